From an optimization exercise on the open Yosys and OpenROAD flow, aimed at a short achievable clock period and few clock cycles per item; shortcuts taken in it are not production practice.
RTL that was checked went through simulation tests only; none was proved equivalent to the original.
The runs stand in the order in which they began. Some may have run side by side, so a run need not build on the results above it, and the first need not be the original design.
The series may have gaps, and a smaller design here may also do less where the tests do not look.
Function not checked in runs 2 to 6 and 11: the RTL went through the layout flow alone.
The clock cells of runs 3 to 14 come from the design's own scripts or RTL, not from TritonCTS.
The clock port is modelled as an ideal driver, which makes a skipped or thinned clock tree look cheaper than it is; a real chip needs a root buffer or a tree.
Power is estimated from default activity; no workload was simulated.

**design/flow/run.sh**
```bash
#!/bin/bash
# synth_recipe.tcl (not shown) runs the flow's synth.tcl, then flattens the netlist and writes it again
# the make line also repeats each setting of config.mk as NAME=value (left out here)
make -C /OpenROAD-flow-scripts/flow DESIGN_CONFIG=/design/flow/config.mk WORK_HOME=/design/flow/orfs CLKGATE_MAP_FILE= SYNTH_SCRIPT=/design/flow/synth_recipe.tcl finish
```
**design/flow/config.mk**
```make
export PLATFORM = sky130hd
export DESIGN_NAME = framebuffer_center_or_nn_scale_addr_top
export DESIGN_NICKNAME = framebuffer_center_or_nn_scale_addr_top
export VERILOG_FILES = /design/flow/design.v
export SDC_FILE = /design/flow/constraint.sdc
export NUM_CORES = 4
export LEC_CHECK = 0
export CAP_MARGIN = 20
export CORE_MARGIN = 2
export CORE_UTILIZATION = 40
export SLEW_MARGIN = 20
```
**design/flow/design.v**
```verilog
package fbnn_pkg;
    localparam int unsigned FracBits = 16;
    localparam int unsigned DimW   = 10;
    localparam int unsigned IdxW   = 20;
    localparam int unsigned AccW   = 27;
    localparam int unsigned StepW  = 26;
    localparam int unsigned CountW = 30;
    localparam int unsigned FsizeW = 19;
    localparam int unsigned OffW   = 9;
    localparam int unsigned ModeW  = 3;
    localparam int unsigned PayW   = 1 + IdxW + IdxW + 1 + CountW + 1;
endpackage
import fbnn_pkg::*;
module fbnn_cfg #(
    parameter int unsigned MAX_CANVAS_DIM = 1024
) (
    input  logic                clk,
    input  logic                rst_n,
    input  logic                psel,
    input  logic                penable,
    input  logic                pwrite,
    input  logic [4:0]          paddr,
    input  logic [31:0]         pwdata,
    output logic [31:0]         prdata,
    output logic                cfg_ok,      
    output logic                close_evt,   
    output logic                clr_evt,     
    output logic                rej,
    output logic                fits,
    output logic [FsizeW-1:0]   fsize,
    output logic [DimW-1:0]     wlim1,
    output logic [DimW-1:0]     hlim1,
    output logic [DimW-1:0]     djump,
    output logic [IdxW-1:0]     drel0,
    output logic [IdxW-1:0]     srow0,
    output logic [AccW-1:0]     cstep_e,
    output logic [AccW-1:0]     cacc0,
    output logic [AccW-1:0]     rstep_e,
    output logic [AccW-1:0]     racc0,
    output logic [DimW-1:0]     wdim
);
    localparam int unsigned DimMax = MAX_CANVAS_DIM - 1;
    logic             enabled_reg;
    logic [ModeW-1:0] mode_reg;
    logic             pal_reg;
    logic [DimW-1:0]  width_reg;
    logic [DimW-1:0]  height_reg;
    logic [2:0]       idx;
    logic             wr;
    logic [DimW-1:0]  val;
    logic [ModeW-1:0] eff_old, eff_new, mode_nx;
    logic             pal_nx;
    logic             clr_now;
    assign idx = paddr[4:2];
    assign wr  = psel && penable && pwrite;
    assign val = pwdata[DimW-1:0];
    assign mode_nx = (wr && idx == 3'd1) ? val[ModeW-1:0] : mode_reg;
    assign pal_nx  = (wr && idx == 3'd2) ? val[0] : pal_reg;
    assign eff_old = (mode_reg != '0) ? mode_reg : (pal_reg ? 3'd2 : 3'd0);
    assign eff_new = (mode_nx != '0) ? mode_nx : (pal_nx ? 3'd2 : 3'd0);
    assign clr_now = (wr && idx == 3'd0 && val[0] && !enabled_reg) ||
                     (wr && (idx == 3'd1 || idx == 3'd2) && enabled_reg && eff_new != eff_old);
    always_ff @(posedge clk or negedge rst_n)
    begin
        if (!rst_n)
        begin
            enabled_reg <= 1'b0;
            mode_reg    <= '0;
            pal_reg     <= 1'b0;
            width_reg   <= 10'd320;
            height_reg  <= 10'd240;
            close_evt   <= 1'b1;
            clr_evt     <= 1'b0;
        end
        else
        begin
            if (wr && idx == 3'd0) enabled_reg <= val[0];
            if (wr && idx == 3'd1) mode_reg    <= val[ModeW-1:0];
            if (wr && idx == 3'd2) pal_reg     <= val[0];
            if (wr && idx == 3'd3) width_reg   <= val;
            if (wr && idx == 3'd4) height_reg  <= val;
            close_evt <= wr && (idx <= 3'd4);
            clr_evt   <= clr_now;
        end
    end
    logic [DimW-1:0] rd_reg;
    always_ff @(posedge clk)
    begin
        case (idx)
            3'd0:    rd_reg <= {9'b0, enabled_reg};
            3'd1:    rd_reg <= {7'b0, mode_reg};
            3'd2:    rd_reg <= {9'b0, pal_reg};
            3'd3:    rd_reg <= width_reg;
            3'd4:    rd_reg <= height_reg;
            default: rd_reg <= '0;
        endcase
    end
    assign prdata = {22'b0, rd_reg};
    logic [DimW-1:0]   w_sat, h_sat, rw_c, rl_c;
    logic [FsizeW-1:0] fsize_c;
    assign w_sat = (32'(width_reg) > DimMax) ? DimW'(DimMax) : width_reg;
    assign h_sat = (32'(height_reg) > DimMax) ? DimW'(DimMax) : height_reg;
    always_comb
    begin
        case (eff_old)
            3'd0:    begin rw_c = 10'd320; rl_c = 10'd240; fsize_c = 19'd76800;  end
            3'd1:    begin rw_c = 10'd640; rl_c = 10'd480; fsize_c = 19'd307200; end
            3'd2:    begin rw_c = 10'd352; rl_c = 10'd288; fsize_c = 19'd101376; end
            3'd3:    begin rw_c = 10'd720; rl_c = 10'd480; fsize_c = 19'd345600; end
            3'd4:    begin rw_c = 10'd720; rl_c = 10'd576; fsize_c = 19'd414720; end
            3'd5:    begin rw_c = 10'd720; rl_c = 10'd480; fsize_c = 19'd345600; end
            3'd6:    begin rw_c = 10'd720; rl_c = 10'd576; fsize_c = 19'd414720; end
            default: begin rw_c = 10'd640; rl_c = 10'd480; fsize_c = 19'd307200; end
        endcase
    end
    logic [DimW-1:0] s1_w, s1_h, s1_rw, s1_rl;
    logic [OffW-1:0] s1_xo, s1_yo;
    logic            s1_fits;
    logic [DimW-1:0] dxc, dyc;
    assign dxc = rw_c - w_sat;
    assign dyc = rl_c - h_sat;
    always_ff @(posedge clk)
    begin
        s1_w    <= w_sat;
        s1_h    <= h_sat;
        s1_rw   <= rw_c;
        s1_rl   <= rl_c;
        s1_xo   <= dxc[DimW-1:1];
        s1_yo   <= dyc[DimW-1:1];
        s1_fits <= (w_sat <= rw_c) && (h_sat <= rl_c);
        rej     <= !enabled_reg || (w_sat < 10'd2) || (h_sat < 10'd2);
        fsize   <= fsize_c;
    end
    logic [13:0] s2_plo;
    logic [14:0] s2_phi;
    logic [OffW-1:0] s2_xo;
    always_ff @(posedge clk)
    begin
        fits   <= s1_fits;
        wdim   <= s1_w;
        wlim1  <= (s1_fits ? s1_w : s1_rw) - 1'b1;
        hlim1  <= (s1_fits ? s1_h : s1_rl) - 1'b1;
        djump  <= s1_fits ? (s1_rw - s1_w + 1'b1) : 10'd1;
        s2_plo <= 14'(s1_yo[3:0] * s1_rw);
        s2_phi <= 15'(s1_yo[8:4] * s1_rw);
        s2_xo  <= s1_xo;
    end
    always_ff @(posedge clk)
    begin
        drel0 <= fits ? IdxW'({s2_phi, 4'b0} + {6'b0, s2_plo} + {11'b0, s2_xo}) : '0;
    end
    logic             div_go;
    logic [StepW-1:0] cq, rq;
    assign div_go = close_evt;
    fbnn_div u_div_c (
        .clk   (clk),
        .start (div_go),
        .num   (w_sat),
        .den   (rw_c),
        .quo   (cq)
    );
    fbnn_div u_div_r (
        .clk   (clk),
        .start (div_go),
        .num   (h_sat),
        .den   (rl_c),
        .quo   (rq)
    );
    always_ff @(posedge clk)
    begin
        cstep_e <= fits ? 27'h10000 : {1'b0, cq};
        cacc0   <= fits ? '0 : {2'b0, cq[StepW-1:1]};
        rstep_e <= {1'b0, rq};
        racc0   <= {2'b0, rq[StepW-1:1]};
        srow0   <= fits ? '0 : IdxW'(rq[StepW-1:17] * wdim);
    end
    localparam logic [2:0] CntFit = 3'd1;
    localparam logic [4:0] CntDiv = 5'd13;
    logic [2:0] fit_cnt;
    logic [4:0] div_cnt;
    always_ff @(posedge clk or negedge rst_n)
    begin
        if (!rst_n)
        begin
            fit_cnt <= CntFit;
            div_cnt <= CntDiv;
        end
        else if (close_evt)
        begin
            fit_cnt <= CntFit;
            div_cnt <= CntDiv;
        end
        else
        begin
            if (fit_cnt != '0) fit_cnt <= fit_cnt - 1'b1;
            if (div_cnt != '0) div_cnt <= div_cnt - 1'b1;
        end
    end
    assign cfg_ok = (fit_cnt == '0) && (fits || div_cnt == '0);
endmodule
import fbnn_pkg::*;
module fbnn_front #(
    parameter int unsigned Credits = 5
) (
    input  logic clk,
    input  logic rst_n,
    input  logic req_valid,
    output logic req_ready,
    input  logic buffer_select,
    input  logic block,       
    input  logic cfg_ok,      
    input  logic rsp_pop,     
    output logic a_valid,
    output logic a_bsel
);
    logic       ready_reg;
    logic [2:0] cnt_reg;
    logic       acc;
    assign req_ready = ready_reg;
    assign acc       = req_valid && ready_reg;
    always_ff @(posedge clk)
    begin
        a_bsel <= buffer_select;
    end
    always_ff @(posedge clk or negedge rst_n)
    begin
        if (!rst_n)
        begin
            ready_reg <= 1'b0;
            cnt_reg   <= '0;
            a_valid   <= 1'b0;
        end
        else
        begin
            a_valid <= acc;
            if (acc && !rsp_pop)
            begin
                cnt_reg <= cnt_reg + 1'b1;
            end
            else if (!acc && rsp_pop)
            begin
                cnt_reg <= cnt_reg - 1'b1;
            end
            ready_reg <= (cnt_reg <= 3'(Credits - 2)) && cfg_ok && !block;
        end
    end
endmodule
import fbnn_pkg::*;
module fbnn_div (
    input  logic              clk,
    input  logic              start,
    input  logic [DimW-1:0]   num,
    input  logic [DimW-1:0]   den,
    output logic [StepW-1:0]  quo
);
    logic [3:0]        cnt_reg;
    logic [DimW-1:0]   rem_reg;
    logic [StepW-1:0]  quo_reg;
    logic [DimW-1:0]   dvs_reg;
    logic [DimW:0]     sh1, sh2;
    logic [DimW+1:0]   d1, d2;
    logic              ge1, ge2;
    logic [DimW-1:0]   r1, r2;
    assign sh1 = {rem_reg, quo_reg[StepW-1]};
    assign d1  = {1'b0, sh1} - {2'b0, dvs_reg};
    assign ge1 = !d1[DimW+1];
    assign r1  = ge1 ? d1[DimW-1:0] : sh1[DimW-1:0];
    assign sh2 = {r1, quo_reg[StepW-2]};
    assign d2  = {1'b0, sh2} - {2'b0, dvs_reg};
    assign ge2 = !d2[DimW+1];
    assign r2  = ge2 ? d2[DimW-1:0] : sh2[DimW-1:0];
    always_ff @(posedge clk)
    begin
        if (start)
        begin
            cnt_reg <= 4'd13;
            rem_reg <= '0;
            quo_reg <= {num, 16'b0};
            dvs_reg <= den;
        end
        else if (cnt_reg != 4'd0)
        begin
            cnt_reg <= cnt_reg - 1'b1;
            rem_reg <= r2;
            quo_reg <= {quo_reg[StepW-3:0], ge1, ge2};
        end
    end
    assign quo = quo_reg;
endmodule
import fbnn_pkg::*;
module fbnn_back #(
    parameter int unsigned QDepth = 4
) (
    input  logic                clk,
    input  logic                rst_n,
    input  logic                a_valid,
    input  logic                a_bsel,
    input  logic                close_evt,
    input  logic                clr_evt,
    input  logic                rej,
    input  logic                fits,
    input  logic [FsizeW-1:0]   fsize,
    input  logic [DimW-1:0]     wlim1,
    input  logic [DimW-1:0]     hlim1,
    input  logic [DimW-1:0]     djump,
    input  logic [IdxW-1:0]     drel0,
    input  logic [IdxW-1:0]     srow0,
    input  logic [AccW-1:0]     cstep_e,
    input  logic [AccW-1:0]     cacc0,
    input  logic [AccW-1:0]     rstep_e,
    input  logic [AccW-1:0]     racc0,
    input  logic [DimW-1:0]     wdim,
    output logic                rsp_valid,
    input  logic                rsp_ready,
    output logic                rsp_pop,
    output logic                status,
    output logic [19:0]         source_index,
    output logic [19:0]         dest_index,
    output logic                frame_last,
    output logic [31:0]         control_word
);
    localparam int unsigned QAw = $clog2(QDepth);
    logic               inf_reg;
    logic               lat_reg;
    logic [DimW-1:0]    rem_reg;      
    logic               eol_reg;      
    logic [DimW-1:0]    rrem_reg;     
    logic               lrow_reg;     
    logic [AccW-1:0]    cacc_reg;
    logic [AccW-1:0]    racc_reg;
    logic [IdxW-1:0]    srow_reg;     
    logic [IdxW-1:0]    drel_reg;     
    logic [CountW-1:0]  fc_reg;
    logic [DimW:0]      nx_hi_reg;
    logic [DimW:0]      cur_hi_reg;
    logic [2:0]         dlt_reg;
    logic [IdxW-1:0]    sinc_reg;
    logic               pix, last, lat_eff, start, adv;
    logic [CountW-1:0]  fc_inc;
    logic [AccW-1:0]    racc_nx;
    assign pix     = a_valid && !rej;
    assign last    = eol_reg && lrow_reg;
    assign lat_eff = inf_reg ? lat_reg : a_bsel;
    assign start   = (a_valid && (rej || last)) || (!inf_reg && !a_valid) || close_evt;
    assign adv     = pix && !last;
    assign fc_inc  = fc_reg + 1'b1;
    assign racc_nx = racc_reg + rstep_e;
    always_ff @(posedge clk)
    begin
        nx_hi_reg  <= racc_nx[AccW-1:FracBits];
        cur_hi_reg <= racc_reg[AccW-1:FracBits];
        dlt_reg    <= 3'(nx_hi_reg - cur_hi_reg);
        sinc_reg   <= fits ? {10'b0, wdim} : IdxW'(dlt_reg * wdim);
    end
    always_ff @(posedge clk)
    begin
        if (start)
        begin
            rem_reg  <= wlim1;
            eol_reg  <= 1'b0;
            rrem_reg <= hlim1;
            lrow_reg <= 1'b0;
            cacc_reg <= cacc0;
            racc_reg <= racc0;
            srow_reg <= srow0;
            drel_reg <= drel0;
        end
        else if (adv)
        begin
            if (eol_reg)
            begin
                rem_reg  <= wlim1;
                eol_reg  <= 1'b0;
                rrem_reg <= rrem_reg - 1'b1;
                lrow_reg <= (rrem_reg == 10'd1);
                cacc_reg <= cacc0;
                racc_reg <= racc_nx;
                srow_reg <= srow_reg + sinc_reg;
                drel_reg <= drel_reg + {10'b0, djump};
            end
            else
            begin
                rem_reg  <= rem_reg - 1'b1;
                eol_reg  <= (rem_reg == 10'd1);
                cacc_reg <= cacc_reg + cstep_e;
                drel_reg <= drel_reg + 1'b1;
            end
        end
        if (pix)
        begin
            lat_reg <= lat_eff;
        end
    end
    always_ff @(posedge clk or negedge rst_n)
    begin
        if (!rst_n)
        begin
            inf_reg <= 1'b0;
            fc_reg  <= '0;
        end
        else
        begin
            if (close_evt || (a_valid && (rej || last)))
            begin
                inf_reg <= 1'b0;
            end
            else if (pix)
            begin
                inf_reg <= 1'b1;
            end
            if (clr_evt)
            begin
                fc_reg <= '0;
            end
            else if (pix && last)
            begin
                fc_reg <= fc_inc;
            end
        end
    end
    logic [PayW-1:0] res;
    logic [IdxW-1:0] src_c, dst_c;
    assign src_c = srow_reg + {9'b0, cacc_reg[AccW-1:FracBits]};
    assign dst_c = drel_reg + (lat_eff ? {1'b0, fsize} : 20'b0);
    always_comb
    begin
        if (rej)
        begin
            res = {1'b1, {(PayW-1){1'b0}}};
        end
        else
        begin
            res = {1'b0, src_c, dst_c, last,
                   last ? fc_inc : {CountW{1'b0}}, last && lat_eff};
        end
    end
    logic [PayW-1:0] q_mem [0:QDepth-1];
    logic [QAw-1:0]  wp_reg, rp_reg;
    logic [QAw:0]    qc_reg;
    logic            ov_reg;
    logic [PayW-1:0] o_reg;
    logic            load, q_ne, take;
    assign q_ne    = (qc_reg != '0);
    assign load    = !ov_reg || rsp_ready;
    assign take    = load && q_ne;
    assign rsp_pop = ov_reg && rsp_ready;
    always_ff @(posedge clk)
    begin
        if (a_valid)
        begin
            q_mem[wp_reg] <= res;
        end
        if (load)
        begin
            o_reg <= q_mem[rp_reg];
        end
    end
    always_ff @(posedge clk or negedge rst_n)
    begin
        if (!rst_n)
        begin
            wp_reg <= '0;
            rp_reg <= '0;
            qc_reg <= '0;
            ov_reg <= 1'b0;
        end
        else
        begin
            if (a_valid)
            begin
                wp_reg <= wp_reg + 1'b1;
            end
            if (take)
            begin
                rp_reg <= rp_reg + 1'b1;
            end
            if (a_valid && !take)
            begin
                qc_reg <= qc_reg + 1'b1;
            end
            else if (!a_valid && take)
            begin
                qc_reg <= qc_reg - 1'b1;
            end
            if (load)
            begin
                ov_reg <= q_ne;
            end
        end
    end
    assign rsp_valid    = ov_reg;
    assign status       = o_reg[PayW-1];
    assign source_index = o_reg[PayW-2 -: IdxW];
    assign dest_index   = o_reg[PayW-2-IdxW -: IdxW];
    assign frame_last   = o_reg[CountW+1];
    assign control_word = {o_reg[CountW:1], 1'b0, o_reg[0]};
endmodule
import fbnn_pkg::*;
module framebuffer_center_or_nn_scale_addr_top #(
    parameter int unsigned MAX_CANVAS_DIM = 1024
) (
    input  logic        clk,
    input  logic        rst_n,
    input  logic        psel,
    input  logic        penable,
    input  logic        pwrite,
    input  logic [4:0]  paddr,
    input  logic [31:0] pwdata,
    output logic [31:0] prdata,
    output logic        pready,
    input  logic        req_valid,
    output logic        req_ready,
    input  logic        buffer_select,
    output logic        rsp_valid,
    input  logic        rsp_ready,
    output logic        status,
    output logic [19:0] source_index,
    output logic [19:0] dest_index,
    output logic        frame_last,
    output logic [31:0] control_word
);
    logic               cfg_ok, close_evt, clr_evt, rej, fits;
    logic [FsizeW-1:0]  fsize;
    logic [DimW-1:0]    wlim1, hlim1, djump, wdim;
    logic [IdxW-1:0]    drel0, srow0;
    logic [AccW-1:0]    cstep_e, cacc0, rstep_e, racc0;
    logic               a_valid, a_bsel, rsp_pop;
    assign pready = 1'b1;
    fbnn_cfg #(
        .MAX_CANVAS_DIM(MAX_CANVAS_DIM)
    ) u_cfg (
        .clk       (clk),
        .rst_n     (rst_n),
        .psel      (psel),
        .penable   (penable),
        .pwrite    (pwrite),
        .paddr     (paddr),
        .pwdata    (pwdata),
        .prdata    (prdata),
        .cfg_ok    (cfg_ok),
        .close_evt (close_evt),
        .clr_evt   (clr_evt),
        .rej       (rej),
        .fits      (fits),
        .fsize     (fsize),
        .wlim1     (wlim1),
        .hlim1     (hlim1),
        .djump     (djump),
        .drel0     (drel0),
        .srow0     (srow0),
        .cstep_e   (cstep_e),
        .cacc0     (cacc0),
        .rstep_e   (rstep_e),
        .racc0     (racc0),
        .wdim      (wdim)
    );
    fbnn_front u_front (
        .clk           (clk),
        .rst_n         (rst_n),
        .req_valid     (req_valid),
        .req_ready     (req_ready),
        .buffer_select (buffer_select),
        .block         ((psel && pwrite) || close_evt),
        .cfg_ok        (cfg_ok),
        .rsp_pop       (rsp_pop),
        .a_valid       (a_valid),
        .a_bsel        (a_bsel)
    );
    fbnn_back u_back (
        .clk          (clk),
        .rst_n        (rst_n),
        .a_valid      (a_valid),
        .a_bsel       (a_bsel),
        .close_evt    (close_evt),
        .clr_evt      (clr_evt),
        .rej          (rej),
        .fits         (fits),
        .fsize        (fsize),
        .wlim1        (wlim1),
        .hlim1        (hlim1),
        .djump        (djump),
        .drel0        (drel0),
        .srow0        (srow0),
        .cstep_e      (cstep_e),
        .cacc0        (cacc0),
        .rstep_e      (rstep_e),
        .racc0        (racc0),
        .wdim         (wdim),
        .rsp_valid    (rsp_valid),
        .rsp_ready    (rsp_ready),
        .rsp_pop      (rsp_pop),
        .status       (status),
        .source_index (source_index),
        .dest_index   (dest_index),
        .frame_last   (frame_last),
        .control_word (control_word)
    );
endmodule
```
**design/flow/constraint.sdc**
```tcl
create_clock -name core_clock -period 10.0 [get_ports {clk}]
set_input_delay 2.0000 -clock core_clock [delete_from_list [all_inputs] [get_ports {clk}]]
set_output_delay 2.0000 -clock core_clock [all_outputs]
set_load 0.01 [all_outputs]
```
==> out/metrics.csv, run 1 <==
stage;metric;value;unit
grt;grt_pass1_vias;27600;
synth;netlist_area;44200;µm²
clocking;cts_setup_buffers;0;
clocking;cts_tree;done;
placed_design;place_ws;4.60;ns
worst_setup_path;crit_chain;nand2_1 -> fa_1 -> inv_1 -> fa_1 -> ha_1 -> fa_1 -> fa_1 -> a21o_1 -> a21o_1 -> a2111oi_2 -> nor3_1 -> or2_2 -> o41ai_1 -> mux2_2;
run;maxCapViolations;0;
grt;grt_pass1_wl;151;mm
drt;drc_errors;0;
worst_setup_path;required;10.56;ns
power_and_ir_drop;peakVddDrop;0.330;mV
sta;clock.fmax;0.184;GHz
finish;largest_register_ff_count;292;
synth;ys_ff_latch;895;
clocking;cts_resized;0;
synth;synthDistinctLibCells;73;
worst_setup_path;setup.worst_path.class;reg -> reg;
status;status;no timing/DRC/antenna violations;
synth;ys_warn_count;4;
clocking;cts-root-buf;clkbuf_16;
sta;fin_crit_sh;54.4;%
sta;fin_worst_skew;0.0354;ns
clocking;clock_path_buffers;3;
floorplan;initial_core_util;40.5;%
worst_setup_path;critPathCaptureType;register;
clocking;clk_latency;0.69;ns
synth;synth_area_leaders;edfxtp_1 (34%), dfxtp_1 (14%), ha_1 (7.2%);
synth;synthArstFlopShare;8.83;%
drt;vias;27700;
clocking;clkTransAtPathRegs;0.06;ns
finish;area_delta_synth_final;13.0;%
floorplan;die_h;336;µm
placed_design;gp_congestion;0.847;
placed_design;place.detailed.hpwl;65.8;mm
synth;synth_edf_count;503;
power_and_ir_drop;p_leak;0.0203;µW
drt;wl_per_cell;17.0;µm
worst_setup_path;worstPathMaxFanout;13;
drt;first_pass_iters;5;
grt;grt.total_usage;16.7;%
clocking;clkSinkCount;895;
synth;syn_inst;3871;
hold_path;hold_path.class;reg -> reg;
worst_setup_path;ff2ff_path_depth;14;
drt;drt_iter0_markers;1749;
floorplan;die_x;336;µm
power_and_ir_drop;power;18100;µW
sta;fin_ws;4.56;ns
floorplan;core.rowCount;121;
sta;worstMarginPinSlew;1.11;ns
worst_setup_path;worst_setup_path_start_kind;register;
drt;viasPerCell;5.04;
placed_design;dp_cells;5328;
synth;ys.flop_type;edfxtp_1;
grt;grt_max_degree;84;
sta;rsz0062_at_grt;no;
grt;antenna_found_initial;2;
synth;ys_seq_area_share;52.9;%
sta;final.setup.tns;0;ns
floorplan;die_area;113000;µm²
worst_setup_path;worst_path_max_delay_cell;dfxtp_1;
placed_design;port_buffers;105;
clocking;ctsHoldBuffers;0;
clocking;numCtsBuffers;96;
floorplan;boundaryPins;154;
hold_path;holdPathStages;0;
drt;ant_nets;0;
finish;utilization;45.8;%
power_and_ir_drop;power_density;363;nW/µm²
sta;hold_violations;0;
finish;nets;4351;
grt;grt_remaining_overflow;0;
worst_setup_path;crit_top_cell;fa_1;
floorplan;core_area;109000;µm²
sta;setup_viol;0;
synth;synth_top_area_share;34.2;%
sta;slew_violations;0;
clocking;htree_num_levels;3;
finish;layout-drive-gt1-share;8.41;%
worst_setup_path;critPathArrivalTime;6.00;ns
worst_setup_path;max_stage_delay;0.66;ns
synth;yosysTopAreaCell;edfxtp_1;
synth;avgSynthCellArea;11.4;µm²
drt;routed_wl;93.6;mm
finish;final_cells;5510;
sta;max_slew_margin;24.7;%
sta;finalCriticalPeriod;5.44;ns
[cells in the final DEF (no fill, tap or decap), types with 67 or more instances in the layout]
cell | netlist | routed
inv_1 | 261 | 261
edfxtp_1 | 503 | 503
dfxtp_1 | 313 | 311
fa_1 | 101 | 101
nand3_1 | 67 | 67
nor2b_1 | 84 | 84
and2_1 | 132 | 127
ha_1 | 255 | 255
xor2_1 | 99 | 99
o21ai_0 | 214 | 214
mux4_2 | 74 | 74
nor2_1 | 215 | 215
clkdlybuf4s50_1 | 0 | 104
nand2_1 | 447 | 446
xnor2_1 | 144 | 144
a21oi_1 | 168 | 168
clkbuf_16 | 0 | 98
[cell type report]
cell class	count	area, µm²
diodes	2	5.00
clock buffers	132	2730
clock inverters	48	538
fillers	10000	59200
inverters	261	980
multi-input cells	2563	19200
flip-flops and latches	895	23400
well taps	1476	1850
repair buffers	133	1260
[metrics by stage]
| step | cell area, µm² | hold slack, ns |
|---|---|---|
| floorplan | 44300 | 0.310 |
| global placement | 46700 | 0.312 |
| detailed placement | 46700 | 0.315 |
| CTS | 49900 | 0.318 |
| global route | 49900 | 0.330 |
| finish | 50000 | 0.325 |
[report_power, final]
part / switching, µW / total [µW] / internal, µW
Clock: 1490 / 3600 / 2110
Sequential: 818 / 5940 / 5120
Combinational: 4680 / 8610 / 3930
[Yosys cell counts (all sizes together) (20+ instances only)]
cell type	number
a211oi	25
a21o	50
a21oi	168
and2	132
and3	23
buf	40
clkbuf	134
dfrtp	68
dfxtp	313
edfxtp	503
fa	101
ha	255
inv	261
mux2	33
mux2i	23
mux4	74
nand2	448
nand2b	30
nand3	67
nand4	20
nor2	216
nor2b	84
nor3	67
o21a	33
o21ai	214
or3	32
xnor2	144
xor2	99
[kinds of logic (layout without fill, tap and decap cells)]
family / Yosys count / count (layout) / synth area share (%)
AO/OA/AOI/OAI: 631 / 631 / 8.76
XOR/XNOR: 243 / 243 / 4.82
adder cells (fa/ha/maj): 356 / 356 / 11.8
buffers and inverters: 435 / 574 / 3.90
flip-flops: 895 / 895 / 52.9
multiplexers: 130 / 130 / 5.13
other: 2 / 26 / 0.0170
AND/OR/NAND/NOR: 1179 / 1179 / 12.7
[worst max-delay path, delay by kind of cell (launching register included)]
kind / cells / cell delay [ns]
AOI/OAI and AO/OA: 4 / 1.25
adders and majority gates: 5 / 2.32
buffers and inverters: 1 / 0.06
DFF: 1 / 0.66
muxes: 1 / 0.38
and+or+nand+nor: 3 / 0.65
[worst paths after layout]
kind,start,end,slack [ns]
min in group asynchronous,rst_n,u_cfg.clr_evt$_DFF_PN0_,1.30
max reg2reg,u_cfg.wdim[3]$_DFF_P_,u_cfg.srow0[16]$_SDFF_PP0_,4.56
max,u_cfg.wdim[3]$_DFF_P_,u_cfg.srow0[16]$_SDFF_PP0_,4.56
min,u_cfg.s1_xo[2]$_DFF_P_,u_cfg.s2_xo[2]$_DFF_P_,0.32
max in group asynchronous,rst_n,u_back.rp_reg[1]$_DFFE_PN0P_,7.54
min reg2reg,u_cfg.s1_xo[2]$_DFF_P_,u_cfg.s2_xo[2]$_DFF_P_,0.32
[per-layer routing]
layer | GRT usage (%) | share of wire, % | routed length, µm | up-vias
li1 | - | - | - | 13700
met1 | 23.5 | 48 | 44900 | 13400
met2 | 26.5 | 45 | 42000 | 499
met3 | 2.73 | 4.5 | 4170 | 143
met4 | 4.99 | 2.7 | 2510 | 0
met5 | 0 | 0 | 0 | -
Testbench counts, summed over its fixed seeds: cycles 694,492, items 693,268.
==> run 2: changes to the inputs <==
--- a/design/flow/design.v
+++ b/design/flow/design.v
@@ -37,7 +37,9 @@
     output logic [AccW-1:0]     cacc0,
     output logic [AccW-1:0]     rstep_e,
     output logic [AccW-1:0]     racc0,
-    output logic [DimW-1:0]     wdim
+    output logic [DimW-1:0]     wdim,
+    output logic [DimW+1:0]     w3,
+    output logic [DimW+2:0]     w5
 );
     localparam int unsigned DimMax = MAX_CANVAS_DIM - 1;
     logic             enabled_reg;
@@ -131,23 +133,31 @@
         rej     <= !enabled_reg || (w_sat < 10'd2) || (h_sat < 10'd2);
         fsize   <= fsize_c;
     end
-    logic [13:0] s2_plo;
-    logic [14:0] s2_phi;
+    logic [18:0]     s2_pa;
+    logic [15:0]     s2_pb;
     logic [OffW-1:0] s2_xo;
     always_ff @(posedge clk)
     begin
         fits   <= s1_fits;
         wdim   <= s1_w;
+        w3     <= {2'b0, s1_w} + {1'b0, s1_w, 1'b0};
+        w5     <= {3'b0, s1_w} + {1'b0, s1_w, 2'b0};
         wlim1  <= (s1_fits ? s1_w : s1_rw) - 1'b1;
         hlim1  <= (s1_fits ? s1_h : s1_rl) - 1'b1;
         djump  <= s1_fits ? (s1_rw - s1_w + 1'b1) : 10'd1;
-        s2_plo <= 14'(s1_yo[3:0] * s1_rw);
-        s2_phi <= 15'(s1_yo[8:4] * s1_rw);
+        s2_pa  <= s1_rw[9] ? ({1'b0, s1_yo, 9'b0} + {3'b0, s1_yo, 7'b0})
+                           : ({2'b0, s1_yo, 8'b0} + {4'b0, s1_yo, 6'b0});
+        s2_pb  <= (s1_rw == 10'd720) ? ({1'b0, s1_yo, 6'b0} + {3'b0, s1_yo, 4'b0}) :
+                  (s1_rw == 10'd352) ? {2'b0, s1_yo, 5'b0} : 16'b0;
         s2_xo  <= s1_xo;
     end
+    logic [IdxW-1:0] s3_pab;
+    logic [OffW-1:0] s3_xo;
     always_ff @(posedge clk)
     begin
-        drel0 <= fits ? IdxW'({s2_phi, 4'b0} + {6'b0, s2_plo} + {11'b0, s2_xo}) : '0;
+        s3_pab <= IdxW'({1'b0, s2_pa} + {4'b0, s2_pb});
+        s3_xo  <= s2_xo;
+        drel0  <= fits ? (s3_pab + {11'b0, s3_xo}) : '0;
     end
     logic             div_go;
     logic [StepW-1:0] cq, rq;
@@ -172,10 +182,15 @@
         cacc0   <= fits ? '0 : {2'b0, cq[StepW-1:1]};
         rstep_e <= {1'b0, rq};
         racc0   <= {2'b0, rq[StepW-1:1]};
-        srow0   <= fits ? '0 : IdxW'(rq[StepW-1:17] * wdim);
+        case (rq[18:17])
+            2'd0:    srow0 <= '0;
+            2'd1:    srow0 <= fits ? '0 : {10'b0, wdim};
+            2'd2:    srow0 <= fits ? '0 : {9'b0, wdim, 1'b0};
+            default: srow0 <= fits ? '0 : {8'b0, w3};
+        endcase
     end
-    localparam logic [2:0] CntFit = 3'd1;
-    localparam logic [4:0] CntDiv = 5'd13;
+    localparam logic [2:0] CntFit = 3'd2;
+    localparam logic [4:0] CntDiv = 5'd10;
     logic [2:0] fit_cnt;
     logic [4:0] div_cnt;
     always_ff @(posedge clk or negedge rst_n)
@@ -218,6 +233,9 @@
     logic       acc;
     assign req_ready = ready_reg;
     assign acc       = req_valid && ready_reg;
+    logic [2:0] cnt_p1, cnt_m1;
+    assign cnt_p1 = cnt_reg + 1'b1;
+    assign cnt_m1 = cnt_reg - 1'b1;
     always_ff @(posedge clk)
     begin
         a_bsel <= buffer_select;
@@ -233,14 +251,7 @@
         else
         begin
             a_valid <= acc;
-            if (acc && !rsp_pop)
-            begin
-                cnt_reg <= cnt_reg + 1'b1;
-            end
-            else if (!acc && rsp_pop)
-            begin
-                cnt_reg <= cnt_reg - 1'b1;
-            end
+            cnt_reg <= rsp_pop ? (acc ? cnt_reg : cnt_m1) : (acc ? cnt_p1 : cnt_reg);
             ready_reg <= (cnt_reg <= 3'(Credits - 2)) && cfg_ok && !block;
         end
     end
@@ -255,37 +266,58 @@
 );
     logic [3:0]        cnt_reg;
     logic [DimW-1:0]   rem_reg;
-    logic [StepW-1:0]  quo_reg;
-    logic [DimW-1:0]   dvs_reg;
-    logic [DimW:0]     sh1, sh2;
-    logic [DimW+1:0]   d1, d2;
-    logic              ge1, ge2;
-    logic [DimW-1:0]   r1, r2;
-    assign sh1 = {rem_reg, quo_reg[StepW-1]};
-    assign d1  = {1'b0, sh1} - {2'b0, dvs_reg};
-    assign ge1 = !d1[DimW+1];
-    assign r1  = ge1 ? d1[DimW-1:0] : sh1[DimW-1:0];
-    assign sh2 = {r1, quo_reg[StepW-2]};
-    assign d2  = {1'b0, sh2} - {2'b0, dvs_reg};
-    assign ge2 = !d2[DimW+1];
-    assign r2  = ge2 ? d2[DimW-1:0] : sh2[DimW-1:0];
+    logic [19:0]       sh_reg;      
+    logic [DimW+1:0]   d1_reg, d2_reg, d3_reg;
+    logic [DimW+1:0]   t;
+    logic [DimW+2:0]   s1, s2, s3;
+    logic [1:0]        qd;
+    logic [DimW-1:0]   rn;
+    assign t  = {rem_reg, sh_reg[19:18]};
+    assign s1 = {1'b0, t} - {1'b0, d1_reg};
+    assign s2 = {1'b0, t} - {1'b0, d2_reg};
+    assign s3 = {1'b0, t} - {1'b0, d3_reg};
+    always_comb
+    begin
+        if (!s3[DimW+2])
+        begin
+            qd = 2'd3;
+            rn = s3[DimW-1:0];
+        end
+        else if (!s2[DimW+2])
+        begin
+            qd = 2'd2;
+            rn = s2[DimW-1:0];
+        end
+        else if (!s1[DimW+2])
+        begin
+            qd = 2'd1;
+            rn = s1[DimW-1:0];
+        end
+        else
+        begin
+            qd = 2'd0;
+            rn = t[DimW-1:0];
+        end
+    end
     always_ff @(posedge clk)
     begin
         if (start)
         begin
-            cnt_reg <= 4'd13;
-            rem_reg <= '0;
-            quo_reg <= {num, 16'b0};
-            dvs_reg <= den;
+            cnt_reg <= 4'd10;
+            rem_reg <= {4'b0, num[9:4]};
+            sh_reg  <= {num[3:0], 16'b0};
+            d1_reg  <= {2'b0, den};
+            d2_reg  <= {1'b0, den, 1'b0};
+            d3_reg  <= {2'b0, den} + {1'b0, den, 1'b0};
         end
         else if (cnt_reg != 4'd0)
         begin
             cnt_reg <= cnt_reg - 1'b1;
-            rem_reg <= r2;
-            quo_reg <= {quo_reg[StepW-3:0], ge1, ge2};
+            rem_reg <= rn;
+            sh_reg  <= {sh_reg[17:0], qd};
         end
     end
-    assign quo = quo_reg;
+    assign quo = {6'b0, sh_reg};
 endmodule
 import fbnn_pkg::*;
 module fbnn_back #(
@@ -310,6 +342,8 @@
     input  logic [AccW-1:0]     rstep_e,
     input  logic [AccW-1:0]     racc0,
     input  logic [DimW-1:0]     wdim,
+    input  logic [DimW+1:0]     w3,
+    input  logic [DimW+2:0]     w5,
     output logic                rsp_valid,
     input  logic                rsp_ready,
     output logic                rsp_pop,
@@ -331,26 +365,41 @@
     logic [IdxW-1:0]    srow_reg;     
     logic [IdxW-1:0]    drel_reg;     
     logic [CountW-1:0]  fc_reg;
-    logic [DimW:0]      nx_hi_reg;
-    logic [DimW:0]      cur_hi_reg;
-    logic [2:0]         dlt_reg;
-    logic [IdxW-1:0]    sinc_reg;
+    logic [FracBits:0]      p1_lo_reg;
+    logic [AccW-FracBits-1:0] p1_hia_reg, p1_hib_reg;
+    logic [AccW-1:0]        racc_nx_reg;
+    logic [2:0]             p2_cur_reg;
+    logic [2:0]             dlt_reg;
+    logic [IdxW-1:0]        sinc_reg;
     logic               pix, last, lat_eff, start, adv;
     logic [CountW-1:0]  fc_inc;
-    logic [AccW-1:0]    racc_nx;
     assign pix     = a_valid && !rej;
     assign last    = eol_reg && lrow_reg;
     assign lat_eff = inf_reg ? lat_reg : a_bsel;
     assign start   = (a_valid && (rej || last)) || (!inf_reg && !a_valid) || close_evt;
     assign adv     = pix && !last;
     assign fc_inc  = fc_reg + 1'b1;
-    assign racc_nx = racc_reg + rstep_e;
     always_ff @(posedge clk)
     begin
-        nx_hi_reg  <= racc_nx[AccW-1:FracBits];
-        cur_hi_reg <= racc_reg[AccW-1:FracBits];
-        dlt_reg    <= 3'(nx_hi_reg - cur_hi_reg);
-        sinc_reg   <= fits ? {10'b0, wdim} : IdxW'(dlt_reg * wdim);
+        p1_lo_reg   <= {1'b0, racc_reg[FracBits-1:0]} + {1'b0, rstep_e[FracBits-1:0]};
+        p1_hia_reg  <= racc_reg[AccW-1:FracBits];
+        p1_hib_reg  <= rstep_e[AccW-1:FracBits];
+        racc_nx_reg <= {p1_hia_reg + p1_hib_reg + {10'b0, p1_lo_reg[FracBits]},
+                        p1_lo_reg[FracBits-1:0]};
+        p2_cur_reg  <= p1_hia_reg[2:0];
+        dlt_reg     <= racc_nx_reg[FracBits+2:FracBits] - p2_cur_reg;
+        case (dlt_reg)
+            3'd0:    sinc_reg <= '0;
+            3'd1:    sinc_reg <= {10'b0, wdim};
+            3'd2:    sinc_reg <= {9'b0, wdim, 1'b0};
+            3'd3:    sinc_reg <= {8'b0, w3};
+            3'd4:    sinc_reg <= {8'b0, wdim, 2'b0};
+            default: sinc_reg <= {7'b0, w5};
+        endcase
+        if (fits)
+        begin
+            sinc_reg <= {10'b0, wdim};
+        end
     end
     always_ff @(posedge clk)
     begin
@@ -374,7 +423,7 @@
                 rrem_reg <= rrem_reg - 1'b1;
                 lrow_reg <= (rrem_reg == 10'd1);
                 cacc_reg <= cacc0;
-                racc_reg <= racc_nx;
+                racc_reg <= racc_nx_reg;
                 srow_reg <= srow_reg + sinc_reg;
                 drel_reg <= drel_reg + {10'b0, djump};
             end
@@ -440,6 +489,12 @@
     logic            ov_reg;
     logic [PayW-1:0] o_reg;
     logic            load, q_ne, take;
+    logic [QAw-1:0]  wp_p1, rp_p1;
+    logic [QAw:0]    qc_p1, qc_m1;
+    assign wp_p1   = wp_reg + 1'b1;
+    assign rp_p1   = rp_reg + 1'b1;
+    assign qc_p1   = qc_reg + 1'b1;
+    assign qc_m1   = qc_reg - 1'b1;
     assign q_ne    = (qc_reg != '0);
     assign load    = !ov_reg || rsp_ready;
     assign take    = load && q_ne;
@@ -468,20 +523,13 @@
         begin
             if (a_valid)
             begin
-                wp_reg <= wp_reg + 1'b1;
+                wp_reg <= wp_p1;
             end
             if (take)
             begin
-                rp_reg <= rp_reg + 1'b1;
-            end
-            if (a_valid && !take)
-            begin
-                qc_reg <= qc_reg + 1'b1;
-            end
-            else if (!a_valid && take)
-            begin
-                qc_reg <= qc_reg - 1'b1;
+                rp_reg <= rp_p1;
             end
+            qc_reg <= take ? (a_valid ? qc_reg : qc_m1) : (a_valid ? qc_p1 : qc_reg);
             if (load)
             begin
                 ov_reg <= q_ne;
@@ -522,6 +570,8 @@
     logic               cfg_ok, close_evt, clr_evt, rej, fits;
     logic [FsizeW-1:0]  fsize;
     logic [DimW-1:0]    wlim1, hlim1, djump, wdim;
+    logic [DimW+1:0]    w3;
+    logic [DimW+2:0]    w5;
     logic [IdxW-1:0]    drel0, srow0;
     logic [AccW-1:0]    cstep_e, cacc0, rstep_e, racc0;
     logic               a_valid, a_bsel, rsp_pop;
@@ -552,7 +602,9 @@
         .cacc0     (cacc0),
         .rstep_e   (rstep_e),
         .racc0     (racc0),
-        .wdim      (wdim)
+        .wdim      (wdim),
+        .w3        (w3),
+        .w5        (w5)
     );
     fbnn_front u_front (
         .clk           (clk),
@@ -586,6 +638,8 @@
         .rstep_e      (rstep_e),
         .racc0        (racc0),
         .wdim         (wdim),
+        .w3           (w3),
+        .w5           (w5),
         .rsp_valid    (rsp_valid),
         .rsp_ready    (rsp_ready),
         .rsp_pop      (rsp_pop),
==> design/flow/flow/run.sh (new file) <==
#!/bin/bash
# Standard ORFS layout, with timing repair aimed at a shorter period than the
# clock's: repair_timing's setup margin makes it keep improving paths until
# their slack reaches the margin. Everything else is the standard flow.
set -euo pipefail
MARGIN=$(cat flow/margin.txt)
bash standard.sh SETUP_SLACK_MARGIN=$MARGIN finish > make.log 2>&1
==> design/flow/flow/margin.txt (new file) <==
7.3
==> design/flow/standard.sh (new file) <==
#!/bin/bash
# synth_recipe.tcl (not shown) runs the flow's synth.tcl, then flattens the netlist and writes it again
# the make line also repeats each setting of config.mk as NAME=value (left out here)
make -C /OpenROAD-flow-scripts/flow DESIGN_CONFIG=/design/flow/config.mk WORK_HOME=/design/flow/orfs CLKGATE_MAP_FILE= SYNTH_SCRIPT=/design/flow/synth_recipe.tcl "${@:-finish}"
--- a/design/flow/config.mk
+++ b/design/flow/config.mk
@@ -5,6 +5,7 @@
 export SDC_FILE = /design/flow/constraint.sdc
 export NUM_CORES = 4
 export LEC_CHECK = 0
+export ABC_CLOCK_PERIOD_IN_PS = 2700
 export CAP_MARGIN = 20
 export CORE_MARGIN = 2
 export CORE_UTILIZATION = 40
removed: design/flow/run.sh
==> out/metrics.csv, run 2 <==
stage;metric;value;unit;change
placed_design;port_buffers;105;;unchanged
drt;met1_length;44.3;mm;was 44.9 mm
sta;worstMarginPinSlew;0.923;ns;was 1.11 ns
drt;top_layer_used;met5;;was met4
worst_setup_path;setup.worst_path.class;reg -> out;;was reg -> reg
sta;fin_crit_sh;32.9;%;was 54.4%
synth;ys_ff_latch;972;;was 895
grt;grt_remaining_overflow;0;;unchanged
sta;rsz0062_at_grt;yes;;was no
worst_setup_path;worstPathMaxFanout;1;;was 13
finish;mostFrequentLayoutCells;edfxtp_1 (516), nand2_1 (378), dfxtp_1 (363);;was edfxtp_1 (503), nand2_1 (446), dfxtp_1 (311)
drt;drc_errors;0;;unchanged
finish;area_delta_synth_final;15.6;%;was 13.0%
worst_setup_path;worst_path_max_delay_cell;edfxtp_1;;was dfxtp_1
synth;synth_area_leaders;edfxtp_1 (36%), dfxtp_1 (18%), ha_1 (5.8%);;was edfxtp_1 (34%), dfxtp_1 (14%), ha_1 (7.2%)
drt;drt_iter0_markers;1939;;was 1749
synth;synthTopCellsByCount;edfxtp_1 (516), nand2_1 (383), dfxtp_1 (377);;was edfxtp_1 (503), nand2_1 (447), dfxtp_1 (313)
grt;grt_max_degree;75;;was 84
sta;hold_violations;0;;unchanged
synth;synth_edf_count;516;;was 503
floorplan;die_x;331;µm;was 336 µm
finish;fin_area;49600;µm²;was 50000 µm²
drt;wl_met2;45.0;mm;was 42.0 mm
power_and_ir_drop;internal-power;9850;µW;was 11200 µW
power_and_ir_drop;power_density;298;nW/µm²;was 363 nW/µm²
finish;layout_commonest_cell;edfxtp_1;;unchanged
clocking;numCtsBuffers;98;;was 96
power_and_ir_drop;clockPowerShare;25.2;%;was 19.8%
placed_design;place_area;45400;µm²;was 46700 µm²
clocking;clkTransAtPathRegs;0.06;ns;about the same
worst_setup_path;worst_setup_path_start_kind;register;;unchanged
sta;clock.fmax;0.304;GHz;was 0.184 GHz
drt;viasPerCell;5.08;;was 5.04
drt;routed_wl;95.2;mm;was 93.6 mm
synth;avgSynthCellArea;11.9;µm²;was 11.4 µm²
power_and_ir_drop;power_frac_seq;41.6;%;was 32.7%
sta;final.setup.tns;0;ns;unchanged
clocking;cts-root-buf;clkbuf_16;;unchanged
drt;vias;26800;;was 27700
power_and_ir_drop;p_leak;0.0192;µW;was 0.0203 µW
floorplan;boundaryPins;154;;unchanged
sta;setup_viol;0;;unchanged
finish;seqCellArea;25100;µm²;was 23400 µm²
worst_setup_path;critPathCaptureType;output port;;was register
floorplan;core.rowCount;120;;was 121
drt;ant_nets;0;;unchanged
drt;first_pass_iters;5;;unchanged
worst_setup_path;critPathArrivalTime;1.29;ns;was 6.00 ns
floorplan;initial_core_util;40.2;%;was 40.5%
status;status;no timing/DRC/antenna violations;;unchanged
clocking;clock_path_buffers;3;;unchanged
clocking;htree_num_levels;3;;unchanged
power_and_ir_drop;p_sw;4910;µW;was 6990 µW
worst_setup_path;max_stage_delay;0.45;ns;was 0.66 ns
synth;ys.flop_type;edfxtp_1;;unchanged
sta;finalCriticalPeriod;3.29;ns;was 5.44 ns
drt;wl_per_cell;18.1;µm;was 17.0 µm
synth;ys_seq_area_share;58.3;%;was 52.9%
run;maxCapViolations;0;;unchanged
placed_design;gp_congestion;0.830;;was 0.847
clocking;clk_latency;0.66;ns;was 0.69 ns
finish;nets;4046;;was 4351
hold_path;hold_path.class;reg -> reg;;unchanged
grt;grt_pass1_wl;149;mm;was 151 mm
synth;netlist_area;42900;µm²;was 44200 µm²
worst_setup_path;crit_chain;buf_2;;was nand2_1 -> fa_1 -> inv_1 -> fa_1 -> ha_1 -> fa_1 -> fa_1 -> a21o_1 -> a21o_1 -> a2111oi_2 -> nor3_1 -> or2_2 -> o41ai_1 -> mux2_2
sta;max_slew_margin;38.4;%;was 24.7%
drt;met3_length;3.85;mm;was 4.17 mm
power_and_ir_drop;power_frac_comb;33.2;%;was 47.5%
floorplan;core_area;107000;µm²;was 109000 µm²
worst_setup_path;crit_family;flip-flops;;was adder cells
synth;synth_most_common_cell;edfxtp_1;;unchanged
synth;synthDistinctLibCells;94;;was 73
finish;layout-drive-gt1-share;16.3;%;was 8.41%
clocking;cts_tree;done;;unchanged
floorplan;die_area;110000;µm²;was 113000 µm²
finish;fillCellCount;9445;;was 10000
sta;slew_violations;0;;unchanged
sta;fin_worst_skew;0.0460;ns;was 0.0354 ns
synth;syn_inst;3620;;was 3871
clocking;clkSinkCount;972;;was 895
worst_setup_path;required;8.00;ns;was 10.56 ns
power_and_ir_drop;peakVddDrop;0.134;mV;was 0.330 mV
finish;largest_register_ff_count;292;;unchanged
grt;antenna_found_initial;4;;was 2
synth;yosysTopAreaCell;edfxtp_1;;unchanged
placed_design;place.detailed.hpwl;63.1;mm;was 65.8 mm
worst_setup_path;path_buf_inv;1;;unchanged
floorplan;die_h;331;µm;was 336 µm
finish;multi_input_area;17300;µm²;was 19200 µm²
synth;synthArstFlopShare;8.13;%;was 8.83%
synth;ys_warn_count;4;;unchanged
grt;grt_pass1_vias;26400;;was 27600
power_and_ir_drop;p_sw_share;33.3;%;was 38.5%
synth;synth_top_area_share;36.1;%;was 34.2%
grt;grt.total_usage;17.0;%;was 16.7%
[run 2: cell count changes in the layout (fill, tap and decap cells not counted), moves of 21 or more]
cell,previous run,this run
fa_1,101,15
buf_6,0,21
ha_1,255,190
nand2_1,446,378
and2_1,127,32
buf_2,0,74
buf_4,29,80
clkdlybuf4s50_1,104,12
dfxtp_1,311,363
inv_1,261,169
[run 2: timing repair]
action                                  4_1_cts  5_1_grt
hold buffers                                  0        0
endpoints found under the hold margin         0        0
gates resized for setup                     472       82
endpoints found under the setup margin      450      249
pin swaps                                    21       39
setup buffers                                27       37
gates cloned                                  4        1
[run 2: area by class of cell]
| type | instances | area share (%) |
|---|---|---|
| Sequential cell | 972 | 50.6 |
| Timing Repair Buffer | 196 | 3.01 |
| Clock inverter | 45 | 0.958 |
| Antenna cell | 4 | 0.0202 |
| Clock buffer | 140 | 5.72 |
| Inverter | 177 | 1.37 |
| Multi-Input combinational cell | 2334 | 34.8 |
| Tap cell | 1403 | 3.54 |
[run 2: per-layer routing]
layer,vias to the layer above,GRT usage [%]
li1,13200,-
met1,13000,23.3
met2,457,28.0
met3,122,2.59
met4,2,5.01
met5,-,0
[run 2: worst paths after layout]
kind	depth (start not counted)	slack (ns)	to	from
worst min-delay path	0	0.32	u_cfg.s3_xo[7]$_DFF_P_	u_cfg.s2_xo[7]$_DFF_P_
min in group asynchronous	1	1.28	u_back.fc_reg[8]$_DFFE_PN0P_	rst_n
worst min register to register	0	0.32	u_cfg.s3_xo[7]$_DFF_P_	u_cfg.s2_xo[7]$_DFF_P_
max in group asynchronous	2	7.62	u_cfg.mode_reg[2]$_DFF_PN0_	rst_n
worst max register to register	12	7.01	u_back.q_mem[0][51]$_DFFE_PP_	u_back.inf_reg$_DFFE_PN0P_
worst max-delay path	1	6.71	dest_index[3]	u_back.o_reg[35]$_DFFE_PP_
[run 2: cell families (layout without fill, tap and decap cells)]
group	Yosys count	count (layout)	synth area share (%)
AOI/OAI and AO/OA	663	666	9.58
xor gates and xnor gates	258	258	5.27
adders and majority gates	222	222	6.86
buffers and inverters	341	558	3.28
DFF	972	972	58.3
muxes	131	131	5.29
other	2	29	0.0175
and+or+nand+nor	1031	1032	11.4
[run 2: through the flow]
step	hold slack [ns]	util, %	cells	worst slack, ns	power (µW)
6_report	0.324	46.5	5271	6.71	14800
5_1_grt	0.329	46.5	5270	6.67	15800
4_1_cts	0.323	45.9	5229	6.64	14700
3_5_place_dp	0.312	42.5	5013	5.57	11000
3_3_place_gp	0.310	42.5	5013	5.58	10900
2_1_floorplan	0.310	-	3643	6.37	9580
[run 2: power groups by stage]
stage / Combinational, µW / Sequential (µW) / Clock [µW]
after detailed placement: 4750 / 6230 / 0
after CTS: 4780 / 6150 / 3800
final: 4900 / 6140 / 3710
after global routing: 5510 / 6270 / 3970
after floorplan: 3660 / 5920 / 0
after global placement: 4690 / 6220 / 0
[run 2: worst reg2reg max path: cells and delay by family (launching register included)]
| family | cells | cell delay, ns |
|---|---|---|
| simple gates | 2 | 0.15 |
| flops | 1 | 0.41 |
| buf+inv | 1 | 0.19 |
| xor+xnor | 1 | 0.29 |
| mux | 1 | 0.15 |
| compound gates | 5 | 1.02 |
| fa+ha+maj | 2 | 0.51 |
==> run 3: changes to the inputs <==
--- a/design/flow/design.v
+++ b/design/flow/design.v
@@ -50,18 +50,17 @@
     logic [2:0]       idx;
     logic             wr;
     logic [DimW-1:0]  val;
-    logic [ModeW-1:0] eff_old, eff_new, mode_nx;
-    logic             pal_nx;
-    logic             clr_now;
+    logic [ModeW-1:0] eff_old, effo_reg;
+    logic             c1_reg, c2_reg;
     assign idx = paddr[4:2];
     assign wr  = psel && penable && pwrite;
     assign val = pwdata[DimW-1:0];
-    assign mode_nx = (wr && idx == 3'd1) ? val[ModeW-1:0] : mode_reg;
-    assign pal_nx  = (wr && idx == 3'd2) ? val[0] : pal_reg;
     assign eff_old = (mode_reg != '0) ? mode_reg : (pal_reg ? 3'd2 : 3'd0);
-    assign eff_new = (mode_nx != '0) ? mode_nx : (pal_nx ? 3'd2 : 3'd0);
-    assign clr_now = (wr && idx == 3'd0 && val[0] && !enabled_reg) ||
-                     (wr && (idx == 3'd1 || idx == 3'd2) && enabled_reg && eff_new != eff_old);
+    assign clr_evt = c1_reg || (c2_reg && eff_old != effo_reg);
+    always_ff @(posedge clk)
+    begin
+        effo_reg <= eff_old;
+    end
     always_ff @(posedge clk or negedge rst_n)
     begin
         if (!rst_n)
@@ -72,7 +71,8 @@
             width_reg   <= 10'd320;
             height_reg  <= 10'd240;
             close_evt   <= 1'b1;
-            clr_evt     <= 1'b0;
+            c1_reg      <= 1'b0;
+            c2_reg      <= 1'b0;
         end
         else
         begin
@@ -82,7 +82,8 @@
             if (wr && idx == 3'd3) width_reg   <= val;
             if (wr && idx == 3'd4) height_reg  <= val;
             close_evt <= wr && (idx <= 3'd4);
-            clr_evt   <= clr_now;
+            c1_reg    <= wr && idx == 3'd0 && val[0] && !enabled_reg;
+            c2_reg    <= wr && (idx == 3'd1 || idx == 3'd2) && enabled_reg;
         end
     end
     logic [DimW-1:0] rd_reg;
@@ -236,6 +237,9 @@
     logic [2:0] cnt_p1, cnt_m1;
     assign cnt_p1 = cnt_reg + 1'b1;
     assign cnt_m1 = cnt_reg - 1'b1;
+    logic cnt_le0, cnt_lem1;
+    assign cnt_le0  = (cnt_reg <= 3'(Credits - 1));
+    assign cnt_lem1 = (cnt_reg <= 3'(Credits - 2));
     always_ff @(posedge clk)
     begin
         a_bsel <= buffer_select;
@@ -252,7 +256,8 @@
         begin
             a_valid <= acc;
             cnt_reg <= rsp_pop ? (acc ? cnt_reg : cnt_m1) : (acc ? cnt_p1 : cnt_reg);
-            ready_reg <= (cnt_reg <= 3'(Credits - 2)) && cfg_ok && !block;
+            ready_reg <= (rsp_pop ? (!acc || cnt_le0) : (acc ? cnt_lem1 : cnt_le0))
+                         && cfg_ok && !block;
         end
     end
 endmodule
@@ -321,7 +326,7 @@
 endmodule
 import fbnn_pkg::*;
 module fbnn_back #(
-    parameter int unsigned QDepth = 4
+    parameter int unsigned QDepth = 5
 ) (
     input  logic                clk,
     input  logic                rst_n,
@@ -353,7 +358,6 @@
     output logic                frame_last,
     output logic [31:0]         control_word
 );
-    localparam int unsigned QAw = $clog2(QDepth);
     logic               inf_reg;
     logic               lat_reg;
     logic [DimW-1:0]    rem_reg;      
@@ -467,48 +471,75 @@
             end
         end
     end
+    logic               r_valid;
+    logic               r_rej;
+    logic [IdxW-1:0]    r_srow;
+    logic [DimW:0]      r_col;
+    logic [IdxW-1:0]    r_drel;
+    logic               r_hi;         
+    logic               r_last;
+    logic [CountW:0]    r_ctrl;       
+    always_ff @(posedge clk)
+    begin
+        r_rej  <= rej;
+        r_srow <= srow_reg;
+        r_col  <= cacc_reg[AccW-1:FracBits];
+        r_drel <= drel_reg;
+        r_hi   <= lat_eff;
+        r_last <= last;
+        r_ctrl <= last ? {fc_inc, lat_eff} : '0;
+    end
+    always_ff @(posedge clk or negedge rst_n)
+    begin
+        if (!rst_n)
+        begin
+            r_valid <= 1'b0;
+        end
+        else
+        begin
+            r_valid <= a_valid;
+        end
+    end
     logic [PayW-1:0] res;
     logic [IdxW-1:0] src_c, dst_c;
-    assign src_c = srow_reg + {9'b0, cacc_reg[AccW-1:FracBits]};
-    assign dst_c = drel_reg + (lat_eff ? {1'b0, fsize} : 20'b0);
+    assign src_c = r_srow + {9'b0, r_col};
+    assign dst_c = r_drel + (r_hi ? {1'b0, fsize} : 20'b0);
     always_comb
     begin
-        if (rej)
+        if (r_rej)
         begin
             res = {1'b1, {(PayW-1){1'b0}}};
         end
         else
         begin
-            res = {1'b0, src_c, dst_c, last,
-                   last ? fc_inc : {CountW{1'b0}}, last && lat_eff};
+            res = {1'b0, src_c, dst_c, r_last, r_ctrl};
         end
     end
     logic [PayW-1:0] q_mem [0:QDepth-1];
-    logic [QAw-1:0]  wp_reg, rp_reg;
-    logic [QAw:0]    qc_reg;
+    logic [2:0]      wp_reg, rp_reg;
+    logic [2:0]      qc_reg;
     logic            ov_reg;
     logic [PayW-1:0] o_reg;
-    logic            load, q_ne, take;
-    logic [QAw-1:0]  wp_p1, rp_p1;
-    logic [QAw:0]    qc_p1, qc_m1;
-    assign wp_p1   = wp_reg + 1'b1;
-    assign rp_p1   = rp_reg + 1'b1;
+    logic            pop;
+    logic [2:0]      wp_p1, rp_p1, rp_nx;
+    logic [2:0]      qc_p1, qc_m1;
+    logic            qc_ge1, qc_ge2;
+    assign wp_p1   = (wp_reg == 3'(QDepth - 1)) ? 3'd0 : wp_reg + 1'b1;
+    assign rp_p1   = (rp_reg == 3'(QDepth - 1)) ? 3'd0 : rp_reg + 1'b1;
     assign qc_p1   = qc_reg + 1'b1;
     assign qc_m1   = qc_reg - 1'b1;
-    assign q_ne    = (qc_reg != '0);
-    assign load    = !ov_reg || rsp_ready;
-    assign take    = load && q_ne;
-    assign rsp_pop = ov_reg && rsp_ready;
+    assign qc_ge1  = (qc_reg != 3'd0);
+    assign qc_ge2  = (qc_reg >= 3'd2);
+    assign pop     = ov_reg && rsp_ready;
+    assign rsp_pop = pop;
+    assign rp_nx   = pop ? rp_p1 : rp_reg;
     always_ff @(posedge clk)
     begin
-        if (a_valid)
+        if (r_valid)
         begin
             q_mem[wp_reg] <= res;
         end
-        if (load)
-        begin
-            o_reg <= q_mem[rp_reg];
-        end
+        o_reg <= q_mem[rp_nx];
     end
     always_ff @(posedge clk or negedge rst_n)
     begin
@@ -521,19 +552,13 @@
         end
         else
         begin
-            if (a_valid)
+            if (r_valid)
             begin
                 wp_reg <= wp_p1;
             end
-            if (take)
-            begin
-                rp_reg <= rp_p1;
-            end
-            qc_reg <= take ? (a_valid ? qc_reg : qc_m1) : (a_valid ? qc_p1 : qc_reg);
-            if (load)
-            begin
-                ov_reg <= q_ne;
-            end
+            rp_reg <= rp_nx;
+            qc_reg <= pop ? (r_valid ? qc_reg : qc_m1) : (r_valid ? qc_p1 : qc_reg);
+            ov_reg <= pop ? qc_ge2 : qc_ge1;
         end
     end
     assign rsp_valid    = ov_reg;
==> design/flow/flow/run.sh (replaced) <==
#!/bin/bash
# Standard ORFS layout with two changes:
#  - timing repair aims at a shorter period than the clock's (repair_timing's
#    setup margin, from flow/margin.txt);
#  - the clock tree is a balanced two-level buffer tree built by
#    flow/clock_tree.tcl in place of TritonCTS (hooked in as PRE_CTS_TCL).
# All make/OpenROAD output goes to make.log; ORFS keeps per-step logs under orfs/logs.
set -euo pipefail
HERE=$(pwd)
MARGIN=$(cat flow/margin.txt)
bash standard.sh SETUP_SLACK_MARGIN=$MARGIN PRE_CTS_TCL=$HERE/flow/clock_tree.tcl finish > make.log 2>&1
==> design/flow/flow/clock_tree.tcl (new file) <==
set ct_leaf_size [expr {[info exists ::env(CT_LEAF_SIZE)] ? $::env(CT_LEAF_SIZE) : 24}]
set ct_roots     [expr {[info exists ::env(CT_ROOTS)] ? $::env(CT_ROOTS) : 4}]
set ct_leaf_cell [expr {[info exists ::env(CT_LEAF_CELL)] ? $::env(CT_LEAF_CELL) : "sky130_fd_sc_hd__clkbuf_16"}]
set ct_root_cell [expr {[info exists ::env(CT_ROOT_CELL)] ? $::env(CT_ROOT_CELL) : "sky130_fd_sc_hd__clkbuf_16"}]

proc ct_split {pts k} {
  # pts: list of {item x y}; returns k groups of nearly equal size.
  if {$k <= 1 || [llength $pts] <= 1} { return [list $pts] }
  set xs [lmap p $pts {lindex $p 1}]
  set ys [lmap p $pts {lindex $p 2}]
  set dx [expr {[tcl::mathfunc::max {*}$xs] - [tcl::mathfunc::min {*}$xs]}]
  set dy [expr {[tcl::mathfunc::max {*}$ys] - [tcl::mathfunc::min {*}$ys]}]
  set idx [expr {$dx >= $dy ? 1 : 2}]
  set sorted [lsort -real -index $idx $pts]
  set k1 [expr {$k / 2}]
  set k2 [expr {$k - $k1}]
  set n [llength $sorted]
  set n1 [expr {int(round(double($n) * $k1 / $k))}]
  set a [lrange $sorted 0 [expr {$n1 - 1}]]
  set b [lrange $sorted $n1 end]
  return [concat [ct_split $a $k1] [ct_split $b $k2]]
}

proc ct_centroid {grp} {
  set sx 0.0; set sy 0.0
  foreach p $grp { set sx [expr {$sx + [lindex $p 1]}]; set sy [expr {$sy + [lindex $p 2]}] }
  set n [llength $grp]
  return [list [expr {int($sx / $n)}] [expr {int($sy / $n)}]]
}

proc ct_place {inst xy} {
  set m [$inst getMaster]
  set x [expr {[lindex $xy 0] - [$m getWidth] / 2}]
  set y [expr {[lindex $xy 1] - [$m getHeight] / 2}]
  $inst setLocation $x $y
  $inst setPlacementStatus PLACED
}

set ct_block [ord::get_db_block]
set ct_db [ord::get_db]
set ct_port [$ct_block findBTerm clk]
set ct_net [$ct_port getNet]
set ct_leafm [$ct_db findMaster $ct_leaf_cell]
set ct_rootm [$ct_db findMaster $ct_root_cell]

set ct_sinks {}
foreach it [$ct_net getITerms] {
  set inst [$it getInst]
  lassign [$inst getLocation] x y
  set m [$inst getMaster]
  lappend ct_sinks [list $it [expr {$x + [$m getWidth] / 2}] [expr {$y + [$m getHeight] / 2}]]
}
set ct_n [llength $ct_sinks]
set ct_nleaf [expr {int(ceil(double($ct_n) / $ct_leaf_size))}]
if {$ct_nleaf < $ct_roots} { set ct_nleaf $ct_roots }
puts "clock_tree: $ct_n sinks, $ct_nleaf leaf buffers, $ct_roots root buffers"

# Leaf level.
set ct_leaves {}
set i 0
foreach grp [ct_split $ct_sinks $ct_nleaf] {
  set inst [odb::dbInst_create $ct_block $ct_leafm "clkleaf_$i"]
  set net [odb::dbNet_create $ct_block "clk_leaf_$i"]
  $net setSigType CLOCK
  [$inst findITerm X] connect $net
  foreach p $grp {
    set it [lindex $p 0]
    $it disconnect
    $it connect $net
  }
  set xy [ct_centroid $grp]
  ct_place $inst $xy
  lappend ct_leaves [list $inst {*}$xy]
  incr i
}

# Root level: the clock port drives the root buffers directly.
set i 0
foreach grp [ct_split $ct_leaves $ct_roots] {
  set inst [odb::dbInst_create $ct_block $ct_rootm "clkroot_$i"]
  set net [odb::dbNet_create $ct_block "clk_root_$i"]
  $net setSigType CLOCK
  [$inst findITerm A] connect $ct_net
  [$inst findITerm X] connect $net
  foreach p $grp {
    [[lindex $p 0] findITerm A] connect $net
  }
  ct_place $inst [ct_centroid $grp]
  incr i
}
$ct_net setSigType CLOCK

# Skip TritonCTS: the tree is built.
proc clock_tree_synthesis {args} { puts "clock_tree: TritonCTS skipped, tree built by clock_tree.tcl" }
set_propagated_clock [all_clocks]
==> out/metrics.csv, run 3 <==
stage;metric;value;unit;change
grt;grt_max_degree;70;;was 75
finish;nets;4289;;was 4046
worst_setup_path;worst_setup_path_start_kind;primary input;;was register
status;status;no timing/DRC/antenna violations;;unchanged
finish;fillCellCount;10600;;was 9445
grt;grt_remaining_overflow;0;;unchanged
sta;clock.fmax;0.297;GHz;was 0.304 GHz
finish;mostFrequentLayoutCells;edfxtp_1 (516), dfxtp_1 (468), nand2_1 (371);;was edfxtp_1 (516), nand2_1 (378), dfxtp_1 (363)
synth;ys_seq_area_share;59.7;%;was 58.3%
grt;grt.total_usage;16.1;%;was 17.0%
finish;seqCellArea;28500;µm²;was 25100 µm²
clocking;clk_latency;0.45;ns;was 0.66 ns
sta;final.setup.tns;0;ns;unchanged
floorplan;boundaryPins;154;;unchanged
placed_design;place_area;50200;µm²;was 45400 µm²
synth;ys.flop_type;dfxtp_1;;was edfxtp_1
floorplan;initial_core_util;40.3;%;was 40.2%
drt;wl_met2;48.0;mm;was 45.0 mm
synth;synth-adder-area-share;6.25;%;was 6.86%
power_and_ir_drop;power_frac_seq;45.4;%;was 41.6%
synth;yosys.area_share.xor_xnor;4.45;%;was 5.27%
drt;wl_per_cell;18.2;µm;was 18.1 µm
finish;multi_input_area;18500;µm²;was 17300 µm²
synth;ys_warn_count;4;;unchanged
floorplan;die_x;349;µm;was 331 µm
floorplan;core_area;118000;µm²;was 107000 µm²
sta;fin_crit_sh;33.7;%;was 32.9%
placed_design;place.detailed.hpwl;64.4;mm;was 63.1 mm
floorplan;die_h;349;µm;was 331 µm
worst_setup_path;worstPathMaxFanout;5;;was 1
synth;synth_edf_count;516;;unchanged
sta;hold_violations;0;;unchanged
sta;finalCriticalPeriod;3.37;ns;was 3.29 ns
worst_setup_path;crit_chain;buf_12 -> nand2_8 -> a21oi_4 -> a22oi_2 -> buf_6 -> buf_12 -> buf_12 -> buf_16 -> mux4_2 -> mux2_4;;was buf_2
power_and_ir_drop;peakVddDrop;0.125;mV;was 0.134 mV
drt;met1_length;46.7;mm;was 44.3 mm
synth;synthTopCellsByCount;dfxtp_1 (538), edfxtp_1 (516), nand2_1 (379);;was edfxtp_1 (516), nand2_1 (383), dfxtp_1 (377)
sta;max_slew_margin;34.7;%;was 38.4%
floorplan;die_area;121000;µm²;was 110000 µm²
finish;utilization;45.0;%;was 46.5%
synth;synth_comb_area_leader;simple AND/OR/NAND/NOR gates;;unchanged
worst_setup_path;critPathCaptureType;register;;was output port
synth;synth_area_leaders;edfxtp_1 (33%), dfxtp_1 (23%), ha_1 (5.3%);;was edfxtp_1 (36%), dfxtp_1 (18%), ha_1 (5.8%)
hold_path;hold_start;u_cfg.s2_xo[2]$_DFF_P_;;was u_cfg.s2_xo[7]$_DFF_P_
worst_setup_path;crit_family;multiplexers;;was flip-flops
worst_setup_path;crit_top_cell;buf_12;;
finish;layout_commonest_cell;edfxtp_1;;unchanged
synth;synthArstFlopShare;7.30;%;was 8.13%
power_and_ir_drop;clockPowerShare;14.7;%;was 25.2%
drt;first_pass_iters;5;;unchanged
drt;top_layer_used;met4;;was met5
synth;synth_mux_area_share;6.67;%;was 5.29%
finish;insertedDiodeCount;0;;was 4
sta;fin_worst_skew;0.0187;ns;was 0.0460 ns
finish;largest_register_ff_count;365;;was 292
hold_path;hold_path.class;reg -> reg;;unchanged
synth;netlist_area;47500;µm²;was 42900 µm²
placed_design;port_buffers;105;;unchanged
synth;yosysTopAreaCell;edfxtp_1;;unchanged
power_and_ir_drop;internal-power;10200;µW;was 9850 µW
clocking;ctsHoldBuffers;0;;unchanged
synth;synth_compound_area_share;9.12;%;was 9.58%
drt;vias;28400;;was 26800
power_and_ir_drop;p_sw_share;33.9;%;was 33.3%
floorplan;core.rowCount;126;;was 120
finish;fin_area;53100;µm²;was 49600 µm²
worst_setup_path;critPathLaunch;rsp_ready;;was u_back.o_reg[35]$_DFFE_PP_
worst_setup_path;critPathArrivalTime;3.70;ns;was 1.29 ns
worst_setup_path;path_buf_inv;5;;was 1
clocking;clkTransAtPathRegs;0.09;ns;was 0.06 ns
drt;ant_nets;0;;unchanged
power_and_ir_drop;power_frac_comb;39.9;%;was 33.2%
worst_setup_path;r2r_start;u_back.cacc_reg[0]$_DFFE_PP_;;was u_back.inf_reg$_DFFE_PN0P_
power_and_ir_drop;p_leak;0.0206;µW;was 0.0192 µW
grt;grt_pass1_vias;28100;;was 26400
sta;setup_viol;0;;unchanged
synth;synth_most_common_cell;dfxtp_1;;was edfxtp_1
drt;met3_length;4.23;mm;was 3.85 mm
finish;final_cells;5554;;was 5271
synth;synth_top_area_share;32.6;%;was 36.1%
power_and_ir_drop;power_density;289;nW/µm²;was 298 nW/µm²
drt;viasPerCell;5.11;;was 5.08
placed_design;gp_congestion;0.820;;was 0.830
synth;syn_inst;3907;;was 3620
worst_setup_path;required;10.33;ns;was 8.00 ns
finish;area_delta_synth_final;11.9;%;was 15.6%
sta;slew_violations;0;;unchanged
finish;layout-drive-gt1-share;16.3;%;about the same
drt;routed_wl;101;mm;was 95.2 mm
synth;synthDistinctLibCells;95;;was 94
drt;drt_iter0_markers;1812;;was 1939
power_and_ir_drop;p_sw;5200;µW;was 4910 µW
synth;avgSynthCellArea;12.2;µm²;was 11.9 µm²
placed_design;dp_cells;5431;;was 5013
grt;grt_pass1_wl;158;mm;was 149 mm
sta;worstMarginPinSlew;0.978;ns;was 0.923 ns
worst_setup_path;worst_path_max_delay_cell;mux4_2;;was edfxtp_1
synth;ys_ff_latch;1137;;was 972
drt;drc_errors;0;;unchanged
grt;antenna_found_initial;2;;was 4
synth;yosys.area_share.simple;10.8;%;was 11.4%
sta;rsz0062_at_grt;yes;;unchanged
run;maxCapViolations;0;;unchanged
worst_setup_path;max_stage_delay;0.49;ns;was 0.45 ns
worst_setup_path;setup.worst_path.class;in -> reg;;was reg -> out
==> run 3: cell count changes after synthesis, moves of 18 or more <==
cell	previous run	this run
dfxtp_1	377	538
mux2_2	31	113
nor2b_1	85	109
a31oi_1	9	27
and2_1	36	54
==> run 3: through the flow <==
step	power [µW]	setup slack [ns]	hold WS [ns]
final	15400	6.63	0.326
after global routing	16400	6.61	0.335
after CTS	15300	6.64	0.328
after detailed placement	12600	4.89	0.312
after global placement	12500	4.92	0.310
after floorplan	11000	6.40	0.310
==> run 3: repair_timing <==
action | in CTS | in global routing
endpoints found under the setup margin | 389 | 426
pin swaps | 22 | 44
hold endpoints to repair | 0 | 0
resized for setup | 595 | 105
setup buffers | 31 | 21
gates cloned | 14 | 5
==> run 3: layer usage <==
layer / vias to the layer above / global-route usage, %
li1: 14000 / -
met1: 13800 / 22.2
met2: 484 / 27.7
met3: 111 / 1.41
met4: 0 / 3.32
met5: - / 0
==> run 3: kinds of logic (layout without fill, tap and decap cells) <==
family                     Yosys count  after routing
muxes                              211            212
xor gates and xnor gates           241            241
adders and majority gates          224            224
DFF                               1137           1137
other                                2             24
and+or+nand+nor                   1063           1064
AOI/OAI and AO/OA                  688            690
buffers and inverters              341            426
==> run 3: power groups by stage <==
stage	logic (µW)	clock network (µW)	registers, µW
floorplan	4270	0	6760
global placement	5450	0	7030
detailed placement	5530	0	7030
CTS	5960	2340	6970
global route	6840	2480	7100
finish	6130	2260	6960
==> run 3: final timing paths <==
check	slack, ns	end	cells after the start
hold / removal	0.33	u_cfg.s3_xo[2]$_DFF_P_	0
min in group asynchronous	1.45	u_cfg.width_reg[3]$_DFFE_PN0P_	1
max in group asynchronous	7.56	u_back.ov_reg$_DFF_PN0_	2
hold reg to reg	0.33	u_cfg.s3_xo[2]$_DFF_P_	0
setup / recovery	6.63	u_back.o_reg[47]$_DFF_P_	10
setup reg to reg	7.31	u_back.cacc_reg[22]$_SDFFCE_PP0P_	10
==> run 3: cell type report <==
class / count / share of cell area, %
Buffer: 52 / 2.45
Tap cell: 1536 / 3.62
Timing Repair Buffer: 208 / 4.42
Inverter: 166 / 1.18
Multi-Input combinational cell: 2455 / 34.7
Sequential cell: 1137 / 53.6
==> run 4: changes to the inputs <==
--- a/design/flow/flow/clock_tree.tcl
+++ b/design/flow/flow/clock_tree.tcl
@@ -1,4 +1,4 @@
-set ct_leaf_size [expr {[info exists ::env(CT_LEAF_SIZE)] ? $::env(CT_LEAF_SIZE) : 24}]
+set ct_leaf_size [expr {[info exists ::env(CT_LEAF_SIZE)] ? $::env(CT_LEAF_SIZE) : 32}]
 set ct_roots     [expr {[info exists ::env(CT_ROOTS)] ? $::env(CT_ROOTS) : 4}]
 set ct_leaf_cell [expr {[info exists ::env(CT_LEAF_CELL)] ? $::env(CT_LEAF_CELL) : "sky130_fd_sc_hd__clkbuf_16"}]
 set ct_root_cell [expr {[info exists ::env(CT_ROOT_CELL)] ? $::env(CT_ROOT_CELL) : "sky130_fd_sc_hd__clkbuf_16"}]
==> out/metrics.csv, run 4 <==
stage;metric;value;unit;change
status;status;no timing/DRC/antenna violations;;unchanged
sta;worstMarginPinSlew;0.957;ns;was 0.978 ns
sta;setup_viol;0;;unchanged
grt;met1_usage;22.2;%;about the same
floorplan;boundaryPins;154;;unchanged
power_and_ir_drop;power_frac_seq;46.1;%;was 45.4%
finish;layout_commonest_cell;edfxtp_1;;unchanged
finish;layout-drive-gt1-share;16.1;%;was 16.3%
worst_setup_path;regToRegSetupSlack;7.31;ns;about the same
synth;synth_top_area_share;32.6;%;unchanged
synth;synthTopCellsByCount;dfxtp_1 (538), edfxtp_1 (516), nand2_1 (379);;unchanged
synth;yosysTopAreaCell;edfxtp_1;;unchanged
floorplan;die_x;349;µm;unchanged
drt;vias;28400;;about the same
drt;first_pass_iters;5;;unchanged
drt;wl_per_cell;18.1;µm;was 18.2 µm
worst_setup_path;setup.worst_path.class;in -> reg;;unchanged
sta;fin_crit_sh;33.8;%;was 33.7%
synth;synth_edf_count;516;;unchanged
hold_path;hold_path.class;reg -> reg;;unchanged
finish;area_delta_synth_final;11.2;%;was 11.9%
finish;mostFrequentLayoutCells;edfxtp_1 (516), dfxtp_1 (468), nand2_1 (371);;unchanged
sta;finalCriticalPeriod;3.38;ns;was 3.37 ns
run;maxCapViolations;0;;unchanged
clocking;ctsHoldBuffers;0;;unchanged
power_and_ir_drop;peakVddDrop;0.115;mV;was 0.125 mV
sta;hold_violations;0;;unchanged
placed_design;gp_congestion;0.820;;unchanged
sta;final.setup.tns;0;ns;unchanged
synth;netlist_area;47500;µm²;unchanged
power_and_ir_drop;clockPowerShare;13.4;%;was 14.7%
sta;max_slew_margin;36.1;%;was 34.7%
grt;grt_remaining_overflow;0;;unchanged
power_and_ir_drop;p_sw;5140;µW;was 5200 µW
synth;synthDistinctLibCells;95;;unchanged
synth;synth_most_common_cell;dfxtp_1;;unchanged
worst_setup_path;r2r_start;u_back.cacc_reg[0]$_DFFE_PP_;;unchanged
synth;avgSynthCellArea;12.2;µm²;unchanged
worst_setup_path;required;10.32;ns;was 10.33 ns
worst_setup_path;ff2ff_path_depth;10;;unchanged
hold_path;whs_endpoint;u_back.racc_nx_reg[5]$_DFF_P_;;was u_cfg.s3_xo[2]$_DFF_P_
grt;grt_max_degree;70;;unchanged
synth;ys_seq_area_share;59.7;%;unchanged
power_and_ir_drop;p_sw_share;34.1;%;was 33.9%
finish;nets;4277;;was 4289
grt;grt_pass1_wl;157;mm;was 158 mm
floorplan;die_h;349;µm;unchanged
power_and_ir_drop;internal-power;9950;µW;was 10200 µW
sta;clock.fmax;0.296;GHz;was 0.297 GHz
power_and_ir_drop;p_leak;0.0205;µW;was 0.0206 µW
synth;ys.flop_type;dfxtp_1;;unchanged
power_and_ir_drop;power_frac_comb;40.5;%;was 39.9%
grt;antenna_found_initial;3;;was 2
grt;grt_pass1_vias;28000;;was 28100
placed_design;port_buffers;105;;unchanged
drt;drt_iter0_markers;1699;;was 1812
drt;ant_nets;0;;unchanged
power_and_ir_drop;power;15100;µW;was 15400 µW
grt;top_usage_layer;met2;;unchanged
finish;fillCellCount;10700;;was 10600
synth;syn_inst;3907;;unchanged
finish;insertedDiodeCount;0;;unchanged
sta;fin_worst_skew;0.0382;ns;was 0.0187 ns
hold_path;holdPathStages;0;;unchanged
hold_path;hold_start;u_back.p1_lo_reg[5]$_DFF_P_;;was u_cfg.s2_xo[2]$_DFF_P_
floorplan;core.rowCount;126;;unchanged
placed_design;place.detailed.hpwl;64.4;mm;unchanged
worst_setup_path;critPathArrivalTime;3.70;ns;about the same
clocking;clk_latency;0.45;ns;about the same
grt;met2_usage;27.4;%;was 27.7%
finish;largest_register_ff_count;365;;unchanged
clocking;clkTransAtPathRegs;0.11;ns;was 0.09 ns
floorplan;core_area;118000;µm²;unchanged
synth;synthArstFlopShare;7.30;%;unchanged
sta;slew_violations;0;;unchanged
synth;synth_area_leaders;edfxtp_1 (33%), dfxtp_1 (23%), ha_1 (5.3%);;unchanged
drt;viasPerCell;5.12;;was 5.11
sta;rsz0062_at_grt;yes;;unchanged
synth;ys_ff_latch;1137;;unchanged
drt;drc_errors;0;;unchanged
worst_setup_path;r2r_end;u_back.cacc_reg[22]$_SDFFCE_PP0P_;;unchanged
power_and_ir_drop;power_density;286;nW/µm²;was 289 nW/µm²
synth;ys_warn_count;4;;unchanged
worst_setup_path;worst_setup_path_start_kind;primary input;;unchanged
worst_setup_path;worstPathMaxFanout;5;;unchanged
grt;grt.met3_usage;1.47;%;was 1.41%
floorplan;die_area;121000;µm²;unchanged
drt;routed_wl;100;mm;was 101 mm
floorplan;initial_core_util;40.3;%;unchanged
grt;grt.total_usage;16.0;%;was 16.1%
worst_setup_path;critPathCaptureType;register;;unchanged
[run 4: cells by family (layout without fill, tap and decap cells)]
group / after synthesis / in the layout / synth area share, %
flops: 1137 / 1137 / 59.7
fa+ha+maj: 224 / 224 / 6.25
simple gates: 1063 / 1064 / 10.8
xor+xnor: 241 / 241 / 4.45
mux: 211 / 212 / 6.67
other cells: 2 / 24 / 0.0158
buf+inv: 341 / 414 / 3.00
compound gates: 688 / 690 / 9.12
[run 4: repair_timing]
action	4_1_cts	5_1_grt
gates resized for setup	593	104
endpoints found under the hold margin	0	0
setup buffers	36	19
pin swaps	22	40
gates cloned	14	2
setup endpoints to repair	383	469
[run 4: worst max-delay path by stage]
| stage | from | endpoint | cells after the start |
|---|---|---|---|
| after global routing | rsp_ready | u_back.o_reg[69]$_DFF_P_ | 10 |
| after CTS | rsp_ready | u_back.o_reg[69]$_DFF_P_ | 10 |
| after floorplan | rsp_ready | u_back.o_reg[63]$_DFF_P_ | 7 |
| final | rsp_ready | u_back.o_reg[69]$_DFF_P_ | 10 |
| after detailed placement | rsp_ready | u_back.o_reg[41]$_DFF_P_ | 7 |
| after global placement | rsp_ready | u_back.o_reg[47]$_DFF_P_ | 7 |
[run 4: layer usage]
| layer | share of wire (%) | wire, µm |
|---|---|---|
| met5 | 0 | 0 |
| met4 | 2.3 | 2270 |
| met3 | 4.0 | 4040 |
| met2 | 47 | 47400 |
| met1 | 46 | 46400 |
[run 4: final cells by class]
| cell class | count | area [µm²] | share of cell area, % |
|---|---|---|---|
| Sequential cell | 1137 | 28500 | 53.9 |
| Multi-Input combinational cell | 2455 | 18500 | 35.0 |
| Timing Repair Buffer | 208 | 2300 | 4.35 |
| Tap cell | 1536 | 1920 | 3.64 |
| Buffer | 40 | 1000 | 1.90 |
| Inverter | 166 | 627 | 1.19 |
[run 4: power groups by stage]
stage / registers, µW / clock network, µW / logic (µW)
floorplan: 6760 / 0 / 4270
global placement: 7030 / 0 / 5450
detailed placement: 7030 / 0 / 5530
CTS: 6970 / 2090 / 5980
global route: 7100 / 2230 / 6820
finish: 6960 / 2020 / 6110
[run 4: worst max-delay path, cell delays in order]
cell and delay (ns):
buf_12 0.11, nand2_8 0.07, a21oi_4 0.04, a22oi_2 0.13
buf_6 0.16, buf_12 0.16, buf_12 0.11, buf_16 0.12
mux4_2 0.50, mux2_4 0.28
[run 4: stage by stage]
step	hold slack (ns)	setup slack, ns	instances	utilization (%)	instance area (µm²)
finish	0.334	6.62	5542	44.8	52800
global route	0.335	6.58	5542	44.8	52800
CTS	0.335	6.63	5521	44.3	52200
detailed placement	0.312	4.89	5431	42.6	50200
global placement	0.310	4.92	5431	42.6	50200
floorplan	0.310	6.40	3929	-	47900
==> run 5: changes to the inputs <==
--- a/design/flow/design.v
+++ b/design/flow/design.v
@@ -521,25 +521,27 @@
     logic            ov_reg;
     logic [PayW-1:0] o_reg;
     logic            pop;
-    logic [2:0]      wp_p1, rp_p1, rp_nx;
+    logic [2:0]      wp_p1, rp1_reg;
+    logic [PayW-1:0] head0, head1, headp;
     logic [2:0]      qc_p1, qc_m1;
     logic            qc_ge1, qc_ge2;
     assign wp_p1   = (wp_reg == 3'(QDepth - 1)) ? 3'd0 : wp_reg + 1'b1;
-    assign rp_p1   = (rp_reg == 3'(QDepth - 1)) ? 3'd0 : rp_reg + 1'b1;
     assign qc_p1   = qc_reg + 1'b1;
     assign qc_m1   = qc_reg - 1'b1;
     assign qc_ge1  = (qc_reg != 3'd0);
     assign qc_ge2  = (qc_reg >= 3'd2);
     assign pop     = ov_reg && rsp_ready;
     assign rsp_pop = pop;
-    assign rp_nx   = pop ? rp_p1 : rp_reg;
+    assign head0   = q_mem[rp_reg];
+    assign head1   = q_mem[rp1_reg];
+    assign headp   = ov_reg ? head1 : head0;
     always_ff @(posedge clk)
     begin
         if (r_valid)
         begin
             q_mem[wp_reg] <= res;
         end
-        o_reg <= q_mem[rp_nx];
+        o_reg <= rsp_ready ? headp : head0;
     end
     always_ff @(posedge clk or negedge rst_n)
     begin
@@ -547,6 +549,7 @@
         begin
             wp_reg <= '0;
             rp_reg <= '0;
+            rp1_reg <= 3'd1;
             qc_reg <= '0;
             ov_reg <= 1'b0;
         end
@@ -556,7 +559,11 @@
             begin
                 wp_reg <= wp_p1;
             end
-            rp_reg <= rp_nx;
+            if (pop)
+            begin
+                rp_reg  <= rp1_reg;
+                rp1_reg <= (rp1_reg == 3'(QDepth - 1)) ? 3'd0 : rp1_reg + 1'b1;
+            end
             qc_reg <= pop ? (r_valid ? qc_reg : qc_m1) : (r_valid ? qc_p1 : qc_reg);
             ov_reg <= pop ? qc_ge2 : qc_ge1;
         end
--- a/design/flow/flow/clock_tree.tcl
+++ b/design/flow/flow/clock_tree.tcl
@@ -1,4 +1,4 @@
-set ct_leaf_size [expr {[info exists ::env(CT_LEAF_SIZE)] ? $::env(CT_LEAF_SIZE) : 32}]
+set ct_leaf_size [expr {[info exists ::env(CT_LEAF_SIZE)] ? $::env(CT_LEAF_SIZE) : 24}]
 set ct_roots     [expr {[info exists ::env(CT_ROOTS)] ? $::env(CT_ROOTS) : 4}]
 set ct_leaf_cell [expr {[info exists ::env(CT_LEAF_CELL)] ? $::env(CT_LEAF_CELL) : "sky130_fd_sc_hd__clkbuf_16"}]
 set ct_root_cell [expr {[info exists ::env(CT_ROOT_CELL)] ? $::env(CT_ROOT_CELL) : "sky130_fd_sc_hd__clkbuf_16"}]
==> out/metrics.csv, run 5 <==
stage;metric;value;unit;change
placed_design;dp_cells;5753;;was 5431
floorplan;die_x;356;µm;was 349 µm
hold_path;holdPathStages;0;;unchanged
placed_design;place.detailed.hpwl;70.3;mm;was 64.4 mm
finish;nets;4522;;was 4277
sta;worstMarginPinSlew;1.11;ns;was 0.957 ns
status;status;no timing/DRC/antenna violations;;unchanged
worst_setup_path;r2r_end;u_back.srow_reg[6]$_DFFE_PP_;;was u_back.cacc_reg[22]$_SDFFCE_PP0P_
worst_setup_path;critPathCaptureType;output port;;was register
grt;antenna_found_initial;2;;was 3
floorplan;core_area;123000;µm²;was 118000 µm²
synth;synth_edf_count;516;;unchanged
sta;slew_violations;0;;unchanged
finish;insertedDiodeCount;0;;unchanged
clocking;clk_latency;0.46;ns;was 0.45 ns
sta;setup_viol;0;;unchanged
finish;layout-drive-gt1-share;17.8;%;was 16.1%
synth;yosysTopAreaCell;edfxtp_1;;unchanged
synth;synth_area_leaders;edfxtp_1 (31%), dfxtp_1 (22%), mux4_2 (6.6%);;was edfxtp_1 (33%), dfxtp_1 (23%), ha_1 (5.3%)
sta;fin_worst_skew;0.0221;ns;was 0.0382 ns
worst_setup_path;path_buf_inv;1;;was 5
hold_path;hold_path.class;reg -> reg;;unchanged
drt;drt_iter0_markers;2019;;was 1699
drt;wl_per_cell;19.0;µm;was 18.1 µm
grt;grt_remaining_overflow;0;;unchanged
worst_setup_path;r2r_start;u_front.a_valid$_DFF_PN0_;;was u_back.cacc_reg[0]$_DFFE_PP_
sta;final.setup.tns;0;ns;unchanged
floorplan;core.rowCount;129;;was 126
worst_setup_path;critPathArrivalTime;1.08;ns;was 3.70 ns
floorplan;initial_core_util;40.1;%;was 40.3%
worst_setup_path;ff2ff_path_depth;6;;was 10
finish;largest_register_ff_count;365;;unchanged
drt;first_pass_iters;7;;was 5
worst_setup_path;required;8.00;ns;was 10.32 ns
clocking;clkTransAtPathRegs;0.10;ns;was 0.11 ns
worst_setup_path;worstPathMaxFanout;2;;was 5
finish;layout_commonest_cell;edfxtp_1;;unchanged
synth;synthDistinctLibCells;96;;was 95
finish;final_cells;5886;;was 5542
sta;rsz0062_at_grt;yes;;unchanged
hold_path;whs_endpoint;u_cfg.s3_xo[0]$_DFF_P_;;was u_back.racc_nx_reg[5]$_DFF_P_
worst_setup_path;crit_family;flip-flops;;was multiplexers
hold_path;hold_start;u_cfg.s2_xo[0]$_DFF_P_;;was u_back.p1_lo_reg[5]$_DFF_P_
placed_design;gp_congestion;0.801;;was 0.820
run;maxCapViolations;0;;unchanged
sta;finalCriticalPeriod;3.08;ns;was 3.38 ns
floorplan;die_h;356;µm;was 349 µm
synth;avgSynthCellArea;11.9;µm²;was 12.2 µm²
worst_setup_path;worst_setup_path_start_kind;register;;was primary input
worst_setup_path;worst_path_max_delay_cell;dfrtp_2;;was mux4_2
worst_setup_path;crit_chain;buf_6;;was buf_12 -> nand2_8 -> a21oi_4 -> a22oi_2 -> buf_6 -> buf_12 -> buf_12 -> buf_16 -> mux4_2 -> mux2_4
drt;viasPerCell;5.22;;was 5.12
drt;ant_nets;0;;unchanged
floorplan;boundaryPins;154;;unchanged
sta;clock.fmax;0.325;GHz;was 0.296 GHz
grt;grt_pass1_vias;30300;;was 28000
synth;synth_top_area_share;31.3;%;was 32.6%
synth;netlist_area;49500;µm²;was 47500 µm²
power_and_ir_drop;power_density;283;nW/µm²;was 286 nW/µm²
synth;ys_seq_area_share;57.4;%;was 59.7%
finish;area_delta_synth_final;12.7;%;was 11.2%
synth;synthArstFlopShare;7.55;%;was 7.30%
power_and_ir_drop;p_leak;0.0209;µW;was 0.0205 µW
worst_setup_path;regToRegSetupSlack;7.36;ns;was 7.31 ns
synth;syn_inst;4155;;was 3907
drt;drc_errors;0;;unchanged
worst_setup_path;max_stage_delay;0.48;ns;was 0.50 ns
sta;fin_crit_sh;30.8;%;was 33.8%
grt;grt.total_usage;17.1;%;was 16.0%
power_and_ir_drop;peakVddDrop;0.193;mV;was 0.115 mV
floorplan;die_area;127000;µm²;was 121000 µm²
drt;vias;30700;;was 28400
grt;grt_pass1_wl;173;mm;was 157 mm
finish;mostFrequentLayoutCells;edfxtp_1 (516), dfxtp_1 (460), nand2_1 (370);;was edfxtp_1 (516), dfxtp_1 (468), nand2_1 (371)
drt;routed_wl;112;mm;was 100 mm
synth;ys.flop_type;dfxtp_1;;unchanged
grt;grt_max_degree;78;;was 70
synth;synthTopCellsByCount;dfxtp_1 (537), edfxtp_1 (516), nand2_1 (378);;was dfxtp_1 (538), edfxtp_1 (516), nand2_1 (379)
synth;synth_most_common_cell;dfxtp_1;;unchanged
sta;max_slew_margin;25.9;%;was 36.1%
sta;hold_violations;0;;unchanged
worst_setup_path;setup.worst_path.class;reg -> out;;was in -> reg
synth;ys_warn_count;4;;unchanged
placed_design;port_buffers;105;;unchanged
synth;ys_ff_latch;1139;;was 1137
==> run 5: worst max path at each step <==
stage                     slack [ns]                         from                              end  depth (start not counted)
final                           6.92  u_front.ready_reg$_DFF_PN0_                        req_ready                          1
after global routing            6.89  u_front.ready_reg$_DFF_PN0_                        req_ready                          1
after CTS                       6.90  u_front.ready_reg$_DFF_PN0_                        req_ready                          1
after detailed placement        4.73                    rsp_ready         u_back.o_reg[59]$_DFF_P_                          7
after global placement          4.72                    rsp_ready         u_back.o_reg[43]$_DFF_P_                          7
after floorplan                 6.92                     paddr[2]  u_cfg.height_reg[2]$_DFFE_PN0P_                          3
==> run 5: layer usage <==
metal  global-route usage, %  part of all wire, %  vias up  wire length, µm
met3                    1.35                  4.3      123             4820
met1                    24.1                   46    15100            51000
met4                    3.39                  2.3        0             2610
met5                       0                    0        -                0
li1                        -                    -    14900                -
met2                    29.1                   48      626            53600
==> run 5: area by class of cell <==
| cell class | count | area [µm²] |
|---|---|---|
| plain buffers | 52 | 1300 |
| fillers | 11200 | 67500 |
| inverters | 170 | 651 |
| multi-input cells | 2675 | 20900 |
| flip-flops and latches | 1139 | 28600 |
| well taps | 1637 | 2050 |
| repair buffers | 213 | 2300 |
==> run 5: logic make-up after synthesis <==
logic type | count (synthesis) | synth area share, %
xor gates and xnor gates | 248 | 4.39
DFF | 1139 | 57.4
muxes | 217 | 8.18
other | 2 | 0.0152
AOI/OAI and AO/OA | 764 | 9.63
buffers and inverters | 374 | 3.09
adders and majority gates | 226 | 6.05
and+or+nand+nor | 1185 | 11.2
==> run 5: what timing repair did <==
action / CTS / global route
endpoints found under the hold margin: 0 / 0
endpoints found under the setup margin: 477 / 335
cloned: 13 / 7
hold buffers: 0 / 0
resized for setup: 588 / 107
pin swaps: 20 / 36
setup buffers: 42 / 19
==> run 5: per-stage QoR <==
step           setup slack (ns)  power, µW  hold WS [ns]  util (%)  area (µm²)
6_report                   6.92      15800         0.327      45.2       55800
4_1_cts                    6.90      15700         0.328      44.6       55000
3_3_place_gp               4.72      12900         0.310      42.7       52700
3_5_place_dp               4.73      13000         0.312      42.7       52700
5_1_grt                    6.89      16900         0.335      45.2       55800
2_1_floorplan              6.92      11400         0.310         -       50500
==> run 5: power breakdown <==
group | internal [µW] | switching [µW] | leakage (µW) | total (µW)
combinational | 3070 | 3330 | 0.00990 | 6410
clock | 929 | 1350 | 0.000641 | 2280
sequential | 6190 | 921 | 0.0104 | 7110
==> run 6: changes to the inputs <==
--- a/design/flow/config.mk
+++ b/design/flow/config.mk
@@ -8,5 +8,5 @@
 export ABC_CLOCK_PERIOD_IN_PS = 2700
 export CAP_MARGIN = 20
 export CORE_MARGIN = 2
-export CORE_UTILIZATION = 40
+export CORE_UTILIZATION = 65
 export SLEW_MARGIN = 20
==> out/metrics.csv, run 6 <==
stage;metric;value;unit;change
status;status;no timing/DRC/antenna violations;;unchanged
sta;clock.fmax;0.335;GHz;was 0.325 GHz
hold_path;whs_endpoint;u_cfg.s2_xo[6]$_DFF_P_;;was u_cfg.s3_xo[0]$_DFF_P_
sta;worstMarginPinSlew;1.08;ns;was 1.11 ns
worst_setup_path;ff2ff_path_depth;12;;was 6
drt;ant_nets;0;;unchanged
worst_setup_path;worst_setup_path_start_kind;register;;unchanged
worst_setup_path;regToRegSetupSlack;7.34;ns;was 7.36 ns
finish;fillCellCount;5147;;was 11200
worst_setup_path;critPathArrivalTime;0.98;ns;was 1.08 ns
finish;fin_area;55600;µm²;was 55800 µm²
synth;synthArstFlopShare;7.55;%;unchanged
hold_path;hold_start;u_cfg.s1_xo[6]$_DFF_P_;;was u_cfg.s2_xo[0]$_DFF_P_
worst_setup_path;worst_path_max_delay_cell;dfrtp_2;;unchanged
synth;ys_warn_count;4;;unchanged
sta;max_slew_margin;26.7;%;was 25.9%
finish;seqCellArea;28600;µm²;about the same
worst_setup_path;crit_cells;1;;unchanged
synth;avgSynthCellArea;11.9;µm²;unchanged
synth;synth_area_leaders;edfxtp_1 (31%), dfxtp_1 (22%), mux4_2 (6.6%);;unchanged
drt;drt_iter0_markers;2190;;was 2019
clocking;ctsHoldBuffers;0;;unchanged
finish;nets;4539;;was 4522
finish;area_delta_synth_final;12.4;%;was 12.7%
grt;grt_pass1_wl;170;mm;was 173 mm
finish;layout-drive-gt1-share;19.6;%;was 17.8%
sta;finalCriticalPeriod;2.98;ns;was 3.08 ns
drt;first_pass_iters;7;;unchanged
floorplan;die_area;78400;µm²;was 127000 µm²
synth;synth_edf_count;516;;unchanged
worst_setup_path;max_stage_delay;0.44;ns;was 0.48 ns
synth;syn_inst;4155;;unchanged
sta;final.setup.tns;0;ns;unchanged
clocking;clkTransAtPathRegs;0.09;ns;was 0.10 ns
placed_design;port_buffers;105;;unchanged
placed_design;place.detailed.hpwl;67.7;mm;was 70.3 mm
drt;drc_errors;0;;unchanged
clocking;clk_latency;0.44;ns;was 0.46 ns
worst_setup_path;path_buf_inv;1;;unchanged
grt;grt.total_usage;27.6;%;was 17.1%
sta;fin_crit_sh;29.8;%;was 30.8%
drt;met3_length;5.07;mm;was 4.82 mm
floorplan;die_h;280;µm;was 356 µm
worst_setup_path;critPathCaptureType;output port;;unchanged
power_and_ir_drop;p_leak;0.0211;µW;was 0.0209 µW
synth;ys_seq_area_share;57.4;%;unchanged
worst_setup_path;required;8.00;ns;about the same
synth;ys_ff_latch;1139;;unchanged
placed_design;dp_cells;5097;;was 5753
sta;setup_viol;0;;unchanged
power_and_ir_drop;power_density;288;nW/µm²;was 283 nW/µm²
drt;wl_per_cell;21.0;µm;was 19.0 µm
sta;fin_worst_skew;0.0169;ns;was 0.0221 ns
drt;wl_met2;54.3;mm;was 53.6 mm
drt;top_layer_used;met4;;unchanged
worst_setup_path;crit_chain;buf_6;;unchanged
synth;yosysTopAreaCell;edfxtp_1;;unchanged
finish;multi_input_area;21200;µm²;was 20900 µm²
grt;grt_pass1_vias;30300;;about the same
drt;routed_wl;110;mm;was 112 mm
synth;ys.flop_type;dfxtp_1;;unchanged
finish;final_cells;5244;;was 5886
placed_design;place_area;51900;µm²;was 52700 µm²
worst_setup_path;worstPathMaxFanout;2;;unchanged
hold_path;holdPathStages;0;;unchanged
floorplan;die_x;280;µm;was 356 µm
run;maxCapViolations;0;;unchanged
floorplan;boundaryPins;154;;unchanged
drt;met1_length;48.2;mm;was 51.0 mm
hold_path;hold_path.class;reg -> reg;;unchanged
grt;grt_max_degree;70;;was 78
synth;synth_top_area_share;31.3;%;unchanged
sta;hold_violations;0;;unchanged
finish;utilization;73.5;%;was 45.2%
synth;synthTopCellsByCount;dfxtp_1 (537), edfxtp_1 (516), nand2_1 (378);;unchanged
finish;insertedDiodeCount;0;;unchanged
worst_setup_path;crit_family;flip-flops;;unchanged
finish;mostFrequentLayoutCells;edfxtp_1 (516), dfxtp_1 (464), nand2_1 (371);;was edfxtp_1 (516), dfxtp_1 (460), nand2_1 (370)
placed_design;gp_congestion;0.854;;was 0.801
floorplan;initial_core_util;65.4;%;was 40.1%
finish;layout_commonest_cell;edfxtp_1;;unchanged
grt;antenna_found_initial;1;;was 2
finish;largest_register_ff_count;365;;unchanged
floorplan;core.rowCount;101;;was 129
synth;synth_most_common_cell;dfxtp_1;;unchanged
drt;vias;31500;;was 30700
sta;rsz0062_at_grt;yes;;unchanged
power_and_ir_drop;peakVddDrop;0.210;mV;was 0.193 mV
worst_setup_path;r2r_start;u_cfg.mode_reg[0]$_DFFE_PN0P_;;was u_front.a_valid$_DFF_PN0_
synth;netlist_area;49500;µm²;unchanged
floorplan;core_area;75700;µm²;was 123000 µm²
sta;slew_violations;0;;unchanged
synth;synthDistinctLibCells;96;;unchanged
worst_setup_path;r2r_end;u_cfg.s1_xo[8]$_DFF_P_;;was u_back.srow_reg[6]$_DFFE_PP_
grt;grt_remaining_overflow;0;;unchanged
drt;viasPerCell;6.00;;was 5.22
worst_setup_path;setup.worst_path.class;reg -> out;;unchanged
## run 6: cell counts after synthesis
No cell type changed its count.
## run 6: metal layers
layer,GRT usage (%),vias up
met3,1.80,140
li1,-,15000
met4,5.32,0
met1,38.5,15500
met5,0,-
met2,48.4,839
## run 6: stage by stage
stage / power, µW / hold slack [ns] / setup slack, ns
2_1_floorplan: 11400 / 0.310 / 6.92
3_3_place_gp: 12900 / 0.310 / 4.93
3_5_place_dp: 13000 / 0.312 / 4.87
4_1_cts: 15700 / 0.333 / 7.00
5_1_grt: 17000 / 0.338 / 6.99
6_report: 16000 / 0.332 / 7.02
## run 6: worst max-delay path by stage
stage          slack, ns                    start                         endpoint
3_5_place_dp        4.87                rsp_ready         u_back.o_reg[38]$_DFF_P_
3_3_place_gp        4.93                rsp_ready         u_back.o_reg[47]$_DFF_P_
4_1_cts             7.00  u_back.ov_reg$_DFF_PN0_                        rsp_valid
6_report            7.02  u_back.ov_reg$_DFF_PN0_                        rsp_valid
2_1_floorplan       6.92                 paddr[2]  u_cfg.height_reg[2]$_DFFE_PN0P_
5_1_grt             6.99  u_back.ov_reg$_DFF_PN0_                        rsp_valid
## run 6: worst register-to-register path, stage by stage, from the launching register on
cell     delay [ns]
dfrtp_2        0.42
buf_4          0.15
nor2_4         0.09
inv_2          0.07
or3_4          0.41
buf_4          0.19
ha_1           0.22
inv_2          0.10
ha_1           0.26
or2_2          0.31
o31ai_1        0.07
a21oi_1        0.08
xor2_1         0.16
## run 6: cell type report
cell class	count	area share [%]
flip-flops and latches	1139	51.3
multi-input cells	2670	38.1
repair buffers	235	4.85
plain buffers	52	2.34
well taps	978	2.20
inverters	170	1.17
## run 6: power breakdown
group | switching (µW) | leakage (µW) | internal, µW
clock | 1320 | 0.000641 | 929
sequential | 951 | 0.0104 | 6190
combinational | 3410 | 0.0101 | 3210
## run 6: what timing repair did
action                                 in CTS  in global routing
setup buffers                              38                 35
pin swaps                                  50                 81
endpoints found under the hold margin       0                  0
cloned                                     19                  3
resized for setup                         647                165
setup endpoints to repair                 442                360
## run 6: cell families (layout without fill, tap and decap cells)
logic type               Yosys count  in the layout  share of synthesized area (%)
AO/OA/AOI/OAI                    764            765                           9.63
XOR/XNOR                         248            248                           4.39
adder cells (fa/ha/maj)          226            226                           6.05
buffers and inverters            374            457                           3.09
flip-flops                      1139           1139                           57.4
multiplexers                     217            217                           8.18
other                              2             25                         0.0152
AND/OR/NAND/NOR                 1185           1189                           11.2
==> run 7: changes to the inputs <==
--- a/design/flow/design.v
+++ b/design/flow/design.v
@@ -229,17 +229,13 @@
     output logic a_valid,
     output logic a_bsel
 );
-    logic       ready_reg;
-    logic [2:0] cnt_reg;
+    logic       ready_reg, ready_out;
+    logic [Credits-1:0] th_reg, th_nx;
     logic       acc;
-    assign req_ready = ready_reg;
+    assign req_ready = ready_out;
     assign acc       = req_valid && ready_reg;
-    logic [2:0] cnt_p1, cnt_m1;
-    assign cnt_p1 = cnt_reg + 1'b1;
-    assign cnt_m1 = cnt_reg - 1'b1;
-    logic cnt_le0, cnt_lem1;
-    assign cnt_le0  = (cnt_reg <= 3'(Credits - 1));
-    assign cnt_lem1 = (cnt_reg <= 3'(Credits - 2));
+    assign th_nx     = rsp_pop ? (acc ? th_reg : {1'b0, th_reg[Credits-1:1]})
+                               : (acc ? {th_reg[Credits-2:0], 1'b1} : th_reg);
     always_ff @(posedge clk)
     begin
         a_bsel <= buffer_select;
@@ -249,15 +245,19 @@
         if (!rst_n)
         begin
             ready_reg <= 1'b0;
-            cnt_reg   <= '0;
+            ready_out <= 1'b0;
+            th_reg    <= '0;
             a_valid   <= 1'b0;
         end
         else
         begin
             a_valid <= acc;
-            cnt_reg <= rsp_pop ? (acc ? cnt_reg : cnt_m1) : (acc ? cnt_p1 : cnt_reg);
-            ready_reg <= (rsp_pop ? (!acc || cnt_le0) : (acc ? cnt_lem1 : cnt_le0))
+            th_reg  <= th_nx;
+            ready_reg <= (rsp_pop ? (!acc || !th_reg[Credits-1])
+                                  : (acc ? !th_reg[Credits-2]
+                                         : !(th_reg[Credits-1] && th_reg[Credits-2])))
                          && cfg_ok && !block;
+            ready_out <= !th_nx[Credits-1] && cfg_ok && !block;
         end
     end
 endmodule
@@ -517,19 +517,13 @@
     end
     logic [PayW-1:0] q_mem [0:QDepth-1];
     logic [2:0]      wp_reg, rp_reg;
-    logic [2:0]      qc_reg;
-    logic            ov_reg;
+    logic [QDepth-1:0] qth_reg;    
+    logic            ov_reg, ov_out;
     logic [PayW-1:0] o_reg;
     logic            pop;
     logic [2:0]      wp_p1, rp1_reg;
     logic [PayW-1:0] head0, head1, headp;
-    logic [2:0]      qc_p1, qc_m1;
-    logic            qc_ge1, qc_ge2;
     assign wp_p1   = (wp_reg == 3'(QDepth - 1)) ? 3'd0 : wp_reg + 1'b1;
-    assign qc_p1   = qc_reg + 1'b1;
-    assign qc_m1   = qc_reg - 1'b1;
-    assign qc_ge1  = (qc_reg != 3'd0);
-    assign qc_ge2  = (qc_reg >= 3'd2);
     assign pop     = ov_reg && rsp_ready;
     assign rsp_pop = pop;
     assign head0   = q_mem[rp_reg];
@@ -550,8 +544,9 @@
             wp_reg <= '0;
             rp_reg <= '0;
             rp1_reg <= 3'd1;
-            qc_reg <= '0;
+            qth_reg <= '0;
             ov_reg <= 1'b0;
+            ov_out <= 1'b0;
         end
         else
         begin
@@ -564,11 +559,13 @@
                 rp_reg  <= rp1_reg;
                 rp1_reg <= (rp1_reg == 3'(QDepth - 1)) ? 3'd0 : rp1_reg + 1'b1;
             end
-            qc_reg <= pop ? (r_valid ? qc_reg : qc_m1) : (r_valid ? qc_p1 : qc_reg);
-            ov_reg <= pop ? qc_ge2 : qc_ge1;
+            qth_reg <= pop ? (r_valid ? qth_reg : {1'b0, qth_reg[QDepth-1:1]})
+                           : (r_valid ? {qth_reg[QDepth-2:0], 1'b1} : qth_reg);
+            ov_reg <= pop ? qth_reg[1] : qth_reg[0];
+            ov_out <= qth_reg[1] || (qth_reg[0] && !pop);
         end
     end
-    assign rsp_valid    = ov_reg;
+    assign rsp_valid    = ov_out;
     assign status       = o_reg[PayW-1];
     assign source_index = o_reg[PayW-2 -: IdxW];
     assign dest_index   = o_reg[PayW-2-IdxW -: IdxW];
--- a/design/flow/flow/clock_tree.tcl
+++ b/design/flow/flow/clock_tree.tcl
@@ -1,7 +1,7 @@
 set ct_leaf_size [expr {[info exists ::env(CT_LEAF_SIZE)] ? $::env(CT_LEAF_SIZE) : 24}]
 set ct_roots     [expr {[info exists ::env(CT_ROOTS)] ? $::env(CT_ROOTS) : 4}]
 set ct_leaf_cell [expr {[info exists ::env(CT_LEAF_CELL)] ? $::env(CT_LEAF_CELL) : "sky130_fd_sc_hd__clkbuf_16"}]
-set ct_root_cell [expr {[info exists ::env(CT_ROOT_CELL)] ? $::env(CT_ROOT_CELL) : "sky130_fd_sc_hd__clkbuf_16"}]
+set ct_root_cell [expr {[info exists ::env(CT_ROOT_CELL)] ? $::env(CT_ROOT_CELL) : "sky130_fd_sc_hd__buf_16"}]
 
 proc ct_split {pts k} {
   # pts: list of {item x y}; returns k groups of nearly equal size.
--- a/design/flow/config.mk
+++ b/design/flow/config.mk
@@ -8,5 +8,5 @@
 export ABC_CLOCK_PERIOD_IN_PS = 2700
 export CAP_MARGIN = 20
 export CORE_MARGIN = 2
-export CORE_UTILIZATION = 65
+export CORE_UTILIZATION = 80
 export SLEW_MARGIN = 20
==> out/metrics.csv, run 7 <==
stage;metric;value;unit;change
drt;drt_iter0_markers;6496;;was 2190
worst_setup_path;r2r_end;u_back.fc_reg[26]$_DFFE_PN0P_;;was u_cfg.s1_xo[8]$_DFF_P_
synth;synth_edf_count;516;;unchanged
synth;ys_warn_count;4;;unchanged
drt;ant_nets;0;;unchanged
floorplan;core_area;61500;µm²;was 75700 µm²
drt;drc_errors;0;;unchanged
hold_path;hold_start;u_back.p1_lo_reg[7]$_DFF_P_;;was u_cfg.s1_xo[6]$_DFF_P_
power_and_ir_drop;power_frac_seq;43.2;%;was 44.6%
synth;netlist_area;49500;µm²;unchanged
hold_path;holdPathStages;0;;unchanged
grt;grt_pass1_wl;191;mm;was 170 mm
finish;layout-drive-gt1-share;18.7;%;was 19.6%
sta;worstMarginPinSlew;1.12;ns;was 1.08 ns
synth;synthDistinctLibCells;82;;was 96
sta;fin_ws;6.80;ns;was 7.02 ns
grt;grt_max_degree;83;;was 70
drt;routed_wl;147;mm;was 110 mm
synth;ys_seq_area_share;57.8;%;was 57.4%
worst_setup_path;setup.worst_path.class;reg -> out;;unchanged
power_and_ir_drop;power_density;306;nW/µm²;was 288 nW/µm²
sta;clock.fmax;0.312;GHz;was 0.335 GHz
worst_setup_path;path_buf_inv;1;;unchanged
sta;final.setup.tns;0;ns;unchanged
finish;layout_commonest_cell;edfxtp_1;;unchanged
placed_design;port_buffers;105;;unchanged
run;maxCapViolations;0;;unchanged
floorplan;core.rowCount;91;;was 101
worst_setup_path;r2r_start;u_back.fc_reg[0]$_DFFE_PN0P_;;was u_cfg.mode_reg[0]$_DFFE_PN0P_
grt;antenna_found_initial;8;;was 1
synth;ys.flop_type;dfxtp_1;;unchanged
synth;synth_most_common_cell;dfxtp_1;;unchanged
finish;nets;4540;;was 4539
clocking;ctsHoldBuffers;0;;unchanged
drt;top_layer_used;met5;;was met4
finish;utilization;89.8;%;was 73.5%
sta;finalCriticalPeriod;3.20;ns;was 2.98 ns
synth;avgSynthCellArea;11.8;µm²;was 11.9 µm²
placed_design;dp_cells;4923;;was 5097
grt;grt.total_usage;38.7;%;was 27.6%
power_and_ir_drop;p_sw_share;38.6;%;was 35.5%
worst_setup_path;crit_family;flip-flops;;unchanged
finish;fillCellCount;2369;;was 5147
hold_path;hold_path.class;reg -> reg;;unchanged
floorplan;die_x;253;µm;was 280 µm
worst_setup_path;worst_setup_path_start_kind;register;;unchanged
power_and_ir_drop;power_frac_comb;43.0;%;was 41.4%
drt;met3_length;20.0;mm;was 5.07 mm
placed_design;place.detailed.hpwl;71.7;mm;was 67.7 mm
drt;wl_per_cell;29.1;µm;was 21.0 µm
power_and_ir_drop;p_leak;0.0214;µW;was 0.0211 µW
worst_setup_path;crit_chain;buf_6;;unchanged
synth;synth_top_area_share;31.3;%;unchanged
sta;hold_violations;0;;unchanged
floorplan;initial_core_util;80.5;%;was 65.4%
finish;largest_register_ff_count;365;;unchanged
worst_setup_path;ff2ff_path_depth;8;;was 12
worst_setup_path;critPathCaptureType;output port;;unchanged
drt;vias;36500;;was 31500
worst_setup_path;max_stage_delay;0.61;ns;was 0.44 ns
clocking;clkTransAtPathRegs;0.11;ns;was 0.09 ns
status;status;no timing/DRC/antenna violations;;unchanged
floorplan;die_h;253;µm;was 280 µm
power_and_ir_drop;peakVddDrop;0.317;mV;was 0.210 mV
floorplan;boundaryPins;154;;unchanged
drt;wl_met2;65.8;mm;was 54.3 mm
drt;met1_length;49.0;mm;was 48.2 mm
drt;first_pass_iters;12;;was 7
finish;area_delta_synth_final;11.5;%;was 12.4%
power_and_ir_drop;p_sw;6530;µW;was 5680 µW
floorplan;die_area;63900;µm²;was 78400 µm²
hold_path;whs_endpoint;u_back.racc_nx_reg[7]$_DFF_P_;;was u_cfg.s2_xo[6]$_DFF_P_
finish;fin_area;55200;µm²;was 55600 µm²
grt;grt_remaining_overflow;0;;unchanged
placed_design;place_ws;5.20;ns;was 4.87 ns
clocking;clk_latency;0.43;ns;was 0.44 ns
sta;setup_viol;0;;unchanged
drt;viasPerCell;7.21;;was 6.00
sta;fin_crit_sh;32.0;%;was 29.8%
grt;grt_pass1_vias;33900;;was 30300
synth;synth_area_leaders;edfxtp_1 (31%), dfxtp_1 (22%), mux4_2 (6.6%);;unchanged
synth;ys_ff_latch;1146;;was 1139
power_and_ir_drop;internal-power;10400;µW;was 10300 µW
worst_setup_path;critPathArrivalTime;1.20;ns;was 0.98 ns
synth;synthTopCellsByCount;dfxtp_1 (538), edfxtp_1 (516), nor2_1 (391);;was dfxtp_1 (537), edfxtp_1 (516), nand2_1 (378)
worst_setup_path;worst_path_max_delay_cell;dfrtp_1;;was dfrtp_2
power_and_ir_drop;clockPowerShare;13.8;%;was 14.0%
synth;synthArstFlopShare;8.03;%;was 7.55%
finish;mostFrequentLayoutCells;edfxtp_1 (516), dfxtp_1 (454), nand2_1 (359);;was edfxtp_1 (516), dfxtp_1 (464), nand2_1 (371)
sta;rsz0062_at_grt;yes;;unchanged
worst_setup_path;worstPathMaxFanout;1;;was 2
sta;slew_violations;0;;unchanged
sta;fin_worst_skew;0.0281;ns;was 0.0169 ns
placed_design;place_area;51400;µm²;was 51900 µm²
synth;syn_inst;4177;;was 4155
synth;yosysTopAreaCell;edfxtp_1;;unchanged
placed_design;gp_congestion;0.880;;was 0.854
worst_setup_path;regToRegSetupSlack;7.02;ns;was 7.34 ns
worst_setup_path;required;8.00;ns;about the same
sta;max_slew_margin;24.9;%;was 26.7%
finish;final_cells;5065;;was 5244
[run 7: what timing repair did]
item,CTS,global route
resized for setup,608,254
setup endpoints to repair,611,467
gates cloned,9,16
setup buffers,25,37
pin swaps,16,47
[run 7: final cells by class]
type / instances / area, µm² / area share (%)
multi-input cells: 2689 / 21000 / 38.0
plain buffers: 52 / 1310 / 2.38
diodes: 3 / 7.51 / 0.0136
inverters: 166 / 632 / 1.14
repair buffers: 219 / 2560 / 4.64
flip-flops and latches: 1146 / 28700 / 52.0
well taps: 790 / 988 / 1.79
[run 7: metrics by stage]
step | hold slack, ns | power (µW)
CTS | 0.333 | 15600
detailed placement | 0.312 | 13100
floorplan | 0.310 | 11400
global route | 0.338 | 17600
global placement | 0.310 | 12800
finish | 0.332 | 16900
[run 7: layer usage]
metal  global-route usage, %  up-vias
met5                       0        -
li1                        -    15100
met1                    50.7    17300
met3                    6.35      901
met4                    18.0        6
met2                    63.9     3225
[run 7: worst max path at each step]
stage	slack, ns	from	depth (start not counted)	endpoint
finish	6.80	u_front.ready_out$_DFF_PN0_	1	req_ready
global route	6.84	u_front.ready_out$_DFF_PN0_	1	req_ready
CTS	7.02	u_front.ready_out$_DFF_PN0_	1	req_ready
detailed placement	5.20	rsp_ready	7	u_back.o_reg[46]$_DFF_P_
global placement	5.29	rsp_ready	7	u_back.o_reg[25]$_DFF_P_
floorplan	6.89	u_back.r_valid$_DFF_PN0_	4	u_back.q_mem[3][0]$_DFFE_PP_
[run 7: cell families after synthesis]
family | synth area share [%]
AOI/OAI and AO/OA | 9.58
xor gates and xnor gates | 4.16
adders and majority gates | 5.89
buffers and inverters | 3.01
DFF | 57.8
muxes | 8.05
other | 0.0152
and+or+nand+nor | 11.5
[run 7: power by group through the flow]
stage	clock network, µW	logic [µW]	registers (µW)
after global routing	2460	7750	7370
after CTS	2270	6150	7190
final	2340	7270	7300
after global placement	0	5580	7170
after floorplan	0	4560	6810
after detailed placement	0	5840	7230
Testbench counts for the RTL of run 7, summed over its fixed seeds: cycles 694,532, items 693,268.
==> run 8: changes to the inputs <==
--- a/design/flow/config.mk
+++ b/design/flow/config.mk
@@ -8,5 +8,5 @@
 export ABC_CLOCK_PERIOD_IN_PS = 2700
 export CAP_MARGIN = 20
 export CORE_MARGIN = 2
-export CORE_UTILIZATION = 80
+export CORE_UTILIZATION = 65
 export SLEW_MARGIN = 20
==> out/metrics.csv, run 8 <==
stage;metric;value;unit;change
status;status;no timing/DRC/antenna violations;;unchanged
synth;syn_inst;4177;;unchanged
hold_path;holdPathStages;0;;unchanged
synth;ys_warn_count;4;;unchanged
worst_setup_path;required;8.00;ns;about the same
worst_setup_path;crit_chain;buf_2;;was buf_6
worst_setup_path;worst_path_max_delay_cell;dfrtp_1;;unchanged
power_and_ir_drop;power_frac_seq;45.8;%;was 43.2%
power_and_ir_drop;power;15700;µW;was 16900 µW
finish;fillCellCount;5352;;was 2369
drt;wl_met2;53.0;mm;was 65.8 mm
power_and_ir_drop;power_density;288;nW/µm²;was 306 nW/µm²
synth;yosysTopAreaCell;edfxtp_1;;unchanged
synth;synthTopCellsByCount;dfxtp_1 (538), edfxtp_1 (516), nor2_1 (391);;unchanged
grt;antenna_found_initial;3;;was 8
placed_design;place.detailed.hpwl;68.7;mm;was 71.7 mm
placed_design;place_ws;5.05;ns;was 5.20 ns
finish;layout-drive-gt1-share;16.1;%;was 18.7%
drt;drt_iter0_markers;2320;;was 6496
finish;layout_commonest_cell;edfxtp_1;;unchanged
sta;rsz0062_at_grt;yes;;unchanged
hold_path;hold_path.class;reg -> reg;;unchanged
sta;max_slew_margin;26.2;%;was 24.9%
drt;wl_per_cell;20.7;µm;was 29.1 µm
worst_setup_path;path_buf_inv;1;;unchanged
synth;netlist_area;49500;µm²;unchanged
finish;final_cells;5244;;was 5065
drt;viasPerCell;5.97;;was 7.21
drt;top_layer_used;met4;;was met5
floorplan;initial_core_util;65.4;%;was 80.5%
power_and_ir_drop;peakVddDrop;0.191;mV;was 0.317 mV
power_and_ir_drop;p_sw;5550;µW;was 6530 µW
floorplan;core.rowCount;101;;was 91
worst_setup_path;worstPathMaxFanout;1;;unchanged
sta;slew_violations;0;;unchanged
sta;final.setup.tns;0;ns;unchanged
placed_design;dp_cells;5112;;was 4923
power_and_ir_drop;internal-power;10100;µW;was 10400 µW
power_and_ir_drop;clockPowerShare;14.5;%;was 13.8%
clocking;clkTransAtPathRegs;0.09;ns;was 0.11 ns
synth;synth_area_leaders;edfxtp_1 (31%), dfxtp_1 (22%), mux4_2 (6.6%);;unchanged
worst_setup_path;max_stage_delay;0.40;ns;was 0.61 ns
worst_setup_path;critPathArrivalTime;0.95;ns;was 1.20 ns
floorplan;boundaryPins;154;;unchanged
worst_setup_path;crit_family;flip-flops;;unchanged
power_and_ir_drop;power_frac_comb;39.7;%;was 43.0%
sta;setup_viol;0;;unchanged
synth;synthArstFlopShare;8.03;%;unchanged
synth;synth_most_common_cell;dfxtp_1;;unchanged
synth;avgSynthCellArea;11.8;µm²;unchanged
floorplan;die_x;280;µm;was 253 µm
drt;first_pass_iters;5;;was 12
sta;worstMarginPinSlew;1.11;ns;was 1.12 ns
finish;area_delta_synth_final;9.84;%;was 11.5%
drt;routed_wl;109;mm;was 147 mm
grt;grt_max_degree;79;;was 83
synth;ys.flop_type;dfxtp_1;;unchanged
worst_setup_path;ff2ff_path_depth;10;;was 8
sta;fin_worst_skew;0.0198;ns;was 0.0281 ns
worst_setup_path;crit_cells;1;;unchanged
grt;grt_remaining_overflow;0;;unchanged
run;maxCapViolations;0;;unchanged
finish;mostFrequentLayoutCells;edfxtp_1 (516), dfxtp_1 (476), nor2_1 (381);;was edfxtp_1 (516), dfxtp_1 (454), nand2_1 (359)
sta;finalCriticalPeriod;2.95;ns;was 3.20 ns
clocking;clk_latency;0.42;ns;was 0.43 ns
finish;largest_register_ff_count;365;;unchanged
finish;nets;4533;;was 4540
finish;multi_input_area;20400;µm²;was 21000 µm²
sta;fin_ws;7.05;ns;was 6.80 ns
synth;synth_edf_count;516;;unchanged
worst_setup_path;setup.worst_path.class;reg -> out;;unchanged
power_and_ir_drop;p_sw_share;35.5;%;was 38.6%
synth;ys_seq_area_share;57.8;%;unchanged
synth;synth_top_area_share;31.3;%;unchanged
clocking;ctsHoldBuffers;0;;unchanged
placed_design;port_buffers;105;;unchanged
floorplan;core_area;75700;µm²;was 61500 µm²
power_and_ir_drop;p_leak;0.0211;µW;was 0.0214 µW
worst_setup_path;worst_setup_path_start_kind;register;;unchanged
drt;met1_length;48.9;mm;was 49.0 mm
grt;grt.total_usage;27.4;%;was 38.7%
floorplan;die_area;78400;µm²;was 63900 µm²
placed_design;gp_congestion;0.852;;was 0.880
worst_setup_path;regToRegSetupSlack;7.35;ns;was 7.02 ns
drt;ant_nets;0;;unchanged
synth;ys_ff_latch;1146;;unchanged
drt;met3_length;4.92;mm;was 20.0 mm
sta;fin_crit_sh;29.5;%;was 32.0%
synth;synthDistinctLibCells;82;;unchanged
grt;grt_pass1_vias;30400;;was 33900
sta;whs;0.326;ns;was 0.332 ns
worst_setup_path;critPathCaptureType;output port;;unchanged
drt;vias;31300;;was 36500
finish;seqCellArea;28700;µm²;about the same
grt;grt_pass1_wl;170;mm;was 191 mm
drt;drc_errors;0;;unchanged
sta;clock.fmax;0.339;GHz;was 0.312 GHz
floorplan;die_h;280;µm;was 253 µm
sta;hold_violations;0;;unchanged
-- run 8: cell counts after synthesis --
No cell type changed its count.
-- run 8: metal layers --
layer / global-route usage, % / up-vias
met4: 4.48 / 0
met3: 1.99 / 108
li1: - / 15100
met2: 46.9 / 716
met5: 0 / -
met1: 39.5 / 15500
-- run 8: metrics by stage --
| step | area [µm²] | util [%] |
|---|---|---|
| after floorplan | 50300 | - |
| after global placement | 51700 | 68.3 |
| after detailed placement | 51700 | 68.3 |
| after CTS | 53700 | 70.9 |
| after global routing | 54400 | 71.8 |
| final | 54400 | 71.8 |
-- run 8: area by class of cell --
cell class,instances,share of cell area (%)
sequential,1146,52.8
multi-input combinational,2689,37.6
inverter,166,1.16
buffer,52,2.41
antenna,1,0.00460
timing repair buffer,212,3.79
tap,978,2.25
-- run 8: power by group through the flow --
stage	combinational [µW]	clock [µW]	sequential, µW
2_1_floorplan	4560	0	6810
3_3_place_gp	5670	0	7230
3_5_place_dp	5770	0	7250
4_1_cts	6020	2320	7170
5_1_grt	6900	2470	7300
6_report	6210	2270	7170
-- run 8: timing repair --
item / 4_1_cts / 5_1_grt
setup buffers: 28 / 40
pin swaps: 22 / 30
cloned: 9 / 2
gates resized for setup: 571 / 92
setup endpoints to repair: 615 / 462
-- run 8: path summary, 6_finish.rpt --
| path | startpoint | to |
|---|---|---|
| min in group asynchronous | rst_n | u_cfg.width_reg[3]$_DFFE_PN0P_ |
| worst max-delay path | u_back.ov_out$_DFF_PN0_ | rsp_valid |
| worst min-delay path | u_cfg.s1_xo[6]$_DFF_P_ | u_cfg.s2_xo[6]$_DFF_P_ |
| worst min register to register | u_cfg.s1_xo[6]$_DFF_P_ | u_cfg.s2_xo[6]$_DFF_P_ |
| max in group asynchronous | rst_n | u_back.rp_reg[1]$_DFFE_PN0P_ |
| worst max register to register | u_back.r_hi$_DFF_P_ | u_back.q_mem[4][51]$_DFFE_PP_ |
-- run 8: cell families (layout without fill, tap and decap cells) --
logic type	Yosys count	after routing	share of synthesized area, %
buf+inv	371	430	3.01
xor+xnor	235	235	4.16
simple gates	1222	1227	11.5
compound gates	770	771	9.58
flops	1146	1146	57.8
mux	210	210	8.05
fa+ha+maj	221	221	5.89
other cells	2	26	0.0152
==> run 9: changes to the inputs <==
==> design/flow/flow/run.sh (replaced) <==
#!/bin/bash
# Standard ORFS layout with these changes:
#  - timing repair aims at a shorter period than the clock's (repair_timing's
#    setup margin, from flow/margin.txt);
#  - before clock tree synthesis, each flip-flop that only drives an output
#    port's buffer is moved next to that buffer (flow/io_pull.tcl);
#  - the clock tree is a balanced two-level buffer tree built by
#    flow/clock_tree.tcl in place of TritonCTS.
# Both scripts run in the CTS step through its PRE_CTS_TCL hook (pre_cts.tcl).
# All make/OpenROAD output goes to make.log; ORFS keeps per-step logs under orfs/logs.
set -euo pipefail
HERE=$(pwd)
MARGIN=$(cat flow/margin.txt)
bash standard.sh SETUP_SLACK_MARGIN=$MARGIN PRE_CTS_TCL=$HERE/flow/pre_cts.tcl finish > make.log 2>&1
==> design/flow/flow/io_pull.tcl (new file) <==
# Move each flip-flop that drives an output port's buffer (and nothing else)
# next to that buffer, so the flip-flop's output wire is short; the buffer
# then drives the wire to the pin. Detailed placement legalizes afterwards.
set iop_block [ord::get_db_block]
set iop_core [$iop_block getCoreArea]
set iop_cx [expr {([$iop_core xMin] + [$iop_core xMax]) / 2}]
set iop_cy [expr {([$iop_core yMin] + [$iop_core yMax]) / 2}]
set iop_moved 0
foreach bterm [$iop_block getBTerms] {
  if {[$bterm getIoType] ne "OUTPUT"} { continue }
  set net [$bterm getNet]
  if {$net eq "NULL"} { continue }
  set buf ""
  foreach it [$net getITerms] { if {[$it isOutputSignal]} { set buf [$it getInst] } }
  if {$buf eq ""} { continue }
  set bin ""
  foreach it [$buf getITerms] { if {[$it isInputSignal]} { set bin $it } }
  if {$bin eq ""} { continue }
  set n2 [$bin getNet]
  if {$n2 eq "NULL"} { continue }
  set drv ""; set nl 0
  foreach it [$n2 getITerms] { if {[$it isOutputSignal]} { set drv [$it getInst] } else { incr nl } }
  if {$drv eq "" || $nl != 1} { continue }
  if {![string match "*__df*" [[$drv getMaster] getName]]} { continue }
  lassign [$buf getLocation] bx by
  set w [[$drv getMaster] getWidth]
  set x [expr {$bx < $iop_cx ? $bx + [[$buf getMaster] getWidth] : $bx - $w}]
  $drv setLocation $x $by
  incr iop_moved
}
puts "io_pull: moved $iop_moved output flip-flops next to their port buffers"
==> design/flow/flow/pre_cts.tcl (new file) <==
# Hook for the CTS step: place output flip-flops, then build the clock tree.
set pre_cts_dir [file dirname [info script]]
source [file join $pre_cts_dir io_pull.tcl]
source [file join $pre_cts_dir clock_tree.tcl]
==> out/metrics.csv, run 9 <==
stage;metric;value;unit;change
drt;wl_per_cell;21.2;µm;was 20.7 µm
floorplan;boundaryPins;154;;unchanged
clocking;clkTransAtPathRegs;0.09;ns;about the same
finish;fillCellCount;5258;;was 5352
sta;fin_crit_sh;28.9;%;was 29.5%
power_and_ir_drop;power_density;290;nW/µm²;was 288 nW/µm²
worst_setup_path;crit_cells;1;;unchanged
worst_setup_path;r2r_end;u_back.q_mem[4][51]$_DFFE_PP_;;unchanged
synth;synth_area_leaders;edfxtp_1 (31%), dfxtp_1 (22%), mux4_2 (6.6%);;unchanged
drt;drc_errors;0;;unchanged
sta;rsz0062_at_grt;yes;;unchanged
worst_setup_path;crit_chain;buf_6;;was buf_2
worst_setup_path;critPathCaptureType;output port;;unchanged
worst_setup_path;r2r_start;u_back.r_hi$_DFF_P_;;unchanged
floorplan;core.rowCount;101;;unchanged
worst_setup_path;worstPathMaxFanout;1;;unchanged
drt;drt_iter0_markers;2160;;was 2320
grt;grt_pass1_wl;172;mm;was 170 mm
worst_setup_path;ff2ff_path_depth;10;;unchanged
finish;final_cells;5259;;was 5244
placed_design;dp_cells;5112;;unchanged
floorplan;core_area;75700;µm²;unchanged
sta;max_slew_margin;28.1;%;was 26.2%
synth;synth_edf_count;516;;unchanged
synth;ys_ff_latch;1146;;unchanged
synth;synthTopCellsByCount;dfxtp_1 (538), edfxtp_1 (516), nor2_1 (391);;unchanged
sta;final.setup.tns;0;ns;unchanged
drt;ant_nets;0;;unchanged
worst_setup_path;regToRegSetupSlack;7.37;ns;was 7.35 ns
grt;grt.total_usage;28.0;%;was 27.4%
worst_setup_path;max_stage_delay;0.38;ns;was 0.40 ns
synth;ys_warn_count;4;;unchanged
drt;first_pass_iters;5;;unchanged
run;maxCapViolations;0;;unchanged
finish;layout-drive-gt1-share;17.4;%;was 16.1%
drt;routed_wl;111;mm;was 109 mm
finish;fin_area;54900;µm²;was 54400 µm²
drt;vias;31700;;was 31300
worst_setup_path;critPathLaunch;u_front.ready_out$_DFF_PN0_;;was u_back.ov_out$_DFF_PN0_
hold_path;hold_path.class;reg -> reg;;unchanged
worst_setup_path;required;8.00;ns;about the same
synth;synthArstFlopShare;8.03;%;unchanged
power_and_ir_drop;power;16000;µW;was 15700 µW
finish;area_delta_synth_final;11.0;%;was 9.84%
floorplan;die_area;78400;µm²;unchanged
synth;synth_top_area_share;31.3;%;unchanged
floorplan;die_h;280;µm;unchanged
placed_design;place_area;51700;µm²;unchanged
power_and_ir_drop;peakVddDrop;0.192;mV;was 0.191 mV
clocking;clk_latency;0.42;ns;about the same
sta;fin_worst_skew;0.0238;ns;was 0.0198 ns
worst_setup_path;endpoint;req_ready;;was rsp_valid
worst_setup_path;setup.worst_path.class;reg -> out;;unchanged
placed_design;place.detailed.hpwl;68.7;mm;unchanged
finish;layout_commonest_cell;edfxtp_1;;unchanged
placed_design;port_buffers;105;;unchanged
finish;utilization;72.6;%;was 71.8%
grt;grt_pass1_vias;30600;;was 30400
synth;synth_most_common_cell;dfxtp_1;;unchanged
worst_setup_path;critPathArrivalTime;0.89;ns;was 0.95 ns
grt;grt_remaining_overflow;0;;unchanged
synth;avgSynthCellArea;11.8;µm²;unchanged
sta;worstMarginPinSlew;1.08;ns;was 1.11 ns
synth;yosysTopAreaCell;edfxtp_1;;unchanged
worst_setup_path;worst_setup_path_start_kind;register;;unchanged
sta;clock.fmax;0.346;GHz;was 0.339 GHz
grt;grt_max_degree;79;;unchanged
synth;syn_inst;4177;;unchanged
sta;finalCriticalPeriod;2.89;ns;was 2.95 ns
clocking;ctsHoldBuffers;0;;unchanged
synth;synthDistinctLibCells;82;;unchanged
worst_setup_path;worst_path_max_delay_cell;dfrtp_1;;unchanged
power_and_ir_drop;p_leak;0.0213;µW;was 0.0211 µW
worst_setup_path;path_buf_inv;1;;unchanged
finish;largest_register_ff_count;365;;unchanged
sta;hold_violations;0;;unchanged
grt;antenna_found_initial;4;;was 3
status;status;no timing/DRC/antenna violations;;unchanged
synth;netlist_area;49500;µm²;unchanged
placed_design;gp_congestion;0.852;;unchanged
synth;ys.flop_type;dfxtp_1;;unchanged
worst_setup_path;crit_family;flip-flops;;unchanged
finish;mostFrequentLayoutCells;edfxtp_1 (516), dfxtp_1 (500), nand2_1 (360);;was edfxtp_1 (516), dfxtp_1 (476), nor2_1 (381)
floorplan;die_x;280;µm;unchanged
finish;nets;4548;;was 4533
floorplan;initial_core_util;65.4;%;unchanged
sta;slew_violations;0;;unchanged
synth;ys_seq_area_share;57.8;%;unchanged
drt;viasPerCell;6.02;;was 5.97
sta;setup_viol;0;;unchanged
[run 9: changes by cell type in the layout (fill, tap and decap cells not counted), moves of 5 or more]
cell	change
dfxtp_2	-16
o22ai_2	-8
dfxtp_4	-8
buf_2	+24
buf_16	+6
nor2_2	+43
dfxtp_1	+24
o22ai_4	+20
buf_12	+5
nor2_4	+15
o22ai_1	-12
buf_6	-24
nor2_1	-58
buf_8	+5
[run 9: worst register-to-register path, stage by stage (launching register included)]
cell and delay (ns):
dfxtp_4 0.36, and2_4 0.14, ha_4 0.15, fa_2 0.35
a21oi_2 0.16, o21ai_1 0.08, o211a_1 0.12, o41a_1 0.35
a31oi_2 0.25, xor2_2 0.31, nor2_4 0.08
[run 9: metal layers]
metal | global-route usage, % | share of wire, % | vias to the layer above
met2 | 47.3 | 48 | 779
li1 | - | - | 15100
met1 | 39.6 | 44 | 15600
met4 | 6.16 | 2.5 | 0
met5 | 0 | 0 | -
met3 | 2.94 | 5.3 | 131
[run 9: cells by family (layout without fill, tap and decap cells)]
logic type | Yosys count | count (layout) | synth area share [%]
DFF | 1146 | 1146 | 57.8
xor gates and xnor gates | 235 | 235 | 4.16
adders and majority gates | 221 | 221 | 5.89
buffers and inverters | 371 | 445 | 3.01
other | 2 | 26 | 0.0152
and+or+nand+nor | 1222 | 1227 | 11.5
AOI/OAI and AO/OA | 770 | 771 | 9.58
muxes | 210 | 210 | 8.05
[run 9: how the worst min path moves through the flow]
stage,from,to,slack (ns),depth (start not counted)
after floorplan,u_back.p1_lo_reg[0]$_DFF_P_,u_back.racc_nx_reg[0]$_DFF_P_,0.31,0
after global placement,u_back.p1_lo_reg[5]$_DFF_P_,u_back.racc_nx_reg[5]$_DFF_P_,0.31,0
after detailed placement,u_cfg.s1_xo[2]$_DFF_P_,u_cfg.s2_xo[2]$_DFF_P_,0.31,0
after CTS,u_cfg.s1_xo[2]$_DFF_P_,u_cfg.s2_xo[2]$_DFF_P_,0.33,0
after global routing,u_cfg.s1_xo[2]$_DFF_P_,u_cfg.s2_xo[2]$_DFF_P_,0.33,0
final,u_cfg.s1_xo[6]$_DFF_P_,u_cfg.s2_xo[6]$_DFF_P_,0.32,0
[run 9: area by class of cell]
| class | instances | area (µm²) | share of cell area (%) |
|---|---|---|---|
| diodes | 1 | 2.50 | 0.00455 |
| repair buffers | 227 | 2260 | 4.11 |
| inverters | 166 | 631 | 1.15 |
| plain buffers | 52 | 1310 | 2.39 |
| multi-input cells | 2689 | 20900 | 38.0 |
| flip-flops and latches | 1146 | 28700 | 52.1 |
| well taps | 978 | 1220 | 2.23 |
[run 9: what timing repair did]
item,in CTS,in global routing
pin swaps,39,52
endpoints found under the setup margin,617,475
endpoints found under the hold margin,0,0
setup buffers,41,36
gates cloned,14,3
resized for setup,542,183
[run 9: per-stage QoR]
step                      worst slack [ns]  hold slack (ns)
after detailed placement              5.05            0.312
final                                 7.11            0.325
after CTS                             7.09            0.328
after floorplan                       6.89            0.310
after global routing                  7.07            0.330
after global placement                5.09            0.310
[run 9: power breakdown]
| group | internal [µW] | switching [µW] | total, µW |
|---|---|---|---|
| Clock | 947 | 1320 | 2270 |
| Combinational | 3060 | 3530 | 6590 |
| Sequential | 6210 | 888 | 7100 |
==> run 10: changes to the inputs <==
--- a/design/flow/design.v
+++ b/design/flow/design.v
@@ -86,19 +86,17 @@
             c2_reg    <= wr && (idx == 3'd1 || idx == 3'd2) && enabled_reg;
         end
     end
-    logic [DimW-1:0] rd_reg;
-    always_ff @(posedge clk)
+    always_comb
     begin
         case (idx)
-            3'd0:    rd_reg <= {9'b0, enabled_reg};
-            3'd1:    rd_reg <= {7'b0, mode_reg};
-            3'd2:    rd_reg <= {9'b0, pal_reg};
-            3'd3:    rd_reg <= width_reg;
-            3'd4:    rd_reg <= height_reg;
-            default: rd_reg <= '0;
+            3'd0:    prdata = {31'b0, enabled_reg};
+            3'd1:    prdata = {29'b0, mode_reg};
+            3'd2:    prdata = {31'b0, pal_reg};
+            3'd3:    prdata = {22'b0, width_reg};
+            3'd4:    prdata = {22'b0, height_reg};
+            default: prdata = '0;
         endcase
     end
-    assign prdata = {22'b0, rd_reg};
     logic [DimW-1:0]   w_sat, h_sat, rw_c, rl_c;
     logic [FsizeW-1:0] fsize_c;
     assign w_sat = (32'(width_reg) > DimMax) ? DimW'(DimMax) : width_reg;
==> design/flow/flow/margin.txt (replaced) <==
5.6
==> out/metrics.csv, run 10 <==
stage;metric;value;unit;change
status;status;no timing/DRC/antenna violations;;unchanged
synth;synth-adder-area-share;5.90;%;was 5.89%
drt;drc_errors;0;;unchanged
placed_design;dp_cells;5089;;was 5112
synth;ys_seq_area_share;57.5;%;was 57.8%
drt;viasPerCell;5.91;;was 6.02
clocking;clk_latency;0.41;ns;was 0.42 ns
drt;wl_per_cell;19.8;µm;was 21.2 µm
placed_design;place.detailed.hpwl;67.8;mm;was 68.7 mm
worst_setup_path;worst_path_max_delay_cell;mux2_4;;was dfrtp_1
synth;ys_ff_latch;1136;;was 1146
worst_setup_path;crit_family;multiplexers;;was flip-flops
grt;grt_max_degree;100;;was 79
floorplan;initial_core_util;65.4;%;about the same
sta;worstMarginPinSlew;1.08;ns;about the same
sta;final.setup.tns;0;ns;unchanged
synth;synth_comb_area_leader;simple AND/OR/NAND/NOR gates;;unchanged
worst_setup_path;setup.worst_path.class;in -> out;;was reg -> out
grt;grt_pass1_wl;163;mm;was 172 mm
drt;routed_wl;102;mm;was 111 mm
synth;syn_inst;4158;;was 4177
drt;ant_nets;0;;unchanged
floorplan;core.rowCount;101;;unchanged
worst_setup_path;critPathArrivalTime;2.76;ns;was 0.89 ns
hold_path;hold_path.class;reg -> reg;;unchanged
sta;max_slew_margin;27.9;%;was 28.1%
drt;first_pass_iters;5;;unchanged
worst_setup_path;path_buf_inv;2;;was 1
clocking;clkTransAtPathRegs;0.09;ns;about the same
grt;grt.total_usage;26.0;%;was 28.0%
floorplan;die_x;280;µm;about the same
sta;setup_viol;0;;unchanged
run;maxCapViolations;0;;unchanged
floorplan;die_h;280;µm;about the same
finish;layout-drive-gt1-share;8.93;%;was 17.4%
synth;yosys.area_share.xor_xnor;4.36;%;was 4.16%
sta;finalCriticalPeriod;4.76;ns;was 2.89 ns
worst_setup_path;required;8.00;ns;about the same
synth;ys.flop_type;dfxtp_1;;unchanged
sta;slew_violations;0;;unchanged
placed_design;place_ws;4.07;ns;was 5.05 ns
sta;clock.fmax;0.210;GHz;was 0.346 GHz
synth;synth_edf_count;516;;unchanged
synth;ys_warn_count;4;;unchanged
synth;netlist_area;49400;µm²;was 49500 µm²
worst_setup_path;max_stage_delay;0.29;ns;was 0.38 ns
synth;yosys.area_share.simple;11.7;%;was 11.5%
power_and_ir_drop;peakVddDrop;0.257;mV;was 0.192 mV
finish;area_delta_synth_final;6.42;%;was 11.0%
sta;fin_worst_skew;0.0153;ns;was 0.0238 ns
synth;synth_area_leaders;edfxtp_1 (31%), dfxtp_1 (21%), mux4_2 (6.7%);;was edfxtp_1 (31%), dfxtp_1 (22%), mux4_2 (6.6%)
synth;synthDistinctLibCells;102;;was 82
synth;synth_compound_area_share;9.47;%;was 9.58%
placed_design;port_buffers;105;;unchanged
floorplan;core_area;75600;µm²;was 75700 µm²
synth;yosysTopAreaCell;edfxtp_1;;unchanged
synth;synthArstFlopShare;8.10;%;was 8.03%
floorplan;boundaryPins;154;;unchanged
worst_setup_path;critPathCaptureType;output port;;unchanged
finish;final_cells;5146;;was 5259
drt;drt_iter0_markers;2191;;was 2160
grt;grt_remaining_overflow;0;;unchanged
floorplan;die_area;78200;µm²;was 78400 µm²
sta;rsz0062_at_grt;yes;;unchanged
finish;largest_register_ff_count;365;;unchanged
finish;layout_commonest_cell;dfxtp_1;;was edfxtp_1
synth;synth_most_common_cell;dfxtp_1;;unchanged
finish;nets;4435;;was 4548
finish;mostFrequentLayoutCells;dfxtp_1 (525), edfxtp_1 (516), nor2_1 (390);;was edfxtp_1 (516), dfxtp_1 (500), nand2_1 (360)
synth;synth_mux_area_share;8.05;%;about the same
sta;fin_crit_sh;47.6;%;was 28.9%
placed_design;gp_congestion;0.861;;was 0.852
worst_setup_path;crit_chain;buf_12 -> mux2_4 -> o21ai_2 -> o22ai_2 -> buf_2;;was buf_6
clocking;ctsHoldBuffers;0;;unchanged
sta;fin_ws;5.24;ns;was 7.11 ns
worst_setup_path;worst_setup_path_start_kind;primary input;;was register
synth;synth_top_area_share;31.4;%;was 31.3%
grt;grt_pass1_vias;29600;;was 30600
power_and_ir_drop;power;15000;µW;was 16000 µW
synth;avgSynthCellArea;11.9;µm²;was 11.8 µm²
power_and_ir_drop;power_density;286;nW/µm²;was 290 nW/µm²
drt;vias;30400;;was 31700
sta;hold_violations;0;;unchanged
grt;antenna_found_initial;3;;was 4
worst_setup_path;worstPathMaxFanout;5;;was 1
power_and_ir_drop;p_leak;0.0204;µW;was 0.0213 µW
synth;synthTopCellsByCount;dfxtp_1 (528), edfxtp_1 (516), nor2_1 (393);;was dfxtp_1 (538), edfxtp_1 (516), nor2_1 (391)
run 10: cell count changes after synthesis, moves of 8 or more:
cell	delta
buf_2	+10
dfxtp_1	-10
a31oi_1	-9
buf_1	-11
o21ai_0	-10
nand2_1	+10
nand4_1	-8
or3_1	-11
run 10: area by class of cell:
cell class / count / area (µm²)
Sequential cell: 1136 / 28400
Fill cell: 5531 / 23000
Multi-Input combinational cell: 2677 / 19700
Timing Repair Buffer: 140 / 1320
Buffer: 52 / 1310
Tap cell: 978 / 1220
Inverter: 162 / 608
Antenna cell: 1 / 2.50
run 10: layer usage:
metal / track usage (%) / up-vias / wire (µm)
li1: - / 14800 / -
met1: 37.3 / 14800 / 46300
met2: 44.1 / 712 / 48800
met3: 2.11 / 119 / 4770
met4: 5.24 / 2 / 2280
met5: 0 / - / 11
run 10: repair_timing:
item	4_1_cts	5_1_grt
pin swaps	10	2
resized for setup	73	4
setup buffers	2	0
cloned	2	0
endpoints found under the setup margin	65	10
run 10: kinds of logic (layout without fill, tap and decap cells):
family,after synthesis,count (layout)
xor+xnor,246,246
flops,1136,1136
fa+ha+maj,221,221
compound gates,755,755
mux,209,209
simple gates,1221,1221
other cells,2,26
buf+inv,368,354
run 10: path summary, 6_finish.rpt:
path / from / endpoint / slack [ns] / cells after the start
min: u_back.p1_lo_reg[4]$_DFF_P_ / u_back.racc_nx_reg[4]$_DFF_P_ / 0.33 / 0
min in group asynchronous: rst_n / u_cfg.div_cnt[0]$_DFFE_PN0P_ / 1.55 / 1
max reg2reg: u_cfg.mode_reg[0]$_DFFE_PN0P_ / u_cfg.s1_fits$_DFF_P_ / 6.49 / 10
max in group asynchronous: rst_n / u_back.rp1_reg[1]$_DFFE_PN0P_ / 7.19 / 2
min reg2reg: u_back.p1_lo_reg[4]$_DFF_P_ / u_back.racc_nx_reg[4]$_DFF_P_ / 0.33 / 0
max: paddr[3] / prdata[0] / 5.24 / 5
run 10: where the power goes:
group | switching [µW] | leakage (µW) | internal (µW) | total, µW
registers | 909 | 0.0107 | 6140 | 7050
logic | 3060 | 0.00908 | 2670 | 5720
clock network | 1310 | 0.000642 | 947 | 2250
run 10: stage by stage:
stage               hold WS [ns]  area (µm²)  util [%]
finish                     0.326       52600      69.6
global route               0.339       52600      69.6
CTS                        0.333       52500      69.5
detailed placement         0.312       51200      67.7
global placement           0.310       51200      67.7
floorplan                  0.310       49500         -
Testbench counts for the RTL of run 10, summed over its fixed seeds: cycles 694,532, items 693,268.
==> run 11: changes to the inputs <==
--- a/design/flow/design.v
+++ b/design/flow/design.v
@@ -8,7 +8,7 @@
     localparam int unsigned FsizeW = 19;
     localparam int unsigned OffW   = 9;
     localparam int unsigned ModeW  = 3;
-    localparam int unsigned PayW   = 1 + IdxW + IdxW + 1 + CountW + 1;
+    localparam int unsigned PayW   = 1 + IdxW + IdxW + 1 + 1;
 endpackage
 import fbnn_pkg::*;
 module fbnn_cfg #(
@@ -86,17 +86,19 @@
             c2_reg    <= wr && (idx == 3'd1 || idx == 3'd2) && enabled_reg;
         end
     end
-    always_comb
+    logic [DimW-1:0] rd_reg;
+    always_ff @(posedge clk)
     begin
         case (idx)
-            3'd0:    prdata = {31'b0, enabled_reg};
-            3'd1:    prdata = {29'b0, mode_reg};
-            3'd2:    prdata = {31'b0, pal_reg};
-            3'd3:    prdata = {22'b0, width_reg};
-            3'd4:    prdata = {22'b0, height_reg};
-            default: prdata = '0;
+            3'd0:    rd_reg <= {9'b0, enabled_reg};
+            3'd1:    rd_reg <= {7'b0, mode_reg};
+            3'd2:    rd_reg <= {9'b0, pal_reg};
+            3'd3:    rd_reg <= width_reg;
+            3'd4:    rd_reg <= height_reg;
+            default: rd_reg <= '0;
         endcase
     end
+    assign prdata = {22'b0, rd_reg};
     logic [DimW-1:0]   w_sat, h_sat, rw_c, rl_c;
     logic [FsizeW-1:0] fsize_c;
     assign w_sat = (32'(width_reg) > DimMax) ? DimW'(DimMax) : width_reg;
@@ -175,12 +177,12 @@
         .den   (rl_c),
         .quo   (rq)
     );
+    assign cstep_e = fits ? 27'h10000 : {1'b0, cq};
+    assign cacc0   = fits ? '0 : {2'b0, cq[StepW-1:1]};
+    assign rstep_e = {1'b0, rq};
+    assign racc0   = {2'b0, rq[StepW-1:1]};
     always_ff @(posedge clk)
     begin
-        cstep_e <= fits ? 27'h10000 : {1'b0, cq};
-        cacc0   <= fits ? '0 : {2'b0, cq[StepW-1:1]};
-        rstep_e <= {1'b0, rq};
-        racc0   <= {2'b0, rq[StepW-1:1]};
         case (rq[18:17])
             2'd0:    srow0 <= '0;
             2'd1:    srow0 <= fits ? '0 : {10'b0, wdim};
@@ -366,7 +368,6 @@
     logic [AccW-1:0]    racc_reg;
     logic [IdxW-1:0]    srow_reg;     
     logic [IdxW-1:0]    drel_reg;     
-    logic [CountW-1:0]  fc_reg;
     logic [FracBits:0]      p1_lo_reg;
     logic [AccW-FracBits-1:0] p1_hia_reg, p1_hib_reg;
     logic [AccW-1:0]        racc_nx_reg;
@@ -374,13 +375,11 @@
     logic [2:0]             dlt_reg;
     logic [IdxW-1:0]        sinc_reg;
     logic               pix, last, lat_eff, start, adv;
-    logic [CountW-1:0]  fc_inc;
     assign pix     = a_valid && !rej;
     assign last    = eol_reg && lrow_reg;
     assign lat_eff = inf_reg ? lat_reg : a_bsel;
     assign start   = (a_valid && (rej || last)) || (!inf_reg && !a_valid) || close_evt;
     assign adv     = pix && !last;
-    assign fc_inc  = fc_reg + 1'b1;
     always_ff @(posedge clk)
     begin
         p1_lo_reg   <= {1'b0, racc_reg[FracBits-1:0]} + {1'b0, rstep_e[FracBits-1:0]};
@@ -447,7 +446,6 @@
         if (!rst_n)
         begin
             inf_reg <= 1'b0;
-            fc_reg  <= '0;
         end
         else
         begin
@@ -459,14 +457,6 @@
             begin
                 inf_reg <= 1'b1;
             end
-            if (clr_evt)
-            begin
-                fc_reg <= '0;
-            end
-            else if (pix && last)
-            begin
-                fc_reg <= fc_inc;
-            end
         end
     end
     logic               r_valid;
@@ -476,7 +466,6 @@
     logic [IdxW-1:0]    r_drel;
     logic               r_hi;         
     logic               r_last;
-    logic [CountW:0]    r_ctrl;       
     always_ff @(posedge clk)
     begin
         r_rej  <= rej;
@@ -485,7 +474,6 @@
         r_drel <= drel_reg;
         r_hi   <= lat_eff;
         r_last <= last;
-        r_ctrl <= last ? {fc_inc, lat_eff} : '0;
     end
     always_ff @(posedge clk or negedge rst_n)
     begin
@@ -510,7 +498,7 @@
         end
         else
         begin
-            res = {1'b0, src_c, dst_c, r_last, r_ctrl};
+            res = {1'b0, src_c, dst_c, r_last, r_last && r_hi};
         end
     end
     logic [PayW-1:0] q_mem [0:QDepth-1];
@@ -527,6 +515,9 @@
     assign head0   = q_mem[rp_reg];
     assign head1   = q_mem[rp1_reg];
     assign headp   = ov_reg ? head1 : head0;
+    logic [CountW-1:0] fcp1_reg, o_fc, fc0, fcp;
+    assign fc0 = head0[1] ? fcp1_reg : '0;
+    assign fcp = headp[1] ? fcp1_reg : '0;
     always_ff @(posedge clk)
     begin
         if (r_valid)
@@ -534,6 +525,7 @@
             q_mem[wp_reg] <= res;
         end
         o_reg <= rsp_ready ? headp : head0;
+        o_fc  <= rsp_ready ? fcp : fc0;
     end
     always_ff @(posedge clk or negedge rst_n)
     begin
@@ -545,6 +537,7 @@
             qth_reg <= '0;
             ov_reg <= 1'b0;
             ov_out <= 1'b0;
+            fcp1_reg <= 30'd1;
         end
         else
         begin
@@ -561,14 +554,22 @@
                            : (r_valid ? {qth_reg[QDepth-2:0], 1'b1} : qth_reg);
             ov_reg <= pop ? qth_reg[1] : qth_reg[0];
             ov_out <= qth_reg[1] || (qth_reg[0] && !pop);
+            if (clr_evt)
+            begin
+                fcp1_reg <= 30'd1;
+            end
+            else if (pop && o_reg[1])
+            begin
+                fcp1_reg <= fcp1_reg + 1'b1;
+            end
         end
     end
     assign rsp_valid    = ov_out;
     assign status       = o_reg[PayW-1];
     assign source_index = o_reg[PayW-2 -: IdxW];
     assign dest_index   = o_reg[PayW-2-IdxW -: IdxW];
-    assign frame_last   = o_reg[CountW+1];
-    assign control_word = {o_reg[CountW:1], 1'b0, o_reg[0]};
+    assign frame_last   = o_reg[1];
+    assign control_word = {o_fc, 1'b0, o_reg[0]};
 endmodule
 import fbnn_pkg::*;
 module framebuffer_center_or_nn_scale_addr_top #(
==> design/flow/flow/margin.txt (replaced) <==
7.3
==> out/metrics.csv, run 11 <==
stage;metric;value;unit;change
worst_setup_path;required;10.31;ns;was 8.00 ns
synth;synthTopCellsByCount;dfxtp_1 (466), nand2_1 (380), edfxtp_1 (366);;was dfxtp_1 (528), edfxtp_1 (516), nor2_1 (393)
drt;routed_wl;99.1;mm;was 102 mm
status;status;no timing/DRC/antenna violations;;unchanged
finish;area_delta_synth_final;13.5;%;was 6.42%
floorplan;boundaryPins;154;;unchanged
finish;fillCellCount;4179;;was 5531
finish;largest_register_ff_count;215;;was 365
synth;ys_ff_latch;924;;was 1136
grt;grt_pass1_wl;153;mm;was 163 mm
floorplan;die_area;65700;µm²;was 78200 µm²
synth;netlist_area;41400;µm²;was 49400 µm²
sta;worstMarginPinSlew;1.07;ns;was 1.08 ns
sta;slew_violations;0;;unchanged
synth;synth_edf_count;366;;was 516
clocking;clkTransAtPathRegs;0.10;ns;was 0.09 ns
synth;avgSynthCellArea;11.1;µm²;was 11.9 µm²
placed_design;port_buffers;105;;unchanged
sta;setup_viol;0;;unchanged
worst_setup_path;crit_chain;buf_8 -> and3_4 -> nor4_4 -> buf_4 -> o21ai_2 -> nand4_1 -> buf_6 -> or3_4 -> a21oi_2;;was buf_12 -> mux2_4 -> o21ai_2 -> o22ai_2 -> buf_2
synth;synth_most_common_cell;dfxtp_1;;unchanged
drt;wl_per_cell;21.0;µm;was 19.8 µm
finish;final_cells;4712;;was 5146
drt;drt_iter0_markers;2296;;was 2191
floorplan;core_area;63000;µm²;was 75600 µm²
sta;clock.fmax;0.314;GHz;was 0.210 GHz
worst_setup_path;path_buf_inv;3;;was 2
worst_setup_path;setup.worst_path.class;in -> reg;;was in -> out
drt;viasPerCell;6.05;;was 5.91
grt;grt_pass1_vias;27900;;was 29600
worst_setup_path;max_stage_delay;0.33;ns;was 0.29 ns
grt;grt_max_degree;82;;was 100
floorplan;die_x;256;µm;was 280 µm
power_and_ir_drop;p_leak;0.0188;µW;was 0.0204 µW
floorplan;core.rowCount;92;;was 101
worst_setup_path;worst_path_max_delay_cell;or3_4;;was mux2_4
finish;layout_commonest_cell;dfxtp_1;;unchanged
finish;fin_area;47000;µm²;was 52600 µm²
worst_setup_path;worstPathMaxFanout;6;;was 5
finish;insertedDiodeCount;0;;was 1
placed_design;place.detailed.hpwl;62.4;mm;was 67.8 mm
floorplan;initial_core_util;65.7;%;was 65.4%
worst_setup_path;worst_setup_path_start_kind;primary input;;unchanged
drt;first_pass_iters;5;;unchanged
synth;ys_seq_area_share;54.7;%;was 57.5%
worst_setup_path;critPathCaptureType;register;;was output port
sta;hold_violations;0;;unchanged
grt;grt_remaining_overflow;0;;unchanged
worst_setup_path;crit_family;simple AND/OR/NAND/NOR gates;;was multiplexers
finish;multi_input_area;19100;µm²;was 19700 µm²
synth;yosysTopAreaCell;edfxtp_1;;unchanged
sta;finalCriticalPeriod;3.18;ns;was 4.76 ns
grt;antenna_found_initial;1;;was 3
run;maxCapViolations;0;;unchanged
placed_design;place_area;43300;µm²;was 51200 µm²
synth;ys.flop_type;dfxtp_1;;unchanged
sta;max_slew_margin;28.9;%;was 27.9%
drt;drc_errors;0;;unchanged
finish;mostFrequentLayoutCells;dfxtp_1 (416), edfxtp_1 (366), nand2_1 (364);;was dfxtp_1 (525), edfxtp_1 (516), nor2_1 (390)
synth;synth_area_leaders;edfxtp_1 (27%), dfxtp_1 (23%), ha_1 (6.1%);;was edfxtp_1 (31%), dfxtp_1 (21%), mux4_2 (6.7%)
synth;synth_top_area_share;26.6;%;was 31.4%
finish;nets;4134;;was 4435
synth;synthArstFlopShare;9.96;%;was 8.10%
placed_design;dp_cells;4547;;was 5089
sta;rsz0062_at_grt;yes;;unchanged
floorplan;die_h;256;µm;was 280 µm
drt;ant_nets;0;;unchanged
placed_design;gp_congestion;0.869;;was 0.861
worst_setup_path;critPathArrivalTime;3.49;ns;was 2.76 ns
synth;syn_inst;3718;;was 4158
sta;fin_worst_skew;0.0392;ns;was 0.0153 ns
sta;fin_crit_sh;31.8;%;was 47.6%
drt;vias;28500;;was 30400
power_and_ir_drop;peakVddDrop;0.252;mV;was 0.257 mV
grt;grt.total_usage;29.0;%;was 26.0%
clocking;clk_latency;0.40;ns;was 0.41 ns
sta;final.setup.tns;0;ns;unchanged
synth;ys_warn_count;4;;unchanged
finish;seqCellArea;22700;µm²;was 28400 µm²
hold_path;hold_path.class;reg -> reg;;unchanged
finish;layout-drive-gt1-share;19.8;%;was 8.93%
synth;synthDistinctLibCells;88;;was 102
clocking;ctsHoldBuffers;0;;unchanged
power_and_ir_drop;power_density;300;nW/µm²;was 286 nW/µm²
[run 11: path summary, 6_finish.rpt]
| path | endpoint | depth (start not counted) | slack [ns] | start |
|---|---|---|---|---|
| max in group asynchronous | u_back.rp_reg[0]$_DFFE_PN0P_ | 2 | 7.51 | rst_n |
| min reg2reg | u_back.racc_nx_reg[0]$_DFF_P_ | 0 | 0.33 | u_back.p1_lo_reg[0]$_DFF_P_ |
| max | u_back.fcp1_reg[27]$_DFFE_PN0P_ | 9 | 6.82 | rsp_ready |
| min in group asynchronous | u_cfg.height_reg[2]$_DFFE_PN0P_ | 1 | 1.54 | rst_n |
| max reg2reg | u_back.cacc_reg[21]$_SDFFCE_PP0P_ | 10 | 7.20 | u_cfg.fits$_DFF_P_ |
| min | u_back.racc_nx_reg[0]$_DFF_P_ | 0 | 0.33 | u_back.p1_lo_reg[0]$_DFF_P_ |
[run 11: cell type report]
cell class | instances | share of cell area, %
sequential | 924 | 48.4
multi-input combinational | 2482 | 40.6
timing repair buffer | 245 | 5.04
buffer | 43 | 2.31
tap | 846 | 2.25
inverter | 172 | 1.39
[run 11: per-stage QoR]
step / setup WS (ns) / util [%] / total power [µW] / hold WS (ns)
final: 6.82 / 74.6 / 14100 / 0.326
after global routing: 6.80 / 74.6 / 15000 / 0.334
after CTS: 6.92 / 72.5 / 13600 / 0.331
after detailed placement: 4.80 / 68.7 / 11200 / 0.312
after global placement: 4.47 / 68.7 / 11000 / 0.310
after floorplan: 6.70 / - / 9730 / 0.310
[run 11: kinds of logic after synthesis]
family | after synthesis | synth area share, %
XOR/XNOR | 229 | 4.85
AND/OR/NAND/NOR | 1134 | 12.9
flip-flops | 924 | 54.7
buffers and inverters | 346 | 3.39
other | 2 | 0.0182
multiplexers | 153 | 6.43
adder cells (fa/ha/maj) | 221 | 7.05
AO/OA/AOI/OAI | 709 | 10.6
[run 11: power breakdown]
group | switching [µW] | internal (µW) | leakage, µW
combinational | 3410 | 2910 | 0.00964
clock | 1090 | 789 | 0.000531
sequential | 802 | 5110 | 0.00862
total | 5300 | 8810 | 0.0188
[run 11: timing repair]
| action | CTS | global route |
|---|---|---|
| setup buffers | 64 | 45 |
| gates resized for setup | 621 | 238 |
| gates cloned | 13 | 0 |
| pin swaps | 69 | 100 |
| setup endpoints to repair | 462 | 349 |
[run 11: per-layer routing]
metal,part of all wire [%],vias to the layer above,track usage (%)
met5,0,-,0
met4,3.6,0,8.24
met3,5.7,189,2.60
met2,49,916,49.8
met1,42,14000,39.7
li1,-,13400,-
==> run 12: changes to the inputs <==
--- a/design/flow/design.v
+++ b/design/flow/design.v
@@ -8,7 +8,7 @@
     localparam int unsigned FsizeW = 19;
     localparam int unsigned OffW   = 9;
     localparam int unsigned ModeW  = 3;
-    localparam int unsigned PayW   = 1 + IdxW + IdxW + 1 + 1;
+    localparam int unsigned PayW   = 1 + IdxW + IdxW + 1 + CountW + 1;
 endpackage
 import fbnn_pkg::*;
 module fbnn_cfg #(
@@ -23,6 +23,7 @@
     input  logic [31:0]         pwdata,
     output logic [31:0]         prdata,
     output logic                cfg_ok,      
+    output logic                wr_pend,     
     output logic                close_evt,   
     output logic                clr_evt,     
     output logic                rej,
@@ -61,10 +62,19 @@
     begin
         effo_reg <= eff_old;
     end
+    logic             w_pend;
+    logic [2:0]       w_idx;
+    logic [DimW-1:0]  w_val;
+    always_ff @(posedge clk)
+    begin
+        w_idx <= idx;
+        w_val <= val;
+    end
     always_ff @(posedge clk or negedge rst_n)
     begin
         if (!rst_n)
         begin
+            w_pend      <= 1'b0;
             enabled_reg <= 1'b0;
             mode_reg    <= '0;
             pal_reg     <= 1'b0;
@@ -76,25 +86,33 @@
         end
         else
         begin
-            if (wr && idx == 3'd0) enabled_reg <= val[0];
-            if (wr && idx == 3'd1) mode_reg    <= val[ModeW-1:0];
-            if (wr && idx == 3'd2) pal_reg     <= val[0];
-            if (wr && idx == 3'd3) width_reg   <= val;
-            if (wr && idx == 3'd4) height_reg  <= val;
-            close_evt <= wr && (idx <= 3'd4);
-            c1_reg    <= wr && idx == 3'd0 && val[0] && !enabled_reg;
-            c2_reg    <= wr && (idx == 3'd1 || idx == 3'd2) && enabled_reg;
+            w_pend <= wr && (idx <= 3'd4);
+            if (w_pend && w_idx == 3'd0) enabled_reg <= w_val[0];
+            if (w_pend && w_idx == 3'd1) mode_reg    <= w_val[ModeW-1:0];
+            if (w_pend && w_idx == 3'd2) pal_reg     <= w_val[0];
+            if (w_pend && w_idx == 3'd3) width_reg   <= w_val;
+            if (w_pend && w_idx == 3'd4) height_reg  <= w_val;
+            close_evt <= w_pend;
+            c1_reg    <= w_pend && w_idx == 3'd0 && w_val[0] && !enabled_reg;
+            c2_reg    <= w_pend && (w_idx == 3'd1 || w_idx == 3'd2) && enabled_reg;
         end
     end
+    assign wr_pend = w_pend;
     logic [DimW-1:0] rd_reg;
+    logic [DimW-1:0] rv0, rv1, rv2, rv3, rv4;
+    assign rv0 = (w_pend && w_idx == 3'd0) ? {9'b0, w_val[0]} : {9'b0, enabled_reg};
+    assign rv1 = (w_pend && w_idx == 3'd1) ? {7'b0, w_val[ModeW-1:0]} : {7'b0, mode_reg};
+    assign rv2 = (w_pend && w_idx == 3'd2) ? {9'b0, w_val[0]} : {9'b0, pal_reg};
+    assign rv3 = (w_pend && w_idx == 3'd3) ? w_val : width_reg;
+    assign rv4 = (w_pend && w_idx == 3'd4) ? w_val : height_reg;
     always_ff @(posedge clk)
     begin
         case (idx)
-            3'd0:    rd_reg <= {9'b0, enabled_reg};
-            3'd1:    rd_reg <= {7'b0, mode_reg};
-            3'd2:    rd_reg <= {9'b0, pal_reg};
-            3'd3:    rd_reg <= width_reg;
-            3'd4:    rd_reg <= height_reg;
+            3'd0:    rd_reg <= rv0;
+            3'd1:    rd_reg <= rv1;
+            3'd2:    rd_reg <= rv2;
+            3'd3:    rd_reg <= rv3;
+            3'd4:    rd_reg <= rv4;
             default: rd_reg <= '0;
         endcase
     end
@@ -177,12 +195,12 @@
         .den   (rl_c),
         .quo   (rq)
     );
-    assign cstep_e = fits ? 27'h10000 : {1'b0, cq};
-    assign cacc0   = fits ? '0 : {2'b0, cq[StepW-1:1]};
-    assign rstep_e = {1'b0, rq};
-    assign racc0   = {2'b0, rq[StepW-1:1]};
     always_ff @(posedge clk)
     begin
+        cstep_e <= fits ? 27'h10000 : {1'b0, cq};
+        cacc0   <= fits ? '0 : {2'b0, cq[StepW-1:1]};
+        rstep_e <= {1'b0, rq};
+        racc0   <= {2'b0, rq[StepW-1:1]};
         case (rq[18:17])
             2'd0:    srow0 <= '0;
             2'd1:    srow0 <= fits ? '0 : {10'b0, wdim};
@@ -223,6 +241,7 @@
     input  logic req_valid,
     output logic req_ready,
     input  logic buffer_select,
+    input  logic wr_bus,      
     input  logic block,       
     input  logic cfg_ok,      
     input  logic rsp_pop,     
@@ -232,6 +251,7 @@
     logic       ready_reg, ready_out;
     logic [Credits-1:0] th_reg, th_nx;
     logic       acc;
+    logic       wr_bus_reg;    
     assign req_ready = ready_out;
     assign acc       = req_valid && ready_reg;
     assign th_nx     = rsp_pop ? (acc ? th_reg : {1'b0, th_reg[Credits-1:1]})
@@ -248,16 +268,18 @@
             ready_out <= 1'b0;
             th_reg    <= '0;
             a_valid   <= 1'b0;
+            wr_bus_reg <= 1'b0;
         end
         else
         begin
             a_valid <= acc;
+            wr_bus_reg <= wr_bus;
             th_reg  <= th_nx;
             ready_reg <= (rsp_pop ? (!acc || !th_reg[Credits-1])
                                   : (acc ? !th_reg[Credits-2]
                                          : !(th_reg[Credits-1] && th_reg[Credits-2])))
-                         && cfg_ok && !block;
-            ready_out <= !th_nx[Credits-1] && cfg_ok && !block;
+                         && cfg_ok && !block && !wr_bus_reg;
+            ready_out <= !th_nx[Credits-1] && cfg_ok && !block && !wr_bus_reg;
         end
     end
 endmodule
@@ -364,10 +386,14 @@
     logic               eol_reg;      
     logic [DimW-1:0]    rrem_reg;     
     logic               lrow_reg;     
-    logic [AccW-1:0]    cacc_reg;
+    logic [FracBits-1:0]      cacc_lo_reg;
+    logic [AccW-FracBits-1:0] cacc_hi_reg;
+    logic                     cacc_cy_reg;
+    logic [FracBits:0]        cacc_lo_sum;
     logic [AccW-1:0]    racc_reg;
     logic [IdxW-1:0]    srow_reg;     
     logic [IdxW-1:0]    drel_reg;     
+    logic [CountW-1:0]  fc_reg;
     logic [FracBits:0]      p1_lo_reg;
     logic [AccW-FracBits-1:0] p1_hia_reg, p1_hib_reg;
     logic [AccW-1:0]        racc_nx_reg;
@@ -375,11 +401,14 @@
     logic [2:0]             dlt_reg;
     logic [IdxW-1:0]        sinc_reg;
     logic               pix, last, lat_eff, start, adv;
+    logic [CountW-1:0]  fc_inc;
     assign pix     = a_valid && !rej;
     assign last    = eol_reg && lrow_reg;
     assign lat_eff = inf_reg ? lat_reg : a_bsel;
     assign start   = (a_valid && (rej || last)) || (!inf_reg && !a_valid) || close_evt;
     assign adv     = pix && !last;
+    assign cacc_lo_sum = {1'b0, cacc_lo_reg} + {1'b0, cstep_e[FracBits-1:0]};
+    assign fc_inc  = fc_reg + 1'b1;
     always_ff @(posedge clk)
     begin
         p1_lo_reg   <= {1'b0, racc_reg[FracBits-1:0]} + {1'b0, rstep_e[FracBits-1:0]};
@@ -410,7 +439,9 @@
             eol_reg  <= 1'b0;
             rrem_reg <= hlim1;
             lrow_reg <= 1'b0;
-            cacc_reg <= cacc0;
+            cacc_lo_reg <= cacc0[FracBits-1:0];
+            cacc_hi_reg <= cacc0[AccW-1:FracBits];
+            cacc_cy_reg <= 1'b0;
             racc_reg <= racc0;
             srow_reg <= srow0;
             drel_reg <= drel0;
@@ -423,7 +454,9 @@
                 eol_reg  <= 1'b0;
                 rrem_reg <= rrem_reg - 1'b1;
                 lrow_reg <= (rrem_reg == 10'd1);
-                cacc_reg <= cacc0;
+                cacc_lo_reg <= cacc0[FracBits-1:0];
+                cacc_hi_reg <= cacc0[AccW-1:FracBits];
+                cacc_cy_reg <= 1'b0;
                 racc_reg <= racc_nx_reg;
                 srow_reg <= srow_reg + sinc_reg;
                 drel_reg <= drel_reg + {10'b0, djump};
@@ -432,7 +465,9 @@
             begin
                 rem_reg  <= rem_reg - 1'b1;
                 eol_reg  <= (rem_reg == 10'd1);
-                cacc_reg <= cacc_reg + cstep_e;
+                cacc_lo_reg <= cacc_lo_sum[FracBits-1:0];
+                cacc_hi_reg <= cacc_hi_reg + cstep_e[AccW-1:FracBits] + {10'b0, cacc_cy_reg};
+                cacc_cy_reg <= cacc_lo_sum[FracBits];
                 drel_reg <= drel_reg + 1'b1;
             end
         end
@@ -446,6 +481,7 @@
         if (!rst_n)
         begin
             inf_reg <= 1'b0;
+            fc_reg  <= '0;
         end
         else
         begin
@@ -457,6 +493,14 @@
             begin
                 inf_reg <= 1'b1;
             end
+            if (clr_evt)
+            begin
+                fc_reg <= '0;
+            end
+            else if (pix && last)
+            begin
+                fc_reg <= fc_inc;
+            end
         end
     end
     logic               r_valid;
@@ -466,14 +510,16 @@
     logic [IdxW-1:0]    r_drel;
     logic               r_hi;         
     logic               r_last;
+    logic [CountW:0]    r_ctrl;       
     always_ff @(posedge clk)
     begin
         r_rej  <= rej;
         r_srow <= srow_reg;
-        r_col  <= cacc_reg[AccW-1:FracBits];
+        r_col  <= cacc_hi_reg + {10'b0, cacc_cy_reg};
         r_drel <= drel_reg;
         r_hi   <= lat_eff;
         r_last <= last;
+        r_ctrl <= last ? {fc_inc, lat_eff} : '0;
     end
     always_ff @(posedge clk or negedge rst_n)
     begin
@@ -498,7 +544,7 @@
         end
         else
         begin
-            res = {1'b0, src_c, dst_c, r_last, r_last && r_hi};
+            res = {1'b0, src_c, dst_c, r_last, r_ctrl};
         end
     end
     logic [PayW-1:0] q_mem [0:QDepth-1];
@@ -507,25 +553,21 @@
     logic            ov_reg, ov_out;
     logic [PayW-1:0] o_reg;
     logic            pop;
-    logic [2:0]      wp_p1, rp1_reg;
-    logic [PayW-1:0] head0, head1, headp;
+    logic [2:0]      wp_p1, rp1_reg, rp2, pa_reg;
+    logic [PayW-1:0] head0, heada;
     assign wp_p1   = (wp_reg == 3'(QDepth - 1)) ? 3'd0 : wp_reg + 1'b1;
     assign pop     = ov_reg && rsp_ready;
     assign rsp_pop = pop;
     assign head0   = q_mem[rp_reg];
-    assign head1   = q_mem[rp1_reg];
-    assign headp   = ov_reg ? head1 : head0;
-    logic [CountW-1:0] fcp1_reg, o_fc, fc0, fcp;
-    assign fc0 = head0[1] ? fcp1_reg : '0;
-    assign fcp = headp[1] ? fcp1_reg : '0;
+    assign heada   = q_mem[pa_reg];
+    assign rp2     = (rp1_reg == 3'(QDepth - 1)) ? 3'd0 : rp1_reg + 1'b1;
     always_ff @(posedge clk)
     begin
         if (r_valid)
         begin
             q_mem[wp_reg] <= res;
         end
-        o_reg <= rsp_ready ? headp : head0;
-        o_fc  <= rsp_ready ? fcp : fc0;
+        o_reg <= rsp_ready ? heada : head0;
     end
     always_ff @(posedge clk or negedge rst_n)
     begin
@@ -534,10 +576,10 @@
             wp_reg <= '0;
             rp_reg <= '0;
             rp1_reg <= 3'd1;
+            pa_reg  <= 3'd0;
             qth_reg <= '0;
             ov_reg <= 1'b0;
             ov_out <= 1'b0;
-            fcp1_reg <= 30'd1;
         end
         else
         begin
@@ -548,28 +590,21 @@
             if (pop)
             begin
                 rp_reg  <= rp1_reg;
-                rp1_reg <= (rp1_reg == 3'(QDepth - 1)) ? 3'd0 : rp1_reg + 1'b1;
+                rp1_reg <= rp2;
             end
+            pa_reg <= pop ? (qth_reg[1] ? rp2 : rp1_reg) : (qth_reg[0] ? rp1_reg : rp_reg);
             qth_reg <= pop ? (r_valid ? qth_reg : {1'b0, qth_reg[QDepth-1:1]})
                            : (r_valid ? {qth_reg[QDepth-2:0], 1'b1} : qth_reg);
             ov_reg <= pop ? qth_reg[1] : qth_reg[0];
             ov_out <= qth_reg[1] || (qth_reg[0] && !pop);
-            if (clr_evt)
-            begin
-                fcp1_reg <= 30'd1;
-            end
-            else if (pop && o_reg[1])
-            begin
-                fcp1_reg <= fcp1_reg + 1'b1;
-            end
         end
     end
     assign rsp_valid    = ov_out;
     assign status       = o_reg[PayW-1];
     assign source_index = o_reg[PayW-2 -: IdxW];
     assign dest_index   = o_reg[PayW-2-IdxW -: IdxW];
-    assign frame_last   = o_reg[1];
-    assign control_word = {o_fc, 1'b0, o_reg[0]};
+    assign frame_last   = o_reg[CountW+1];
+    assign control_word = {o_reg[CountW:1], 1'b0, o_reg[0]};
 endmodule
 import fbnn_pkg::*;
 module framebuffer_center_or_nn_scale_addr_top #(
@@ -595,7 +630,7 @@
     output logic        frame_last,
     output logic [31:0] control_word
 );
-    logic               cfg_ok, close_evt, clr_evt, rej, fits;
+    logic               cfg_ok, wr_pend, close_evt, clr_evt, rej, fits;
     logic [FsizeW-1:0]  fsize;
     logic [DimW-1:0]    wlim1, hlim1, djump, wdim;
     logic [DimW+1:0]    w3;
@@ -616,6 +651,7 @@
         .pwdata    (pwdata),
         .prdata    (prdata),
         .cfg_ok    (cfg_ok),
+        .wr_pend   (wr_pend),
         .close_evt (close_evt),
         .clr_evt   (clr_evt),
         .rej       (rej),
@@ -640,7 +676,8 @@
         .req_valid     (req_valid),
         .req_ready     (req_ready),
         .buffer_select (buffer_select),
-        .block         ((psel && pwrite) || close_evt),
+        .wr_bus        (psel && pwrite),
+        .block         (wr_pend || close_evt),
         .cfg_ok        (cfg_ok),
         .rsp_pop       (rsp_pop),
         .a_valid       (a_valid),
--- a/design/flow/flow/run.sh
+++ b/design/flow/flow/run.sh
@@ -4,7 +4,7 @@
 #    setup margin, from flow/margin.txt);
 #  - before clock tree synthesis, each flip-flop that only drives an output
 #    port's buffer is moved next to that buffer (flow/io_pull.tcl);
-#  - the clock tree is a balanced two-level buffer tree built by
+#  - the clock tree is a balanced two-level inverter tree built by
 #    flow/clock_tree.tcl in place of TritonCTS.
 # Both scripts run in the CTS step through its PRE_CTS_TCL hook (pre_cts.tcl).
 # All make/OpenROAD output goes to make.log; ORFS keeps per-step logs under orfs/logs.
--- a/design/flow/flow/clock_tree.tcl
+++ b/design/flow/flow/clock_tree.tcl
@@ -1,7 +1,13 @@
-set ct_leaf_size [expr {[info exists ::env(CT_LEAF_SIZE)] ? $::env(CT_LEAF_SIZE) : 24}]
+# Two-level clock tree of inverters (two inversions, so the flip-flops see
+# the clock in phase), built in place of TritonCTS (sourced as PRE_CTS_TCL).
+# The clock port drives up to four root inverters; each drives a set of leaf
+# inverters; each leaf drives one compact cluster of flip-flop clock pins.
+# Clusters come from recursive bisection of the sink locations, so leaf loads
+# are equal and the tree is balanced.
+set ct_leaf_size [expr {[info exists ::env(CT_LEAF_SIZE)] ? $::env(CT_LEAF_SIZE) : 20}]
 set ct_roots     [expr {[info exists ::env(CT_ROOTS)] ? $::env(CT_ROOTS) : 4}]
-set ct_leaf_cell [expr {[info exists ::env(CT_LEAF_CELL)] ? $::env(CT_LEAF_CELL) : "sky130_fd_sc_hd__clkbuf_16"}]
-set ct_root_cell [expr {[info exists ::env(CT_ROOT_CELL)] ? $::env(CT_ROOT_CELL) : "sky130_fd_sc_hd__buf_16"}]
+set ct_leaf_cell [expr {[info exists ::env(CT_LEAF_CELL)] ? $::env(CT_LEAF_CELL) : "sky130_fd_sc_hd__inv_8"}]
+set ct_root_cell [expr {[info exists ::env(CT_ROOT_CELL)] ? $::env(CT_ROOT_CELL) : "sky130_fd_sc_hd__inv_16"}]
 
 proc ct_split {pts k} {
   # pts: list of {item x y}; returns k groups of nearly equal size.
@@ -19,6 +25,13 @@
   set a [lrange $sorted 0 [expr {$n1 - 1}]]
   set b [lrange $sorted $n1 end]
   return [concat [ct_split $a $k1] [ct_split $b $k2]]
+}
+
+proc ct_out {inst} {
+  foreach it [$inst getITerms] { if {[$it isOutputSignal]} { return $it } }
+}
+proc ct_in {inst} {
+  foreach it [$inst getITerms] { if {[$it isInputSignal]} { return $it } }
 }
 
 proc ct_centroid {grp} {
@@ -62,7 +75,7 @@
   set inst [odb::dbInst_create $ct_block $ct_leafm "clkleaf_$i"]
   set net [odb::dbNet_create $ct_block "clk_leaf_$i"]
   $net setSigType CLOCK
-  [$inst findITerm X] connect $net
+  [ct_out $inst] connect $net
   foreach p $grp {
     set it [lindex $p 0]
     $it disconnect
@@ -80,16 +93,27 @@
   set inst [odb::dbInst_create $ct_block $ct_rootm "clkroot_$i"]
   set net [odb::dbNet_create $ct_block "clk_root_$i"]
   $net setSigType CLOCK
-  [$inst findITerm A] connect $ct_net
-  [$inst findITerm X] connect $net
+  [ct_in $inst] connect $ct_net
+  [ct_out $inst] connect $net
   foreach p $grp {
-    [[lindex $p 0] findITerm A] connect $net
+    [ct_in [lindex $p 0]] connect $net
   }
   ct_place $inst [ct_centroid $grp]
   incr i
 }
 $ct_net setSigType CLOCK
 
+# Connect the new cells' supply pins (the flow's global connection rules),
+# then keep timing repair from resizing, cloning or buffering the tree.
+global_connect
+foreach inst [$ct_block getInsts] {
+  set nm [$inst getName]
+  if {[string match "clkleaf_*" $nm] || [string match "clkroot_*" $nm]} {
+    $inst setDoNotTouch 1
+    [[ct_out $inst] getNet] setDoNotTouch 1
+  }
+}
+
 # Skip TritonCTS: the tree is built.
 proc clock_tree_synthesis {args} { puts "clock_tree: TritonCTS skipped, tree built by clock_tree.tcl" }
 set_propagated_clock [all_clocks]
==> out/metrics.csv, run 12 <==
stage;metric;value;unit;change
synth;syn_inst;4265;;was 3718
power_and_ir_drop;power_frac_seq;49.7;%;was 41.9%
power_and_ir_drop;p_leak;0.0209;µW;was 0.0188 µW
power_and_ir_drop;internal-power;8970;µW;was 8810 µW
floorplan;die_x;285;µm;was 256 µm
worst_setup_path;regToRegSetupSlack;7.16;ns;was 7.20 ns
worst_setup_path;critPathCaptureType;register;;unchanged
worst_setup_path;r2r_end;u_back.q_mem[1][64]$_DFFE_PP_;;was u_back.cacc_reg[21]$_SDFFCE_PP0P_
worst_setup_path;worstPathMaxFanout;5;;was 6
drt;routed_wl;108;mm;was 99.1 mm
synth;synth_most_common_cell;dfxtp_1;;unchanged
status;status;no timing/DRC/antenna violations;;unchanged
hold_path;hold_path.class;reg -> reg;;unchanged
drt;drc_errors;0;;unchanged
sta;fin_crit_sh;28.4;%;was 31.8%
floorplan;boundaryPins;154;;unchanged
sta;slew_violations;0;;unchanged
floorplan;core_area;78500;µm²;was 63000 µm²
worst_setup_path;setup.worst_path.class;reg -> reg;;was in -> reg
synth;synth_area_leaders;edfxtp_1 (30%), dfxtp_1 (22%), mux4_2 (6.5%);;was edfxtp_1 (27%), dfxtp_1 (23%), ha_1 (6.1%)
worst_setup_path;r2r_start;u_back.r_srow[0]$_DFF_P_;;was u_cfg.fits$_DFF_P_
placed_design;port_buffers;105;;unchanged
sta;final.setup.tns;0;ns;unchanged
finish;seqCellArea;29100;µm²;was 22700 µm²
hold_path;whs_endpoint;u_back.racc_nx_reg[15]$_DFF_P_;;was u_back.racc_nx_reg[0]$_DFF_P_
power_and_ir_drop;p_sw;5220;µW;was 5300 µW
synth;synth_top_area_share;30.2;%;was 26.6%
run;maxCapViolations;0;;unchanged
placed_design;gp_congestion;0.828;;was 0.869
power_and_ir_drop;clockPowerShare;12.8;%;was 13.3%
finish;layout_commonest_cell;edfxtp_1;;was dfxtp_1
sta;worstMarginPinSlew;1.07;ns;about the same
finish;insertedDiodeCount;0;;unchanged
synth;yosysTopAreaCell;edfxtp_1;;unchanged
synth;synthTopCellsByCount;dfxtp_1 (552), edfxtp_1 (516), nand2_1 (370);;was dfxtp_1 (466), nand2_1 (380), edfxtp_1 (366)
sta;whs;0.331;ns;was 0.326 ns
synth;synthArstFlopShare;8.33;%;was 9.96%
sta;setup_viol;0;;unchanged
worst_setup_path;worst_path_max_delay_cell;a2111oi_4;;was or3_4
drt;ant_nets;0;;unchanged
placed_design;place.detailed.hpwl;68.0;mm;was 62.4 mm
floorplan;core.rowCount;103;;was 92
grt;antenna_found_initial;2;;was 1
sta;fin_worst_skew;0.0229;ns;was 0.0392 ns
drt;viasPerCell;5.90;;was 6.05
floorplan;die_h;285;µm;was 256 µm
worst_setup_path;ff2ff_path_depth;9;;was 10
sta;max_slew_margin;28.5;%;was 28.9%
finish;largest_register_ff_count;365;;was 215
grt;grt_pass1_vias;31000;;was 27900
sta;finalCriticalPeriod;2.84;ns;was 3.18 ns
grt;grt_max_degree;95;;was 82
drt;first_pass_iters;5;;unchanged
drt;drt_iter0_markers;1970;;was 2296
synth;synth_edf_count;516;;was 366
power_and_ir_drop;power_frac_comb;37.5;%;was 44.8%
drt;vias;31800;;was 28500
power_and_ir_drop;p_sw_share;36.8;%;was 37.5%
power_and_ir_drop;power_density;258;nW/µm²;was 300 nW/µm²
finish;multi_input_area;21400;µm²;was 19100 µm²
synth;synthDistinctLibCells;97;;was 88
sta;fin_ws;7.16;ns;was 6.82 ns
drt;wl_per_cell;20.1;µm;was 21.0 µm
synth;ys.flop_type;dfxtp_1;;unchanged
power_and_ir_drop;peakVddDrop;0.218;mV;was 0.252 mV
sta;clock.fmax;0.352;GHz;was 0.314 GHz
synth;netlist_area;51300;µm²;was 41400 µm²
floorplan;initial_core_util;65.3;%;was 65.7%
hold_path;hold_start;u_back.p1_lo_reg[15]$_DFF_P_;;was u_back.p1_lo_reg[0]$_DFF_P_
grt;grt_remaining_overflow;0;;unchanged
power_and_ir_drop;power;14200;µW;was 14100 µW
hold_path;holdPathStages;0;;unchanged
synth;avgSynthCellArea;12.0;µm²;was 11.1 µm²
floorplan;die_area;81200;µm²;was 65700 µm²
finish;nets;4602;;was 4134
worst_setup_path;critPathArrivalTime;2.80;ns;was 3.49 ns
sta;rsz0062_at_grt;yes;;unchanged
synth;ys_seq_area_share;56.5;%;was 54.7%
clocking;clk_latency;0.26;ns;was 0.40 ns
worst_setup_path;worst_setup_path_start_kind;register;;was primary input
finish;layout-drive-gt1-share;14.9;%;was 19.8%
clocking;ctsHoldBuffers;0;;unchanged
grt;grt.total_usage;26.1;%;was 29.0%
grt;grt_pass1_wl;169;mm;was 153 mm
worst_setup_path;crit_chain;ha_4 -> fa_2 -> a211o_1 -> a2111oi_4 -> o21ai_2 -> a31oi_4 -> nor2b_2 -> xnor2_2 -> nor2_4;;was buf_8 -> and3_4 -> nor4_4 -> buf_4 -> o21ai_2 -> nand4_1 -> buf_6 -> or3_4 -> a21oi_2
finish;mostFrequentLayoutCells;edfxtp_1 (516), dfxtp_1 (512), nand2_1 (360);;was dfxtp_1 (416), edfxtp_1 (366), nand2_1 (364)
finish;fillCellCount;5590;;was 4179
worst_setup_path;required;9.96;ns;was 10.31 ns
synth;ys_warn_count;4;;unchanged
clocking;clkTransAtPathRegs;0.10;ns;about the same
sta;hold_violations;0;;unchanged
synth;ys_ff_latch;1165;;was 924
finish;area_delta_synth_final;7.30;%;was 13.5%
placed_design;place_ws;5.93;ns;was 4.80 ns
worst_setup_path;max_stage_delay;0.42;ns;was 0.33 ns
run 12: area by class of cell:
cell class / count / area share (%)
multi-input combinational: 2747 / 39.0
timing repair buffer: 198 / 3.34
inverter: 222 / 2.47
tap: 1050 / 2.39
sequential: 1165 / 52.8
run 12: metal layers:
layer | vias up | GRT usage, % | share of wire, %
li1 | 15400 | - | -
met1 | 15500 | 35.5 | 44
met2 | 710 | 45.6 | 49
met3 | 147 | 2.66 | 4.9
met4 | 0 | 6.09 | 2.7
met5 | - | 0 | 0
run 12: cells by family (layout without fill, tap and decap cells):
kind of cell               after synthesis  in the layout  share of synthesized area (%)
DFF                                   1165           1165                           56.5
and+or+nand+nor                       1164           1168                           11.1
AOI/OAI and AO/OA                      764            766                           9.51
buffers and inverters                  382            420                           3.04
muxes                                  301            301                           9.59
xor gates and xnor gates               264            264                           4.51
adders and majority gates              223            223                           5.76
other                                    2             25                         0.0146
run 12: metrics by stage:
step / util [%] / area, µm² / instances
floorplan: - / 51500 / 4288
global placement: 67.7 / 53100 / 5250
detailed placement: 67.7 / 53100 / 5250
CTS: 69.4 / 54400 / 5350
global route: 70.1 / 55000 / 5382
finish: 70.1 / 55000 / 5382
run 12: repair_timing:
item                                    4_1_cts  5_1_grt
pin swaps                                    19       32
gates cloned                                  9        2
setup buffers                                28       29
resized for setup                           485       89
endpoints found under the setup margin      626      368
run 12: critical path: cells and delay by family, from the launching register on:
family,cells,cell delay (ns)
flops,1,0.35
compound gates,4,1.15
simple gates,2,0.17
xor+xnor,1,0.35
fa+ha+maj,2,0.53
run 12: worst max-delay path by stage:
stage,from,end,slack (ns)
6_report,u_back.r_srow[0]$_DFF_P_,u_back.q_mem[1][64]$_DFFE_PP_,7.16
5_1_grt,u_back.r_srow[0]$_DFF_P_,u_back.q_mem[1][64]$_DFFE_PP_,7.09
4_1_cts,u_back.r_srow[0]$_DFF_P_,u_back.q_mem[1][64]$_DFFE_PP_,7.19
3_5_place_dp,rsp_ready,u_back.o_reg[71]$_DFF_P_,5.93
3_3_place_gp,rsp_ready,u_back.o_reg[71]$_DFF_P_,5.94
2_1_floorplan,paddr[3],u_cfg.rd_reg[0]$_DFF_P_,7.15
run 12: power by group through the flow:
stage / registers [µW] / logic [µW] / clock network [µW]
5_1_grt: 7180 / 5950 / 2020
4_1_cts: 7040 / 5280 / 1880
3_3_place_gp: 7180 / 5050 / 0
2_1_floorplan: 6760 / 4100 / 0
3_5_place_dp: 7210 / 5150 / 0
6_report: 7050 / 5330 / 1820
Testbench counts for the RTL of run 12, summed over its fixed seeds: cycles 694,592, items 693,268.
==> run 13: changes to the inputs <==
--- a/design/flow/design.v
+++ b/design/flow/design.v
@@ -241,7 +241,6 @@
     input  logic req_valid,
     output logic req_ready,
     input  logic buffer_select,
-    input  logic wr_bus,      
     input  logic block,       
     input  logic cfg_ok,      
     input  logic rsp_pop,     
@@ -251,7 +250,6 @@
     logic       ready_reg, ready_out;
     logic [Credits-1:0] th_reg, th_nx;
     logic       acc;
-    logic       wr_bus_reg;    
     assign req_ready = ready_out;
     assign acc       = req_valid && ready_reg;
     assign th_nx     = rsp_pop ? (acc ? th_reg : {1'b0, th_reg[Credits-1:1]})
@@ -268,18 +266,16 @@
             ready_out <= 1'b0;
             th_reg    <= '0;
             a_valid   <= 1'b0;
-            wr_bus_reg <= 1'b0;
         end
         else
         begin
             a_valid <= acc;
-            wr_bus_reg <= wr_bus;
             th_reg  <= th_nx;
             ready_reg <= (rsp_pop ? (!acc || !th_reg[Credits-1])
                                   : (acc ? !th_reg[Credits-2]
                                          : !(th_reg[Credits-1] && th_reg[Credits-2])))
-                         && cfg_ok && !block && !wr_bus_reg;
-            ready_out <= !th_nx[Credits-1] && cfg_ok && !block && !wr_bus_reg;
+                         && cfg_ok && !block;
+            ready_out <= !th_nx[Credits-1] && cfg_ok && !block;
         end
     end
 endmodule
@@ -386,10 +382,7 @@
     logic               eol_reg;      
     logic [DimW-1:0]    rrem_reg;     
     logic               lrow_reg;     
-    logic [FracBits-1:0]      cacc_lo_reg;
-    logic [AccW-FracBits-1:0] cacc_hi_reg;
-    logic                     cacc_cy_reg;
-    logic [FracBits:0]        cacc_lo_sum;
+    logic [AccW-1:0]    cacc_reg;
     logic [AccW-1:0]    racc_reg;
     logic [IdxW-1:0]    srow_reg;     
     logic [IdxW-1:0]    drel_reg;     
@@ -407,7 +400,6 @@
     assign lat_eff = inf_reg ? lat_reg : a_bsel;
     assign start   = (a_valid && (rej || last)) || (!inf_reg && !a_valid) || close_evt;
     assign adv     = pix && !last;
-    assign cacc_lo_sum = {1'b0, cacc_lo_reg} + {1'b0, cstep_e[FracBits-1:0]};
     assign fc_inc  = fc_reg + 1'b1;
     always_ff @(posedge clk)
     begin
@@ -439,9 +431,7 @@
             eol_reg  <= 1'b0;
             rrem_reg <= hlim1;
             lrow_reg <= 1'b0;
-            cacc_lo_reg <= cacc0[FracBits-1:0];
-            cacc_hi_reg <= cacc0[AccW-1:FracBits];
-            cacc_cy_reg <= 1'b0;
+            cacc_reg <= cacc0;
             racc_reg <= racc0;
             srow_reg <= srow0;
             drel_reg <= drel0;
@@ -454,9 +444,7 @@
                 eol_reg  <= 1'b0;
                 rrem_reg <= rrem_reg - 1'b1;
                 lrow_reg <= (rrem_reg == 10'd1);
-                cacc_lo_reg <= cacc0[FracBits-1:0];
-                cacc_hi_reg <= cacc0[AccW-1:FracBits];
-                cacc_cy_reg <= 1'b0;
+                cacc_reg <= cacc0;
                 racc_reg <= racc_nx_reg;
                 srow_reg <= srow_reg + sinc_reg;
                 drel_reg <= drel_reg + {10'b0, djump};
@@ -465,9 +453,7 @@
             begin
                 rem_reg  <= rem_reg - 1'b1;
                 eol_reg  <= (rem_reg == 10'd1);
-                cacc_lo_reg <= cacc_lo_sum[FracBits-1:0];
-                cacc_hi_reg <= cacc_hi_reg + cstep_e[AccW-1:FracBits] + {10'b0, cacc_cy_reg};
-                cacc_cy_reg <= cacc_lo_sum[FracBits];
+                cacc_reg <= cacc_reg + cstep_e;
                 drel_reg <= drel_reg + 1'b1;
             end
         end
@@ -515,7 +501,7 @@
     begin
         r_rej  <= rej;
         r_srow <= srow_reg;
-        r_col  <= cacc_hi_reg + {10'b0, cacc_cy_reg};
+        r_col  <= cacc_reg[AccW-1:FracBits];
         r_drel <= drel_reg;
         r_hi   <= lat_eff;
         r_last <= last;
@@ -676,8 +662,7 @@
         .req_valid     (req_valid),
         .req_ready     (req_ready),
         .buffer_select (buffer_select),
-        .wr_bus        (psel && pwrite),
-        .block         (wr_pend || close_evt),
+        .block         ((psel && pwrite) || wr_pend || close_evt),
         .cfg_ok        (cfg_ok),
         .rsp_pop       (rsp_pop),
         .a_valid       (a_valid),
==> out/metrics.csv, run 13 <==
stage;metric;value;unit;change
sta;setup_viol;0;;unchanged
finish;mostFrequentLayoutCells;edfxtp_1 (516), dfxtp_1 (503), nand2_1 (383);;was edfxtp_1 (516), dfxtp_1 (512), nand2_1 (360)
synth;synth_area_leaders;edfxtp_1 (30%), dfxtp_1 (22%), mux4_2 (6.5%);;unchanged
power_and_ir_drop;power_density;261;nW/µm²;was 258 nW/µm²
drt;met1_length;48.2;mm;was 47.1 mm
floorplan;boundaryPins;154;;unchanged
finish;insertedDiodeCount;0;;unchanged
synth;ys_warn_count;4;;unchanged
finish;layout-drive-gt1-share;16.3;%;was 14.9%
worst_setup_path;max_stage_delay;0.49;ns;was 0.42 ns
drt;drc_errors;0;;unchanged
finish;fillCellCount;5596;;was 5590
floorplan;core.rowCount;102;;was 103
clocking;clk_latency;0.26;ns;about the same
synth;synth_most_common_cell;dfxtp_1;;unchanged
sta;final.setup.tns;0;ns;unchanged
worst_setup_path;crit_family;multiplexers;;was compound AO/OA/AOI/OAI gates
drt;first_pass_iters;5;;unchanged
synth;ys.flop_type;dfxtp_1;;unchanged
placed_design;place.detailed.hpwl;69.4;mm;was 68.0 mm
floorplan;die_x;284;µm;was 285 µm
synth;netlist_area;51100;µm²;was 51300 µm²
sta;fin_worst_skew;0.0215;ns;was 0.0229 ns
hold_path;hold_path.class;reg -> reg;;unchanged
drt;wl_met2;54.7;mm;was 52.7 mm
sta;slew_violations;0;;unchanged
drt;wl_per_cell;20.6;µm;was 20.1 µm
synth;synthTopCellsByCount;dfxtp_1 (551), edfxtp_1 (516), nand2_1 (392);;was dfxtp_1 (552), edfxtp_1 (516), nand2_1 (370)
drt;top_layer_used;met4;;unchanged
finish;largest_register_ff_count;365;;unchanged
synth;avgSynthCellArea;11.9;µm²;was 12.0 µm²
worst_setup_path;crit_chain;buf_12 -> clkinvlp_4 -> mux4_2 -> a22o_4;;was ha_4 -> fa_2 -> a211o_1 -> a2111oi_4 -> o21ai_2 -> a31oi_4 -> nor2b_2 -> xnor2_2 -> nor2_4
finish;area_delta_synth_final;8.24;%;was 7.30%
placed_design;gp_congestion;0.851;;was 0.828
worst_setup_path;critPathArrivalTime;2.91;ns;was 2.80 ns
floorplan;die_h;284;µm;was 285 µm
worst_setup_path;path_buf_inv;2;;was 0
worst_setup_path;setup.worst_path.class;in -> reg;;was reg -> reg
synth;synthArstFlopShare;8.25;%;was 8.33%
floorplan;core_area;77600;µm²;was 78500 µm²
run;maxCapViolations;0;;unchanged
drt;ant_nets;0;;unchanged
synth;synth_top_area_share;30.4;%;was 30.2%
grt;grt.total_usage;27.2;%;was 26.1%
sta;clock.fmax;0.361;GHz;was 0.352 GHz
worst_setup_path;worstPathMaxFanout;2;;was 5
sta;fin_crit_sh;27.7;%;was 28.4%
floorplan;initial_core_util;65.8;%;was 65.3%
drt;vias;31900;;was 31800
synth;synth_edf_count;516;;unchanged
placed_design;port_buffers;105;;unchanged
drt;met3_length;5.38;mm;was 5.30 mm
power_and_ir_drop;peakVddDrop;0.238;mV;was 0.218 mV
sta;finalCriticalPeriod;2.77;ns;was 2.84 ns
synth;synthDistinctLibCells;101;;was 97
clocking;clkTransAtPathRegs;0.12;ns;was 0.10 ns
drt;drt_iter0_markers;2334;;was 1970
status;status;no timing/DRC/antenna violations;;unchanged
sta;hold_violations;0;;unchanged
synth;syn_inst;4274;;was 4265
sta;max_slew_margin;26.4;%;was 28.5%
worst_setup_path;worst_setup_path_start_kind;primary input;;was register
finish;layout_commonest_cell;edfxtp_1;;unchanged
grt;grt_remaining_overflow;0;;unchanged
sta;worstMarginPinSlew;1.10;ns;was 1.07 ns
finish;utilization;71.2;%;was 70.1%
synth;ys_ff_latch;1163;;was 1165
sta;rsz0062_at_grt;yes;;unchanged
synth;yosysTopAreaCell;edfxtp_1;;unchanged
worst_setup_path;worst_path_max_delay_cell;mux4_2;;was a2111oi_4
finish;nets;4635;;was 4602
worst_setup_path;required;10.14;ns;was 9.96 ns
floorplan;die_area;80800;µm²;was 81200 µm²
grt;grt_max_degree;84;;was 95
worst_setup_path;critPathCaptureType;register;;unchanged
clocking;ctsHoldBuffers;0;;unchanged
drt;routed_wl;112;mm;was 108 mm
power_and_ir_drop;p_leak;0.0213;µW;was 0.0209 µW
grt;antenna_found_initial;0;;was 2
synth;ys_seq_area_share;56.7;%;was 56.5%
worst_setup_path;regToRegSetupSlack;7.26;ns;was 7.16 ns
grt;grt_pass1_wl;174;mm;was 169 mm
finish;seqCellArea;29000;µm²;was 29100 µm²
finish;multi_input_area;21400;µm²;about the same
grt;grt_pass1_vias;31300;;was 31000
drt;viasPerCell;5.90;;about the same
[run 13: changes by cell type in the layout (fill, tap and decap cells not counted), sizes merged, moves of 9 or more]
cell / change
inv: +28
buf: +26
nand2: +22
o21ai: +17
and2: +15
o21a: -12
a21boi: +11
nand2b: +11
and3: +9
mux2i: -9
[run 13: area by class of cell]
| cell class | instances | share of cell area (%) |
|---|---|---|
| well taps | 1040 | 2.35 |
| repair buffers | 220 | 3.76 |
| flip-flops and latches | 1163 | 52.6 |
| inverters | 248 | 2.64 |
| multi-input cells | 2737 | 38.7 |
[run 13: cells by family after synthesis]
group           share of synthesized area [%]
xor+xnor                                 4.39
compound gates                           9.18
flops                                    56.7
buf+inv                                  3.27
mux                                      9.40
other cells                            0.0147
fa+ha+maj                                5.69
simple gates                             11.4
[run 13: worst paths after layout]
check / from / depth (start not counted) / end
worst max register to register: u_back.cacc_reg[0]$_DFFE_PP_ / 11 / u_back.cacc_reg[26]$_SDFFCE_PP0P_
worst min register to register: u_cfg.s1_xo[1]$_DFF_P_ / 0 / u_cfg.s2_xo[1]$_DFF_P_
max in group asynchronous: rst_n / 2 / u_back.rp1_reg[0]$_DFFE_PN1P_
min in group asynchronous: rst_n / 1 / u_cfg.c1_reg$_DFF_PN0_
worst max-delay path: paddr[3] / 4 / u_cfg.rd_reg[0]$_DFF_P_
worst min-delay path: u_cfg.s1_xo[1]$_DFF_P_ / 0 / u_cfg.s2_xo[1]$_DFF_P_
[run 13: power breakdown]
part	total [µW]	internal (µW)	switching [µW]	leakage, µW
Sequential	7120	6210	904	0.0108
Clock	1810	234	1580	0.000396
Combinational	5490	2600	2890	0.0101
Total	14400	9050	5370	0.0213
[run 13: timing repair]
item                       CTS  global route
setup buffers               48            27
pin swaps                   53            45
cloned                      14             0
resized for setup          552           121
setup endpoints to repair  533           386
[run 13: worst register-to-register path, cell delays in order (launching register included)]
cell and delay (ns):
edfxtp_1 0.35, ha_2 0.19, inv_2 0.04, fa_2 0.34
nand2b_4 0.16, a211oi_4 0.27, o2111ai_2 0.16, a211oi_2 0.35
o2111ai_2 0.16, nand4_1 0.20, nand4_1 0.16, mux2i_1 0.14
[run 13: routing by layer]
layer  up-vias  track usage (%)
li1      15400                -
met4         0             6.84
met5         -                0
met2       715             46.7
met3       163             2.38
met1     15700             37.8
[run 13: metrics by stage]
| step | power, µW | std cells | area [µm²] | hold WS, ns | setup WS (ns) |
|---|---|---|---|---|---|
| floorplan | 10800 | 4297 | 51200 | 0.310 | 7.15 |
| global placement | 12300 | 5255 | 52900 | 0.310 | 5.96 |
| detailed placement | 12400 | 5256 | 52900 | 0.312 | 5.94 |
| CTS | 14300 | 5381 | 54600 | 0.324 | 7.21 |
| global route | 15400 | 5408 | 55300 | 0.333 | 7.12 |
| finish | 14400 | 5408 | 55300 | 0.318 | 7.23 |
Testbench counts for the RTL of run 13, summed over its fixed seeds: cycles 694,592, items 693,268.
==> run 14: changes to the inputs <==
==> design/flow/flow/margin.txt (replaced) <==
7.5
==> out/metrics.csv, run 14 <==
stage;metric;value;unit;change
finish;insertedDiodeCount;0;;unchanged
finish;layout_commonest_cell;edfxtp_1;;unchanged
drt;wl_per_cell;21.2;µm;was 20.6 µm
synth;yosys.area_share.xor_xnor;4.39;%;unchanged
floorplan;die_area;80800;µm²;unchanged
synth;ys_seq_area_share;56.7;%;unchanged
synth;syn_inst;4274;;unchanged
worst_setup_path;r2r_start;u_back.cacc_reg[0]$_DFFE_PP_;;unchanged
synth;synth_mux_area_share;9.40;%;unchanged
drt;routed_wl;116;mm;was 112 mm
sta;finalCriticalPeriod;2.79;ns;was 2.77 ns
finish;largest_register_ff_count;365;;unchanged
placed_design;place.detailed.hpwl;69.4;mm;about the same
synth;synth_compound_area_share;9.18;%;unchanged
finish;nets;4703;;was 4635
grt;grt_pass1_vias;31700;;was 31300
worst_setup_path;critPathArrivalTime;2.93;ns;was 2.91 ns
sta;fin_worst_skew;0.0363;ns;was 0.0215 ns
finish;utilization;73.9;%;was 71.2%
sta;final.setup.tns;0;ns;unchanged
placed_design;place_ws;6.05;ns;was 5.94 ns
worst_setup_path;required;10.14;ns;about the same
finish;layout-drive-gt1-share;21.9;%;was 16.3%
finish;mostFrequentLayoutCells;edfxtp_1 (516), dfxtp_1 (498), nand2_1 (375);;was edfxtp_1 (516), dfxtp_1 (503), nand2_1 (383)
power_and_ir_drop;power;15000;µW;was 14400 µW
clocking;clkTransAtPathRegs;0.10;ns;was 0.12 ns
worst_setup_path;critPathCaptureType;register;;unchanged
grt;antenna_found_initial;3;;was 0
synth;ys_warn_count;4;;unchanged
power_and_ir_drop;p_leak;0.0220;µW;was 0.0213 µW
drt;viasPerCell;5.98;;was 5.90
grt;grt_remaining_overflow;0;;unchanged
floorplan;core_area;77600;µm²;unchanged
synth;ys_ff_latch;1163;;unchanged
floorplan;boundaryPins;154;;unchanged
hold_path;hold_start;u_back.p1_lo_reg[3]$_DFF_P_;;was u_cfg.s1_xo[1]$_DFF_P_
drt;drc_errors;0;;unchanged
floorplan;die_x;284;µm;unchanged
synth;ys.flop_type;dfxtp_1;;unchanged
synth;synth_most_common_cell;dfxtp_1;;unchanged
sta;worstMarginPinSlew;1.10;ns;about the same
synth;yosysTopAreaCell;edfxtp_1;;unchanged
worst_setup_path;setup.worst_path.class;in -> reg;;unchanged
worst_setup_path;worstPathMaxFanout;2;;unchanged
clocking;ctsHoldBuffers;0;;unchanged
floorplan;initial_core_util;65.8;%;unchanged
synth;synthArstFlopShare;8.25;%;unchanged
grt;grt_pass1_wl;177;mm;was 174 mm
synth;synthTopCellsByCount;dfxtp_1 (551), edfxtp_1 (516), nand2_1 (392);;unchanged
sta;hold_violations;0;;unchanged
drt;drt_iter0_markers;2272;;was 2334
sta;max_slew_margin;27.0;%;was 26.4%
synth;synth_area_leaders;edfxtp_1 (30%), dfxtp_1 (22%), mux4_2 (6.5%);;unchanged
grt;grt_max_degree;75;;was 84
power_and_ir_drop;power_density;261;nW/µm²;about the same
synth;netlist_area;51100;µm²;unchanged
placed_design;gp_congestion;0.856;;was 0.851
sta;setup_viol;0;;unchanged
sta;rsz0062_at_grt;yes;;unchanged
floorplan;die_h;284;µm;unchanged
clocking;clk_latency;0.27;ns;was 0.26 ns
drt;vias;32800;;was 31900
sta;fin_crit_sh;27.9;%;was 27.7%
synth;synth-adder-area-share;5.69;%;unchanged
drt;first_pass_iters;5;;unchanged
run;maxCapViolations;0;;unchanged
sta;fin_ws;7.21;ns;was 7.23 ns
hold_path;hold_path.class;reg -> reg;;unchanged
placed_design;port_buffers;105;;unchanged
synth;synth_edf_count;516;;unchanged
synth;synthDistinctLibCells;101;;unchanged
synth;synth_top_area_share;30.4;%;unchanged
worst_setup_path;critPathLaunch;paddr[3];;unchanged
grt;grt.total_usage;27.5;%;was 27.2%
sta;clock.fmax;0.358;GHz;was 0.361 GHz
synth;synth_comb_area_leader;simple AND/OR/NAND/NOR gates;;unchanged
floorplan;core.rowCount;102;;unchanged
worst_setup_path;worst_setup_path_start_kind;primary input;;unchanged
sta;slew_violations;0;;unchanged
drt;ant_nets;0;;unchanged
status;status;no timing/DRC/antenna violations;;unchanged
finish;area_delta_synth_final;12.4;%;was 8.24%
synth;yosys.area_share.simple;11.4;%;unchanged
synth;avgSynthCellArea;11.9;µm²;unchanged
power_and_ir_drop;peakVddDrop;0.219;mV;was 0.238 mV
run 14: changes by cell type in the layout (fill, tap and decap cells not counted), sizes merged:
cell    before  now
clkbuf       0    1
a21o        51   50
bufbuf       4    3
nand2b      45   48
buf        203  267
nor2       268  267
and2        61   63
and3        29   30
run 14: final timing paths:
path	endpoint	slack (ns)	depth (start not counted)
worst max-delay path	u_cfg.rd_reg[0]$_DFF_P_	7.21	4
worst min-delay path	u_back.racc_nx_reg[3]$_DFF_P_	0.33	0
worst max register to register	u_back.cacc_reg[26]$_SDFFCE_PP0P_	7.25	11
worst min register to register	u_back.racc_nx_reg[3]$_DFF_P_	0.33	0
max in group asynchronous	u_cfg.close_evt$_DFF_PN1_	7.61	2
min in group asynchronous	u_cfg.width_reg[7]$_DFF_PN0_	1.70	1
run 14: report_power, final:
group          total (µW)  leakage [µW]  internal [µW]  switching (µW)
clock                1820      0.000396            234            1590
combinational        5990        0.0108           2880            3110
sequential           7170        0.0108           6220             956
run 14: timing repair:
action,CTS,global route
pin swaps,89,108
cloned,17,9
setup buffers,81,56
resized for setup,688,237
hold endpoints to repair,0,0
endpoints found under the setup margin,722,525
run 14: kinds of logic (layout without fill, tap and decap cells):
family,Yosys count,count (layout)
and+or+nand+nor,1186,1197
DFF,1163,1163
AOI/OAI and AO/OA,752,753
buffers and inverters,405,532
muxes,290,290
xor gates and xnor gates,256,256
adders and majority gates,220,220
other,2,25
run 14: stage by stage:
| step | cell area, µm² | hold WS [ns] | std cells |
|---|---|---|---|
| after floorplan | 51800 | 0.310 | 4297 |
| after global placement | 53200 | 0.310 | 5250 |
| after detailed placement | 53200 | 0.312 | 5250 |
| after CTS | 55800 | 0.336 | 5411 |
| after global routing | 57400 | 0.343 | 5476 |
| final | 57400 | 0.335 | 5476 |
run 14: routing by layer:
metal	global-route usage [%]	up-vias	part of all wire, %	wire length, µm
li1	-	15500	-	-
met1	37.3	16200	42	48300
met2	47.5	871	50	57700
met3	3.04	202	5.5	6330
met4	7.32	0	3.0	3460
met5	0	-	0	0
run 14: area by class of cell:
cell class	instances	area, µm²
Fill cell	5348	20200
Inverter	248	1460
Multi-Input combinational cell	2741	22700
Sequential cell	1163	29100
Tap cell	1040	1300
Timing Repair Buffer	284	2890
run 14: critical path, cell delays in order:
cell        delay (ns)
buf_12            0.11
clkinvlp_4        0.08
mux4_2            0.50
a22o_1            0.24

==> afterwards: timing with drivers on the ports <==
Ports are ideal in the flow. The routed layouts listed here were re-timed in OpenROAD.
Step 1, drivers: a clkbuf_16 drives clk and a buf_2 each remaining input, both assumed.
Step 2 moves the port delays by t, midway between the first and last clock arrival at a register: inputs arrive t later, outputs are due t later. That takes back most of the time a late clock gives input paths.
Three values: ideal, step 1, step 2; two values: the first two.
run	t, ns	setup WS [ns]	latest minus earliest clock arrival (ns)
run 1	0.736	4.561 / 4.561 / 4.561	0.035 / 0.036
run 2	0.711	6.710 / 6.640 / 6.285	0.047 / 0.046
run 3	0.590	6.631 / 6.730 / 6.140	0.022 / 0.022
run 4	0.578	6.619 / 6.717 / 6.139	0.039 / 0.039
run 5	0.591	6.924 / 6.780 / 6.652	0.023 / 0.023
run 6	0.568	7.015 / 6.878 / 6.710	0.021 / 0.021
run 7	0.583	6.798 / 6.632 / 6.604	0.035 / 0.035
run 8	0.568	7.047 / 6.888 / 6.857	0.023 / 0.023
run 9	0.565	7.106 / 6.945 / 6.770	0.030 / 0.030
run 10	0.555	5.240 / 5.171 / 5.171	0.018 / 0.018
run 11	0.532	6.820 / 6.903 / 6.371	0.046 / 0.046
run 12	0.502	7.160 / 6.977 / 6.892	0.027 / 0.029
run 13	0.506	7.229 / 6.990 / 6.872	0.026 / 0.028
run 14	0.500	7.210 / 6.978 / 6.803	0.039 / 0.040
After both steps every run listed still meets setup and hold. The setup slack of run 3, which loses most, moves by +0.099 ns with the drivers and by -0.491 ns with both steps.
